What follows belongs to an exercise in optimizing a design on an open flow for small area and a short achievable clock period; a production flow would make more cautious choices.
Only simulation tests tie the RTL to the original design; equivalence was not proved.
Runs are listed by start time; runs that overlapped did not see each other's results, and the first one shown may already differ from the original design.
Some runs may be left out. An edit can pass the tests and still lose a function that they never use.
Power figures rest on the tool's default switching activity, not on a simulated workload. The flow treats the clock pin as an ideal source, which a real chip does not have.

`flow/run.sh`:
```
#!/bin/bash
# synth_recipe.tcl (not shown) runs the flow's synth.tcl, then flattens the netlist and writes it again
# the make line also repeats each setting of config.mk as NAME=value (left out here)
make -C /OpenROAD-flow-scripts/flow DESIGN_CONFIG=/design/flow/config.mk WORK_HOME=/design/flow/orfs CLKGATE_MAP_FILE= SYNTH_SCRIPT=/design/flow/synth_recipe.tcl finish
```
`flow/config.mk`:
```
export PLATFORM = sky130hd
export DESIGN_NAME = reg_file_sb
export DESIGN_NICKNAME = reg_file_sb
export VERILOG_FILES = /design/flow/design.v
export SDC_FILE = /design/flow/constraint.sdc
export NUM_CORES = 4
export LEC_CHECK = 0
export CAP_MARGIN = 20
export CORE_MARGIN = 2
export CORE_UTILIZATION = 40
export SLEW_MARGIN = 20
```
`flow/constraint.sdc`:
```
create_clock -name core_clock -period 26.0 [get_ports {clk}]
set_input_delay 5.2000 -clock core_clock [delete_from_list [all_inputs] [get_ports {clk}]]
set_output_delay 5.2000 -clock core_clock [all_outputs]
set_load 0.01 [all_outputs]
```
`flow/design.v`:
```
package rf_pkg;
    localparam int XLEN_DEF  = 32;
    localparam int NREGS_DEF = 32;
    localparam int AW_DEF    = $clog2(NREGS_DEF);
    localparam int REG_ZERO  = 0;
    localparam int POP_MAX   = 1024;
    typedef logic [AW_DEF-1:0]   reg_addr_t;
    typedef logic [XLEN_DEF-1:0] xword_t;
    function automatic int unsigned popcount(input logic [POP_MAX-1:0] vec,
                                             input int unsigned width);
        int unsigned cnt;
        cnt = 0;
        for (int unsigned i = 0; i < POP_MAX; i++) begin
            if (i < width && vec[i]) begin
                cnt = cnt + 1;
            end
        end
        popcount = cnt;
    endfunction
endpackage
module rf_scoreboard
#(
    parameter int NREGS = rf_pkg::NREGS_DEF,
    parameter int AW    = $clog2(NREGS)
) (
    input  logic             clk,
    input  logic             rst_n,
    input  logic             wr_en,
    input  logic [AW-1:0]    wr_addr,
    input  logic             iss_en,
    input  logic [AW-1:0]    iss_rd,
    input  logic             flush,
    output logic             iss_stall,
    output logic [NREGS-1:0] busy,
    output logic [AW:0]      busy_cnt
);
    logic             wr_live;
    logic             iss_live;
    logic             iss_hit;
    logic             iss_accept;
    logic [NREGS-1:0] busy_d;
    logic [AW:0]      cnt_d;
    assign wr_live  = wr_en  && (wr_addr != AW'(rf_pkg::REG_ZERO));
    assign iss_live = iss_en && (iss_rd  != AW'(rf_pkg::REG_ZERO));
    assign iss_hit  = wr_en && (wr_addr == iss_rd);
    assign iss_stall  = iss_live && busy[iss_rd] && !iss_hit && !flush;
    assign iss_accept = iss_live && !iss_stall;
    always_comb begin
        busy_d = busy;
        if (flush) begin
            busy_d = '0;
        end
        if (wr_live) begin
            busy_d[wr_addr] = 1'b0;
        end
        if (iss_accept) begin
            busy_d[iss_rd] = 1'b1;
        end
        busy_d[rf_pkg::REG_ZERO] = 1'b0;
    end
    assign cnt_d = (AW+1)'(rf_pkg::popcount(rf_pkg::POP_MAX'(busy_d), NREGS));
    always_ff @(posedge clk or negedge rst_n) begin
        if (!rst_n) begin
            busy     <= '0;
            busy_cnt <= '0;
        end else begin
            busy     <= busy_d;
            busy_cnt <= cnt_d;
        end
    end
endmodule
module reg_file_sb
#(
    parameter int               XLEN    = rf_pkg::XLEN_DEF,
    parameter int               NREGS   = rf_pkg::NREGS_DEF,
    parameter int               NRD     = 2,
    parameter int               SP_IDX  = 2,
    parameter logic [XLEN-1:0]  SP_INIT = XLEN'('h200),
    parameter bit               BYPASS  = 1'b1,
    localparam int              AW      = $clog2(NREGS)
) (
    input  logic                clk,
    input  logic                rst_n,
    input  logic [NRD*AW-1:0]   rd_addr,
    output logic [NRD*XLEN-1:0] rd_data,
    output logic [NRD-1:0]      rd_busy,
    input  logic                wr_en,
    input  logic [AW-1:0]       wr_addr,
    input  logic [XLEN-1:0]     wr_data,
    input  logic                iss_en,
    input  logic [AW-1:0]       iss_rd,
    output logic                iss_stall,
    input  logic                flush,
    output logic [AW:0]         busy_cnt
);
    logic [XLEN-1:0]  regs [NREGS];
    logic [NREGS-1:0] busy;
    always_ff @(posedge clk or negedge rst_n) begin
        if (!rst_n) begin
            for (int i = 0; i < NREGS; i++) begin
                regs[i] <= (i == SP_IDX) ? SP_INIT : '0;
            end
        end else if (wr_en && wr_addr != AW'(rf_pkg::REG_ZERO)) begin
            regs[wr_addr] <= wr_data;
        end
    end
    rf_scoreboard #(
        .NREGS (NREGS),
        .AW    (AW)
    ) u_scoreboard (
        .clk       (clk),
        .rst_n     (rst_n),
        .wr_en     (wr_en),
        .wr_addr   (wr_addr),
        .iss_en    (iss_en),
        .iss_rd    (iss_rd),
        .flush     (flush),
        .iss_stall (iss_stall),
        .busy      (busy),
        .busy_cnt  (busy_cnt)
    );
    for (genvar k = 0; k < NRD; k++) begin : g_rd
        logic [AW-1:0] addr;
        logic          fwd;
        assign addr = rd_addr[k*AW +: AW];
        assign fwd  = BYPASS && wr_en && (wr_addr == addr)
                      && (addr != AW'(rf_pkg::REG_ZERO));
        assign rd_data[k*XLEN +: XLEN] =
            (addr == AW'(rf_pkg::REG_ZERO)) ? '0      :
            fwd                     ? wr_data : regs[addr];
        assign rd_busy[k] = busy[addr] && !fwd;
    end
endmodule
```
==> qor.csv, run 1 <==
stage,metric,value,unit
worst_setup_path,slowest CP cell,clkdlybuf4s50_1,
global_routing,largest net degree at the start of global routing,161,
routing,Post-Route WL,263000,µm
clock_tree,Post-CTS Setup Inserts,0,
place,GP Congestion,0.972,
sta,WHS,0.521,ns
clock_tree,CTS tree,built,
clock_tree,Root Buffer,clkbuf_16,
worst_setup_path,"CP delay by family, top",adder cells,
finish,Finished Core Util,45.6,%
sta,fin crit share,92.0,%
sta,Final Skew,0.00971,ns
routing,Via-to-Cell Ratio,7.32,
sta,Worst-Margin Slew,1.30,ns
clock_tree,total CTS buffers,111,
finish,Nets,4949,
yosys,Synth Warn #,3,
power_and_ir_drop,Leak,0.0268,µW
worst_setup_path,Worst Path Buf+Inv,4,
sta,"Hold Vio Cnt, Final",0,
worst_setup_path,critical setup path kind,input pin to flop,
worst_setup_path,"Largest stage delay, worst path",0.95,ns
sta,maximum clock frequency,0.0418,GHz
worst_setup_path,CP Data Required Time,26.65,ns
global_routing,global-route wire length before repair,366000,µm
floorplan,Die Wd,379,µm
worst_setup_path,Worst Path Arrival,24.57,ns
clock_tree,# clock sinks,1029,
yosys,"Seq/Total Area, Yosys",45.8,%
global_routing,initial antenna violation count,12,
routing,Vias,49900,
sta,Slew Limit Fails,0,
floorplan,IO Pins,130,
worst_setup_path,most frequent CP cell,ha_1,
sta,final setup fails,0,
clock_tree,Post-CTS Resized,0,
worst_setup_path,crit path launch type,input pin,
yosys,#FFs+latches synth,1029,
global_routing,vias in the first global route,47400,
yosys,Post-Synthesis Cells,4951,
power_and_ir_drop,cell area power density,74.1,mW/mm²
sta,"Min Clock Period, post-route",23.92,ns
routing,DRC,0,
routing,post-route ant nets,0,
global_routing,Tot GR Track Use,35.8,%
floorplan,Die Footprint,0.144,mm²
yosys,Post-Syn Area per Cell,11.4,µm²
worst_setup_path,Setup crit end kind,flop,
clock_tree,H-tree levels,3,
place,Port Buffers,129,
floorplan,core area,0.140,mm²
finish,Fillers,12800,
floorplan,Starting Density,40.3,%
yosys,post-synthesis async set-or-reset flop share,100,%
sta,Final TNS setup,0,ns
yosys,Unique masters post-synth,94,
finish,Area Growth Syn to Fin,13.1,%
finish,share of cells above drive strength 1,30.2,%
floorplan,Die Span Y,379,µm
clock_tree,cts hold-fix bufs,0,
run_status,status,finished clean,
power_and_ir_drop,peak supply drop,57.1,µV
place,HPWL Detailed,139000,µm
routing,first drt pass iteration count,10,
run,maxcap violations,0,
worst_setup_path,crit-path max FO,18,
yosys,top_reg_cell synth,dfrtp_1,
clock_tree,Skew-Pair Late Insertion Delay,0.72,ns
routing,DRT iter0 DRCs,8554,
yosys,"EDFF count, synth",0,
global_routing,gr ovfl total,0,
floorplan,Core Rows,137,
routing,mean routed wirelength per cell,38.5,µm
yosys,"Cell Area, Synth",0.0563,mm²
sta,RSZ-0062 raised after global routing,no,
sta,Slew HR,13.1,%
min_path,Min-Delay Path Class,flop to flop,
clock_tree,"CTS clk-pin slew, worst paths",0.06,ns
clock_tree,Clock Path Buffers,3,
==> cells in the mapped netlist (10+ instances only) <==
master    number  area, µm²
and2_1        15       93.8
mux2_2       999      11200
nand4_1      149        932
mux2i_1       13        130
dfrtp_1     1028      25700
a222oi_1      64        641
nor4_1        54        338
nor3b_1       10       75.1
ha_1          40        500
a22o_1       122       1070
xor2_1        56        490
nand3b_1      10       75.1
nand3_1      132        661
nand2_1      122        458
inv_1         49        184
a22oi_1      589       4420
nor3_1        52        260
nand2b_1      18        113
and3_1        16        100
nor2b_1       13       81.3
clkbuf_1     360       1350
a21oi_1      115        576
a221oi_1     186       1630
a31oi_1       16        100
xnor2_1       81        709
mux4_2        23        518
nor2_1       207        777
o21ai_0      102        510
buf_2         10       50.1
buf_1         87        327
==> routing by layer <==
layer  track usage, %  vias up  part of all wire, %
li1                 -    19100                    -
met1             45.4    25100                   37
met3             13.7     1329                   14
met2             51.9     4355                   42
met4             20.9       16                  7.7
met5            0.377        -                0.058
==> final timing paths <==
check / slack, ns / from / endpoint / cells past startpoint
max in group asynchronous: 18.48 / rst_n / regs[15][28] / 4
max: 2.08 / iss_rd[0] / u_scoreboard.busy_cnt[4] / 92
min in group asynchronous: 4.45 / rst_n / regs[15][7] / 1
min: 0.52 / regs[1][26] / regs[1][26] / 1
min reg2reg: 0.52 / regs[1][26] / regs[1][26] / 1
max reg2reg: 7.60 / u_scoreboard.busy[26] / u_scoreboard.busy_cnt[4] / 88
==> area by class of cell <==
type                            instances  area, µm²  share of cell area, %
Clock inverter                         45        696                   1.09
Clock buffer                          160       3230                   5.08
Multi-Input combinational cell       3404      29200                   45.9
Timing Repair Buffer                  249       2160                   3.39
Tap cell                             1876       2350                   3.69
Inverter                               57        214                  0.336
Antenna cell                            7       17.5                 0.0275
Sequential cell                      1029      25800                   40.4
==> flip-flops by register name (all words and copies together), names as in the netlist <==
name / flops
regs: 992
u_scoreboard.busy_cnt: 6
u_scoreboard.busy: 31
==> worst register-to-register path, delay by kind of cell (launching register included) <==
| family | cells | cell delay [ns] |
|---|---|---|
| fa+ha+maj | 17 | 5.03 |
| compound gates | 23 | 4.14 |
| simple gates | 25 | 3.87 |
| xor+xnor | 13 | 2.32 |
| mux | 8 | 2.22 |
| flops | 1 | 0.49 |
| buf+inv | 2 | 0.27 |
==> kinds of logic after synthesis <==
group                    after synthesis  share of synthesized area (%)
multiplexers                        1036                           21.2
AND/OR/NAND/NOR                      838                           7.62
XOR/XNOR                             163                           3.12
flip-flops                          1029                           45.8
AO/OA/AOI/OAI                       1326                           17.9
adder cells (fa/ha/maj)               41                          0.907
buffers and inverters                518                           3.51
==> power by group <==
part | internal, µW | total, µW | switching [µW]
Clock | 1010 | 1720 | 710
Sequential | 1910 | 2180 | 276
Combinational | 406 | 812 | 406
==> cell usage in the layout (no fill, tap or decap), types with 16 or more instances in the layout <==
master,n
nor4_1,53
clkbuf_1,23
xnor2_1,81
a22oi_1,589
buf_4,114
nand2b_1,18
buf_2,19
a222oi_1,64
mux4_2,23
clkbuf_16,112
clkbuf_8,25
inv_1,49
nor2_1,140
nand4_1,149
dfrtp_1,1028
a221oi_1,186
mux2_2,999
a21oi_1,115
nor2_4,66
clkdlybuf4s50_1,109
nand3_1,121
nor3_1,50
a22o_1,122
a31oi_1,16
ha_1,40
xor2_1,56
nand2_1,108
o21ai_0,102
==> per-stage QoR <==
| step | area, µm² | setup WS [ns] | total power, µW | instances |
|---|---|---|---|---|
| 6_report | 63700 | 2.08 | 4720 | 6827 |
| 3_5_place_dp | 59700 | 1.38 | 2990 | 6611 |
| 2_1_floorplan | 56300 | 3.93 | 2650 | 4951 |
| 3_3_place_gp | 59700 | 1.69 | 2960 | 6611 |
| 4_1_cts | 63600 | 2.09 | 4690 | 6816 |
| 5_1_grt | 63600 | 0.384 | 4880 | 6820 |
==> inputs of run 2 (changes only) <==
--- a/flow/design.v
+++ b/flow/design.v
@@ -40,4 +40,5 @@
     logic             iss_accept;
+    logic             inc, dec;
     logic [NREGS-1:0] busy_d;
-    logic [AW:0]      cnt_d;
+    logic [AW-1:0]    cnt, cnt_d;
     assign wr_live  = wr_en  && (wr_addr != AW'(rf_pkg::REG_ZERO));
@@ -60,12 +61,20 @@
     end
-    assign cnt_d = (AW+1)'(rf_pkg::popcount(rf_pkg::POP_MAX'(busy_d), NREGS));
+    assign inc = iss_accept && !busy[iss_rd];
+    assign dec = wr_live && busy[wr_addr] && !(iss_accept && iss_rd == wr_addr);
+    always_comb begin
+        if (flush)           cnt_d = AW'(iss_accept);
+        else if (inc && !dec) cnt_d = cnt + 1'b1;
+        else if (dec && !inc) cnt_d = cnt - 1'b1;
+        else                 cnt_d = cnt;
+    end
     always_ff @(posedge clk or negedge rst_n) begin
         if (!rst_n) begin
-            busy     <= '0;
-            busy_cnt <= '0;
+            busy <= '0;
+            cnt  <= '0;
         end else begin
-            busy     <= busy_d;
-            busy_cnt <= cnt_d;
-        end
-    end
+            busy <= busy_d;
+            cnt  <= cnt_d;
+        end
+    end
+    assign busy_cnt = {1'b0, cnt};
 endmodule
@@ -95,11 +104,17 @@
 );
-    logic [XLEN-1:0]  regs [NREGS];
+    logic [XLEN-1:0]  regs [NREGS];    
+    logic [NREGS-1:0] wrtn;            
     logic [NREGS-1:0] busy;
-    always_ff @(posedge clk or negedge rst_n) begin
-        if (!rst_n) begin
-            for (int i = 0; i < NREGS; i++) begin
-                regs[i] <= (i == SP_IDX) ? SP_INIT : '0;
-            end
-        end else if (wr_en && wr_addr != AW'(rf_pkg::REG_ZERO)) begin
-            regs[wr_addr] <= wr_data;
+    logic             wr_live;
+    assign wr_live = wr_en && (wr_addr != AW'(rf_pkg::REG_ZERO));
+    assign wrtn[0] = 1'b0;
+    for (genvar i = 1; i < NREGS; i++) begin : g_reg
+        logic we;
+        assign we = wr_en && (wr_addr == AW'(i));
+        always_ff @(posedge clk) begin
+            if (we) regs[i] <= wr_data;
+        end
+        always_ff @(posedge clk or negedge rst_n) begin
+            if (!rst_n)  wrtn[i] <= 1'b0;
+            else if (we) wrtn[i] <= 1'b1;
         end
@@ -121,11 +136,51 @@
     );
+    localparam int NPAIR = NREGS + 1;             
+    localparam int NGRP  = (NPAIR + 2) / 3;       
     for (genvar k = 0; k < NRD; k++) begin : g_rd
-        logic [AW-1:0] addr;
-        logic          fwd;
+        logic [AW-1:0]    addr;
+        logic             fwd;
+        logic             sp_rst;
+        logic [NPAIR-1:0] sel;
         assign addr = rd_addr[k*AW +: AW];
-        assign fwd  = BYPASS && wr_en && (wr_addr == addr)
-                      && (addr != AW'(rf_pkg::REG_ZERO));
-        assign rd_data[k*XLEN +: XLEN] =
-            (addr == AW'(rf_pkg::REG_ZERO)) ? '0      :
-            fwd                     ? wr_data : regs[addr];
+        assign fwd  = BYPASS && wr_live && (wr_addr == addr);
+        assign sp_rst = (addr == AW'(SP_IDX)) && !wrtn[SP_IDX] && !fwd;
+        assign sel[0]     = fwd;
+        assign sel[NREGS] = sp_rst;
+        for (genvar i = 1; i < NREGS; i++) begin : g_sel
+            assign sel[i] = (addr == AW'(i)) && wrtn[i] && !fwd;
+        end
+        for (genvar b = 0; b < XLEN; b++) begin : g_bit
+            logic [NPAIR-1:0] src;
+            logic [NGRP-1:0]  grp_n;
+            assign src[0]     = wr_data[b];
+            assign src[NREGS] = SP_INIT[b];
+            for (genvar i = 1; i < NREGS; i++) begin : g_src
+                assign src[i] = regs[i][b];
+            end
+            if (SP_INIT[b]) begin : g_sp
+                for (genvar g = 0; g < NGRP; g++) begin : g_grp
+                    rf_aoi222 u_aoi (
+                        .a1(sel[3*g]),   .a2(src[3*g]),
+                        .b1(sel[3*g+1]), .b2(src[3*g+1]),
+                        .c1(sel[3*g+2]), .c2(src[3*g+2]),
+                        .y (grp_n[g])
+                    );
+                end
+            end else begin : g_nosp
+                for (genvar g = 0; g < NGRP - 1; g++) begin : g_grp
+                    rf_aoi222 u_aoi (
+                        .a1(sel[3*g]),   .a2(src[3*g]),
+                        .b1(sel[3*g+1]), .b2(src[3*g+1]),
+                        .c1(sel[3*g+2]), .c2(src[3*g+2]),
+                        .y (grp_n[g])
+                    );
+                end
+                rf_aoi22 u_aoi_last (
+                    .a1(sel[NPAIR-3]), .a2(src[NPAIR-3]),
+                    .b1(sel[NPAIR-2]), .b2(src[NPAIR-2]),
+                    .y (grp_n[NGRP-1])
+                );
+            end
+            assign rd_data[k*XLEN + b] = ~&grp_n[3:0] | ~&grp_n[7:4] | ~&grp_n[10:8];
+        end
         assign rd_busy[k] = busy[addr] && !fwd;
@@ -133 +188,13 @@
 endmodule
+module rf_aoi222 (
+    input  logic a1, a2, b1, b2, c1, c2,
+    output logic y
+);
+    assign y = ~((a1 & a2) | (b1 & b2) | (c1 & c2));
+endmodule
+module rf_aoi22 (
+    input  logic a1, a2, b1, b2,
+    output logic y
+);
+    assign y = ~((a1 & a2) | (b1 & b2));
+endmodule
--- a/flow/config.mk
+++ b/flow/config.mk
@@ -11 +11,2 @@
 export SLEW_MARGIN = 20
+export SYNTH_HIERARCHICAL = 1
==> run 2 against run 1 <==
Effect of this change:
- fmax is 54% higher
- setup slack better by 8.4 ns
- clock-buffer cell count is 27 lower
- flip-flop and latch count is 30 higher
- synthesized cell count is 48% lower
- power is 21% lower
- wire length is 37% lower
- design area is 19% lower
- via count is 34% lower
- clock skew is 0.024 ns higher
- first-iteration DRC count is 14% lower
- critical path type is now input pin to primary output
- critical endpoint is now rd_data[23]
==> qor.csv, run 2 <==
stage,metric,value,unit
global_routing,busiest grt layer,met2,
routing,Post-Route WL,165000,µm
clock_tree,H-tree levels,3,
place,Port Buffers,128,
worst_setup_path,crit path launch type,input pin,
floorplan,IO Pins,130,
sta,Slew HR,16.7,%
yosys,Synth Warn #,9,
global_routing,Tot GR Track Use,28.6,%
global_routing,gr ovfl total,0,
power_and_ir_drop,peak supply drop,63.2,µV
global_routing,initial antenna violation count,6,
sta,Worst-Margin Slew,1.25,ns
yosys,"area leader, netlist",edfxtp_1,
global_routing,largest net degree at the start of global routing,68,
finish,share of cells above drive strength 1,16.6,%
yosys,post-synthesis async set-or-reset flop share,6.33,%
clock_tree,Post-CTS Setup Inserts,0,
worst_setup_path,critical setup path kind,input pin to primary output,
sta,maximum clock frequency,0.0643,GHz
finish,"commonest non-fill, non-tap cell in the layout",edfxtp_1,
place,HPWL Detailed,91000,µm
routing,Via-to-Cell Ratio,7.50,
finish,max FFs per register,992,
sta,fin crit share,59.8,%
yosys,Unique masters post-synth,61,
clock_tree,Clock Path Buffers,3,
yosys,most frequent cells after synthesis,"edfxtp_1 (992), a222oi_1 (642), nand4_1 (196), nor2_1 (132), nand2_1 (75)",
finish,Largest regs,"regs: 992 flops, u_scoreboard.busy: 31 flops, wrtn: 31 flops",
global_routing,GR Util met1,36.1,%
yosys,Post-Synthesis Cells,2566,
finish,Area Growth Syn to Fin,17.5,%
sta,RSZ-0062 raised after global routing,no,
min_path,Min-Delay Path Class,flop to flop,
global_routing,vias in the first global route,33200,
worst_setup_path,Worst Path Arrival,10.35,ns
power_and_ir_drop,Pwr Total,3720,µW
routing,post-route ant nets,0,
power_and_ir_drop,cell area power density,72.0,mW/mm²
routing,DRT iter0 DRCs,7358,
worst_setup_path,Setup crit end kind,primary output,
global_routing,met3 global-route usage,8.65,%
yosys,#FFs+latches synth,1059,
routing,first drt pass iteration count,13,
run,maxcap violations,0,
clock_tree,total CTS buffers,105,
clock_tree,CTS tree,built,
run_status,status,finished clean,
worst_setup_path,crit-path max FO,32,
yosys,compound-gate portion of the synthesized area,18.0,%
global_routing,M2 GR Usage,44.3,%
floorplan,Core Rows,121,
worst_setup_path,CP Data Required Time,20.80,ns
sta,final setup fails,0,
yosys,synth top area cells,"edfxtp_1 (68%), a222oi_1 (15%), dfrtp_1 (3.8%), nand4_1 (2.8%), a22oi_2 (1.8%)",
yosys,mux cell area share after synthesis,1.73,%
finish,Nets,2961,
power_and_ir_drop,Leak,0.0159,µW
yosys,"Seq/Total Area, Yosys",71.5,%
floorplan,Starting Density,40.4,%
yosys,"Cell Area, Synth",0.0440,mm²
floorplan,core area,0.109,mm²
yosys,most common cell in the netlist,edfxtp_1,
sta,"Min Clock Period, post-route",15.55,ns
floorplan,Die Wd,336,µm
yosys,top_reg_cell synth,edfxtp_1,
sta,Slew Limit Fails,0,
sta,Final Skew,0.0335,ns
finish,Finished Core Util,47.4,%
yosys,simple-gate share of the synthesized area,7.26,%
place,GP Congestion,0.874,
floorplan,Die Footprint,0.113,mm²
global_routing,global-route wire length before repair,232000,µm
clock_tree,"CTS clk-pin slew, worst paths",0.07,ns
routing,Vias,33000,
finish,Largest Register,regs,
routing,DRC,0,
yosys,XOR/XNOR Fraction of Synth Area,0.458,%
yosys,Post-Syn Area per Cell,17.2,µm²
clock_tree,Root Buffer,clkbuf_16,
clock_tree,cts hold-fix bufs,0,
yosys,Adder-Cell Fraction of Synth Area,0.444,%
clock_tree,# clock sinks,1059,
worst_setup_path,flop-to-flop setup slack,22.18,ns
sta,Final TNS setup,0,ns
sta,"Hold Vio Cnt, Final",0,
yosys,largest family of logic cells by synthesized area,compound AO/OA/AOI/OAI gates,
finish,most frequent cells in the layout,"edfxtp_1 (992), a222oi_1 (642), nand4_1 (196)",
clock_tree,Post-CTS Resized,0,
yosys,Yosys top cell area share,67.7,%
clock_tree,Skew-Pair Late Insertion Delay,0.73,ns
routing,mean routed wirelength per cell,37.5,µm
floorplan,Die Span Y,336,µm
yosys,"EDFF count, synth",992,
-- run 2: cell count changes after synthesis, sizes merged, moves of 100 or more --
cell	delta
a21oi	-106
a221oi	-186
a222oi	+578
a22o	-122
a22oi	-522
clkbuf	-341
dfrtp	-961
edfxtp	+992
mux2	-998
nand3	-108
o21ai	-100
-- run 2: area by class of cell --
cell class	instances	area [µm²]
clock inverters	63	622
diodes	3	7.51
well taps	1414	1770
repair buffers	254	2220
flip-flops and latches	1059	31500
multi-input cells	1457	12800
clock buffers	133	2780
inverters	12	45.0
fillers	9218	57300
-- run 2: final timing paths --
check	endpoint	cells past startpoint	from
worst max-delay path	rd_data[23]	12	wr_addr[3]
worst min-delay path	wrtn[18]	1	wrtn[18]
worst max register to register	u_scoreboard.cnt[4]	11	u_scoreboard.busy[6]
worst min register to register	wrtn[18]	1	wrtn[18]
max in group asynchronous	wrtn[11]	2	rst_n
min in group asynchronous	wrtn[25]	2	rst_n
-- run 2: modules after synthesis (local to each module, per instance), a selection --
module / flops+latches / times used
reg_file_sb: 1023 / 1
rf_aoi22: 0 / 62
rf_aoi222: 0 / 642
-- run 2: cell families after synthesis --
family,after synthesis
multiplexers,46
AND/OR/NAND/NOR,584
adder cells (fa/ha/maj),15
AO/OA/AOI/OAI,785
flip-flops,1059
XOR/XNOR,23
other,2
buffers and inverters,52
-- run 2: metal layers --
metal	up-vias	share of wire, %
met3	595	14
met5	-	0.040
met1	16500	35
met4	6	5.6
li1	12900	-
met2	2948	45
-- run 2: per-stage QoR --
| step | cells | hold slack [ns] | cell area, µm² | setup slack [ns] |
|---|---|---|---|---|
| 3_5_place_dp | 4194 | 0.473 | 48300 | 10.63 |
| 4_1_cts | 4390 | 0.491 | 51700 | 10.60 |
| 6_report | 4395 | 0.488 | 51700 | 10.45 |
| 2_1_floorplan | 2568 | 0.454 | 44000 | 11.48 |
| 5_1_grt | 4394 | 0.505 | 51700 | 10.37 |
| 3_3_place_gp | 4194 | 0.466 | 48300 | 10.75 |
-- run 2: power by group --
group | switching, µW | internal (µW)
logic | 179 | 105
registers | 21.7 | 1900
clock network | 655 | 864
total | 856 | 2870
-- run 2: critical path, stage by stage --
cell,delay [ns]
clkdlybuf4s50_1,1.00
xnor2_1,0.20
nand3_1,0.24
nor2_4,0.65
buf_4,0.68
nor4_2,0.13
buf_4,0.34
a222oi_1,0.41
nand4_1,0.38
nor2_1,0.43
nand4_1,0.15
clkdlybuf4s50_1,0.51
==> inputs of run 3 (changes only) <==
==> flow/design.v (replaced) <==
package rf_pkg;
    localparam int XLEN_DEF  = 32;
    localparam int NREGS_DEF = 32;
    localparam int AW_DEF    = $clog2(NREGS_DEF);
    localparam int REG_ZERO  = 0;
    localparam int POP_MAX   = 1024;
    typedef logic [AW_DEF-1:0]   reg_addr_t;
    typedef logic [XLEN_DEF-1:0] xword_t;
    function automatic int unsigned popcount(input logic [POP_MAX-1:0] vec,
                                             input int unsigned width);
        int unsigned cnt;
        cnt = 0;
        for (int unsigned i = 0; i < POP_MAX; i++) begin
            if (i < width && vec[i]) begin
                cnt = cnt + 1;
            end
        end
        popcount = cnt;
    endfunction
endpackage
module rf_scoreboard
#(
    parameter int NREGS = rf_pkg::NREGS_DEF,
    parameter int AW    = $clog2(NREGS)
) (
    input  logic             clk,
    input  logic             rst_n,
    input  logic             wr_en,
    input  logic [AW-1:0]    wr_addr,
    input  logic [NREGS-1:0] wr_dec,
    input  logic             iss_en,
    input  logic [AW-1:0]    iss_rd,
    input  logic             flush,
    output logic             iss_stall,
    output logic [NREGS-1:0] busy,
    output logic [AW:0]      busy_cnt
);
    logic             iss_live;
    logic             iss_accept;
    logic             busy_iss;    
    logic             iss_hit;     
    logic             busy_wr;     
    logic             inc, dec;
    logic [NREGS-1:0] iss_dec;
    logic [NREGS-1:0] busy_q;
    logic [NREGS-1:0] busy_d;
    logic [AW-1:0]    cnt, cnt_d;
    assign iss_live = iss_en && (iss_rd != AW'(rf_pkg::REG_ZERO));
    for (genvar i = 0; i < NREGS; i++) begin : g_dec
        assign iss_dec[i] = (iss_rd == AW'(i));
    end
    assign busy    = {busy_q[NREGS-1:1], 1'b0};
    assign iss_hit  = wr_en && (wr_addr == iss_rd);
    assign busy_iss = |(iss_dec & busy);
    assign busy_wr  = |(wr_dec & busy);
    assign iss_stall  = iss_en && busy_iss && !iss_hit && !flush;
    assign iss_accept = iss_live && !iss_stall;
    for (genvar i = 1; i < NREGS; i++) begin : g_busy
        assign busy_d[i] = (iss_accept && iss_dec[i]) ||
                           (busy[i] && !flush && !wr_dec[i]);
    end
    assign busy_d[0] = 1'b0;
    assign inc = iss_accept && !busy_iss;
    assign dec = busy_wr && !(iss_accept && iss_hit);
    always_comb begin
        if (flush)            cnt_d = AW'(iss_accept);
        else if (inc && !dec) cnt_d = cnt + 1'b1;
        else if (dec && !inc) cnt_d = cnt - 1'b1;
        else                  cnt_d = cnt;
    end
    always_ff @(posedge clk or negedge rst_n) begin
        if (!rst_n) begin
            busy_q <= '0;
            cnt    <= '0;
        end else begin
            busy_q <= busy_d;
            cnt    <= cnt_d;
        end
    end
    assign busy_cnt = {1'b0, cnt};
endmodule
module reg_file_sb
#(
    parameter int               XLEN    = rf_pkg::XLEN_DEF,
    parameter int               NREGS   = rf_pkg::NREGS_DEF,
    parameter int               NRD     = 2,
    parameter int               SP_IDX  = 2,
    parameter logic [XLEN-1:0]  SP_INIT = XLEN'('h200),
    parameter bit               BYPASS  = 1'b1,
    localparam int              AW      = $clog2(NREGS)
) (
    input  logic                clk,
    input  logic                rst_n,
    input  logic [NRD*AW-1:0]   rd_addr,
    output logic [NRD*XLEN-1:0] rd_data,
    output logic [NRD-1:0]      rd_busy,
    input  logic                wr_en,
    input  logic [AW-1:0]       wr_addr,
    input  logic [XLEN-1:0]     wr_data,
    input  logic                iss_en,
    input  logic [AW-1:0]       iss_rd,
    output logic                iss_stall,
    input  logic                flush,
    output logic [AW:0]         busy_cnt
);
    logic [XLEN-1:0]  regs [NREGS];    
    logic [NREGS-1:0] wrtn;            
    logic [NREGS-1:0] wr_dec;          
    logic [NREGS-1:0] rd_ok;           
    logic [NREGS-1:0] busy;
    logic             wr_live;
    assign wr_live = wr_en && (wr_addr != AW'(rf_pkg::REG_ZERO));
    assign wrtn[0]   = 1'b0;
    assign wr_dec[0] = 1'b0;
    for (genvar i = 1; i < NREGS; i++) begin : g_reg
        assign wr_dec[i] = wr_en && (wr_addr == AW'(i));
        always_ff @(posedge clk) begin
            if (wr_dec[i]) regs[i] <= wr_data;
        end
        always_ff @(posedge clk or negedge rst_n) begin
            if (!rst_n)         wrtn[i] <= 1'b0;
            else if (wr_dec[i]) wrtn[i] <= 1'b1;
        end
    end
    assign rd_ok = wrtn & ~wr_dec;
    rf_scoreboard #(
        .NREGS (NREGS),
        .AW    (AW)
    ) u_scoreboard (
        .clk       (clk),
        .rst_n     (rst_n),
        .wr_en     (wr_en),
        .wr_addr   (wr_addr),
        .wr_dec    (wr_dec),
        .iss_en    (iss_en),
        .iss_rd    (iss_rd),
        .flush     (flush),
        .iss_stall (iss_stall),
        .busy      (busy),
        .busy_cnt  (busy_cnt)
    );
    localparam int NPAIR = NREGS + 1;
    localparam int NGRP  = (NPAIR + 2) / 3;       
    for (genvar k = 0; k < NRD; k++) begin : g_rd
        logic [AW-1:0]    addr;
        logic [NREGS-1:0] dec;
        logic             fwd;
        logic [NPAIR-1:0] sel;
        assign addr = rd_addr[k*AW +: AW];
        for (genvar i = 0; i < NREGS; i++) begin : g_dec
            assign dec[i] = (addr == AW'(i));
        end
        assign fwd = BYPASS && wr_live && (wr_addr == addr);
        assign sel[0] = fwd;
        assign sel[1 +: NREGS-1] = dec[NREGS-1:1] & rd_ok[NREGS-1:1];
        assign sel[NREGS] = dec[SP_IDX] && !wrtn[SP_IDX] && !wr_dec[SP_IDX];
        for (genvar b = 0; b < XLEN; b++) begin : g_bit
            logic [NPAIR-1:0] src;
            logic [NGRP-1:0]  grp_n;
            assign src[0]     = wr_data[b];
            assign src[NREGS] = SP_INIT[b];
            for (genvar i = 1; i < NREGS; i++) begin : g_src
                assign src[i] = regs[i][b];
            end
            for (genvar g = 0; g < NGRP - 1; g++) begin : g_grp
                rf_aoi222 u_aoi (
                    .a1(sel[3*g]),   .a2(src[3*g]),
                    .b1(sel[3*g+1]), .b2(src[3*g+1]),
                    .c1(sel[3*g+2]), .c2(src[3*g+2]),
                    .y (grp_n[g])
                );
            end
            if (SP_INIT[b]) begin : g_sp
                rf_aoi222 u_aoi_last (
                    .a1(sel[NPAIR-3]), .a2(src[NPAIR-3]),
                    .b1(sel[NPAIR-2]), .b2(src[NPAIR-2]),
                    .c1(sel[NPAIR-1]), .c2(src[NPAIR-1]),
                    .y (grp_n[NGRP-1])
                );
            end else begin : g_nosp
                assign grp_n[NGRP-1] = ~((sel[NPAIR-3] & src[NPAIR-3]) |
                                         (sel[NPAIR-2] & src[NPAIR-2]));
            end
            rf_or_n #(.N(NGRP)) u_or (.a_n(grp_n), .y(rd_data[k*XLEN + b]));
        end
        assign rd_busy[k] = |(dec & busy) && !fwd;
    end
endmodule
module rf_aoi222 (
    input  logic a1, a2, b1, b2, c1, c2,
    output logic y
);
    assign y = ~((a1 & a2) | (b1 & b2) | (c1 & c2));
endmodule
module rf_or_n #(
    parameter int N = 11
) (
    input  logic [N-1:0] a_n,
    output logic         y
);
    assign y = ~&a_n;
endmodule
==> flow/flow/run.sh (new file) <==
#!/bin/bash
# Standard layout, with the port buffers made from buf_4 cells instead of the
# default delay-buffer cells. Each tool's output goes to its own log under
# orfs/logs (ORFS), and make's output to standard.log.
set -euo pipefail
bash standard.sh "BUFFER_PORTS_ARGS=-buffer_cell sky130_fd_sc_hd__buf_4" finish > standard.log 2>&1
==> flow/standard.sh (new file) <==
#!/bin/bash
# synth_recipe.tcl (not shown) runs the flow's synth.tcl, then flattens the netlist and writes it again
# the make line also repeats each setting of config.mk as NAME=value (left out here)
make -C /OpenROAD-flow-scripts/flow DESIGN_CONFIG=/design/flow/config.mk WORK_HOME=/design/flow/orfs CLKGATE_MAP_FILE= SYNTH_SCRIPT=/design/flow/synth_recipe.tcl "${@:-finish}"
removed: flow/run.sh
==> run 3 against run 2 <==
Effect of this change:
- highest routed layer unchanged
- cell count shrank 0.41%
- still clean on timing, DRC and antenna
- non-clock buffer count decreased by 29
- largest cell class unchanged
- wire length is 9.5% higher
- first-iteration DRC count grew 26%
- power is essentially flat
- critical endpoint is now rd_data[62]
==> qor.csv, run 3 <==
stage,metric,value,unit
sta,Final TNS setup,0,ns
yosys,Post-Synthesis Cells,2598,
clock_tree,Root Buffer,clkbuf_16,
clock_tree,cts hold-fix bufs,0,
floorplan,Core Rows,121,
finish,Largest Register,regs,
clock_tree,Skew-Pair Late Insertion Delay,0.69,ns
power_and_ir_drop,Leak,0.0160,µW
clock_tree,Clock Path Buffers,3,
worst_setup_path,R2R depth,11,
worst_setup_path,Worst Path Arrival,8.65,ns
power_and_ir_drop,Clock power frac,41.2,%
floorplan,Starting Density,40.2,%
run,maxcap violations,0,
clock_tree,"CTS clk-pin slew, worst paths",0.06,ns
global_routing,largest net degree at the start of global routing,68,
power_and_ir_drop,Pwr Total,3720,µW
worst_setup_path,crit-path max FO,32,
floorplan,IO Pins,130,
run_status,status,finished clean,
sta,Slew Limit Fails,0,
routing,Vias,34300,
global_routing,initial antenna violation count,11,
power_and_ir_drop,Switching Fraction,22.9,%
routing,mean routed wirelength per cell,41.2,µm
clock_tree,Post-CTS Resized,0,
power_and_ir_drop,Seq pwr share,51.5,%
clock_tree,# clock sinks,1059,
sta,Final Skew,0.00954,ns
sta,Worst-Margin Slew,1.08,ns
clock_tree,H-tree levels,3,
routing,Post-Route WL,180000,µm
routing,DRC,0,
yosys,Post-Syn Area per Cell,16.8,µm²
place,Port Buffers,128,
min_path,hold path depth,1,
power_and_ir_drop,Comb pwr share,7.3,%
sta,"Min Clock Period, post-route",13.85,ns
finish,Largest regs,"regs: 992 flops, u_scoreboard.busy_q: 31 flops, wrtn: 31 flops",
yosys,"Cell Area, Synth",0.0437,mm²
finish,Nets,2934,
sta,fin crit share,53.3,%
finish,"commonest non-fill, non-tap cell in the layout",edfxtp_1,
min_path,sink of the worst hold path,wrtn[17],
finish,most frequent cells in the layout,"edfxtp_1 (992), a222oi_1 (643), buf_4 (225)",
finish,Area Growth Syn to Fin,16.2,%
routing,Via-to-Cell Ratio,7.84,
sta,maximum clock frequency,0.0722,GHz
routing,first drt pass iteration count,14,
sta,PnR worst setup slack,12.15,ns
floorplan,Die Span Y,334,µm
floorplan,core area,0.109,mm²
global_routing,Tot GR Track Use,31.2,%
clock_tree,CTS tree,built,
clock_tree,Post-CTS Setup Inserts,0,
min_path,Hold Path Origin,wrtn[17],
sta,"Hold Vio Cnt, Final",0,
place,GP Congestion,0.911,
worst_setup_path,Setup crit end kind,primary output,
floorplan,Die Footprint,0.112,mm²
min_path,Min-Delay Path Class,flop to flop,
power_and_ir_drop,cell internal pwr,2870,µW
place,Placed Cells,4178,
power_and_ir_drop,peak supply drop,67.1,µV
finish,max FFs per register,992,
floorplan,Die Wd,334,µm
place,HPWL Detailed,91000,µm
sta,final setup fails,0,
worst_setup_path,R2R Path Start,u_scoreboard.busy_q[25],
worst_setup_path,Reg-to-Reg End,u_scoreboard.cnt[4],
finish,share of cells above drive strength 1,17.9,%
power_and_ir_drop,cell area power density,73.3,mW/mm²
routing,DRT iter0 DRCs,9245,
worst_setup_path,CP Data Required Time,20.80,ns
sta,Slew HR,27.9,%
finish,final cell count without fillers,4377,
yosys,Synth Warn #,9,
power_and_ir_drop,Switching Power,852,µW
global_routing,vias in the first global route,33600,
global_routing,gr ovfl total,0,
place,DP Worst Slack,12.35,ns
worst_setup_path,flop-to-flop setup slack,22.28,ns
worst_setup_path,critical setup path kind,input pin to primary output,
clock_tree,total CTS buffers,106,
sta,RSZ-0062 raised after global routing,no,
routing,post-route ant nets,0,
worst_setup_path,crit path launch type,input pin,
global_routing,global-route wire length before repair,245000,µm
[run 3: final cells by class]
| type | count | area (µm²) |
|---|---|---|
| inverter | 47 | 176 |
| antenna | 6 | 15.0 |
| multi-input combinational | 1433 | 12200 |
| sequential | 1059 | 31500 |
| clock inverter | 62 | 637 |
| fill | 9161 | 57800 |
| tap | 1414 | 1770 |
| timing repair buffer | 225 | 1690 |
| clock buffer | 131 | 2810 |
[run 3: per-stage QoR]
step | cell area [µm²] | util, % | hold slack (ns)
after floorplan | 43700 | - | 0.432
after global placement | 47300 | 43.6 | 0.456
after detailed placement | 47300 | 43.6 | 0.451
after CTS | 50700 | 46.7 | 0.466
after global routing | 50700 | 46.7 | 0.481
final | 50700 | 46.7 | 0.467
[run 3: worst max path at each step]
stage	end	start	slack, ns	depth (start not counted)
2_1_floorplan	rd_data[0]	rd_addr[3]	12.02	8
3_3_place_gp	rd_data[35]	wr_en	12.41	10
3_5_place_dp	rd_data[35]	wr_en	12.35	10
4_1_cts	rd_data[35]	wr_en	12.35	10
5_1_grt	rd_data[62]	wr_en	12.11	10
6_report	rd_data[62]	wr_addr[4]	12.15	9
[run 3: power by group through the flow]
stage	registers, µW	logic (µW)	clock network (µW)
floorplan	1940	119	0
global placement	1950	257	0
detailed placement	1950	264	0
CTS	1920	264	1540
global route	1920	282	1600
finish	1920	272	1530
[run 3: worst max-delay path: stages]
cell and delay [ns]:
buf_4 0.15, nand2b_1 0.59, o21ai_0 0.54, nor3_2 0.09
buf_4 0.39, a222oi_1 0.59, nand4_1 0.40, or3_1 0.49
buf_4 0.16
[run 3: layer usage]
layer / vias up / part of all wire (%) / global-route usage, %
met3: 767 / 18 / 11.1
li1: 12900 / - / -
met5: - / 0.073 / 0
met2: 3621 / 42 / 45.0
met1: 17000 / 33 / 40.1
met4: 4 / 7.0 / 18.9
==> inputs of run 4 (changes only) <==
==> flow/run.sh (new file) <==
#!/bin/bash
# synth_recipe.tcl (not shown) runs the flow's synth.tcl, then flattens the netlist and writes it again
# the make line also repeats each setting of config.mk as NAME=value (left out here)
make -C /OpenROAD-flow-scripts/flow DESIGN_CONFIG=/design/flow/config.mk WORK_HOME=/design/flow/orfs CLKGATE_MAP_FILE= SYNTH_SCRIPT=/design/flow/synth_recipe.tcl finish
--- a/flow/config.mk
+++ b/flow/config.mk
@@ -10,2 +10,3 @@
 export CORE_UTILIZATION = 40
+export CTS_BUF_LIST = sky130_fd_sc_hd__clkbuf_4 sky130_fd_sc_hd__clkbuf_8
 export SLEW_MARGIN = 20
removed: flow/flow/run.sh
removed: flow/standard.sh
==> run 4 against run 3 <==
Effect of this change:
- clock power is 8% lower
- register-to-register slack hardly changed
- flip-flop and latch count stayed put
- sequential power hardly changed
==> qor.csv, run 4 <==
stage,metric,value,unit
sta,Slew HR,23.0,%
routing,DRT iter0 DRCs,8553,
routing,metal2 WL,77300,µm
routing,Via-to-Cell Ratio,7.68,
routing,mean routed wirelength per cell,40.7,µm
worst_setup_path,crit path launch type,input pin,
finish,most frequent cells in the layout,"edfxtp_1 (992), a222oi_1 (643), clkbuf_8 (173)",
power_and_ir_drop,Leak,0.0161,µW
finish,share of cells above drive strength 1,17.8,%
clock_tree,Post-CTS Resized,0,
clock_tree,total CTS buffers,169,
clock_tree,Skew-Pair Late Insertion Delay,0.85,ns
worst_setup_path,"Largest stage delay, worst path",0.96,ns
sta,fin crit share,57.7,%
finish,max FFs per register,992,
clock_tree,Post-CTS Setup Inserts,0,
sta,final setup fails,0,
yosys,"Cell Area, Synth",0.0437,mm²
clock_tree,cts hold-fix bufs,0,
clock_tree,Root Buffer,clkbuf_8,
routing,DRC,0,
yosys,Post-Syn Area per Cell,16.8,µm²
finish,Area Growth Syn to Fin,16.9,%
place,GP Congestion,0.952,
worst_setup_path,most frequent CP cell,clkdlybuf4s50_1,
sta,Final Skew,0.0272,ns
sta,Slew Limit Fails,0,
worst_setup_path,"CP delay by family, top",simple AND/OR/NAND/NOR gates,
worst_setup_path,Worst Path Buf+Inv,3,
worst_setup_path,CP Data Required Time,20.80,ns
sta,"Hold Vio Cnt, Final",0,
floorplan,Core Rows,121,
global_routing,gr ovfl total,0,
sta,"Min Clock Period, post-route",15.00,ns
floorplan,Die Footprint,0.112,mm²
finish,"commonest non-fill, non-tap cell in the layout",edfxtp_1,
routing,Post-Route WL,184000,µm
power_and_ir_drop,Pwr Total,3600,µW
place,HPWL Detailed,98500,µm
yosys,Post-Synthesis Cells,2598,
worst_setup_path,crit-path max FO,18,
routing,post-route ant nets,0,
sta,maximum clock frequency,0.0667,GHz
floorplan,core area,0.109,mm²
finish,Largest Register,regs,
routing,Vias,34600,
sta,RSZ-0062 raised after global routing,no,
worst_setup_path,Worst Path Arrival,9.80,ns
finish,Fillers,9203,
sta,Worst-Margin Slew,1.15,ns
worst_setup_path,Setup crit end kind,primary output,
routing,met3 WL,30900,µm
clock_tree,H-tree levels,4,
floorplan,IO Pins,130,
finish,area occupied by registers,0.0315,mm²
routing,met1 WL,62400,µm
global_routing,vias in the first global route,34500,
run_status,status,finished clean,
global_routing,largest net degree at the start of global routing,68,
global_routing,Tot GR Track Use,31.9,%
yosys,Synth Warn #,9,
routing,Top Layer Used,met5,
clock_tree,Clock Path Buffers,3,
routing,first drt pass iteration count,13,
floorplan,Die Wd,334,µm
run,maxcap violations,0,
worst_setup_path,crit path cell chain,clkdlybuf4s50_1 > nand2b_1 > o21ai_1 > nor3_4 > buf_4 > a22oi_1 > nand3_1 > or3_1 > clkdlybuf4s50_1,
clock_tree,CTS tree,built,
clock_tree,# clock sinks,1059,
power_and_ir_drop,cell area power density,70.6,mW/mm²
finish,combined area of the multi-input logic cells,0.0122,mm²
floorplan,Die Span Y,334,µm
place,Port Buffers,128,
clock_tree,"CTS clk-pin slew, worst paths",0.06,ns
worst_setup_path,slowest CP cell,nor3_4,
global_routing,global-route wire length before repair,253000,µm
worst_setup_path,critical setup path kind,input pin to primary output,
power_and_ir_drop,peak supply drop,48.3,µV
min_path,Min-Delay Path Class,flop to flop,
finish,Largest regs,"regs: 992 flops, u_scoreboard.busy_q: 31 flops, wrtn: 31 flops",
floorplan,Starting Density,40.2,%
finish,Nets,3031,
sta,Final TNS setup,0,ns
global_routing,initial antenna violation count,13,
## run 4: per-stage QoR
stage / util [%] / cell area, µm² / hold slack [ns] / instances / setup WS (ns)
6_report: 47.0 / 51000 / 0.463 / 4512 / 11.00
5_1_grt: 47.0 / 51000 / 0.475 / 4509 / 11.01
4_1_cts: 47.0 / 51000 / 0.460 / 4507 / 11.20
3_5_place_dp: 44.1 / 47800 / 0.447 / 4211 / 11.21
3_3_place_gp: 44.1 / 47800 / 0.447 / 4211 / 11.29
2_1_floorplan: - / 43700 / 0.432 / 2600 / 12.02
## run 4: layer usage
layer | up-vias | global-route usage [%]
met5 | - | 0.304
met4 | 8 | 20.4
met3 | 743 | 10.7
met2 | 3671 | 46.0
met1 | 17100 | 41.3
li1 | 13200 | -
## run 4: worst register-to-register path, cell delays in order, from the launching register on
cell and delay (ns):
dfrtp_1 0.52, a22o_1 0.28, a221oi_1 0.25, and3_1 0.36, a31oi_2 0.21, nor3_2 0.34, inv_1 0.23, fa_1 0.47
a21o_1 0.20, a21oi_1 0.19, mux2i_1 0.22, mux2_1 0.33
## run 4: final cells by class
cell class,count,share of cell area (%)
antenna,4,0.0196
clock buffer,226,5.45
timing repair buffer,259,4.35
sequential,1059,61.7
tap,1414,3.47
clock inverter,70,0.846
multi-input combinational,1433,23.9
inverter,47,0.346
## run 4: final timing paths
check	from	slack (ns)	cells past startpoint	end
max reg2reg	u_scoreboard.busy_q[13]	22.29	11	u_scoreboard.cnt[4]
max in group asynchronous	rst_n	20.75	2	u_scoreboard.cnt[3]
min in group asynchronous	rst_n	4.54	2	wrtn[1]
min	wrtn[19]	0.46	1	wrtn[19]
min reg2reg	wrtn[19]	0.46	1	wrtn[19]
max	wr_addr[0]	11.00	9	rd_data[31]
## run 4: report_power, final
part / switching [µW] / internal, µW / total (µW)
Combinational: 186 / 102 / 288
Sequential: 19.3 / 1900 / 1920
Clock: 674 / 724 / 1400
Total: 879 / 2720 / 3600
==> inputs of run 5 (changes only) <==
==> flow/flow/run.sh (new file) <==
#!/bin/bash
# Standard layout, with the port buffers made from buf_4 cells instead of the
# default delay-buffer cells, and clock-tree synthesis with larger sink
# clusters and no dummy loads. ORFS writes each step's log under orfs/logs;
# make's own output goes to standard.log.
set -euo pipefail
bash standard.sh \
  "BUFFER_PORTS_ARGS=-buffer_cell sky130_fd_sc_hd__buf_4" \
  "CTS_ARGS=-sink_clustering_enable -repair_clock_nets -dont_use_dummy_load -sink_clustering_size 30 -sink_clustering_max_diameter 120" \
  finish > standard.log 2>&1
==> flow/standard.sh (new file) <==
#!/bin/bash
# synth_recipe.tcl (not shown) runs the flow's synth.tcl, then flattens the netlist and writes it again
# the make line also repeats each setting of config.mk as NAME=value (left out here)
make -C /OpenROAD-flow-scripts/flow DESIGN_CONFIG=/design/flow/config.mk WORK_HOME=/design/flow/orfs CLKGATE_MAP_FILE= SYNTH_SCRIPT=/design/flow/synth_recipe.tcl "${@:-finish}"
--- a/flow/config.mk
+++ b/flow/config.mk
@@ -10,3 +10,2 @@
 export CORE_UTILIZATION = 40
-export CTS_BUF_LIST = sky130_fd_sc_hd__clkbuf_4 sky130_fd_sc_hd__clkbuf_8
 export SLEW_MARGIN = 20
removed: flow/run.sh
==> run 5 against run 4 <==
Effect of this change:
- still clean
- sequential power hardly changed
- fmax is 8.3% higher
- cell count is 6.4% lower
- die area stayed put
- clock skew is 0.022 ns higher
- sequential share of layout area is 3.5 points higher
- non-clock buffer count is 34 lower
- synthesized area stayed put
- worst hold slack better by 0.0015 ns
- global-route usage is 1.2 points lower
- critical endpoint is now rd_data[35]
- largest cell class unchanged
==> qor.csv, run 5 <==
stage,metric,value,unit
run,maxcap violations,0,
clock_tree,"CTS clk-pin slew, worst paths",0.08,ns
finish,Largest regs,"regs: 992 flops, u_scoreboard.busy_q: 31 flops, wrtn: 31 flops",
worst_setup_path,crit path launch type,input pin,
global_routing,Tot GR Track Use,30.7,%
worst_setup_path,critical setup path kind,input pin to primary output,
clock_tree,total CTS buffers,41,
sta,WHS,0.465,ns
sta,Final TNS setup,0,ns
floorplan,core area,0.109,mm²
yosys,"Cell Area, Synth",0.0437,mm²
routing,Vias,33800,
sta,Slew HR,29.0,%
sta,fin crit share,53.3,%
clock_tree,CTS tree,built,
routing,Via-to-Cell Ratio,7.99,
yosys,Synth Warn #,9,
power_and_ir_drop,cell internal pwr,2270,µW
finish,most frequent cells in the layout,"edfxtp_1 (992), a222oi_1 (643), buf_4 (225)",
routing,mean routed wirelength per cell,42.2,µm
clock_tree,Post-CTS Setup Inserts,0,
power_and_ir_drop,Comb pwr share,9.2,%
routing,DRT iter0 DRCs,9173,
sta,Slew Limit Fails,0,
sta,Final Skew,0.0494,ns
min_path,Min-Delay Path Class,flop to flop,
power_and_ir_drop,Switching Fraction,23.5,%
finish,Fillers,9364,
place,GP Congestion,0.911,
finish,share of cells above drive strength 1,15.0,%
global_routing,initial antenna violation count,10,
finish,Finished Core Util,44.5,%
yosys,Post-Syn Area per Cell,16.8,µm²
clock_tree,Skew-Pair Late Insertion Delay,0.64,ns
sta,maximum clock frequency,0.0722,GHz
routing,post-route ant nets,0,
floorplan,Die Footprint,0.112,mm²
finish,combined area of the multi-input logic cells,0.0122,mm²
clock_tree,Post-CTS Resized,0,
finish,area occupied by registers,0.0315,mm²
sta,RSZ-0062 raised after global routing,no,
power_and_ir_drop,Switching Power,698,µW
finish,Area Growth Syn to Fin,10.7,%
power_and_ir_drop,Leak,0.0149,µW
clock_tree,Clock Path Buffers,3,
finish,Nets,2869,
power_and_ir_drop,peak supply drop,46.6,µV
clock_tree,# clock sinks,1059,
finish,Largest Register,regs,
finish,max FFs per register,992,
floorplan,Starting Density,40.2,%
global_routing,gr ovfl total,0,
yosys,Post-Synthesis Cells,2598,
finish,"commonest non-fill, non-tap cell in the layout",edfxtp_1,
worst_setup_path,Setup crit end kind,primary output,
routing,first drt pass iteration count,14,
place,HPWL Detailed,91000,µm
global_routing,global-route wire length before repair,242000,µm
floorplan,Core Rows,121,
clock_tree,Root Buffer,clkbuf_16,
routing,Post-Route WL,178000,µm
power_and_ir_drop,Clock power frac,26.3,%
sta,Worst-Margin Slew,1.06,ns
run_status,status,finished clean,
worst_setup_path,crit-path max FO,32,
power_and_ir_drop,cell area power density,61.4,mW/mm²
sta,final setup fails,0,
power_and_ir_drop,Seq pwr share,64.5,%
routing,DRC,0,
sta,"Hold Vio Cnt, Final",0,
floorplan,Die Span Y,334,µm
place,Port Buffers,128,
floorplan,Die Wd,334,µm
worst_setup_path,Worst Path Arrival,8.65,ns
sta,"Min Clock Period, post-route",13.85,ns
worst_setup_path,CP Data Required Time,20.80,ns
power_and_ir_drop,Pwr Total,2970,µW
global_routing,vias in the first global route,33000,
global_routing,largest net degree at the start of global routing,68,
clock_tree,cts hold-fix bufs,0,
floorplan,IO Pins,130,
clock_tree,H-tree levels,2,
==> run 5: stage by stage <==
stage	setup slack, ns	instance area, µm²	cells
6_report	12.15	48300	4225
5_1_grt	12.11	48300	4222
4_1_cts	12.35	48300	4219
3_5_place_dp	12.35	47300	4178
3_3_place_gp	12.41	47300	4178
2_1_floorplan	12.02	43700	2600
==> run 5: power groups by stage <==
stage	Sequential (µW)	Combinational, µW	Clock (µW)
4_1_cts	1910	264	782
6_report	1910	273	782
2_1_floorplan	1940	119	0
3_5_place_dp	1950	264	0
5_1_grt	1920	282	840
3_3_place_gp	1950	257	0
==> run 5: metal layers <==
layer  routed length (µm)  vias to the layer above  part of all wire (%)  global-route usage (%)
li1                     -                    12700                     -                       -
met1                59900                    16700                    34                    39.8
met2                75500                     3571                    42                    44.7
met3                31000                      723                    17                    10.8
met4                11900                        4                   6.7                    17.7
met5                   24                        -                 0.013                       0
==> run 5: layout make-up <==
cell class,count,share of cell area (%)
Antenna cell,6,0.0311
Clock buffer,41,2.12
Inverter,47,0.365
Multi-Input combinational cell,1433,25.2
Sequential cell,1059,65.1
Tap cell,1414,3.66
Timing Repair Buffer,225,3.50
==> run 5: worst paths after layout <==
check	start	endpoint	slack, ns	depth (start not counted)
worst min-delay path	wrtn[15]	wrtn[15]	0.46	1
worst max register to register	u_scoreboard.busy_q[25]	u_scoreboard.cnt[4]	22.26	11
max in group asynchronous	rst_n	wrtn[22]	20.65	1
worst max-delay path	wr_en	rd_data[35]	12.15	10
worst min register to register	wrtn[15]	wrtn[15]	0.46	1
min in group asynchronous	rst_n	u_scoreboard.cnt[4]	4.70	1
==> run 5: worst max-delay path, stage by stage <==
cell	delay, ns
buf_4	0.14
nor2b_1	0.29
nand3_1	0.49
o21ai_0	0.52
nor3_2	0.08
buf_4	0.37
a222oi_1	0.46
nand4_1	0.40
or3_1	0.51
buf_4	0.16
==> inputs of run 6 (changes only) <==
--- a/flow/design.v
+++ b/flow/design.v
@@ -53,4 +53,8 @@
     assign iss_hit  = wr_en && (wr_addr == iss_rd);
-    assign busy_iss = |(iss_dec & busy);
-    assign busy_wr  = |(wr_dec & busy);
+    rf_sel_or #(.N(NREGS-1)) u_busy_iss (
+        .sel (iss_dec[NREGS-1:1]), .src (busy[NREGS-1:1]), .y (busy_iss)
+    );
+    rf_sel_or #(.N(NREGS-1)) u_busy_wr (
+        .sel (wr_dec[NREGS-1:1]),  .src (busy[NREGS-1:1]), .y (busy_wr)
+    );
     assign iss_stall  = iss_en && busy_iss && !iss_hit && !flush;
@@ -58,4 +62,9 @@
     for (genvar i = 1; i < NREGS; i++) begin : g_busy
-        assign busy_d[i] = (iss_accept && iss_dec[i]) ||
-                           (busy[i] && !flush && !wr_dec[i]);
+        rf_busy_nxt u_nxt (
+            .acc   (iss_accept),
+            .idec  (iss_dec[i]),
+            .busy  (busy[i]),
+            .keep  (!(flush || wr_dec[i])),
+            .y     (busy_d[i])
+        );
     end
@@ -80,2 +89,34 @@
     assign busy_cnt = {1'b0, cnt};
+endmodule
+module rf_busy_nxt (
+    input  logic acc, idec, busy, keep,
+    output logic y
+);
+    assign y = (acc & idec) | (busy & keep);
+endmodule
+module rf_sel_or #(
+    parameter int N = 31
+) (
+    input  logic [N-1:0] sel,
+    input  logic [N-1:0] src,
+    output logic         y
+);
+    localparam int NG = (N + 2) / 3;
+    logic [3*NG-1:0] s, d;
+    logic [NG-1:0]   g_n;
+    assign s = {{(3*NG-N){1'b0}}, sel};
+    assign d = {{(3*NG-N){1'b0}}, src};
+    for (genvar g = 0; g < NG; g++) begin : g_grp
+        if (3*g + 2 < N) begin : g_full
+            rf_aoi222 u_aoi (
+                .a1(s[3*g]),   .a2(d[3*g]),
+                .b1(s[3*g+1]), .b2(d[3*g+1]),
+                .c1(s[3*g+2]), .c2(d[3*g+2]),
+                .y (g_n[g])
+            );
+        end else begin : g_part
+            assign g_n[g] = ~|(s[3*g +: 3] & d[3*g +: 3]);
+        end
+    end
+    rf_or_n #(.N(NG)) u_or (.a_n(g_n), .y(y));
 endmodule
==> flow/flow/run.sh (replaced) <==
#!/bin/bash
# Standard layout (standard.sh on the ORFS make targets) with:
#  - port buffers made from buf_4 cells instead of the default delay buffers;
#  - clock-tree synthesis with larger sink clusters and no dummy loads.
# ORFS writes each step's log under orfs/logs; make's output is standard.log.
set -euo pipefail
bash standard.sh \
  "BUFFER_PORTS_ARGS=-buffer_cell sky130_fd_sc_hd__buf_4" \
  "CTS_ARGS=-sink_clustering_enable -repair_clock_nets -dont_use_dummy_load -sink_clustering_size 24 -sink_clustering_max_diameter 100" \
  finish > standard.log 2>&1
==> run 6 against run 5 <==
Effect of this change:
- clock skew down 0.0047 ns
- first-iteration DRC count is 0.52% lower
- critical path type unchanged
- cell count did not move
- design area about the same
==> qor.csv, run 6 <==
stage,metric,value,unit
run_status,status,finished clean,
worst_setup_path,R2R Path Start,u_scoreboard.busy_q[1],
worst_setup_path,Setup crit end kind,primary output,
power_and_ir_drop,cell area power density,62.8,mW/mm²
place,GP Congestion,0.914,
floorplan,IO Pins,130,
clock_tree,CTS tree,built,
clock_tree,total CTS buffers,50,
run,maxcap violations,0,
floorplan,Core Rows,120,
routing,first drt pass iteration count,13,
worst_setup_path,CP startpoint,wr_addr[3],
routing,Via-to-Cell Ratio,7.91,
yosys,"Cell Area, Synth",0.0433,mm²
global_routing,initial antenna violation count,13,
global_routing,largest net degree at the start of global routing,68,
worst_setup_path,Worst Path Arrival,8.64,ns
sta,"Min Clock Period, post-route",13.84,ns
power_and_ir_drop,peak supply drop,45.5,µV
place,HPWL Detailed,92800,µm
sta,final setup fails,0,
worst_setup_path,CP Data Required Time,20.80,ns
sta,Final TNS setup,0,ns
power_and_ir_drop,Leak,0.0151,µW
yosys,Post-Syn Area per Cell,16.8,µm²
global_routing,gr ovfl total,0,
clock_tree,Post-CTS Setup Inserts,0,
clock_tree,Root Buffer,clkbuf_16,
routing,post-route ant nets,0,
global_routing,Tot GR Track Use,29.9,%
clock_tree,Clock Path Buffers,3,
sta,Slew Limit Fails,0,
clock_tree,# clock sinks,1059,
floorplan,core area,0.107,mm²
finish,most frequent cells in the layout,"edfxtp_1 (992), a222oi_1 (662), buf_4 (242)",
routing,DRC,0,
sta,"Hold Vio Cnt, Final",0,
worst_setup_path,critical setup path kind,input pin to primary output,
routing,Post-Route WL,173000,µm
finish,Largest regs,"regs: 992 flops, u_scoreboard.busy_q: 31 flops, wrtn: 31 flops",
clock_tree,"CTS clk-pin slew, worst paths",0.09,ns
finish,Largest Register,regs,
routing,DRT iter0 DRCs,9125,
sta,maximum clock frequency,0.0723,GHz
place,Port Buffers,128,
sta,fin crit share,53.2,%
global_routing,global-route wire length before repair,237000,µm
worst_setup_path,crit-path max FO,32,
global_routing,vias in the first global route,32400,
floorplan,Die Wd,333,µm
worst_setup_path,crit path launch type,input pin,
routing,mean routed wirelength per cell,40.9,µm
floorplan,Die Span Y,333,µm
floorplan,Starting Density,40.4,%
yosys,Post-Synthesis Cells,2575,
yosys,Synth Warn #,9,
sta,Worst-Margin Slew,1.15,ns
clock_tree,H-tree levels,2,
min_path,Min-Delay Path Class,flop to flop,
clock_tree,cts hold-fix bufs,0,
min_path,Hold Path Origin,wrtn[19],
clock_tree,Skew-Pair Late Insertion Delay,0.64,ns
finish,"commonest non-fill, non-tap cell in the layout",edfxtp_1,
sta,Final Skew,0.0446,ns
sta,Slew HR,23.3,%
finish,Area Growth Syn to Fin,11.6,%
finish,Nets,2879,
routing,Vias,33400,
sta,PnR worst setup slack,12.16,ns
place,DP Worst Slack,12.31,ns
finish,share of cells above drive strength 1,15.4,%
clock_tree,Post-CTS Resized,0,
sta,RSZ-0062 raised after global routing,no,
finish,max FFs per register,992,
floorplan,Die Footprint,0.111,mm²
run 6: per-layer routing:
| metal | track usage, % | vias to the layer above | share of wire, % | wire length [µm] |
|---|---|---|---|---|
| li1 | - | 12700 | - | - |
| met1 | 40.2 | 16500 | 35 | 59800 |
| met2 | 43.8 | 3549 | 43 | 73900 |
| met3 | 7.99 | 650 | 16 | 28500 |
| met4 | 16.9 | 10 | 6.2 | 10800 |
| met5 | 0 | - | 0.031 | 53 |
run 6: report_power, final:
| part | total, µW | switching (µW) | internal (µW) |
|---|---|---|---|
| Sequential | 1910 | 18.8 | 1890 |
| Clock | 856 | 513 | 344 |
| Combinational | 269 | 180 | 89.4 |
run 6: worst paths after layout:
| check | slack [ns] | cells after the start | endpoint |
|---|---|---|---|
| worst min-delay path | 0.47 | 1 | wrtn[19] |
| worst max register to register | 22.04 | 12 | u_scoreboard.cnt[4] |
| min in group asynchronous | 4.69 | 1 | u_scoreboard.busy_q[18] |
| max in group asynchronous | 20.68 | 1 | u_scoreboard.cnt[4] |
| worst max-delay path | 12.16 | 10 | rd_data[11] |
| worst min register to register | 0.47 | 1 | wrtn[19] |
run 6: area by class of cell:
cell class / instances / area [µm²]
Antenna cell: 6 / 15.0
Clock buffer: 50 / 1250
Fill cell: 9288 / 58800
Inverter: 17 / 63.8
Multi-Input combinational cell: 1448 / 12000
Sequential cell: 1059 / 31500
Tap cell: 1403 / 1760
Timing Repair Buffer: 242 / 1820
run 6: per-stage QoR:
stage               cell area, µm²  total power (µW)  hold WS [ns]  util, %  instances
detailed placement           47100              2210         0.448     43.9       4169
global route                 48400              3110         0.490     45.1       4222
floorplan                    43300              2060         0.432        -       2577
CTS                          48300              3030         0.469     45.1       4219
finish                       48400              3040         0.472     45.1       4225
global placement             47100              2200         0.445     43.9       4169
run 6: critical path, cell delays in order:
cell and delay (ns):
buf_4 0.16, nor2b_1 0.28, nand3_1 0.54, o21ai_0 0.53
nor3_2 0.09, buf_4 0.35, a222oi_1 0.48, nand4_1 0.32
or3_1 0.49, buf_4 0.16
==> inputs of run 7 (changes only) <==
--- a/flow/design.v
+++ b/flow/design.v
@@ -146,4 +146,6 @@
 );
+    localparam int LOW = 2;
+    localparam int HIW = AW - LOW;
     logic [XLEN-1:0]  regs [NREGS];    
-    logic [NREGS-1:0] wrtn;            
+    logic [NREGS-1:0] nwr;             
     logic [NREGS-1:0] wr_dec;          
@@ -151,8 +153,17 @@
     logic [NREGS-1:0] busy;
+    logic [2**LOW-1:0] wlo;            
+    logic [2**HIW-1:0] whi;            
     logic             wr_live;
     assign wr_live = wr_en && (wr_addr != AW'(rf_pkg::REG_ZERO));
-    assign wrtn[0]   = 1'b0;
+    for (genvar j = 0; j < 2**LOW; j++) begin : g_wlo
+        assign wlo[j] = wr_en && (wr_addr[LOW-1:0] == LOW'(j));
+    end
+    for (genvar j = 0; j < 2**HIW; j++) begin : g_whi
+        assign whi[j] = (wr_addr[AW-1:LOW] == HIW'(j));
+    end
+    assign nwr[0]    = 1'b1;
     assign wr_dec[0] = 1'b0;
+    assign rd_ok[0]  = 1'b0;
     for (genvar i = 1; i < NREGS; i++) begin : g_reg
-        assign wr_dec[i] = wr_en && (wr_addr == AW'(i));
+        assign wr_dec[i] = wlo[i % 2**LOW] && whi[i / 2**LOW];
         always_ff @(posedge clk) begin
@@ -161,7 +172,12 @@
         always_ff @(posedge clk or negedge rst_n) begin
-            if (!rst_n)         wrtn[i] <= 1'b0;
-            else if (wr_dec[i]) wrtn[i] <= 1'b1;
-        end
-    end
-    assign rd_ok = wrtn & ~wr_dec;
+            if (!rst_n)         nwr[i] <= 1'b1;
+            else if (wr_dec[i]) nwr[i] <= 1'b0;
+        end
+        rf_a21oi u_ok (
+            .a1 (wlo[i % 2**LOW]),
+            .a2 (whi[i / 2**LOW]),
+            .b1 (nwr[i]),
+            .y  (rd_ok[i])
+        );
+    end
     rf_scoreboard #(
@@ -185,9 +201,17 @@
     for (genvar k = 0; k < NRD; k++) begin : g_rd
-        logic [AW-1:0]    addr;
-        logic [NREGS-1:0] dec;
-        logic             fwd;
-        logic [NPAIR-1:0] sel;
+        logic [AW-1:0]     addr;
+        logic [2**LOW-1:0] plo;
+        logic [2**HIW-1:0] phi;
+        logic [NREGS-1:0]  dec;
+        logic              fwd;
+        logic [NPAIR-1:0]  sel;
         assign addr = rd_addr[k*AW +: AW];
+        for (genvar j = 0; j < 2**LOW; j++) begin : g_plo
+            assign plo[j] = (addr[LOW-1:0] == LOW'(j));
+        end
+        for (genvar j = 0; j < 2**HIW; j++) begin : g_phi
+            assign phi[j] = (addr[AW-1:LOW] == HIW'(j));
+        end
         for (genvar i = 0; i < NREGS; i++) begin : g_dec
-            assign dec[i] = (addr == AW'(i));
+            assign dec[i] = plo[i % 2**LOW] && phi[i / 2**LOW];
         end
@@ -195,4 +219,11 @@
         assign sel[0] = fwd;
-        assign sel[1 +: NREGS-1] = dec[NREGS-1:1] & rd_ok[NREGS-1:1];
-        assign sel[NREGS] = dec[SP_IDX] && !wrtn[SP_IDX] && !wr_dec[SP_IDX];
+        for (genvar i = 1; i < NREGS; i++) begin : g_sel
+            rf_and3 u_sel (
+                .a (plo[i % 2**LOW]),
+                .b (phi[i / 2**LOW]),
+                .c (rd_ok[i]),
+                .y (sel[i])
+            );
+        end
+        assign sel[NREGS] = dec[SP_IDX] && nwr[SP_IDX] && !wr_dec[SP_IDX];
         for (genvar b = 0; b < XLEN; b++) begin : g_bit
@@ -243 +274,13 @@
 endmodule
+module rf_and3 (
+    input  logic a, b, c,
+    output logic y
+);
+    assign y = a & b & c;
+endmodule
+module rf_a21oi (
+    input  logic a1, a2, b1,
+    output logic y
+);
+    assign y = ~((a1 & a2) | b1);
+endmodule
--- a/flow/flow/run.sh
+++ b/flow/flow/run.sh
@@ -3,3 +3,4 @@
 #  - port buffers made from buf_4 cells instead of the default delay buffers;
-#  - clock-tree synthesis with larger sink clusters and no dummy loads.
+#  - clock-tree synthesis with larger sink clusters and no dummy loads;
+#  - timing repair aiming for extra setup slack on the port-to-port paths.
 # ORFS writes each step's log under orfs/logs; make's output is standard.log.
@@ -9,2 +10,3 @@
   "CTS_ARGS=-sink_clustering_enable -repair_clock_nets -dont_use_dummy_load -sink_clustering_size 24 -sink_clustering_max_diameter 100" \
+  "SETUP_SLACK_MARGIN=12.8" \
   finish > standard.log 2>&1
==> run 7 against run 6 <==
Effect of this change:
- still clean
- sequential share of layout area shrank 0.68 points
- synthesized cell count is 1.0% lower
- wire length is 2.1% higher
- register-to-register slack better by 0.09 ns
- synthesized area is 0.30% higher
- worst hold slack improved by 0.027 ns
- cell count is 0.50% lower
- clock-buffer cell count did not move
- critical endpoint is now rd_data[15]
- highest routed layer unchanged
==> qor.csv, run 7 <==
stage,metric,value,unit
run_status,status,finished clean,
global_routing,gr ovfl total,0,
routing,DRC,0,
sta,RSZ-0062 raised after global routing,yes,
finish,area occupied by registers,0.0315,mm²
routing,Vias,33300,
run,maxcap violations,0,
finish,combined area of the multi-input logic cells,0.0124,mm²
clock_tree,Clock Path Buffers,3,
power_and_ir_drop,Switching Fraction,23.5,%
finish,Largest regs,"regs: 992 flops, nwr: 31 flops, u_scoreboard.busy_q: 31 flops",
clock_tree,total CTS buffers,50,
global_routing,vias in the first global route,32000,
routing,post-route ant nets,0,
floorplan,Die Span Y,334,µm
finish,# diodes,0,
routing,DRT iter0 DRCs,8770,
clock_tree,Skew-Pair Late Insertion Delay,0.61,ns
floorplan,core area,0.107,mm²
yosys,Synth Warn #,9,
min_path,Min-Delay Path Class,flop to flop,
place,GP Congestion,0.908,
finish,Largest Register,regs,
finish,"commonest non-fill, non-tap cell in the layout",edfxtp_1,
power_and_ir_drop,peak supply drop,54.2,µV
place,HPWL Detailed,94000,µm
finish,share of cells above drive strength 1,18.2,%
worst_setup_path,most frequent CP cell,buf_4,
routing,Via-to-Cell Ratio,7.92,
clock_tree,# clock sinks,1059,
worst_setup_path,critical setup path kind,input pin to primary output,
floorplan,Die Wd,334,µm
finish,Fillers,9112,
finish,final cell count without fillers,4204,
place,Port Buffers,128,
routing,mean routed wirelength per cell,42.0,µm
yosys,Post-Syn Area per Cell,17.0,µm²
power_and_ir_drop,cell internal pwr,2320,µW
sta,Final Skew,0.0383,ns
sta,Slew HR,24.7,%
floorplan,Die Footprint,0.111,mm²
place,Placed Cells,4100,
power_and_ir_drop,Leak,0.0152,µW
global_routing,Tot GR Track Use,30.4,%
worst_setup_path,"Largest stage delay, worst path",0.50,ns
yosys,Post-Synthesis Cells,2549,
sta,Final TNS setup,0,ns
finish,Nets,2864,
clock_tree,Root Buffer,clkbuf_16,
worst_setup_path,CP Data Required Time,20.80,ns
sta,Slew Limit Fails,0,
global_routing,initial antenna violation count,3,
sta,fin crit share,51.2,%
sta,final setup fails,0,
routing,first drt pass iteration count,14,
sta,maximum clock frequency,0.0752,GHz
floorplan,IO Pins,130,
global_routing,global-route wire length before repair,242000,µm
clock_tree,CTS tree,built,
worst_setup_path,Setup crit end kind,primary output,
power_and_ir_drop,Comb pwr share,9.0,%
sta,"Hold Vio Cnt, Final",0,
finish,Area Growth Syn to Fin,12.6,%
finish,max FFs per register,992,
worst_setup_path,Worst Path Arrival,8.11,ns
power_and_ir_drop,Clock power frac,28.3,%
power_and_ir_drop,cell area power density,61.8,mW/mm²
global_routing,largest net degree at the start of global routing,68,
clock_tree,"CTS clk-pin slew, worst paths",0.10,ns
finish,most frequent cells in the layout,"edfxtp_1 (992), a222oi_1 (662), buf_4 (203)",
floorplan,Core Rows,120,
sta,"Min Clock Period, post-route",13.31,ns
worst_setup_path,crit-path max FO,11,
sta,Worst-Margin Slew,1.13,ns
clock_tree,H-tree levels,2,
worst_setup_path,crit path cell chain,buf_4 > or3b_4 > inv_2 > a21oi_2 > and3_2 > a222oi_1 > nand4_1 > or3_1 > buf_4,
clock_tree,cts hold-fix bufs,0,
power_and_ir_drop,Switching Power,710,µW
yosys,"Cell Area, Synth",0.0435,mm²
worst_setup_path,slowest CP cell,or3_1,
worst_setup_path,crit path launch type,input pin,
routing,Post-Route WL,177000,µm
floorplan,Starting Density,40.5,%
power_and_ir_drop,Seq pwr share,62.7,%
run 7: final timing paths:
path / from / slack (ns) / endpoint / cells after the start
max: wr_addr[3] / 12.69 / rd_data[15] / 9
min: nwr[10] / 0.50 / nwr[10] / 1
max reg2reg: u_scoreboard.busy_q[6] / 22.13 / u_scoreboard.cnt[4] / 12
min reg2reg: nwr[10] / 0.50 / nwr[10] / 1
max in group asynchronous: rst_n / 20.65 / u_scoreboard.busy_q[24] / 1
min in group asynchronous: rst_n / 4.68 / u_scoreboard.cnt[2] / 1
run 7: power by group through the flow:
stage	registers (µW)	logic (µW)	clock network (µW)
global placement	1930	241	0
global route	1900	279	913
detailed placement	1930	245	0
finish	1900	273	856
CTS	1900	257	858
floorplan	1930	99.9	0
run 7: through the flow:
stage	utilization, %	area (µm²)	setup WS (ns)	hold slack (ns)	total power, µW
floorplan	-	43500	12.99	0.465	2030
global placement	43.5	46700	11.62	0.480	2170
detailed placement	43.5	46700	11.53	0.480	2180
CTS	45.2	48500	12.79	0.496	3010
global route	45.6	48900	12.72	0.507	3090
finish	45.6	48900	12.69	0.499	3030
run 7: final cells by class:
type	instances	area share, %
sequential	1059	64.4
multi-input combinational	1439	25.4
timing repair buffer	228	3.81
tap	1403	3.59
clock buffer	50	2.56
inverter	25	0.230
run 7: what timing repair did:
action	4_1_cts	5_1_grt
cloned	12	5
pin swaps	49	81
endpoints found under the setup margin	64	59
setup buffers	16	21
gates resized for setup	91	43
run 7: critical path, delay by kind of cell:
kind,cells,cell delay (ns)
and+or+nand+nor,4,1.82
AOI/OAI and AO/OA,2,0.57
buffers and inverters,3,0.49
run 7: routing by layer:
metal	routed length (µm)	vias to the layer above	GRT usage, %
li1	-	12600	-
met1	59100	16600	39.3
met2	76800	3394	46.0
met3	28600	638	8.96
met4	12100	6	17.0
met5	91	-	0
==> inputs of run 8 (changes only) <==
--- a/flow/config.mk
+++ b/flow/config.mk
@@ -9,3 +9,3 @@
 export CORE_MARGIN = 2
-export CORE_UTILIZATION = 40
+export CORE_UTILIZATION = 55
 export SLEW_MARGIN = 20
==> run 8 against run 7 <==
Effect of this change:
- worst hold slack got worse by 0.0030 ns
- still clean on timing, DRC and antenna
- wire length grew 1.8%
- highest routed layer is now met4
- combinational power shrank 8.8%
- design area is 0.95% lower
- clock power barely moved
- synthesized area unchanged
- global-route usage is 12 points higher
- power is 0.79% lower
- utilization is 16 points higher
- cell count shrank 8.2%
- non-clock buffer count increased by 11
==> qor.csv, run 8 <==
stage,metric,value,unit
run_status,status,finished clean,
routing,post-route ant nets,0,
sta,final setup fails,0,
sta,Slew Limit Fails,0,
clock_tree,CTS tree,built,
yosys,"Cell Area, Synth",0.0435,mm²
finish,Largest regs,"regs: 992 flops, nwr: 31 flops, u_scoreboard.busy_q: 31 flops",
routing,first drt pass iteration count,15,
worst_setup_path,most frequent CP cell,buf_4,
global_routing,global-route wire length before repair,242000,µm
power_and_ir_drop,peak supply drop,65.9,µV
sta,"Hold Vio Cnt, Final",0,
global_routing,largest net degree at the start of global routing,68,
worst_setup_path,"Largest stage delay, worst path",0.75,ns
yosys,Post-Synthesis Cells,2549,
yosys,Post-Syn Area per Cell,17.0,µm²
finish,most frequent cells in the layout,"edfxtp_1 (992), a222oi_1 (662), buf_4 (203)",
floorplan,Core Rows,103,
min_path,Min-Delay Path Class,flop to flop,
place,GP Congestion,0.903,
worst_setup_path,crit-path max FO,18,
power_and_ir_drop,cell area power density,61.9,mW/mm²
clock_tree,Skew-Pair Late Insertion Delay,0.63,ns
worst_setup_path,Setup crit end kind,primary output,
finish,area occupied by registers,0.0315,mm²
clock_tree,"CTS clk-pin slew, worst paths",0.10,ns
worst_setup_path,critical setup path kind,input pin to primary output,
routing,DRC,0,
finish,Fillers,5888,
place,Port Buffers,128,
routing,mean routed wirelength per cell,46.6,µm
finish,Area Growth Syn to Fin,11.5,%
floorplan,core area,0.0786,mm²
clock_tree,H-tree levels,2,
clock_tree,cts hold-fix bufs,0,
finish,combined area of the multi-input logic cells,0.0122,mm²
worst_setup_path,Worst Path Buf+Inv,3,
finish,Finished Core Util,61.7,%
sta,Worst-Margin Slew,1.05,ns
finish,Largest Register,regs,
clock_tree,# clock sinks,1059,
routing,Vias,33600,
finish,"commonest non-fill, non-tap cell in the layout",edfxtp_1,
routing,Via-to-Cell Ratio,8.71,
finish,Nets,2864,
global_routing,gr ovfl total,0,
floorplan,IO Pins,130,
global_routing,Tot GR Track Use,42.6,%
routing,Post-Route WL,180000,µm
global_routing,initial antenna violation count,8,
sta,Slew HR,30.0,%
clock_tree,total CTS buffers,50,
floorplan,Die Footprint,0.0813,mm²
worst_setup_path,Worst Path Arrival,8.06,ns
floorplan,Starting Density,55.3,%
worst_setup_path,slowest CP cell,nor2b_2,
finish,max FFs per register,992,
routing,DRT iter0 DRCs,8947,
sta,RSZ-0062 raised after global routing,yes,
worst_setup_path,crit path launch type,input pin,
floorplan,Die Span Y,285,µm
worst_setup_path,"CP delay by family, top",simple AND/OR/NAND/NOR gates,
floorplan,Die Wd,285,µm
sta,WHS,0.496,ns
finish,share of cells above drive strength 1,17.6,%
clock_tree,Root Buffer,clkbuf_16,
sta,"Min Clock Period, post-route",13.26,ns
place,HPWL Detailed,93800,µm
worst_setup_path,CP Data Required Time,20.80,ns
power_and_ir_drop,Leak,0.0153,µW
sta,maximum clock frequency,0.0754,GHz
sta,Final TNS setup,0,ns
sta,Final Skew,0.0154,ns
sta,fin crit share,51.0,%
yosys,Synth Warn #,9,
global_routing,vias in the first global route,32200,
run,maxcap violations,0,
clock_tree,Clock Path Buffers,3,
worst_setup_path,crit path cell chain,buf_4 > nor2b_2 > and3_4 > buf_4 > a222oi_1 > nand4_1 > or3_1 > buf_4,
==> run 8: changes by cell type in the layout (fill, tap and decap cells not counted), sizes merged <==
cell / before / now
and3: 83 / 72
buf: 228 / 239
diode: 0 / 9
==> run 8: timing repair <==
action                                  4_1_cts  5_1_grt
pin swaps                                    10       41
setup buffers                                11       26
endpoints found under the setup margin       64       60
gates cloned                                  2        4
gates resized for setup                      80       48
==> run 8: metrics by stage <==
stage                     area, µm²  std cells  total power, µW  setup slack [ns]
after CTS                     48000       3821             2980             12.77
after global routing          48500       3856             3060             12.76
after detailed placement      46400       3758             2160             12.16
final                         48500       3860             3000             12.74
after global placement        46300       3758             2160             12.16
after floorplan               43500       2551             2030             12.99
==> run 8: path summary, 6_finish.rpt <==
| path | startpoint | to | slack (ns) | cells after the start |
|---|---|---|---|---|
| worst max register to register | u_scoreboard.busy_q[13] | u_scoreboard.cnt[4] | 22.21 | 12 |
| min in group asynchronous | rst_n | u_scoreboard.busy_q[16] | 4.68 | 1 |
| worst max-delay path | rd_addr[1] | rd_data[22] | 12.74 | 8 |
| max in group asynchronous | rst_n | u_scoreboard.busy_q[15] | 20.69 | 1 |
| worst min-delay path | nwr[11] | nwr[11] | 0.50 | 1 |
| worst min register to register | nwr[11] | nwr[11] | 0.50 | 1 |
==> run 8: cell type report <==
| cell class | instances | share of cell area, % |
|---|---|---|
| Antenna cell | 9 | 0.0465 |
| Clock buffer | 50 | 2.58 |
| Inverter | 25 | 0.237 |
| Multi-Input combinational cell | 1428 | 25.3 |
| Sequential cell | 1059 | 65.0 |
| Tap cell | 1050 | 2.71 |
| Timing Repair Buffer | 239 | 4.16 |
==> run 8: report_power, final <==
group,switching (µW),internal (µW)
sequential,12.2,1880
combinational,166,82.9
clock,513,344
==> run 8: metal layers <==
metal	track usage, %	up-vias	routed length [µm]
met5	0	-	0
met4	26.0	0	12800
met3	13.3	752	29900
met2	64.1	3547	78900
met1	54.5	16700	58200
li1	-	12600	-
==> inputs of run 9 (changes only) <==
--- a/flow/design.v
+++ b/flow/design.v
@@ -272,3 +272,25 @@
 );
-    assign y = ~&a_n;
+    localparam int NG = (N + 3) / 4;
+    logic [NG-1:0] g_n;
+    for (genvar g = 0; g < NG; g++) begin : g_grp
+        localparam int W = (N - 4*g < 4) ? N - 4*g : 4;
+        rf_and_n #(.N(W)) u_and (.a(a_n[4*g +: W]), .y(g_n[g]));
+    end
+    rf_nand_n #(.N(NG)) u_nand (.a(g_n), .y(y));
+endmodule
+module rf_and_n #(
+    parameter int N = 4
+) (
+    input  logic [N-1:0] a,
+    output logic         y
+);
+    assign y = &a;
+endmodule
+module rf_nand_n #(
+    parameter int N = 3
+) (
+    input  logic [N-1:0] a,
+    output logic         y
+);
+    assign y = ~&a;
 endmodule
--- a/flow/flow/run.sh
+++ b/flow/flow/run.sh
@@ -10,3 +10,3 @@
   "CTS_ARGS=-sink_clustering_enable -repair_clock_nets -dont_use_dummy_load -sink_clustering_size 24 -sink_clustering_max_diameter 100" \
-  "SETUP_SLACK_MARGIN=12.8" \
+  "SETUP_SLACK_MARGIN=13.0" \
   finish > standard.log 2>&1
--- a/flow/config.mk
+++ b/flow/config.mk
@@ -9,3 +9,3 @@
 export CORE_MARGIN = 2
-export CORE_UTILIZATION = 55
+export CORE_UTILIZATION = 40
 export SLEW_MARGIN = 20
==> run 9 against run 8 <==
Effect of this change:
- die area rose by 38%
- register-to-register slack improved by 0.26 ns
- critical path depth fell by 1
- clock skew rose by 0.012 ns
- critical path type unchanged
- critical endpoint is now rd_data[1]
==> qor.csv, run 9 <==
stage,metric,value,unit
routing,DRC,0,
finish,Finished Core Util,45.5,%
clock_tree,Root Buffer,clkbuf_16,
worst_setup_path,R2R Path Start,u_scoreboard.busy_q[19],
routing,post-route ant nets,0,
worst_setup_path,CP Data Required Time,20.80,ns
power_and_ir_drop,Leak,0.0146,µW
finish,Area Growth Syn to Fin,13.0,%
worst_setup_path,Reg-to-Reg End,u_scoreboard.cnt[4],
sta,Final TNS setup,0,ns
worst_setup_path,crit path launch type,input pin,
place,Port Buffers,128,
finish,max FFs per register,992,
floorplan,Starting Density,40.3,%
routing,Via-to-Cell Ratio,8.05,
yosys,Synth Warn #,9,
worst_setup_path,flop-to-flop setup slack,22.47,ns
global_routing,vias in the first global route,32800,
finish,"commonest non-fill, non-tap cell in the layout",edfxtp_1,
worst_setup_path,Setup crit end kind,primary output,
sta,Final Skew,0.0270,ns
yosys,"Cell Area, Synth",0.0438,mm²
worst_setup_path,Worst Path Arrival,7.84,ns
sta,"Min Clock Period, post-route",13.04,ns
yosys,Post-Synthesis Cells,2549,
min_path,Hold Path Origin,nwr[28],
clock_tree,Skew-Pair Late Insertion Delay,0.66,ns
clock_tree,total CTS buffers,50,
min_path,Min-Delay Path Class,flop to flop,
run,maxcap violations,0,
floorplan,Die Wd,335,µm
routing,mean routed wirelength per cell,44.2,µm
sta,maximum clock frequency,0.0767,GHz
finish,Nets,2862,
sta,Slew HR,34.4,%
yosys,Post-Syn Area per Cell,17.2,µm²
floorplan,Die Span Y,335,µm
finish,share of cells above drive strength 1,18.0,%
place,GP Congestion,0.883,
power_and_ir_drop,peak supply drop,49.0,µV
worst_setup_path,crit-path max FO,32,
sta,Worst-Margin Slew,0.984,ns
sta,fin crit share,50.2,%
global_routing,gr ovfl total,0,
power_and_ir_drop,Pwr Total,3010,µW
finish,Largest regs,"regs: 992 flops, nwr: 31 flops, u_scoreboard.busy_q: 31 flops",
routing,Vias,34000,
sta,final setup fails,0,
sta,"Hold Vio Cnt, Final",0,
worst_setup_path,CP startpoint,rd_addr[4],
clock_tree,"CTS clk-pin slew, worst paths",0.11,ns
clock_tree,CTS tree,built,
floorplan,Core Rows,121,
floorplan,core area,0.109,mm²
sta,RSZ-0062 raised after global routing,yes,
power_and_ir_drop,cell area power density,60.9,mW/mm²
clock_tree,Clock Path Buffers,3,
clock_tree,# clock sinks,1059,
routing,DRT iter0 DRCs,9638,
global_routing,Tot GR Track Use,30.3,%
routing,first drt pass iteration count,14,
global_routing,global-route wire length before repair,241000,µm
finish,Largest Register,regs,
worst_setup_path,critical setup path kind,input pin to primary output,
worst_setup_path,R2R depth,12,
worst_setup_path,crit path to,rd_data[1],
clock_tree,H-tree levels,2,
place,HPWL Detailed,93800,µm
sta,Slew Limit Fails,0,
finish,most frequent cells in the layout,"edfxtp_1 (992), a222oi_1 (662), buf_4 (183)",
floorplan,Die Footprint,0.112,mm²
run_status,status,finished clean,
global_routing,initial antenna violation count,9,
global_routing,largest net degree at the start of global routing,68,
routing,Post-Route WL,186000,µm
floorplan,IO Pins,130,
-- run 9: layer usage --
| metal | up-vias | wire length [µm] | share of wire (%) | track usage [%] |
|---|---|---|---|---|
| met5 | - | 35 | 0.019 | 0.478 |
| met4 | 4 | 14400 | 7.7 | 18.4 |
| met3 | 813 | 31500 | 17 | 8.91 |
| met2 | 3615 | 79800 | 43 | 45.4 |
| met1 | 16900 | 60600 | 33 | 38.7 |
| li1 | 12700 | - | - | - |
-- run 9: cell type report --
type                       instances  area (µm²)
fill                            9277       59200
sequential                      1059       31500
multi-input combinational       1438       12800
timing repair buffer             227        2030
tap                             1414        1770
clock buffer                      50        1250
inverter                          25         115
antenna                            6        15.0
-- run 9: worst min-delay path by stage --
stage                         end  slack, ns  depth (start not counted)
final                     nwr[28]       0.50                          1
after global routing      nwr[25]       0.50                          1
after floorplan            nwr[2]       0.47                          2
after detailed placement   nwr[3]       0.48                          1
after global placement    nwr[17]       0.48                          1
after CTS                  nwr[3]       0.50                          1
-- run 9: critical path, stage by stage --
cell and delay [ns]:
buf_4 0.27, nor3b_2 0.67, and3_4 0.79, a222oi_1 0.23
and4_1 0.35, nand3_1 0.16, buf_4 0.14
-- run 9: what timing repair did --
item | CTS | global route
endpoints found under the setup margin | 64 | 64
hold buffers | 0 | 0
resized for setup | 74 | 67
gates cloned | 0 | 16
pin swaps | 6 | 14
setup buffers | 14 | 22
-- run 9: power by group --
group          internal [µW]  switching, µW
Sequential              1880           12.5
Clock                    344            517
Combinational           83.9            172
-- run 9: stage by stage --
stage | hold slack (ns) | instance area, µm² | setup slack (ns) | cells
2_1_floorplan | 0.465 | 43800 | 13.35 | 2551
5_1_grt | 0.504 | 49500 | 12.96 | 4216
4_1_cts | 0.496 | 48700 | 12.90 | 4175
6_report | 0.497 | 49500 | 12.96 | 4219
3_3_place_gp | 0.480 | 47100 | 11.95 | 4111
3_5_place_dp | 0.480 | 47100 | 11.89 | 4111
==> inputs of run 10 (changes only) <==
--- a/flow/flow/run.sh
+++ b/flow/flow/run.sh
@@ -2,3 +2,3 @@
 # Standard layout (standard.sh on the ORFS make targets) with:
-#  - port buffers made from buf_4 cells instead of the default delay buffers;
+#  - port buffers made from buf_2 cells instead of the default delay buffers;
 #  - clock-tree synthesis with larger sink clusters and no dummy loads;
@@ -8,3 +8,3 @@
 bash standard.sh \
-  "BUFFER_PORTS_ARGS=-buffer_cell sky130_fd_sc_hd__buf_4" \
+  "BUFFER_PORTS_ARGS=-buffer_cell sky130_fd_sc_hd__buf_2" \
   "CTS_ARGS=-sink_clustering_enable -repair_clock_nets -dont_use_dummy_load -sink_clustering_size 24 -sink_clustering_max_diameter 100" \
==> run 10 against run 9 <==
Effect of this change:
- critical endpoint is now rd_data[37]
- still clean
- sequential power hardly changed
- worst hold slack worse by 0.0010 ns
- highest routed layer unchanged
- synthesized area stayed put
- utilization is 0.24 points higher
- fmax is 0.97% lower
- clock power is 0.7% higher
- largest power group unchanged
==> qor.csv, run 10 <==
stage,metric,value,unit
worst_setup_path,crit path launch type,input pin,
min_path,sink of the worst hold path,nwr[24],
finish,Largest Register,regs,
worst_setup_path,critical setup path kind,input pin to primary output,
finish,max FFs per register,992,
yosys,Post-Syn Area per Cell,17.2,µm²
place,Placed Cells,4112,
worst_setup_path,R2R Path Start,u_scoreboard.busy_q[4],
run_status,status,finished clean,
floorplan,IO Pins,130,
place,HPWL Detailed,89900,µm
clock_tree,total CTS buffers,51,
global_routing,Tot GR Track Use,31.0,%
finish,Nets,2899,
finish,Area Growth Syn to Fin,13.6,%
power_and_ir_drop,peak supply drop,44.9,µV
sta,Final TNS setup,0,ns
finish,"commonest non-fill, non-tap cell in the layout",edfxtp_1,
clock_tree,Skew-Pair Late Insertion Delay,0.67,ns
routing,post-route ant nets,0,
routing,first drt pass iteration count,12,
sta,PnR worst setup slack,12.83,ns
sta,RSZ-0062 raised after global routing,yes,
min_path,Hold Path Origin,nwr[24],
floorplan,Die Footprint,0.112,mm²
finish,final cell count without fillers,4262,
worst_setup_path,flop-to-flop setup slack,22.32,ns
finish,share of cells above drive strength 1,19.4,%
sta,final setup fails,0,
clock_tree,Clock Path Buffers,3,
sta,Slew HR,36.5,%
global_routing,gr ovfl total,0,
sta,"Hold Vio Cnt, Final",0,
clock_tree,CTS tree,built,
worst_setup_path,CP startpoint,rd_addr[7],
sta,Worst-Margin Slew,0.952,ns
power_and_ir_drop,Pwr Total,3010,µW
min_path,Min-Delay Path Class,flop to flop,
run,maxcap violations,0,
sta,maximum clock frequency,0.0759,GHz
global_routing,global-route wire length before repair,245000,µm
floorplan,Core Rows,121,
global_routing,largest net degree at the start of global routing,68,
finish,Finished Core Util,45.7,%
routing,DRC,0,
yosys,Post-Synthesis Cells,2549,
routing,Vias,34200,
floorplan,Starting Density,40.3,%
finish,most frequent cells in the layout,"edfxtp_1 (992), a222oi_1 (662), and4_1 (124)",
worst_setup_path,Reg-to-Reg End,u_scoreboard.cnt[4],
worst_setup_path,Setup crit end kind,primary output,
global_routing,initial antenna violation count,20,
worst_setup_path,Worst Path Arrival,7.97,ns
worst_setup_path,CP Data Required Time,20.80,ns
sta,Slew Limit Fails,0,
place,DP Worst Slack,11.85,ns
floorplan,core area,0.109,mm²
finish,Largest regs,"regs: 992 flops, nwr: 31 flops, u_scoreboard.busy_q: 31 flops",
global_routing,vias in the first global route,33300,
yosys,Synth Warn #,9,
routing,mean routed wirelength per cell,43.3,µm
yosys,"Cell Area, Synth",0.0438,mm²
routing,DRT iter0 DRCs,9848,
power_and_ir_drop,cell area power density,60.5,mW/mm²
floorplan,Die Span Y,335,µm
clock_tree,Root Buffer,clkbuf_16,
clock_tree,H-tree levels,2,
sta,"Min Clock Period, post-route",13.17,ns
place,GP Congestion,0.906,
worst_setup_path,crit-path max FO,16,
clock_tree,"CTS clk-pin slew, worst paths",0.06,ns
worst_setup_path,R2R depth,12,
min_path,hold path depth,1,
sta,Final Skew,0.0500,ns
routing,Via-to-Cell Ratio,8.02,
place,Port Buffers,128,
floorplan,Die Wd,335,µm
routing,Post-Route WL,184000,µm
clock_tree,# clock sinks,1059,
finish,Fillers,9268,
power_and_ir_drop,Leak,0.0148,µW
sta,fin crit share,50.6,%
run 10: layout make-up:
class / instances / area, µm² / area share (%)
multi-input cells: 1439 / 12800 / 25.7
diodes: 12 / 30.0 / 0.0604
clock buffers: 51 / 1280 / 2.57
repair buffers: 262 / 2230 / 4.49
well taps: 1414 / 1770 / 3.56
flip-flops and latches: 1059 / 31500 / 63.4
inverters: 25 / 115 / 0.232
run 10: worst max-delay path by stage:
| stage | endpoint | slack [ns] | depth (start not counted) |
|---|---|---|---|
| after global routing | rd_data[49] | 12.93 | 8 |
| final | rd_data[37] | 12.83 | 8 |
| after CTS | rd_data[31] | 12.90 | 9 |
| after floorplan | rd_data[0] | 13.35 | 9 |
| after detailed placement | rd_data[36] | 11.85 | 9 |
| after global placement | rd_data[36] | 11.91 | 9 |
run 10: metrics by stage:
| stage | cell area, µm² | hold slack, ns |
|---|---|---|
| after floorplan | 43800 | 0.465 |
| after global placement | 46700 | 0.482 |
| after detailed placement | 46700 | 0.481 |
| after CTS | 49000 | 0.496 |
| after global routing | 49700 | 0.504 |
| final | 49700 | 0.496 |
run 10: metal layers:
| metal | routed length (µm) | GRT usage (%) | vias to the layer above | share of wire (%) |
|---|---|---|---|---|
| li1 | - | - | 12700 | - |
| met1 | 60100 | 38.5 | 17000 | 33 |
| met2 | 79400 | 45.8 | 3645 | 43 |
| met3 | 33100 | 12.2 | 768 | 18 |
| met4 | 11800 | 18.3 | 12 | 6.4 |
| met5 | 181 | 0 | - | 0.098 |
run 10: power breakdown:
group          internal, µW  switching, µW
sequential             1880           12.6
combinational          75.1            171
clock                   350            517
run 10: worst max-delay path: stages:
cell	delay, ns
buf_2	0.19
or3b_2	0.52
inv_1	0.56
and3_4	0.65
a222oi_1	0.13
and4_1	0.25
nand3_1	0.24
buf_2	0.19
run 10: repair_timing:
item                                    CTS  global route
endpoints found under the setup margin   64            64
cloned                                   10             7
hold buffers                              0             0
pin swaps                                11            30
setup buffers                            38            32
resized for setup                        99            69
==> inputs of run 11 (changes only) <==
--- a/flow/design.v
+++ b/flow/design.v
@@ -200,30 +200,36 @@
     localparam int NGRP  = (NPAIR + 2) / 3;       
+    localparam int NH = 2;
+    localparam int HB = XLEN / NH;                
     for (genvar k = 0; k < NRD; k++) begin : g_rd
         logic [AW-1:0]     addr;
-        logic [2**LOW-1:0] plo;
-        logic [2**HIW-1:0] phi;
         logic [NREGS-1:0]  dec;
         logic              fwd;
-        logic [NPAIR-1:0]  sel;
+        logic [NPAIR-1:0]  sel [NH];
         assign addr = rd_addr[k*AW +: AW];
-        for (genvar j = 0; j < 2**LOW; j++) begin : g_plo
-            assign plo[j] = (addr[LOW-1:0] == LOW'(j));
-        end
-        for (genvar j = 0; j < 2**HIW; j++) begin : g_phi
-            assign phi[j] = (addr[AW-1:LOW] == HIW'(j));
-        end
-        for (genvar i = 0; i < NREGS; i++) begin : g_dec
-            assign dec[i] = plo[i % 2**LOW] && phi[i / 2**LOW];
-        end
         assign fwd = BYPASS && wr_live && (wr_addr == addr);
-        assign sel[0] = fwd;
-        for (genvar i = 1; i < NREGS; i++) begin : g_sel
-            rf_and3 u_sel (
-                .a (plo[i % 2**LOW]),
-                .b (phi[i / 2**LOW]),
-                .c (rd_ok[i]),
-                .y (sel[i])
-            );
+        for (genvar h = 0; h < NH; h++) begin : g_half
+            logic [2**LOW-1:0] plo;
+            logic [2**HIW-1:0] phi;
+            for (genvar j = 0; j < 2**LOW; j++) begin : g_plo
+                rf_eq #(.W(LOW), .V(j)) u_eq (.a(addr[LOW-1:0]), .y(plo[j]));
+            end
+            for (genvar j = 0; j < 2**HIW; j++) begin : g_phi
+                rf_eq #(.W(HIW), .V(j)) u_eq (.a(addr[AW-1:LOW]), .y(phi[j]));
+            end
+            assign sel[h][0] = fwd;
+            for (genvar i = 1; i < NREGS; i++) begin : g_sel
+                rf_and3 u_sel (
+                    .a (plo[i % 2**LOW]),
+                    .b (phi[i / 2**LOW]),
+                    .c (rd_ok[i]),
+                    .y (sel[h][i])
+                );
+            end
+            assign sel[h][NREGS] = dec[SP_IDX] && nwr[SP_IDX] && !wr_dec[SP_IDX];
+            if (h == 0) begin : g_dec
+                for (genvar i = 0; i < NREGS; i++) begin : g_d
+                    assign dec[i] = plo[i % 2**LOW] && phi[i / 2**LOW];
+                end
+            end
         end
-        assign sel[NREGS] = dec[SP_IDX] && nwr[SP_IDX] && !wr_dec[SP_IDX];
         for (genvar b = 0; b < XLEN; b++) begin : g_bit
@@ -236,7 +242,9 @@
             end
+            logic [NPAIR-1:0] bsel;
+            assign bsel = sel[b / HB];
             for (genvar g = 0; g < NGRP - 1; g++) begin : g_grp
                 rf_aoi222 u_aoi (
-                    .a1(sel[3*g]),   .a2(src[3*g]),
-                    .b1(sel[3*g+1]), .b2(src[3*g+1]),
-                    .c1(sel[3*g+2]), .c2(src[3*g+2]),
+                    .a1(bsel[3*g]),   .a2(src[3*g]),
+                    .b1(bsel[3*g+1]), .b2(src[3*g+1]),
+                    .c1(bsel[3*g+2]), .c2(src[3*g+2]),
                     .y (grp_n[g])
@@ -246,5 +254,5 @@
                 rf_aoi222 u_aoi_last (
-                    .a1(sel[NPAIR-3]), .a2(src[NPAIR-3]),
-                    .b1(sel[NPAIR-2]), .b2(src[NPAIR-2]),
-                    .c1(sel[NPAIR-1]), .c2(src[NPAIR-1]),
+                    .a1(bsel[NPAIR-3]), .a2(src[NPAIR-3]),
+                    .b1(bsel[NPAIR-2]), .b2(src[NPAIR-2]),
+                    .c1(bsel[NPAIR-1]), .c2(src[NPAIR-1]),
                     .y (grp_n[NGRP-1])
@@ -252,4 +260,4 @@
             end else begin : g_nosp
-                assign grp_n[NGRP-1] = ~((sel[NPAIR-3] & src[NPAIR-3]) |
-                                         (sel[NPAIR-2] & src[NPAIR-2]));
+                assign grp_n[NGRP-1] = ~((bsel[NPAIR-3] & src[NPAIR-3]) |
+                                         (bsel[NPAIR-2] & src[NPAIR-2]));
             end
@@ -308 +316,10 @@
 endmodule
+module rf_eq #(
+    parameter int W = 2,
+    parameter int V = 0
+) (
+    input  logic [W-1:0] a,
+    output logic         y
+);
+    assign y = (a == W'(V));
+endmodule
--- a/flow/flow/run.sh
+++ b/flow/flow/run.sh
@@ -2,3 +2,3 @@
 # Standard layout (standard.sh on the ORFS make targets) with:
-#  - port buffers made from buf_2 cells instead of the default delay buffers;
+#  - port buffers made from buf_4 cells instead of the default delay buffers;
 #  - clock-tree synthesis with larger sink clusters and no dummy loads;
@@ -8,3 +8,3 @@
 bash standard.sh \
-  "BUFFER_PORTS_ARGS=-buffer_cell sky130_fd_sc_hd__buf_2" \
+  "BUFFER_PORTS_ARGS=-buffer_cell sky130_fd_sc_hd__buf_4" \
   "CTS_ARGS=-sink_clustering_enable -repair_clock_nets -dont_use_dummy_load -sink_clustering_size 24 -sink_clustering_max_diameter 100" \
==> run 11 against run 10 <==
Effect of this change:
- combinational power grew 6%
- clock power barely moved
- still clean
- sequential power barely moved
- global-route usage is 1.9 points lower
- setup slack better by 0.13 ns
- synthesized cell count is 2.6% higher
- largest power group unchanged
==> qor.csv, run 11 <==
stage,metric,value,unit
power_and_ir_drop,Switching Power,705,µW
finish,most frequent cells in the layout,"edfxtp_1 (992), a222oi_1 (662), buf_4 (173)",
sta,Slew HR,37.1,%
power_and_ir_drop,cell internal pwr,2320,µW
power_and_ir_drop,Seq pwr share,62.8,%
global_routing,M2 GR Usage,44.8,%
worst_setup_path,CP Data Required Time,20.80,ns
finish,Largest regs,"regs: 992 flops, nwr: 31 flops, u_scoreboard.busy_q: 31 flops",
worst_setup_path,R2R Path Start,u_scoreboard.busy_q[1],
power_and_ir_drop,peak supply drop,48.4,µV
yosys,Synth Warn #,14,
place,GP Congestion,0.940,
routing,Via-to-Cell Ratio,7.75,
place,HPWL Detailed,102000,µm
floorplan,Die Footprint,0.113,mm²
finish,design area,0.0493,mm²
routing,Post-Route WL,171000,µm
clock_tree,"CTS clk-pin slew, worst paths",0.07,ns
floorplan,IO Pins,130,
place,Placed Cells,4216,
yosys,Post-Synthesis Cells,2615,
min_path,Hold Path Origin,nwr[23],
sta,fin crit share,50.2,%
clock_tree,H-tree levels,2,
finish,share of cells above drive strength 1,19.2,%
floorplan,Starting Density,40.5,%
worst_setup_path,flop-to-flop setup slack,22.37,ns
sta,Worst-Margin Slew,0.944,ns
worst_setup_path,Reg-to-Reg End,u_scoreboard.cnt[4],
sta,"Min Clock Period, post-route",13.04,ns
worst_setup_path,Worst Path Arrival,7.84,ns
routing,post-route ant nets,0,
routing,Vias,33300,
floorplan,core area,0.109,mm²
worst_setup_path,crit path cell chain,buf_4 > or3_4 > inv_1 > a21oi_2 > and3_2 > a222oi_1 > and4_1 > nand3_1 > buf_4,
worst_setup_path,Setup crit end kind,primary output,
global_routing,global-route wire length before repair,235000,µm
sta,final setup fails,0,
floorplan,Die Span Y,337,µm
worst_setup_path,critical setup path kind,input pin to primary output,
finish,Nets,2872,
sta,Final TNS setup,0,ns
global_routing,initial antenna violation count,13,
min_path,sink of the worst hold path,nwr[23],
yosys,"Cell Area, Synth",0.0442,mm²
routing,DRT iter0 DRCs,8956,
finish,"commonest non-fill, non-tap cell in the layout",edfxtp_1,
finish,final cell count without fillers,4291,
place,Port Buffers,128,
global_routing,met3 global-route usage,8.05,%
min_path,hold path depth,1,
power_and_ir_drop,Leak,0.0145,µW
global_routing,busiest grt layer,met2,
global_routing,gr ovfl total,0,
global_routing,Tot GR Track Use,29.0,%
worst_setup_path,crit-path max FO,16,
floorplan,Core Rows,121,
worst_setup_path,"Largest stage delay, worst path",0.49,ns
clock_tree,Clock Path Buffers,3,
yosys,Post-Syn Area per Cell,16.9,µm²
sta,maximum clock frequency,0.0767,GHz
worst_setup_path,R2R depth,12,
min_path,Min-Delay Path Class,flop to flop,
global_routing,vias in the first global route,32000,
clock_tree,total CTS buffers,51,
clock_tree,Skew-Pair Late Insertion Delay,0.66,ns
sta,Final Skew,0.0494,ns
floorplan,Die Wd,337,µm
finish,Largest Register,regs,
clock_tree,# clock sinks,1059,
worst_setup_path,crit path launch type,input pin,
sta,Slew Limit Fails,0,
global_routing,GR Util met1,37.5,%
clock_tree,Root Buffer,clkbuf_16,
global_routing,largest net degree at the start of global routing,68,
power_and_ir_drop,cell area power density,61.3,mW/mm²
run,maxcap violations,0,
clock_tree,CTS tree,built,
routing,DRC,0,
worst_setup_path,slowest CP cell,or3_4,
routing,first drt pass iteration count,11,
routing,mean routed wirelength per cell,39.8,µm
run_status,status,finished clean,
finish,max FFs per register,992,
power_and_ir_drop,Comb pwr share,8.6,%
finish,Area Growth Syn to Fin,11.5,%
worst_setup_path,most frequent CP cell,buf_4,
sta,"Hold Vio Cnt, Final",0,
sta,RSZ-0062 raised after global routing,yes,
power_and_ir_drop,Clock power frac,28.7,%
place,Placed Area,0.0473,mm²
power_and_ir_drop,Switching Fraction,23.3,%
run 11: worst max-delay path, delay by kind of cell:
family | cells | cell delay [ns]
and+or+nand+nor | 4 | 1.50
buffers and inverters | 3 | 0.58
AOI/OAI and AO/OA | 2 | 0.52
run 11: metal layers:
layer | vias up | wire, µm | share of wire [%]
met2 | 3099 | 75800 | 44
met1 | 16800 | 59400 | 35
li1 | 12800 | - | -
met4 | 20 | 10200 | 6.0
met5 | - | 191 | 0.11
met3 | 539 | 25100 | 15
run 11: how the worst max path moves through the flow:
stage                     from     endpoint  slack, ns  depth (start not counted)
floorplan           wr_addr[4]   rd_data[0]      12.02                          7
global placement    wr_addr[0]  rd_data[17]      12.00                          9
detailed placement  wr_addr[0]  rd_data[17]      11.81                          9
CTS                 rd_addr[6]  rd_data[46]      12.99                          7
global route        wr_addr[0]  rd_data[46]      12.97                          9
finish              wr_addr[3]  rd_data[63]      12.96                          9
run 11: power by group through the flow:
stage,Sequential [µW],Clock [µW],Combinational (µW)
2_1_floorplan,1930,0,100
5_1_grt,1900,931,267
4_1_cts,1900,869,249
6_report,1900,866,260
3_3_place_gp,1930,0,238
3_5_place_dp,1930,0,243
run 11: layout make-up:
| type | count | area (µm²) |
|---|---|---|
| clock buffers | 51 | 1280 |
| multi-input cells | 1504 | 13200 |
| diodes | 6 | 15.0 |
| flip-flops and latches | 1059 | 31500 |
| well taps | 1476 | 1850 |
| repair buffers | 179 | 1400 |
| fillers | 9547 | 60000 |
| inverters | 16 | 75.1 |
run 11: through the flow:
stage	setup WS [ns]	utilization (%)	power, µW	hold slack, ns
floorplan	12.02	-	2030	0.472
global placement	12.00	43.3	2170	0.480
detailed placement	11.81	43.3	2180	0.480
CTS	12.99	44.9	3010	0.493
global route	12.97	45.1	3100	0.505
finish	12.96	45.1	3020	0.496
run 11: timing repair:
item                       CTS  global route
pin swaps                   19            12
setup endpoints to repair   64            60
hold buffers                 0             0
resized for setup          206            50
setup buffers                6            12
==> inputs of run 12 (changes only) <==
--- a/flow/flow/run.sh
+++ b/flow/flow/run.sh
@@ -10,3 +10,3 @@
   "CTS_ARGS=-sink_clustering_enable -repair_clock_nets -dont_use_dummy_load -sink_clustering_size 24 -sink_clustering_max_diameter 100" \
-  "SETUP_SLACK_MARGIN=13.0" \
+  "SETUP_SLACK_MARGIN=13.2" \
   finish > standard.log 2>&1
==> run 12 against run 11 <==
Effect of this change:
- largest cell class unchanged
- design area rose by 1.3%
- setup slack improved by 0.19 ns
- global-route usage rose by 0.11 points
- via count rose by 1.0%
- power rose by 0.46%
==> qor.csv, run 12 <==
stage,metric,value,unit
sta,maximum clock frequency,0.0778,GHz
min_path,hold path depth,1,
routing,first drt pass iteration count,13,
finish,max FFs per register,992,
finish,share of cells above drive strength 1,20.9,%
worst_setup_path,slowest CP cell,and3_2,
routing,Post-Route WL,173000,µm
worst_setup_path,CP startpoint,wr_addr[1],
finish,Nets,2906,
finish,Area Growth Syn to Fin,13.0,%
clock_tree,CTS tree,built,
sta,"Min Clock Period, post-route",12.85,ns
run_status,status,finished clean,
place,Placed Cells,4218,
global_routing,vias in the first global route,32200,
sta,final setup fails,0,
worst_setup_path,crit path launch type,input pin,
global_routing,largest net degree at the start of global routing,68,
finish,Finished Core Util,45.7,%
worst_setup_path,CP Data Required Time,20.80,ns
worst_setup_path,R2R Path Start,u_scoreboard.busy_q[10],
routing,Vias,33600,
floorplan,Starting Density,40.5,%
sta,Worst-Margin Slew,0.958,ns
yosys,Post-Synthesis Cells,2615,
sta,"Hold Vio Cnt, Final",0,
sta,Slew Limit Fails,0,
clock_tree,"CTS clk-pin slew, worst paths",0.06,ns
floorplan,Core Rows,121,
yosys,"Cell Area, Synth",0.0442,mm²
finish,most frequent cells in the layout,"edfxtp_1 (992), a222oi_1 (662), buf_4 (197)",
sta,Slew HR,36.1,%
worst_setup_path,most frequent CP cell,buf_4,
power_and_ir_drop,peak supply drop,51.3,µV
sta,Final TNS setup,0,ns
finish,"commonest non-fill, non-tap cell in the layout",edfxtp_1,
finish,final cell count without fillers,4327,
finish,Largest Register,regs,
worst_setup_path,Worst Path Arrival,7.65,ns
routing,DRC,0,
sta,Final Skew,0.0404,ns
worst_setup_path,Setup crit end kind,primary output,
min_path,Hold Path Origin,nwr[15],
power_and_ir_drop,Leak,0.0148,µW
yosys,Synth Warn #,14,
clock_tree,# clock sinks,1059,
routing,mean routed wirelength per cell,40.0,µm
global_routing,global-route wire length before repair,236000,µm
finish,Largest regs,"regs: 992 flops, nwr: 31 flops, u_scoreboard.busy_q: 31 flops",
routing,post-route ant nets,0,
clock_tree,Root Buffer,clkbuf_16,
clock_tree,H-tree levels,2,
floorplan,IO Pins,130,
floorplan,Die Wd,337,µm
clock_tree,Skew-Pair Late Insertion Delay,0.66,ns
clock_tree,total CTS buffers,52,
worst_setup_path,crit-path max FO,16,
global_routing,initial antenna violation count,8,
floorplan,Die Footprint,0.113,mm²
power_and_ir_drop,cell area power density,60.8,mW/mm²
sta,RSZ-0062 raised after global routing,yes,
routing,Via-to-Cell Ratio,7.77,
place,HPWL Detailed,99800,µm
global_routing,Tot GR Track Use,29.2,%
floorplan,core area,0.109,mm²
sta,fin crit share,49.4,%
yosys,Post-Syn Area per Cell,16.9,µm²
clock_tree,cts hold-fix bufs,0,
clock_tree,Clock Path Buffers,3,
worst_setup_path,R2R depth,12,
sta,PnR worst setup slack,13.15,ns
floorplan,Die Span Y,337,µm
min_path,Min-Delay Path Class,flop to flop,
global_routing,gr ovfl total,0,
place,DP Worst Slack,11.97,ns
worst_setup_path,"Largest stage delay, worst path",0.59,ns
run,maxcap violations,0,
worst_setup_path,crit path cell chain,buf_4 > nand3b_1 > clkinvlp_4 > a21oi_2 > and3_2 > a222oi_1 > and4_2 > nand3_1 > buf_4,
routing,DRT iter0 DRCs,8575,
worst_setup_path,critical setup path kind,input pin to primary output,
place,GP Congestion,0.919,
place,Port Buffers,128,
[run 12: path summary, 6_finish.rpt]
| kind | endpoint | slack [ns] |
|---|---|---|
| max | rd_data[59] | 13.15 |
| min in group asynchronous | u_scoreboard.busy_q[25] | 4.69 |
| max reg2reg | u_scoreboard.cnt[4] | 22.35 |
| min | nwr[15] | 0.49 |
| min reg2reg | nwr[15] | 0.49 |
| max in group asynchronous | u_scoreboard.busy_q[1] | 20.67 |
[run 12: power breakdown]
group          leakage, µW  total, µW  switching, µW  internal [µW]
Combinational      0.00439        262            174           87.2
Clock             0.000641        878            521            357
Sequential         0.00975       1900           12.9           1880
[run 12: per-stage QoR]
step                cell area, µm²  hold slack (ns)  total power [µW]
floorplan                    44200            0.472              2030
global placement             47400            0.479              2170
detailed placement           47400            0.481              2170
CTS                          49300            0.492              3030
global route                 50000            0.499              3110
finish                       50000            0.490              3040
[run 12: per-layer routing]
metal | GRT usage, % | part of all wire [%] | up-vias
met2 | 45.1 | 45 | 3175
li1 | - | - | 12900
met5 | 0 | 0.024 | -
met3 | 8.52 | 15 | 579
met4 | 14.6 | 5.8 | 8
met1 | 37.5 | 35 | 17000
[run 12: layout make-up]
cell class                 count  area (µm²)
multi-input combinational   1506       13500
sequential                  1059       31500
inverter                      16        75.1
antenna                        8        20.0
fill                        9380       59300
clock buffer                  52        1300
timing repair buffer         210        1750
tap                         1476        1850
[run 12: timing repair]
item | CTS | global route
setup buffers | 9 | 37
gates resized for setup | 249 | 87
pin swaps | 19 | 48
endpoints found under the setup margin | 64 | 65
gates cloned | 1 | 2
[run 12: worst max-delay path: cells and delay by family]
family	cells	cell delay [ns]
and+or+nand+nor	4	1.24
AOI/OAI and AO/OA	2	0.55
buffers and inverters	3	0.63
==> inputs of run 13 (changes only) <==
--- a/flow/design.v
+++ b/flow/design.v
@@ -158,6 +158,8 @@
     for (genvar j = 0; j < 2**LOW; j++) begin : g_wlo
-        assign wlo[j] = wr_en && (wr_addr[LOW-1:0] == LOW'(j));
+        rf_eq #(.W(LOW+1), .V(2**LOW + j)) u_eq (
+            .a ({wr_en, wr_addr[LOW-1:0]}), .y (wlo[j])
+        );
     end
     for (genvar j = 0; j < 2**HIW; j++) begin : g_whi
-        assign whi[j] = (wr_addr[AW-1:LOW] == HIW'(j));
+        rf_eq #(.W(HIW), .V(j)) u_eq (.a(wr_addr[AW-1:LOW]), .y(whi[j]));
     end
==> run 13 against run 12 <==
Effect of this change:
- still clean on timing, DRC and antenna
- worst hold slack gained 0.0065 ns
- die area hardly changed
- global-route usage decreased by 1.6 points
- wire length is 5.3% lower
- sequential power about the same
- sequential share of layout area grew 0.91 points
- flip-flop and latch count did not move
- combinational power decreased by 2%
- critical path depth unchanged
- via count is 2.8% lower
- critical path type unchanged
- largest power group unchanged
- highest routed layer unchanged
==> qor.csv, run 13 <==
stage,metric,value,unit
sta,RSZ-0062 raised after global routing,yes,
yosys,Post-Synthesis Cells,2597,
global_routing,largest net degree at the start of global routing,68,
yosys,Synth Warn #,14,
sta,Final Skew,0.0484,ns
clock_tree,H-tree levels,2,
sta,PnR worst setup slack,13.11,ns
floorplan,Die Wd,337,µm
clock_tree,CTS tree,built,
yosys,Post-Syn Area per Cell,17.0,µm²
min_path,Min-Delay Path Class,flop to flop,
sta,maximum clock frequency,0.0776,GHz
finish,final cell count without fillers,4284,
clock_tree,# clock sinks,1059,
global_routing,global-route wire length before repair,227000,µm
run,maxcap violations,0,
routing,post-route ant nets,0,
finish,Largest regs,"regs: 992 flops, nwr: 31 flops, u_scoreboard.busy_q: 31 flops",
finish,share of cells above drive strength 1,19.4,%
finish,max FFs per register,992,
place,Port Buffers,128,
worst_setup_path,critical setup path kind,input pin to primary output,
finish,Largest Register,regs,
clock_tree,Root Buffer,clkbuf_16,
sta,"Hold Vio Cnt, Final",0,
routing,Post-Route WL,164000,µm
clock_tree,"CTS clk-pin slew, worst paths",0.10,ns
global_routing,Tot GR Track Use,27.6,%
worst_setup_path,crit-path max FO,16,
sta,Worst-Margin Slew,1.22,ns
finish,"commonest non-fill, non-tap cell in the layout",edfxtp_1,
power_and_ir_drop,Pwr Total,3020,µW
routing,mean routed wirelength per cell,38.2,µm
sta,final setup fails,0,
global_routing,vias in the first global route,31500,
clock_tree,total CTS buffers,50,
finish,area occupied by registers,0.0315,mm²
run_status,status,finished clean,
place,DP Worst Slack,12.47,ns
clock_tree,Clock Path Buffers,3,
clock_tree,Skew-Pair Late Insertion Delay,0.66,ns
sta,"Min Clock Period, post-route",12.89,ns
floorplan,Die Span Y,337,µm
routing,Via-to-Cell Ratio,7.63,
finish,most frequent cells in the layout,"edfxtp_1 (992), a222oi_1 (662), buf_4 (166)",
sta,fin crit share,49.6,%
worst_setup_path,Setup crit end kind,primary output,
finish,Area Growth Syn to Fin,11.3,%
power_and_ir_drop,Leak,0.0146,µW
routing,DRT iter0 DRCs,8261,
floorplan,Core Rows,122,
global_routing,initial antenna violation count,7,
sta,Final TNS setup,0,ns
power_and_ir_drop,cell area power density,61.2,mW/mm²
routing,Vias,32700,
worst_setup_path,Worst Path Arrival,7.69,ns
finish,Nets,2857,
finish,Fillers,9601,
floorplan,core area,0.110,mm²
yosys,"Cell Area, Synth",0.0442,mm²
worst_setup_path,CP Data Required Time,20.80,ns
place,HPWL Detailed,98700,µm
place,Placed Cells,4219,
finish,Finished Core Util,44.7,%
floorplan,IO Pins,130,
finish,combined area of the multi-input logic cells,0.0132,mm²
power_and_ir_drop,peak supply drop,41.7,µV
floorplan,Starting Density,40.1,%
place,GP Congestion,0.914,
routing,first drt pass iteration count,13,
routing,DRC,0,
global_routing,gr ovfl total,0,
clock_tree,cts hold-fix bufs,0,
sta,Slew HR,18.8,%
sta,Slew Limit Fails,0,
floorplan,Die Footprint,0.113,mm²
worst_setup_path,crit path launch type,input pin,
## run 13: through the flow
step / instance area (µm²) / hold WS [ns]
3_3_place_gp: 47200 / 0.479
4_1_cts: 48900 / 0.496
5_1_grt: 49300 / 0.503
6_report: 49300 / 0.497
2_1_floorplan: 44300 / 0.472
3_5_place_dp: 47200 / 0.480
## run 13: routing by layer
layer  wire [µm]  GRT usage, %  up-vias
met5          16             0        -
met1       57600          36.3    16500
li1            -             -    12800
met2       74300          43.6     2932
met4        9150          12.7        4
met3       22600          6.37      452
## run 13: cell type report
class                      count  share of cell area (%)
timing repair buffer         176                    2.84
sequential                  1059                    64.0
tap                         1488                    3.78
antenna                        2                  0.0102
inverter                       4                  0.0305
clock buffer                  50                    2.54
multi-input combinational   1505                    26.8
## run 13: path summary, 6_finish.rpt
path / from / endpoint / slack [ns] / cells after the start
min in group asynchronous: rst_n / u_scoreboard.cnt[1] / 4.65 / 1
setup reg to reg: u_scoreboard.busy_q[22] / u_scoreboard.cnt[4] / 22.20 / 12
hold / removal: nwr[8] / nwr[8] / 0.50 / 1
hold reg to reg: nwr[8] / nwr[8] / 0.50 / 1
setup / recovery: wr_addr[0] / rd_data[59] / 13.11 / 9
max in group asynchronous: rst_n / u_scoreboard.busy_q[17] / 20.71 / 1
## run 13: critical path: stages
cell and delay, ns:
buf_4 0.21, and3_1 0.22, buf_6 0.24, a21oi_2 0.16
and3_4 0.30, a222oi_1 0.53, and4_2 0.36, nand3_1 0.22
buf_4 0.22
## run 13: what timing repair did
item	in CTS	in global routing
endpoints found under the setup margin	65	67
gates cloned	0	1
setup buffers	7	5
gates resized for setup	182	105
hold endpoints to repair	0	0
pin swaps	13	32
## run 13: power by group
group / internal [µW] / total (µW) / switching (µW)
clock: 344 / 862 / 518
sequential: 1880 / 1900 / 12.6
combinational: 83.9 / 257 / 173
total: 2310 / 3020 / 704
==> inputs of run 14 (changes only) <==
==> flow/flow/run.sh (replaced) <==
#!/bin/bash
# Standard layout (standard.sh on the ORFS make targets) with:
#  - port buffers made from buf_4 cells instead of the default delay buffers;
#  - clock-tree synthesis from clkbuf_8 cells, with no dummy loads;
#  - timing repair aiming for extra setup slack on the port-to-port paths.
# ORFS writes each step's log under orfs/logs; make's output is standard.log.
set -euo pipefail
bash standard.sh \
  "BUFFER_PORTS_ARGS=-buffer_cell sky130_fd_sc_hd__buf_4" \
  "CTS_ARGS=-sink_clustering_enable -repair_clock_nets -dont_use_dummy_load -buf_list sky130_fd_sc_hd__clkbuf_8 -sink_clustering_size 16 -sink_clustering_max_diameter 80" \
  "SETUP_SLACK_MARGIN=13.2" \
  finish > standard.log 2>&1
==> run 14 against run 13 <==
Effect of this change:
- largest cell class unchanged
- fmax decreased by 0.26%
- die area is the same
- critical endpoint unchanged
- worst hold slack is essentially flat
- still clean on timing, DRC and antenna
- clock-buffer cell count is 28 higher
- cell count is 0.63% higher
- critical path depth is the same
==> qor.csv, run 14 <==
stage,metric,value,unit
global_routing,vias in the first global route,31800,
routing,DRT iter0 DRCs,8124,
finish,Fillers,9603,
worst_setup_path,CP Data Required Time,20.80,ns
global_routing,initial antenna violation count,7,
place,GP Congestion,0.914,
routing,Vias,32900,
sta,Final Skew,0.0843,ns
worst_setup_path,most frequent CP cell,buf_4,
worst_setup_path,flop-to-flop setup slack,22.17,ns
clock_tree,Root Buffer,clkbuf_8,
finish,"commonest non-fill, non-tap cell in the layout",edfxtp_1,
finish,Largest Register,regs,
worst_setup_path,Worst Path Buf+Inv,3,
sta,Slew Limit Fails,0,
worst_setup_path,slowest CP cell,a222oi_1,
routing,DRC,0,
power_and_ir_drop,Switching Fraction,24.1,%
floorplan,Die Span Y,337,µm
sta,Worst-Margin Slew,1.16,ns
sta,maximum clock frequency,0.0774,GHz
sta,Slew HR,22.9,%
routing,mean routed wirelength per cell,38.1,µm
min_path,hold path depth,1,
place,Placed Cells,4219,
floorplan,Die Footprint,0.113,mm²
worst_setup_path,critical setup path kind,input pin to primary output,
yosys,Post-Synthesis Cells,2597,
clock_tree,# clock sinks,1059,
run,maxcap violations,0,
power_and_ir_drop,Seq pwr share,64.3,%
worst_setup_path,crit path cell chain,buf_4 > and3_1 > buf_8 > a21oi_2 > and3_4 > a222oi_1 > and4_1 > nand3_1 > buf_4,
floorplan,core area,0.110,mm²
power_and_ir_drop,Switching Power,712,µW
finish,final cell count without fillers,4311,
min_path,Min-Delay Path Class,flop to flop,
min_path,sink of the worst hold path,nwr[8],
run_status,status,finished clean,
clock_tree,"CTS clk-pin slew, worst paths",0.10,ns
floorplan,Die Wd,337,µm
clock_tree,total CTS buffers,78,
power_and_ir_drop,Leak,0.0146,µW
clock_tree,CTS tree,built,
power_and_ir_drop,peak supply drop,56.5,µV
routing,first drt pass iteration count,14,
sta,RSZ-0062 raised after global routing,yes,
global_routing,gr ovfl total,0,
sta,"Hold Vio Cnt, Final",0,
finish,share of cells above drive strength 1,20.0,%
routing,Via-to-Cell Ratio,7.63,
worst_setup_path,"CP delay by family, top",simple AND/OR/NAND/NOR gates,
finish,Largest regs,"regs: 992 flops, nwr: 31 flops, u_scoreboard.busy_q: 31 flops",
yosys,"Cell Area, Synth",0.0442,mm²
global_routing,largest net degree at the start of global routing,68,
yosys,Synth Warn #,14,
worst_setup_path,R2R depth,12,
global_routing,Tot GR Track Use,27.9,%
worst_setup_path,Setup crit end kind,primary output,
worst_setup_path,Worst Path Arrival,7.73,ns
worst_setup_path,crit path launch type,input pin,
power_and_ir_drop,cell internal pwr,2240,µW
power_and_ir_drop,Clock power frac,27.0,%
place,Port Buffers,128,
clock_tree,Skew-Pair Late Insertion Delay,0.75,ns
sta,fin crit share,49.7,%
power_and_ir_drop,Comb pwr share,8.7,%
global_routing,global-route wire length before repair,228000,µm
finish,max FFs per register,992,
routing,post-route ant nets,0,
finish,Area Growth Syn to Fin,10.9,%
place,HPWL Detailed,98700,µm
worst_setup_path,"Largest stage delay, worst path",0.53,ns
sta,final setup fails,0,
power_and_ir_drop,cell area power density,60.1,mW/mm²
finish,Finished Core Util,44.5,%
floorplan,Core Rows,122,
worst_setup_path,crit-path max FO,16,
sta,Final TNS setup,0,ns
clock_tree,cts hold-fix bufs,0,
floorplan,Starting Density,40.1,%
sta,"Min Clock Period, post-route",12.93,ns
routing,Post-Route WL,164000,µm
finish,Nets,2885,
floorplan,IO Pins,130,
worst_setup_path,Reg-to-Reg End,u_scoreboard.cnt[4],
clock_tree,H-tree levels,3,
yosys,Post-Syn Area per Cell,17.0,µm²
min_path,Hold Path Origin,nwr[8],
clock_tree,Clock Path Buffers,3,
worst_setup_path,R2R Path Start,u_scoreboard.busy_q[22],
finish,most frequent cells in the layout,"edfxtp_1 (992), a222oi_1 (662), buf_4 (166)",
run 14: changes by cell type in the layout (fill, tap and decap cells not counted), moves of 3 or more:
cell / previous run / this run
and4_2: 27 / 24
and4_1: 94 / 100
clkbuf_8: 0 / 78
clkbuf_16: 50 / 0
and4_4: 11 / 8
run 14: power groups by stage:
stage	Clock [µW]	Sequential [µW]	Combinational, µW
6_report	796	1900	257
5_1_grt	864	1900	264
4_1_cts	803	1900	244
3_5_place_dp	0	1930	239
3_3_place_gp	0	1930	234
2_1_floorplan	0	1930	98.8
run 14: worst max path at each step:
stage                  endpoint  cells past startpoint        from
floorplan            rd_data[0]                      6  wr_addr[4]
global placement     rd_data[3]                      8  wr_addr[0]
detailed placement   rd_data[3]                      8  wr_addr[0]
CTS                 rd_data[63]                      8  wr_addr[3]
global route        rd_data[12]                      8  wr_addr[4]
finish              rd_data[59]                      9  wr_addr[1]
run 14: cell type report:
class / count / area [µm²] / share of cell area, %
diodes: 1 / 2.50 / 0.00510
clock buffers: 78 / 1070 / 2.19
well taps: 1488 / 1860 / 3.79
multi-input cells: 1505 / 13200 / 26.9
flip-flops and latches: 1059 / 31500 / 64.2
inverters: 4 / 15.0 / 0.0306
repair buffers: 176 / 1400 / 2.85
run 14: per-stage QoR:
stage	power [µW]	area (µm²)	hold slack [ns]	setup slack, ns
CTS	2940	48700	0.496	13.14
detailed placement	2170	47200	0.480	12.47
floorplan	2030	44300	0.472	12.25
global route	3030	49100	0.504	13.12
finish	2950	49100	0.497	13.07
global placement	2170	47200	0.479	12.58
run 14: what timing repair did:
item                       in CTS  in global routing
pin swaps                      13                 32
setup buffers                   7                  5
resized for setup             182                 96
setup endpoints to repair      65                 65
hold endpoints to repair        0                  0
cloned                          0                  1
run 14: routing by layer:
metal | share of wire [%] | routed length (µm) | vias to the layer above | GRT usage (%)
met2 | 45 | 73800 | 3009 | 43.5
li1 | - | - | 12800 | -
met1 | 35 | 57800 | 16600 | 36.5
met5 | 0.016 | 27 | - | 0
met3 | 14 | 23600 | 478 | 6.91
met4 | 5.6 | 9200 | 4 | 13.4
==> inputs of run 15 (changes only) <==
==> flow/flow/run.sh (replaced) <==
#!/bin/bash
# Standard layout (standard.sh on the ORFS make targets) with:
#  - port buffers made from buf_4 cells instead of the default delay buffers;
#  - clock-tree synthesis with larger sink clusters and no dummy loads;
#  - timing repair aiming for extra setup slack on the port-to-port paths,
#    done after placement only (synthesis buffers are removed at floorplan
#    instead of the pre-placement timing repair).
# ORFS writes each step's log under orfs/logs; make's output is standard.log.
set -euo pipefail
bash standard.sh \
  "BUFFER_PORTS_ARGS=-buffer_cell sky130_fd_sc_hd__buf_4" \
  "CTS_ARGS=-sink_clustering_enable -repair_clock_nets -dont_use_dummy_load -sink_clustering_size 24 -sink_clustering_max_diameter 100" \
  "SETUP_SLACK_MARGIN=13.2" \
  "REMOVE_ABC_BUFFERS=1" \
  finish > standard.log 2>&1
==> run 15 against run 14 <==
Effect of this change:
- still clean on timing, DRC and antenna
- clock skew is 0.056 ns lower
- critical path depth is 2 lower
- utilization grew 0.43 points
- setup slack gained 0.0038 ns
- design area up 0.97%
- sequential share of layout area is 0.62 points lower
- first-iteration DRC count is 8.3% higher
- die area is the same
- register-to-register slack improved by 0.11 ns
- largest cell class unchanged
==> qor.csv, run 15 <==
stage,metric,value,unit
clock_tree,H-tree levels,2,
routing,Post-Route WL,165000,µm
sta,"Min Clock Period, post-route",12.92,ns
power_and_ir_drop,cell area power density,60.8,mW/mm²
finish,share of cells above drive strength 1,19.8,%
worst_setup_path,CP Data Required Time,20.80,ns
power_and_ir_drop,cell internal pwr,2310,µW
finish,Largest Register,regs,
power_and_ir_drop,Leak,0.0148,µW
sta,Final Skew,0.0281,ns
routing,Via-to-Cell Ratio,7.67,
clock_tree,Root Buffer,clkbuf_16,
routing,DRT iter0 DRCs,8799,
routing,DRC,0,
worst_setup_path,most frequent CP cell,buf_4,
worst_setup_path,Worst Path Arrival,7.72,ns
min_path,Min-Delay Path Class,flop to flop,
finish,combined area of the multi-input logic cells,0.0133,mm²
global_routing,largest net degree at the start of global routing,68,
finish,Area Growth Syn to Fin,12.0,%
clock_tree,# clock sinks,1059,
global_routing,initial antenna violation count,4,
finish,Nets,2876,
sta,fin crit share,49.7,%
clock_tree,Skew-Pair Late Insertion Delay,0.68,ns
global_routing,vias in the first global route,31100,
worst_setup_path,crit path launch type,input pin,
place,DP Worst Slack,12.64,ns
sta,RSZ-0062 raised after global routing,yes,
power_and_ir_drop,peak supply drop,45.1,µV
power_and_ir_drop,Comb pwr share,8.6,%
worst_setup_path,Setup crit end kind,primary output,
clock_tree,CTS tree,built,
finish,Fillers,9599,
sta,final setup fails,0,
worst_setup_path,"CP delay by family, top",simple AND/OR/NAND/NOR gates,
finish,area occupied by registers,0.0315,mm²
finish,Largest regs,"regs: 992 flops, nwr: 31 flops, u_scoreboard.busy_q: 31 flops",
floorplan,Core Rows,122,
worst_setup_path,"Largest stage delay, worst path",0.66,ns
place,HPWL Detailed,97400,µm
power_and_ir_drop,Switching Power,700,µW
routing,Vias,33000,
run_status,status,finished clean,
sta,PnR worst setup slack,13.08,ns
routing,first drt pass iteration count,14,
sta,"Hold Vio Cnt, Final",0,
worst_setup_path,Worst Path Buf+Inv,2,
finish,Finished Core Util,45.0,%
place,Port Buffers,128,
sta,Slew Limit Fails,0,
finish,most frequent cells in the layout,"edfxtp_1 (992), a222oi_1 (662), buf_4 (178)",
finish,max FFs per register,992,
global_routing,Tot GR Track Use,27.7,%
floorplan,IO Pins,130,
clock_tree,"CTS clk-pin slew, worst paths",0.10,ns
place,GP Congestion,0.911,
worst_setup_path,critical setup path kind,input pin to primary output,
sta,Slew HR,38.3,%
routing,post-route ant nets,0,
global_routing,global-route wire length before repair,226000,µm
sta,Worst-Margin Slew,0.925,ns
routing,mean routed wirelength per cell,38.4,µm
floorplan,Die Span Y,337,µm
power_and_ir_drop,Clock power frac,28.4,%
yosys,Post-Synthesis Cells,2597,
floorplan,core area,0.110,mm²
finish,"commonest non-fill, non-tap cell in the layout",edfxtp_1,
power_and_ir_drop,Switching Fraction,23.2,%
worst_setup_path,crit path cell chain,buf_4 > nor3b_2 > and3_2 > a222oi_1 > and4_1 > nand3_1 > buf_4,
clock_tree,Clock Path Buffers,3,
sta,Final TNS setup,0,ns
yosys,"Cell Area, Synth",0.0442,mm²
global_routing,gr ovfl total,0,
floorplan,Starting Density,40.1,%
yosys,Synth Warn #,14,
floorplan,Die Wd,337,µm
run,maxcap violations,0,
sta,maximum clock frequency,0.0774,GHz
power_and_ir_drop,Seq pwr share,62.9,%
worst_setup_path,crit-path max FO,17,
power_and_ir_drop,Pwr Total,3010,µW
worst_setup_path,slowest CP cell,and3_2,
floorplan,Die Footprint,0.113,mm²
yosys,Post-Syn Area per Cell,17.0,µm²
clock_tree,total CTS buffers,50,
==> run 15: power groups by stage <==
stage          registers (µW)  logic, µW  clock network [µW]
4_1_cts                  1900        244                 863
3_3_place_gp             1930        234                   0
2_1_floorplan            1930       95.9                   0
5_1_grt                  1900        267                 920
6_report                 1900        260                 857
3_5_place_dp             1930        239                   0
==> run 15: path summary, 6_finish.rpt <==
path                                        startpoint                      to  slack (ns)  cells past startpoint
worst max-delay path                        rd_addr[9]             rd_data[46]       13.08                      7
worst min-delay path                           nwr[26]                 nwr[26]        0.50                      1
worst max register to register  u_scoreboard.busy_q[1]     u_scoreboard.cnt[4]       22.28                     12
worst min register to register                 nwr[26]                 nwr[26]        0.50                      1
max in group asynchronous                        rst_n  u_scoreboard.busy_q[2]       20.74                      1
min in group asynchronous                        rst_n     u_scoreboard.cnt[3]        4.63                      1
==> run 15: what timing repair did <==
action	in CTS	in global routing
setup buffers	10	13
pin swaps	15	32
gates resized for setup	198	104
hold buffers	0	0
cloned	0	5
endpoints found under the setup margin	65	67
==> run 15: routing by layer <==
layer  global-route usage [%]  routed length [µm]  vias up  part of all wire (%)
met4                     13.8               10300        4                   6.2
met1                     36.2               57200    16600                    35
met3                     5.48               23100      523                    14
met2                     44.1               74500     3078                    45
li1                         -                   -    12800                     -
met5                        0                  28        -                 0.017
==> run 15: metrics by stage <==
| step | instance area (µm²) | instances | hold WS [ns] |
|---|---|---|---|
| after detailed placement | 47300 | 4223 | 0.480 |
| after global placement | 47300 | 4223 | 0.479 |
| after CTS | 49000 | 4283 | 0.497 |
| after floorplan | 44100 | 2567 | 0.472 |
| final | 49500 | 4302 | 0.496 |
| after global routing | 49500 | 4302 | 0.501 |
==> run 15: area by class of cell <==
type                    count  share of cell area (%)
diodes                      1                 0.00505
repair buffers            193                    3.23
inverters                   4                  0.0303
well taps                1488                    3.76
flip-flops and latches   1059                    63.6
multi-input cells        1507                    26.9
clock buffers              50                    2.53
==> inputs of run 16 (changes only) <==
--- a/flow/flow/run.sh
+++ b/flow/flow/run.sh
@@ -4,5 +4,3 @@
 #  - clock-tree synthesis with larger sink clusters and no dummy loads;
-#  - timing repair aiming for extra setup slack on the port-to-port paths,
-#    done after placement only (synthesis buffers are removed at floorplan
-#    instead of the pre-placement timing repair).
+#  - timing repair aiming for extra setup slack on the port-to-port paths.
 # ORFS writes each step's log under orfs/logs; make's output is standard.log.
@@ -13,3 +11,2 @@
   "SETUP_SLACK_MARGIN=13.2" \
-  "REMOVE_ABC_BUFFERS=1" \
   finish > standard.log 2>&1
--- a/flow/config.mk
+++ b/flow/config.mk
@@ -9,3 +9,3 @@
 export CORE_MARGIN = 2
-export CORE_UTILIZATION = 40
+export CORE_UTILIZATION = 50
 export SLEW_MARGIN = 20
==> run 16 against run 15 <==
Effect of this change:
- first-iteration DRC count shrank 11%
- clock skew up 0.021 ns
- via count rose by 0.23%
- fmax shrank 0.23%
- die area is 20% lower
==> qor.csv, run 16 <==
stage,metric,value,unit
run_status,status,finished clean,
sta,maximum clock frequency,0.0772,GHz
floorplan,Die Wd,301,µm
clock_tree,Clock Path Buffers,3,
clock_tree,Root Buffer,clkbuf_16,
yosys,Synth Warn #,14,
sta,fin crit share,49.8,%
routing,Post-Route WL,166000,µm
finish,max FFs per register,992,
routing,Vias,33100,
sta,Final Skew,0.0491,ns
worst_setup_path,crit path launch type,input pin,
clock_tree,cts hold-fix bufs,0,
power_and_ir_drop,Pwr Total,3000,µW
power_and_ir_drop,peak supply drop,55.1,µV
clock_tree,total CTS buffers,50,
finish,most frequent cells in the layout,"edfxtp_1 (992), a222oi_1 (662), buf_4 (199)",
finish,Largest regs,"regs: 992 flops, nwr: 31 flops, u_scoreboard.busy_q: 31 flops",
power_and_ir_drop,cell area power density,61.3,mW/mm²
power_and_ir_drop,Leak,0.0148,µW
run,maxcap violations,0,
floorplan,Die Span Y,301,µm
floorplan,IO Pins,130,
routing,Via-to-Cell Ratio,8.28,
yosys,Post-Synthesis Cells,2597,
floorplan,core area,0.0881,mm²
sta,"Min Clock Period, post-route",12.95,ns
worst_setup_path,crit-path max FO,16,
worst_setup_path,CP Data Required Time,20.80,ns
sta,PnR worst setup slack,13.05,ns
place,Placed Cells,3916,
floorplan,Starting Density,50.2,%
sta,RSZ-0062 raised after global routing,yes,
yosys,Post-Syn Area per Cell,17.0,µm²
finish,"commonest non-fill, non-tap cell in the layout",edfxtp_1,
finish,Nets,2890,
global_routing,Tot GR Track Use,35.5,%
finish,final cell count without fillers,3995,
place,GP Congestion,0.962,
finish,Area Growth Syn to Fin,10.8,%
finish,Largest Register,regs,
routing,mean routed wirelength per cell,41.6,µm
global_routing,largest net degree at the start of global routing,68,
routing,post-route ant nets,0,
floorplan,Core Rows,109,
sta,Slew Limit Fails,0,
place,Port Buffers,128,
routing,DRC,0,
clock_tree,Skew-Pair Late Insertion Delay,0.65,ns
global_routing,global-route wire length before repair,229000,µm
worst_setup_path,critical setup path kind,input pin to primary output,
sta,final setup fails,0,
global_routing,vias in the first global route,31800,
min_path,Min-Delay Path Class,flop to flop,
global_routing,gr ovfl total,0,
sta,Worst-Margin Slew,0.941,ns
worst_setup_path,Worst Path Arrival,7.75,ns
sta,"Hold Vio Cnt, Final",0,
finish,share of cells above drive strength 1,19.6,%
place,HPWL Detailed,98900,µm
worst_setup_path,Setup crit end kind,primary output,
yosys,"Cell Area, Synth",0.0442,mm²
sta,Slew HR,37.3,%
place,DP Worst Slack,12.51,ns
routing,DRT iter0 DRCs,7805,
finish,Finished Core Util,55.6,%
clock_tree,CTS tree,built,
clock_tree,# clock sinks,1059,
routing,first drt pass iteration count,13,
clock_tree,"CTS clk-pin slew, worst paths",0.07,ns
floorplan,Die Footprint,0.0909,mm²
sta,Final TNS setup,0,ns
global_routing,initial antenna violation count,7,
clock_tree,H-tree levels,2,
[run 16: path summary, 6_finish.rpt]
| check | from | endpoint | slack (ns) | depth (start not counted) |
|---|---|---|---|---|
| max in group asynchronous | rst_n | u_scoreboard.busy_q[2] | 20.69 | 1 |
| setup reg to reg | u_scoreboard.busy_q[1] | u_scoreboard.cnt[4] | 21.94 | 12 |
| setup / recovery | rd_addr[6] | rd_data[38] | 13.05 | 8 |
| hold / removal | nwr[22] | nwr[22] | 0.49 | 1 |
| min in group asynchronous | rst_n | u_scoreboard.cnt[1] | 4.68 | 1 |
| hold reg to reg | nwr[22] | nwr[22] | 0.49 | 1 |
[run 16: area by class of cell]
class,count,area (µm²)
Fill cell,6957,39100
Sequential cell,1059,31500
Multi-Input combinational cell,1504,13100
Timing Repair Buffer,210,1650
Tap cell,1165,1460
Clock buffer,50,1250
Inverter,4,15.0
Antenna cell,3,7.51
[run 16: critical path, cell delays in order]
cell and delay, ns:
buf_4 0.21, and2_1 0.72, and3_2 0.46, buf_4 0.35, a222oi_1 0.13, and4_1 0.27, nand3_1 0.21, buf_4 0.17
[run 16: report_power, final]
part / switching, µW / internal, µW
registers: 12.5 / 1880
clock network: 510 / 344
logic: 170 / 83.9
total: 692 / 2310
[run 16: what timing repair did]
action / in CTS / in global routing
pin swaps: 15 / 26
endpoints found under the hold margin: 0 / 0
endpoints found under the setup margin: 66 / 58
resized for setup: 185 / 60
setup buffers: 17 / 8
cloned: 0 / 1
[run 16: routing by layer]
metal  part of all wire (%)  global-route usage [%]  vias up
met2                     45                    54.7     3081
met4                    6.7                    20.2        8
li1                       -                       -    12900
met1                     34                    45.9    16600
met3                     15                    9.16      563
met5                  0.029                       0        -
[run 16: stage by stage]
step,cell area (µm²),hold slack [ns]
floorplan,44300,0.472
global placement,47000,0.479
detailed placement,47000,0.481
CTS,48700,0.493
global route,49000,0.504
finish,49000,0.492
==> inputs of run 17 (changes only) <==
--- a/flow/design.v
+++ b/flow/design.v
@@ -51,3 +51,3 @@
     end
-    assign busy    = {busy_q[NREGS-1:1], 1'b0};
+    assign busy = {busy_q[NREGS-1:1], 1'b0};
     assign iss_hit  = wr_en && (wr_addr == iss_rd);
--- a/flow/config.mk
+++ b/flow/config.mk
@@ -9,3 +9,3 @@
 export CORE_MARGIN = 2
-export CORE_UTILIZATION = 50
+export CORE_UTILIZATION = 40
 export SLEW_MARGIN = 20
==> run 17 against run 16 <==
Effect of this change:
- critical endpoint is now rd_data[59]
- synthesized cell count is the same
- sequential power is essentially flat
- flip-flop and latch count is the same
- critical path depth grew 1
- highest routed layer unchanged
- largest power group unchanged
- still clean
- sequential share of layout area shrank 0.33 points
- first-iteration DRC count grew 5.8%
- combinational power grew 2%
- setup slack gained 0.059 ns
- worst hold slack gained 0.0050 ns
==> qor.csv, run 17 <==
stage,metric,value,unit
routing,Vias,32700,
clock_tree,CTS tree,built,
yosys,"Cell Area, Synth",0.0442,mm²
routing,DRC,0,
sta,Slew Limit Fails,0,
global_routing,initial antenna violation count,7,
run,maxcap violations,0,
sta,fin crit share,49.6,%
power_and_ir_drop,Switching Power,704,µW
floorplan,Die Footprint,0.113,mm²
sta,Final TNS setup,0,ns
sta,WHS,0.497,ns
clock_tree,H-tree levels,2,
place,Port Buffers,128,
clock_tree,"CTS clk-pin slew, worst paths",0.10,ns
finish,most frequent cells in the layout,"edfxtp_1 (992), a222oi_1 (662), buf_4 (166)",
worst_setup_path,Worst Path Arrival,7.69,ns
place,HPWL Detailed,98700,µm
finish,Largest Register,regs,
worst_setup_path,crit-path max FO,16,
yosys,Post-Synthesis Cells,2597,
power_and_ir_drop,cell area power density,61.2,mW/mm²
global_routing,Tot GR Track Use,27.6,%
sta,Slew HR,18.8,%
sta,maximum clock frequency,0.0776,GHz
worst_setup_path,CP Data Required Time,20.80,ns
power_and_ir_drop,cell internal pwr,2310,µW
routing,DRT iter0 DRCs,8261,
power_and_ir_drop,Switching Fraction,23.3,%
worst_setup_path,critical setup path kind,input pin to primary output,
floorplan,core area,0.110,mm²
clock_tree,cts hold-fix bufs,0,
finish,Area Growth Syn to Fin,11.3,%
sta,PnR worst setup slack,13.11,ns
finish,Nets,2857,
place,Placed Cells,4219,
routing,mean routed wirelength per cell,38.2,µm
power_and_ir_drop,peak supply drop,41.7,µV
yosys,Synth Warn #,14,
yosys,Post-Syn Area per Cell,17.0,µm²
sta,Final Skew,0.0484,ns
sta,Worst-Margin Slew,1.22,ns
finish,Finished Core Util,44.7,%
floorplan,Core Rows,122,
power_and_ir_drop,Leak,0.0146,µW
global_routing,vias in the first global route,31500,
sta,"Min Clock Period, post-route",12.89,ns
worst_setup_path,Setup crit end kind,primary output,
run_status,status,finished clean,
sta,"Hold Vio Cnt, Final",0,
power_and_ir_drop,Comb pwr share,8.5,%
floorplan,Starting Density,40.1,%
floorplan,Die Wd,337,µm
routing,Via-to-Cell Ratio,7.63,
global_routing,gr ovfl total,0,
place,GP Congestion,0.914,
sta,final setup fails,0,
routing,Post-Route WL,164000,µm
finish,final cell count without fillers,4284,
clock_tree,total CTS buffers,50,
worst_setup_path,crit path launch type,input pin,
finish,share of cells above drive strength 1,19.4,%
power_and_ir_drop,Seq pwr share,62.9,%
clock_tree,Clock Path Buffers,3,
global_routing,largest net degree at the start of global routing,68,
routing,post-route ant nets,0,
clock_tree,Root Buffer,clkbuf_16,
floorplan,Die Span Y,337,µm
sta,RSZ-0062 raised after global routing,yes,
finish,Largest regs,"regs: 992 flops, nwr: 31 flops, u_scoreboard.busy_q: 31 flops",
place,DP Worst Slack,12.47,ns
global_routing,global-route wire length before repair,227000,µm
finish,"commonest non-fill, non-tap cell in the layout",edfxtp_1,
clock_tree,# clock sinks,1059,
clock_tree,Skew-Pair Late Insertion Delay,0.66,ns
power_and_ir_drop,Clock power frac,28.6,%
routing,first drt pass iteration count,13,
floorplan,IO Pins,130,
min_path,Min-Delay Path Class,flop to flop,
finish,max FFs per register,992,
[run 17: routing by layer]
metal	share of wire, %	vias up	GRT usage, %
li1	-	12800	-
met2	45	2932	43.6
met3	14	452	6.37
met5	0.0098	-	0
met1	35	16500	36.3
met4	5.6	4	12.7
[run 17: worst paths after layout]
path	start	end	cells after the start	slack (ns)
max reg2reg	u_scoreboard.busy_q[22]	u_scoreboard.cnt[4]	12	22.20
max	wr_addr[0]	rd_data[59]	9	13.11
max in group asynchronous	rst_n	u_scoreboard.busy_q[17]	1	20.71
min reg2reg	nwr[8]	nwr[8]	1	0.50
min in group asynchronous	rst_n	u_scoreboard.cnt[1]	1	4.65
min	nwr[8]	nwr[8]	1	0.50
[run 17: power by group through the flow]
stage	clock, µW	sequential (µW)	combinational, µW
after floorplan	0	1930	98.8
after global placement	0	1930	234
after detailed placement	0	1930	239
after CTS	866	1900	244
after global routing	923	1900	264
final	862	1900	257
[run 17: critical path, cell delays in order]
cell and delay [ns]:
buf_4 0.21, and3_1 0.22, buf_6 0.24, a21oi_2 0.16, and3_4 0.30, a222oi_1 0.53, and4_2 0.36, nand3_1 0.22
buf_4 0.22
[run 17: area by class of cell]
class / instances / area (µm²)
well taps: 1488 / 1860
fillers: 9601 / 61000
repair buffers: 176 / 1400
inverters: 4 / 15.0
multi-input cells: 1505 / 13200
clock buffers: 50 / 1250
flip-flops and latches: 1059 / 31500
diodes: 2 / 5.00
[run 17: repair_timing]
item	in CTS	in global routing
pin swaps	13	32
setup buffers	7	5
gates cloned	0	1
setup endpoints to repair	65	67
resized for setup	182	105
[run 17: stage by stage]
step	power, µW	area, µm²
floorplan	2030	44300
global placement	2170	47200
detailed placement	2170	47200
CTS	3010	48900
global route	3090	49300
finish	3020	49300

-- re-timing with driven ports --
How much do the figures lean on ideal ports? The routed layouts below were timed once more, with nothing changed but the port constraints. Step 1: set_driving_cell puts a clkbuf_16 on clk and a buf_2 on each other input, an assumption about the parent block. Step 2 adds t to the input delays and takes it off the output delays; t is the mean of the earliest and latest rising clock arrival at the registers after step 1. Input paths then give back, and output paths get back, about the clock's delay inside the block. Three values: ideal, step 1, step 2; two values: the first two.
run	shift t [ns]	slack for setup (ns)	worst hold slack (ns)
run 1	0.814	2.076 / 2.129 / 1.315	0.521 / 0.521 / 0.521
run 2	0.780	10.450 / 10.421 / 10.421	0.488 / 0.488 / 0.488
run 3	0.758	12.150 / 12.124 / 12.124	0.467 / 0.467 / 0.467
run 4	0.916	11.003 / 10.976 / 10.976	0.463 / 0.463 / 0.463
run 5	0.683	12.153 / 12.123 / 12.123	0.465 / 0.465 / 0.465
run 6	0.707	12.164 / 12.138 / 12.138	0.472 / 0.472 / 0.472
run 7	0.702	12.693 / 12.665 / 12.665	0.499 / 0.499 / 0.499
run 8	0.701	12.737 / 12.674 / 12.674	0.496 / 0.496 / 0.496
run 9	0.726	12.961 / 12.934 / 12.934	0.497 / 0.497 / 0.497
run 10	0.730	12.832 / 12.808 / 12.808	0.496 / 0.496 / 0.496
run 11	0.712	12.958 / 12.802 / 12.802	0.496 / 0.496 / 0.496
run 12	0.746	13.150 / 13.028 / 13.028	0.490 / 0.490 / 0.490
run 13	0.711	13.106 / 13.072 / 13.072	0.497 / 0.497 / 0.497
run 14	0.783	13.073 / 13.039 / 13.039	0.497 / 0.497 / 0.497
run 15	0.709	13.076 / 13.007 / 13.007	0.496 / 0.496 / 0.496
run 16	0.695	13.046 / 13.009 / 13.009	0.492 / 0.492 / 0.492
run 17	0.711	13.106 / 13.072 / 13.072	0.497 / 0.497 / 0.497
After both steps setup and hold are still met in every run listed. The setup slack of run 1, which loses most, moves by +0.053 ns with the drivers and by -0.761 ns with both steps.
